From an optimization exercise on the open Yosys and OpenROAD flow, aimed at small area, a short achievable clock period and few clock cycles; shortcuts taken in it are not production practice. At most, simulation tests tie the RTL to the original design; equivalence was not proved. Order is by start time. A run may have started before the one above it ended, and the first run may already hold edits. Not every run is shown, and edits may drop behaviour that the tests do not exercise. The RTL of runs 3 to 5 and 10 to 15 was laid out without a check of its function. Power is estimated from default activity; no workload was simulated.

==> design.v <==
`default_nettype none
package cipm_pkg;
  localparam int NUM_CPUS  = 8;
  localparam int NUM_MODES = 4;
  localparam int CPU_IDX_W  = (NUM_CPUS > 1) ? $clog2(NUM_CPUS) : 1;
  localparam int MODE_IDX_W = (NUM_MODES > 1) ? $clog2(NUM_MODES) : 1;
  typedef enum logic [1:0] {
    CMD_ENTER   = 2'd0,
    CMD_EXIT    = 2'd1,
    CMD_DISABLE = 2'd2,
    CMD_ENABLE  = 2'd3
  } cmd_e;
  typedef enum logic [1:0] {
    KIND_PLAIN   = 2'd0,
    KIND_CLUSTER = 2'd1,
    KIND_SYSTEM  = 2'd2,
    KIND_OTHER   = 2'd3
  } kind_e;
  typedef enum logic [2:0] {
    REG_SIBLINGS      = 3'd0,
    REG_ENTRY_ALLOWED = 3'd1,
    REG_RESIDENCY     = 3'd2,
    REG_PSCI_CODE     = 3'd3,
    REG_KIND          = 3'd4,
    REG_ONLINE        = 3'd5,
    REG_CLUSTER_MAP   = 3'd6
  } cfg_reg_e;
  localparam logic [7:0] COUNT_MAX = 8'hFF;
  typedef struct packed {
    logic [31:0] mode_siblings;
    logic [31:0] mode_entry_allowed;
    logic [63:0] mode_residency;
    logic [63:0] mode_psci_code;
    logic [7:0]  mode_kind;
    logic [7:0]  online_mask;
    logic [15:0] cpu_cluster_map;
  } cfg_t;
  typedef struct packed {
    logic [1:0]  cmd;
    logic [2:0]  cpu;
    logic [31:0] base_index;
    logic [15:0] sleep_length;
    logic        cancel;
    logic [1:0]  mode_type;
    logic        system_refused;
  } req_t;
  typedef struct packed {
    logic [31:0] result_index;
    logic [3:0]  entered_modes;
    logic [3:0]  exited_modes;
    logic [7:0]  wake_cpus;
    logic        core_off;
    logic        core_on;
    logic        cluster_off;
    logic        cluster_on;
    logic [1:0]  cluster_number;
    logic        system_enter;
    logic        system_exit;
    logic        exit_cancelled;
  } rsp_t;
endpackage
`default_nettype wire
`default_nettype none
module cipm_cfg_regs (
  input  wire logic        clk,
  input  wire logic        rst,
  input  wire logic        cfg_valid,
  output logic             cfg_ready,
  input  wire logic [2:0]  cfg_index,
  input  wire logic [63:0] cfg_data,
  output cipm_pkg::cfg_t             regs
);
  cipm_pkg::cfg_t regs_next;
  assign cfg_ready = 1'b1;
  always_comb begin
    regs_next = regs;
    if (cfg_valid) begin
      case (cfg_index)
        cipm_pkg::REG_SIBLINGS:      regs_next.mode_siblings      = cfg_data[31:0];
        cipm_pkg::REG_ENTRY_ALLOWED: regs_next.mode_entry_allowed = cfg_data[31:0];
        cipm_pkg::REG_RESIDENCY:     regs_next.mode_residency     = cfg_data;
        cipm_pkg::REG_PSCI_CODE:     regs_next.mode_psci_code     = cfg_data;
        cipm_pkg::REG_KIND:          regs_next.mode_kind          = cfg_data[7:0];
        cipm_pkg::REG_ONLINE:        regs_next.online_mask        = cfg_data[7:0];
        cipm_pkg::REG_CLUSTER_MAP:   regs_next.cpu_cluster_map    = cfg_data[15:0];
        default:           regs_next = regs;
      endcase
    end
  end
  always_ff @(posedge clk) begin
    if (rst) begin
      regs.mode_siblings      <= '0;
      regs.mode_entry_allowed <= '0;
      regs.mode_residency     <= '0;
      regs.mode_psci_code     <= '0;
      regs.mode_kind          <= '0;
      regs.online_mask        <= 8'hFF;
      regs.cpu_cluster_map    <= '0;
    end else begin
      regs <= regs_next;
    end
  end
endmodule
`default_nettype wire
`default_nettype none
module cipm_engine (
  input  wire logic clk,
  input  wire logic rst,
  input  wire logic item_valid,
  input  cipm_pkg::req_t      item,
  input  cipm_pkg::cfg_t      regs,
  input  wire logic out_ready,
  output logic      advance,
  output logic      out_valid,
  output cipm_pkg::rsp_t      out_rsp
);
  logic [cipm_pkg::NUM_CPUS-1:0]        cpu_down;
  logic [cipm_pkg::NUM_CPUS-1:0][15:0]  cpu_sleep;
  logic [cipm_pkg::NUM_MODES-1:0]       mode_down;
  logic [cipm_pkg::NUM_MODES-1:0][7:0]  mode_count;
  logic [cipm_pkg::NUM_MODES-1:0]       mode_down_next;
  logic [cipm_pkg::NUM_MODES-1:0][7:0]  mode_count_next;
  cipm_pkg::rsp_t                       rsp_next;
  logic [cipm_pkg::CPU_IDX_W-1:0] cpu_idx;
  logic                 in_range;
  logic                 is_enter;
  logic                 is_exit;
  assign advance  = item_valid && (!out_valid || out_ready);
  assign cpu_idx  = item.cpu[cipm_pkg::CPU_IDX_W-1:0];
  assign in_range = (int'(item.cpu) < cipm_pkg::NUM_CPUS);
  assign is_enter = in_range && (item.cmd == cipm_pkg::CMD_ENTER);
  assign is_exit  = in_range && (item.cmd == cipm_pkg::CMD_EXIT);
  always_comb begin
    logic [cipm_pkg::NUM_CPUS-1:0]  members;
    logic [cipm_pkg::NUM_CPUS-1:0]  allowed;
    logic [cipm_pkg::NUM_CPUS-1:0]  wake;
    logic [cipm_pkg::NUM_MODES-1:0] entered;
    logic [cipm_pkg::NUM_MODES-1:0] exited;
    logic [15:0]          residency;
    logic [1:0]           kind;
    logic                 sib_ok;
    logic                 down_c;
    logic [15:0]          sleep_c;
    rsp_next        = '0;
    mode_down_next  = mode_down;
    mode_count_next = mode_count;
    wake            = '0;
    entered         = '0;
    exited          = '0;
    if (in_range) begin
      rsp_next.cluster_number = regs.cpu_cluster_map[2*cpu_idx +: 2];
    end
    if (is_enter) begin
      rsp_next.core_off     = 1'b1;
      rsp_next.result_index = item.base_index;
    end
    if (is_exit) begin
      rsp_next.core_on = 1'b1;
    end
    for (int m = 0; m < cipm_pkg::NUM_MODES; m++) begin
      members   = regs.mode_siblings[8*m +: cipm_pkg::NUM_CPUS];
      allowed   = regs.mode_entry_allowed[8*m +: cipm_pkg::NUM_CPUS];
      residency = regs.mode_residency[16*m +: 16];
      kind      = regs.mode_kind[2*m +: 2];
      sib_ok = 1'b1;
      for (int c = 0; c < cipm_pkg::NUM_CPUS; c++) begin
        down_c  = cpu_down[c] || (is_enter && (cpu_idx == c[cipm_pkg::CPU_IDX_W-1:0]));
        sleep_c = (is_enter && (cpu_idx == c[cipm_pkg::CPU_IDX_W-1:0])) ? item.sleep_length
                                                            : cpu_sleep[c];
        if (members[c] && regs.online_mask[c] && (!down_c || (sleep_c < residency))) begin
          sib_ok = 1'b0;
        end
      end
      if (is_enter && members[cpu_idx] && (mode_count[m] == 8'd0) && allowed[cpu_idx]
          && sib_ok && !((kind == cipm_pkg::KIND_SYSTEM) && item.system_refused)) begin
        entered[m]        = 1'b1;
        mode_down_next[m] = 1'b1;
        rsp_next.result_index = rsp_next.result_index
                                | {16'd0, regs.mode_psci_code[16*m +: 16]};
        if (kind == cipm_pkg::KIND_CLUSTER) begin
          rsp_next.cluster_off = 1'b1;
        end
        if (kind == cipm_pkg::KIND_SYSTEM) begin
          rsp_next.system_enter = 1'b1;
        end
      end
      if (is_exit && members[cpu_idx] && mode_down[m]) begin
        exited[m]         = 1'b1;
        mode_down_next[m] = 1'b0;
        if (kind == cipm_pkg::KIND_CLUSTER) begin
          rsp_next.cluster_on = 1'b1;
        end
        if (kind == cipm_pkg::KIND_SYSTEM) begin
          rsp_next.system_exit    = 1'b1;
          rsp_next.exit_cancelled = item.cancel;
        end
      end
      if (in_range && members[cpu_idx] && (kind == item.mode_type)) begin
        if ((item.cmd == cipm_pkg::CMD_DISABLE) && (mode_count[m] != cipm_pkg::COUNT_MAX)) begin
          mode_count_next[m] = mode_count[m] + 8'd1;
          if (mode_count[m] == 8'd0) begin
            wake = wake | (members & regs.online_mask[cipm_pkg::NUM_CPUS-1:0]);
          end
        end else if ((item.cmd == cipm_pkg::CMD_ENABLE) && (mode_count[m] != 8'd0)) begin
          mode_count_next[m] = mode_count[m] - 8'd1;
        end
      end
    end
    rsp_next.entered_modes = 4'(entered);
    rsp_next.exited_modes  = 4'(exited);
    rsp_next.wake_cpus     = 8'(wake);
  end
  always_ff @(posedge clk) begin
    if (rst) begin
      for (int c = 0; c < cipm_pkg::NUM_CPUS; c++) begin
        cpu_down[c]  <= 1'b0;
        cpu_sleep[c] <= '0;
      end
      for (int m = 0; m < cipm_pkg::NUM_MODES; m++) begin
        mode_count[m] <= '0;
      end
      mode_down <= '0;
      out_valid <= 1'b0;
    end else begin
      if (advance) begin
        if (is_enter) begin
          cpu_down[cpu_idx]  <= 1'b1;
          cpu_sleep[cpu_idx] <= item.sleep_length;
        end
        if (is_exit) begin
          cpu_down[cpu_idx] <= 1'b0;
        end
        mode_down  <= mode_down_next;
        mode_count <= mode_count_next;
        out_valid  <= 1'b1;
      end else if (out_ready) begin
        out_valid <= 1'b0;
      end
    end
  end
  always_ff @(posedge clk) begin
    if (advance) begin
      out_rsp <= rsp_next;
    end
  end
endmodule
`default_nettype wire
`default_nettype none
module cpu_idle_power_mode_controller (
  input  wire logic        clk,
  input  wire logic        rst,
  input  wire logic        req_valid,
  output logic             req_ready,
  input  wire logic [1:0]  req_cmd,
  input  wire logic [2:0]  req_cpu,
  input  wire logic [31:0] req_base_index,
  input  wire logic [15:0] req_sleep_length,
  input  wire logic        req_cancel,
  input  wire logic [1:0]  req_mode_type,
  input  wire logic        req_system_refused,
  output logic             rsp_valid,
  input  wire logic        rsp_ready,
  output logic [31:0]      rsp_result_index,
  output logic [3:0]       rsp_entered_modes,
  output logic [3:0]       rsp_exited_modes,
  output logic [7:0]       rsp_wake_cpus,
  output logic             rsp_core_off,
  output logic             rsp_core_on,
  output logic             rsp_cluster_off,
  output logic             rsp_cluster_on,
  output logic [1:0]       rsp_cluster_number,
  output logic             rsp_system_enter,
  output logic             rsp_system_exit,
  output logic             rsp_exit_cancelled,
  input  wire logic        cfg_valid,
  output logic             cfg_ready,
  input  wire logic [2:0]  cfg_index,
  input  wire logic [63:0] cfg_data
);
  cipm_pkg::cfg_t regs;
  cipm_pkg::req_t item;
  logic item_valid;
  logic advance;
  logic out_valid;
  cipm_pkg::rsp_t out_rsp;
  assign req_ready = !item_valid || advance;
  always_ff @(posedge clk) begin
    if (rst) begin
      item_valid <= 1'b0;
    end else if (req_ready) begin
      item_valid <= req_valid;
    end
  end
  always_ff @(posedge clk) begin
    if (req_valid && req_ready) begin
      item.cmd            <= req_cmd;
      item.cpu            <= req_cpu;
      item.base_index     <= req_base_index;
      item.sleep_length   <= req_sleep_length;
      item.cancel         <= req_cancel;
      item.mode_type      <= req_mode_type;
      item.system_refused <= req_system_refused;
    end
  end
  cipm_cfg_regs u_cfg_regs (
    .clk       (clk),
    .rst       (rst),
    .cfg_valid (cfg_valid),
    .cfg_ready (cfg_ready),
    .cfg_index (cfg_index),
    .cfg_data  (cfg_data),
    .regs      (regs)
  );
  cipm_engine u_engine (
    .clk        (clk),
    .rst        (rst),
    .item_valid (item_valid),
    .item       (item),
    .regs       (regs),
    .out_ready  (rsp_ready),
    .advance    (advance),
    .out_valid  (out_valid),
    .out_rsp    (out_rsp)
  );
  assign rsp_valid          = out_valid;
  assign rsp_result_index   = out_rsp.result_index;
  assign rsp_entered_modes  = out_rsp.entered_modes;
  assign rsp_exited_modes   = out_rsp.exited_modes;
  assign rsp_wake_cpus      = out_rsp.wake_cpus;
  assign rsp_core_off       = out_rsp.core_off;
  assign rsp_core_on        = out_rsp.core_on;
  assign rsp_cluster_off    = out_rsp.cluster_off;
  assign rsp_cluster_on     = out_rsp.cluster_on;
  assign rsp_cluster_number = out_rsp.cluster_number;
  assign rsp_system_enter   = out_rsp.system_enter;
  assign rsp_system_exit    = out_rsp.system_exit;
  assign rsp_exit_cancelled = out_rsp.exit_cancelled;
endmodule
`default_nettype wire
==> run.sh <==
#!/bin/bash
# synth_recipe.tcl (not shown) runs the flow's synth.tcl, then flattens the netlist and writes it again
# the make line also repeats each setting of config.mk as NAME=value (left out here)
make -C /OpenROAD-flow-scripts/flow DESIGN_CONFIG=/design/flow/config.mk WORK_HOME=/design/flow/orfs CLKGATE_MAP_FILE= SYNTH_SCRIPT=/design/flow/synth_recipe.tcl finish
==> config.mk <==
export PLATFORM = sky130hd
export DESIGN_NAME = cpu_idle_power_mode_controller
export DESIGN_NICKNAME = cpu_idle_power_mode_controller
export VERILOG_FILES = /design/flow/design.v
export SDC_FILE = /design/flow/constraint.sdc
export NUM_CORES = 4
export LEC_CHECK = 0
export CAP_MARGIN = 20
export CORE_MARGIN = 2
export CORE_UTILIZATION = 40
export SLEW_MARGIN = 20
==> constraint.sdc <==
create_clock -name core_clock -period 5.5 [get_ports {clk}]
set_input_delay 1.1000 -clock core_clock [delete_from_list [all_inputs] [get_ports {clk}]]
set_output_delay 1.1000 -clock core_clock [all_outputs]
set_load 0.01 [all_outputs]
==> results_dict.tcl, run 1 <==
set metrics [dict create \
    cts_setup_buffers 0 \
    cts.sinks 512 \
    ys_warn_count 3 \
    synth-compound-area-share_pct 18.8 \
    use_met2_pct 45.0 \
    dpl.cell_count 4802 \
    muxShareOfSynthArea_pct 6.08 \
    synth_cell_types 94 \
    cts_max_level 2 \
    die_w_um 291 \
    dr.pass1.iters 6 \
    synth-main-ff-cell "dfxtp_1" \
    ys_top_cells_by_count "nand2_1 (560), ha_1 (512), dfxtp_1 (398), a21oi_1 (376), nor2_1 (251)" \
    tritoncts "done" \
    synth_top_area_share_pct 24.1 \
    cp-start-kind "register" \
    tns_ns 0 \
    grt_pass1_wl_um 187000 \
    synth_fa_ha_area_share_pct 19.6 \
    viasPerCell 6.05 \
    first_iter_violations 3254 \
    worst_ep_required_time_ns 5.90 \
    maxSlewHeadroom_pct 27.4 \
    cp_max_fo 17 \
    cp.arrival_ns 5.65 \
    num_vias 29700 \
    synth-xor-area-share_pct 0.848 \
    place.gp.congestion 1.06 \
    grt_busiest_layer "met2" \
    numPortBuffers 187 \
    dieArea_um2 85000 \
    drive_gt1_share_pct 9.53 \
    worst-slew-pin-transition_ns 1.06 \
    insertion_delay_ns 0.66 \
    drc 0 \
    initial_core_util_pct 40.3 \
    clockBufferDepth 3 \
    synthCells 3627 \
    synthTopCellsByArea "dfxtp_1 (24%), ha_1 (19%), edfxtp_1 (10%)" \
    clockRootBuffer "clkbuf_16" \
    syn_area_um2 33100 \
    syn_nets 4272 \
    endpoint_kind "register" \
    finalHoldViolations 0 \
    fillers 7937 \
    grt_pass1_vias 28000 \
    synth_most_common_cell "nand2_1" \
    power_density_nw_per_um2 244 \
    ant_nets 0 \
    synth.avg_cell_area_um2 9.11 \
    rows 105 \
    outcome "complete, no violations" \
    peakVddDrop_mv 0.249 \
    antenna_found_initial 4 \
    grt_max_degree 159 \
    grtUsageTotal_pct 29.5 \
    wl_um 129000 \
    finalClockSkew_ns 0.0427 \
    wl_per_cell_um 26.2 \
    core_um2 82000 \
    cts_made_buffers 58 \
    nNetsFinal 4437 \
    finalCriticalPeriod_ns 5.25 \
    timing.hold.ws_ns 0.451 \
    synth-async-reset-ratio_pct 0 \
    maxSlewViolCount 0 \
    yosysSeqAreaShare_pct 34.5 \
    rsz0062_at_grt "false" \
    leakagePower_nw 15.4 \
    worstSetupPathType "register to register" \
    met3_usage_pct 5.35 \
    layout.cells.non_filler 4911 \
    fmax_mhz 191 \
    grt-ovfl-total 0 \
    synth-seq-cells 512 \
    drv_cap 0 \
    syn2layout_area_growth_pct 16.0 \
    synth_edf_count 114 \
    yosys.area_share.simple_pct 16.9 \
    finalSetupViolCount 0 \
    hp-class "register to register" \
    total_power_mw 9.34 \
    io_pins 189 \
    synth_comb_area_leader "adder cells" \
    cts_resized 0 \
    yosysTopAreaCell "dfxtp_1" \
    dp_hpwl_um 94700 \
    cts_hold_buf 0 \
    gr-usage-met1_pct 40.3 \
    die_height_um 291 \
    clk_pin_slew_ns 0.06 \
    fin_crit_sh_pct 95.4 \
]
==> layer usage <==
metal	part of all wire [%]	wire, um
met2	43	55500
met5	0	0
met4	5.1	6620
met1	43	55000
met3	8.9	11500
==> through the flow <==
step	cell area, um^2	utilization [%]	worst slack, ns
global placement	36300	44.3	0.426
finish	38400	46.8	0.255
CTS	38300	46.8	0.372
floorplan	33100	-	0.303
detailed placement	36300	44.3	0.351
global route	38400	46.8	0.0208
==> layout make-up <==
type | instances | area (um^2) | share of cell area (%)
Multi-Input combinational cell | 2846 | 20600 | 53.7
Sequential cell | 512 | 11400 | 29.7
Timing Repair Buffer | 273 | 2570 | 6.71
Clock buffer | 87 | 1750 | 4.57
Tap cell | 1070 | 1340 | 3.49
Inverter | 101 | 380 | 0.992
Clock inverter | 21 | 303 | 0.789
Antenna cell | 1 | 2.50 | 0.00652
==> placed cells by master (no fill, tap or decap), types with 99 or more instances in the layout <==
cell             Yosys  layout
edfxtp_1           114     114
clkdlybuf4s50_1      0     186
mux2_2             126     126
inv_1              100      99
nor2_1             251     247
nand2_1            560     557
a22oi_1            164     164
ha_1               512     512
dfxtp_1            398     398
a21oi_1            376     376
==> registers in the layout, indices dropped and copies added, names as in the netlist <==
signal / count
item: 57
u_engine.mode_down: 4
u_engine.mode_count: 32
u_cfg_regs.regs: 224
u_engine.out_rsp: 57
u_engine.cpu_sleep: 128
u_engine.out_valid: 1
item_valid: 1
u_engine.cpu_down: 8
==> critical path, stage by stage, from the launching register on <==
cell and delay, ns:
edfxtp_1 0.52, inv_1 0.17, ha_1 0.19, ha_1 0.20, nor3b_4 0.69, buf_4 0.30
mux2_2 0.40, ha_1 0.21, nand2b_1 0.14, a2111oi_0 0.38, o21ai_0 0.20, a221oi_1 0.44
o2111a_1 0.31, nor4b_1 0.08, nand3b_1 0.11, buf_4 0.27, o21ai_0 0.11, a221o_1 0.27
==> cell families (layout without fill, tap and decap cells) <==
kind of cell,Yosys count,in the layout
flip-flops,512,512
AO/OA/AOI/OAI,951,951
buffers and inverters,269,482
XOR/XNOR,32,32
other,1,2
AND/OR/NAND/NOR,1184,1184
adder cells (fa/ha/maj),516,516
multiplexers,162,162
==> power by group <==
| group | leakage, nW | internal [mW] | switching [mW] |
|---|---|---|---|
| combinational | 10.0 | 0.434 | 0.690 |
| clock | 1.02 | 2.49 | 1.70 |
| sequential | 4.30 | 3.93 | 0.102 |
==> worst paths after layout <==
| kind | from | endpoint | slack, ns | depth (start not counted) |
|---|---|---|---|---|
| setup / recovery | item[52] | u_engine.out_rsp[33] | 0.25 | 17 |
| setup reg to reg | item[52] | u_engine.out_rsp[33] | 0.25 | 17 |
| hold / removal | u_cfg_regs.regs[12] | u_cfg_regs.regs[12] | 0.45 | 2 |
| hold reg to reg | u_cfg_regs.regs[12] | u_cfg_regs.regs[12] | 0.45 | 2 |
Testbench counts, summed over its fixed seeds: cycles 21,158.
==> inputs of run 2 (changes only) <==
==> design.v (replaced) <==
`default_nettype none
package cipm_pkg;
  localparam int NUM_CPUS  = 8;
  localparam int NUM_MODES = 4;
  localparam int CPU_IDX_W  = (NUM_CPUS > 1) ? $clog2(NUM_CPUS) : 1;
  localparam int MODE_IDX_W = (NUM_MODES > 1) ? $clog2(NUM_MODES) : 1;
  typedef enum logic [1:0] {
    CMD_ENTER   = 2'd0,
    CMD_EXIT    = 2'd1,
    CMD_DISABLE = 2'd2,
    CMD_ENABLE  = 2'd3
  } cmd_e;
  typedef enum logic [1:0] {
    KIND_PLAIN   = 2'd0,
    KIND_CLUSTER = 2'd1,
    KIND_SYSTEM  = 2'd2,
    KIND_OTHER   = 2'd3
  } kind_e;
  typedef enum logic [2:0] {
    REG_SIBLINGS      = 3'd0,
    REG_ENTRY_ALLOWED = 3'd1,
    REG_RESIDENCY     = 3'd2,
    REG_PSCI_CODE     = 3'd3,
    REG_KIND          = 3'd4,
    REG_ONLINE        = 3'd5,
    REG_CLUSTER_MAP   = 3'd6
  } cfg_reg_e;
  localparam logic [7:0] COUNT_MAX = 8'hFF;
  typedef struct packed {
    logic [31:0] mode_siblings;
    logic [31:0] mode_entry_allowed;
    logic [63:0] mode_residency;
    logic [63:0] mode_psci_code;
    logic [7:0]  mode_kind;
    logic [7:0]  online_mask;
    logic [15:0] cpu_cluster_map;
  } cfg_t;
  typedef struct packed {
    logic [1:0]  cmd;
    logic [2:0]  cpu;
    logic [31:0] base_index;
    logic [15:0] sleep_length;
    logic        cancel;
    logic [1:0]  mode_type;
    logic        system_refused;
  } req_t;
  typedef struct packed {
    logic [31:0] result_index;
    logic [3:0]  entered_modes;
    logic [3:0]  exited_modes;
    logic [7:0]  wake_cpus;
    logic        core_off;
    logic        core_on;
    logic        cluster_off;
    logic        cluster_on;
    logic [1:0]  cluster_number;
    logic        system_enter;
    logic        system_exit;
    logic        exit_cancelled;
  } rsp_t;
endpackage
`default_nettype wire
`default_nettype none
module cipm_cfg_regs (
  input  wire logic        clk,
  input  wire logic        rst,
  input  wire logic        cfg_valid,
  output logic             cfg_ready,
  input  wire logic [2:0]  cfg_index,
  input  wire logic [63:0] cfg_data,
  output cipm_pkg::cfg_t             regs
);
  cipm_pkg::cfg_t regs_next;
  assign cfg_ready = 1'b1;
  always_comb begin
    regs_next = regs;
    if (cfg_valid) begin
      case (cfg_index)
        cipm_pkg::REG_SIBLINGS:      regs_next.mode_siblings      = cfg_data[31:0];
        cipm_pkg::REG_ENTRY_ALLOWED: regs_next.mode_entry_allowed = cfg_data[31:0];
        cipm_pkg::REG_RESIDENCY:     regs_next.mode_residency     = cfg_data;
        cipm_pkg::REG_PSCI_CODE:     regs_next.mode_psci_code     = cfg_data;
        cipm_pkg::REG_KIND:          regs_next.mode_kind          = cfg_data[7:0];
        cipm_pkg::REG_ONLINE:        regs_next.online_mask        = cfg_data[7:0];
        cipm_pkg::REG_CLUSTER_MAP:   regs_next.cpu_cluster_map    = cfg_data[15:0];
        default:           regs_next = regs;
      endcase
    end
  end
  always_ff @(posedge clk) begin
    if (rst) begin
      regs.mode_siblings      <= '0;
      regs.mode_entry_allowed <= '0;
      regs.mode_residency     <= '0;
      regs.mode_psci_code     <= '0;
      regs.mode_kind          <= '0;
      regs.online_mask        <= 8'hFF;
      regs.cpu_cluster_map    <= '0;
    end else begin
      regs <= regs_next;
    end
  end
endmodule
`default_nettype wire
`default_nettype none
module cipm_engine (
  input  wire logic           clk,
  input  wire logic           rst,
  input  wire logic           req_valid,
  output logic                req_ready,
  input  cipm_pkg::req_t      req,
  input  cipm_pkg::cfg_t      regs,
  input  wire logic           res_wr,
  input  wire logic           out_ready,
  output logic                out_valid,
  output cipm_pkg::rsp_t      out_rsp
);
  localparam int NC = cipm_pkg::NUM_CPUS;
  localparam int NM = cipm_pkg::NUM_MODES;
  logic [NC-1:0]          cpu_down;
  logic [NC-1:0][15:0]    cpu_sleep;
  logic [NC-1:0][NM-1:0]  cpu_ge;
  logic [NM-1:0]          mode_down;
  logic [NM-1:0][7:0]     mode_count;
  logic                   rc_busy;
  logic [2:0]             rc_idx;
  logic                   a_valid;
  logic [2:0]             a_cpu;
  logic                   a_enter;
  logic                   a_exit;
  logic [NM-1:0]          a_ge;
  logic [NM-1:0]          a_ent;
  logic [NM-1:0]          a_ext;
  logic [NM-1:0]          a_dis;
  logic [NM-1:0]          a_ena;
  logic [1:0]             a_cluster;
  logic [31:0]            a_base;
  logic                   a_cancel;
  logic [NM-1:0][NC-1:0]  sib;
  logic [NM-1:0][NC-1:0]  need;       
  logic [NM-1:0]          kind_cl;
  logic [NM-1:0]          kind_sys;
  always_comb begin
    for (int m = 0; m < NM; m++) begin
      sib[m]      = regs.mode_siblings[8*m +: NC];
      need[m]     = regs.mode_siblings[8*m +: NC] & regs.online_mask[NC-1:0];
      kind_cl[m]  = (regs.mode_kind[2*m +: 2] == cipm_pkg::KIND_CLUSTER);
      kind_sys[m] = (regs.mode_kind[2*m +: 2] == cipm_pkg::KIND_SYSTEM);
    end
  end
  logic b_free;
  logic a_free;
  logic b_adv;
  logic accept;
  assign b_free    = !out_valid || out_ready;
  assign a_free    = !a_valid || b_free;
  assign b_adv     = a_valid && b_free;
  assign req_ready = a_free && !rc_busy;
  assign accept    = req_valid && req_ready;
  logic [15:0]   cmp_sleep;
  logic [NM-1:0] cmp_ge;
  logic [NM-1:0] in_member;
  logic [NM-1:0] in_allowed;
  logic          in_online;
  logic          in_enter;
  logic          in_exit;
  logic          in_dis;
  logic          in_ena;
  logic [NM-1:0] in_ent;
  logic [NM-1:0] in_ext;
  logic [NM-1:0] in_dis_m;
  logic [NM-1:0] in_ena_m;
  assign cmp_sleep = rc_busy ? cpu_sleep[rc_idx] : req.sleep_length;
  assign in_enter  = (req.cmd == cipm_pkg::CMD_ENTER);
  assign in_exit   = (req.cmd == cipm_pkg::CMD_EXIT);
  assign in_dis    = (req.cmd == cipm_pkg::CMD_DISABLE);
  assign in_ena    = (req.cmd == cipm_pkg::CMD_ENABLE);
  assign in_online = regs.online_mask[req.cpu];
  always_comb begin
    for (int m = 0; m < NM; m++) begin
      cmp_ge[m]     = (cmp_sleep >= regs.mode_residency[16*m +: 16]);
      in_member[m]  = regs.mode_siblings[8*m + req.cpu];
      in_allowed[m] = regs.mode_entry_allowed[8*m + req.cpu];
      in_ent[m]     = in_enter && in_member[m] && in_allowed[m]
                      && (cmp_ge[m] || !in_online)
                      && !(kind_sys[m] && req.system_refused);
      in_ext[m]     = in_exit && in_member[m];
      in_dis_m[m]   = in_dis && in_member[m] && (regs.mode_kind[2*m +: 2] == req.mode_type);
      in_ena_m[m]   = in_ena && in_member[m] && (regs.mode_kind[2*m +: 2] == req.mode_type);
    end
  end
  always_ff @(posedge clk) begin
    if (rst) begin
      a_valid <= 1'b0;
    end else if (a_free) begin
      a_valid <= accept;
    end
  end
  always_ff @(posedge clk) begin
    if (a_free) begin
      a_cpu     <= req.cpu;
      a_enter   <= in_enter;
      a_exit    <= in_exit;
      a_ge      <= cmp_ge;
      a_ent     <= in_ent;
      a_ext     <= in_ext;
      a_dis     <= in_dis_m;
      a_ena     <= in_ena_m;
      a_cluster <= regs.cpu_cluster_map[2*req.cpu +: 2];
      a_base    <= in_enter ? req.base_index : 32'd0;
      a_cancel  <= req.cancel;
    end
  end
  always_ff @(posedge clk) begin
    for (int c = 0; c < NC; c++) begin
      if (accept && in_enter && (req.cpu == c[2:0])) begin
        cpu_sleep[c] <= req.sleep_length;
      end
    end
  end
  logic [NC-1:0]  a_sel;
  logic [NM-1:0]  cnt_zero;
  logic [NM-1:0]  cnt_full;
  logic [NM-1:0]  entered;
  logic [NM-1:0]  exited;
  logic [NM-1:0]  woken;
  logic [NM-1:0]  sib_ok;
  logic [NM-1:0][7:0] count_next;
  cipm_pkg::rsp_t rsp_next;
  always_comb begin
    for (int c = 0; c < NC; c++) a_sel[c] = (a_cpu == c[2:0]);
    for (int m = 0; m < NM; m++) begin
      cnt_zero[m] = (mode_count[m] == 8'd0);
      cnt_full[m] = (mode_count[m] == cipm_pkg::COUNT_MAX);
      sib_ok[m] = 1'b1;
      for (int c = 0; c < NC; c++) begin
        if (need[m][c] && !a_sel[c] && !(cpu_down[c] && cpu_ge[c][m])) sib_ok[m] = 1'b0;
      end
      entered[m] = a_ent[m] && cnt_zero[m] && sib_ok[m];
      exited[m]  = a_ext[m] && mode_down[m];
      woken[m]   = a_dis[m] && cnt_zero[m];
      if (a_dis[m] && !cnt_full[m])      count_next[m] = mode_count[m] + 8'd1;
      else if (a_ena[m] && !cnt_zero[m]) count_next[m] = mode_count[m] - 8'd1;
      else                               count_next[m] = mode_count[m];
    end
    rsp_next = '0;
    rsp_next.result_index   = a_base;
    rsp_next.entered_modes  = entered;
    rsp_next.exited_modes   = exited;
    rsp_next.core_off       = a_enter;
    rsp_next.core_on        = a_exit;
    rsp_next.cluster_number = a_cluster;
    rsp_next.cluster_off    = |(entered & kind_cl);
    rsp_next.system_enter   = |(entered & kind_sys);
    rsp_next.cluster_on     = |(exited & kind_cl);
    rsp_next.system_exit    = |(exited & kind_sys);
    rsp_next.exit_cancelled = |(exited & kind_sys) && a_cancel;
    for (int m = 0; m < NM; m++) begin
      if (entered[m]) rsp_next.result_index[15:0] = rsp_next.result_index[15:0]
                                                    | regs.mode_psci_code[16*m +: 16];
      if (woken[m])   rsp_next.wake_cpus = rsp_next.wake_cpus | need[m];
    end
  end
  always_ff @(posedge clk) begin
    if (rst) begin
      out_valid  <= 1'b0;
      cpu_down   <= '0;
      mode_down  <= '0;
      mode_count <= '0;
    end else begin
      if (b_free) begin
        out_valid <= a_valid;
      end
      if (b_adv) begin
        if (a_enter) cpu_down <= cpu_down | a_sel;
        if (a_exit)  cpu_down <= cpu_down & ~a_sel;
        mode_down  <= (mode_down | entered) & ~exited;
        mode_count <= count_next;
      end
    end
  end
  always_ff @(posedge clk) begin
    if (b_free) begin
      out_rsp <= rsp_next;
    end
  end
  always_ff @(posedge clk) begin
    if (rst) begin
      rc_busy <= 1'b0;
      rc_idx  <= '0;
    end else if (res_wr) begin
      rc_busy <= 1'b1;
      rc_idx  <= '0;
    end else if (rc_busy) begin
      rc_busy <= (rc_idx != 3'(NC - 1));
      rc_idx  <= rc_idx + 3'd1;
    end
  end
  always_ff @(posedge clk) begin
    for (int c = 0; c < NC; c++) begin
      if (rc_busy && (rc_idx == c[2:0])) begin
        cpu_ge[c] <= cmp_ge;
      end else if (b_adv && a_enter && a_sel[c]) begin
        cpu_ge[c] <= a_ge;
      end
    end
  end
endmodule
`default_nettype wire
`default_nettype none
module cpu_idle_power_mode_controller (
  input  wire logic        clk,
  input  wire logic        rst,
  input  wire logic        req_valid,
  output logic             req_ready,
  input  wire logic [1:0]  req_cmd,
  input  wire logic [2:0]  req_cpu,
  input  wire logic [31:0] req_base_index,
  input  wire logic [15:0] req_sleep_length,
  input  wire logic        req_cancel,
  input  wire logic [1:0]  req_mode_type,
  input  wire logic        req_system_refused,
  output logic             rsp_valid,
  input  wire logic        rsp_ready,
  output logic [31:0]      rsp_result_index,
  output logic [3:0]       rsp_entered_modes,
  output logic [3:0]       rsp_exited_modes,
  output logic [7:0]       rsp_wake_cpus,
  output logic             rsp_core_off,
  output logic             rsp_core_on,
  output logic             rsp_cluster_off,
  output logic             rsp_cluster_on,
  output logic [1:0]       rsp_cluster_number,
  output logic             rsp_system_enter,
  output logic             rsp_system_exit,
  output logic             rsp_exit_cancelled,
  input  wire logic        cfg_valid,
  output logic             cfg_ready,
  input  wire logic [2:0]  cfg_index,
  input  wire logic [63:0] cfg_data
);
  cipm_pkg::cfg_t regs;
  cipm_pkg::req_t req;
  logic out_valid;
  cipm_pkg::rsp_t out_rsp;
  logic res_wr;
  assign req.cmd            = req_cmd;
  assign req.cpu            = req_cpu;
  assign req.base_index     = req_base_index;
  assign req.sleep_length   = req_sleep_length;
  assign req.cancel         = req_cancel;
  assign req.mode_type      = req_mode_type;
  assign req.system_refused = req_system_refused;
  assign res_wr = cfg_valid && (cfg_index == cipm_pkg::REG_RESIDENCY);
  cipm_cfg_regs u_cfg_regs (
    .clk       (clk),
    .rst       (rst),
    .cfg_valid (cfg_valid),
    .cfg_ready (cfg_ready),
    .cfg_index (cfg_index),
    .cfg_data  (cfg_data),
    .regs      (regs)
  );
  cipm_engine u_engine (
    .clk       (clk),
    .rst       (rst),
    .req_valid (req_valid),
    .req_ready (req_ready),
    .req       (req),
    .regs      (regs),
    .res_wr    (res_wr),
    .out_ready (rsp_ready),
    .out_valid (out_valid),
    .out_rsp   (out_rsp)
  );
  assign rsp_valid          = out_valid;
  assign rsp_result_index   = out_rsp.result_index;
  assign rsp_entered_modes  = out_rsp.entered_modes;
  assign rsp_exited_modes   = out_rsp.exited_modes;
  assign rsp_wake_cpus      = out_rsp.wake_cpus;
  assign rsp_core_off       = out_rsp.core_off;
  assign rsp_core_on        = out_rsp.core_on;
  assign rsp_cluster_off    = out_rsp.cluster_off;
  assign rsp_cluster_on     = out_rsp.cluster_on;
  assign rsp_cluster_number = out_rsp.cluster_number;
  assign rsp_system_enter   = out_rsp.system_enter;
  assign rsp_system_exit    = out_rsp.system_exit;
  assign rsp_exit_cancelled = out_rsp.exit_cancelled;
endmodule
`default_nettype wire
==> results_dict.tcl, run 2 <==
set metrics [dict create \
    worst_ep_required_time_ns 5.82 \
    diodes 0 \
    endpoint_kind "register" \
    fin_crit_sh_pct 80.6 \
    finalSetupViolCount 0 \
    cts_made_buffers 59 \
    cts_setup_buffers 0 \
    finalHoldViolations 0 \
    tritoncts "done" \
    cp_max_fo 27 \
    maxSlewViolCount 0 \
    tns_ns 0 \
    numPortBuffers 187 \
    clkPwrFrac_pct 42.6 \
    use_met2_pct 37.4 \
    internal-power_mw 6.94 \
    clockRootBuffer "clkbuf_16" \
    met3_usage_pct 3.38 \
    dr.pass1.iters 8 \
    cts_resized 0 \
    seq_area_um2 13800 \
    dp_hpwl_um 52600 \
    p_switching_mw 2.12 \
    power_density_nw_per_um2 311 \
    wl_per_cell_um 22.1 \
    cp-start-kind "register" \
    ys_warn_count 2 \
    clockBufferDepth 3 \
    leakagePower_nw 10.2 \
    drive_gt1_share_pct 7.79 \
    synthTopCellsByArea "edfxtp_1 (34%), dfxtp_1 (22%), nand2_1 (9.4%)" \
    largest-register "u_cfg_regs.regs" \
    rows 90 \
    grt-ovfl-total 0 \
    cp.arrival_ns 4.75 \
    final_cell_mix "nand2_1 (608), a21oi_1 (280), edfxtp_1 (277)" \
    grt_max_degree 210 \
    synth_edf_count 277 \
    synth.avg_cell_area_um2 10.3 \
    place.gp.congestion 0.961 \
    grt_busiest_layer "met2" \
    drc 0 \
    synth_most_common_cell "nand2_1" \
    fillers 5500 \
    synthCells 2383 \
    synth-main-ff-cell "edfxtp_1" \
    yosysTopAreaCell "edfxtp_1" \
    worstSetupPathType "register to register" \
    reg_top3 "u_cfg_regs.regs: 224 flops, u_engine.cpu_sleep: 128 flops, u_engine.out_rsp: 57 flops" \
    syn_area_um2 24500 \
    peakVddDrop_mv 0.269 \
    io_pins 189 \
    insertion_delay_ns 0.62 \
    syn_nets 2610 \
    rsz0062_at_grt "false" \
    switching_share_pct 23.4 \
    clk_pin_slew_ns 0.06 \
    ys_top_cells_by_count "nand2_1 (610), a21oi_1 (281), edfxtp_1 (277), dfxtp_1 (274), nor2_1 (103)" \
    fmax_mhz 226 \
    viasPerCell 5.52 \
    layout.cells.non_filler 3374 \
    hp-class "register to register" \
    finalClockSkew_ns 0.0164 \
    antenna_found_initial 0 \
    cts_max_level 2 \
    yosysSeqAreaShare_pct 56.4 \
    initial_core_util_pct 40.5 \
    gr-usage-met1_pct 32.1 \
    cts_hold_buf 0 \
    final_common_cell "nand2_1" \
    outcome "complete, no violations" \
    dpl-instance-area_um2 27200 \
    grt_pass1_wl_um 111000 \
    multi_input_comb_area_um2 9920 \
    timing.final.ws_setup_ns 1.07 \
    stdcell_area_um2 29100 \
    drv_cap 0 \
    core_um2 60500 \
    power_frac_seq_pct 49.5 \
    nNetsFinal 2770 \
    finalCriticalPeriod_ns 4.43 \
    largest_reg_flops 224 \
    grtUsageTotal_pct 23.3 \
    synth_cell_types 57 \
    combPwrFrac_pct 7.8 \
    num_vias 18600 \
    grt_pass1_vias 18100 \
    syn2layout_area_growth_pct 18.8 \
    cts.sinks 551 \
    synth_top_area_share_pct 34.0 \
    wl_um 74600 \
    die_height_um 251 \
    synth-seq-cells 551 \
    dieArea_um2 63200 \
    total_power_mw 9.06 \
    worst-slew-pin-transition_ns 1.21 \
    first_iter_violations 1758 \
    maxSlewHeadroom_pct 19.4 \
    die_w_um 251 \
    synth-async-reset-ratio_pct 0 \
    ant_nets 0 \
    pre_cts_slack_ns 0.776 \
    dpl.cell_count 3262 \
]
run 2: cell count changes after synthesis, moves of 50 or more:
cell      delta
a22oi_1    -137
dfxtp_1    -124
nand2_1     +50
ha_1       -418
mux2_2     -123
a21o_1      -57
a21oi_1     -95
edfxtp_1   +163
nor2_1     -148
run 2: cell families (layout without fill, tap and decap cells):
kind of cell	after synthesis	count (layout)	share of synthesized area, %
simple gates	921	921	16.1
mux	82	82	6.13
flops	551	551	56.4
xor+xnor	37	37	1.32
compound gates	482	482	11.5
buf+inv	211	420	3.44
other cells	1	1	0.0153
fa+ha+maj	98	98	5.13
run 2: metal layers:
| layer | vias up | part of all wire, % | wire [um] |
|---|---|---|---|
| met5 | - | 0 | 0 |
| met1 | 9124 | 44 | 32600 |
| met2 | 646 | 47 | 34800 |
| met3 | 128 | 6.3 | 4720 |
| met4 | 0 | 3.4 | 2510 |
| li1 | 8725 | - | - |
run 2: worst max-delay path: stages (launching register included):
cell,delay [ns]
dfxtp_2,0.97
mux4_2,0.38
nand2_1,0.06
a31oi_1,0.69
ha_1,0.38
a21o_1,0.16
a21oi_1,0.15
o21ai_0,0.15
a2111oi_0,0.42
o21a_1,0.55
a2111oi_0,0.22
run 2: layout make-up:
cell class / instances / share of cell area [%]
tap: 782 / 3.36
clock buffer: 85 / 5.59
inverter: 86 / 1.11
clock inverter: 25 / 0.839
timing repair buffer: 224 / 7.51
sequential: 551 / 47.5
multi-input combinational: 1621 / 34.1
run 2: path summary, 6_finish.rpt:
kind                            cells past startpoint                    to                start  slack [ns]
worst min register to register                      0  u_engine.out_rsp[50]  u_engine.a_base[25]        0.42
worst max register to register                     10     u_engine.a_ent[0]   u_engine.rc_idx[0]        1.07
worst max-delay path                               10     u_engine.a_ent[0]   u_engine.rc_idx[0]        1.07
worst min-delay path                                0  u_engine.out_rsp[50]  u_engine.a_base[25]        0.42
run 2: power groups by stage:
stage / sequential, mW / clock [mW] / combinational (mW)
2_1_floorplan: 4.55 / 0 / 0.355
3_3_place_gp: 4.57 / 0 / 0.687
3_5_place_dp: 4.57 / 0 / 0.699
4_1_cts: 4.48 / 3.93 / 0.704
5_1_grt: 4.49 / 4.08 / 0.770
6_report: 4.49 / 3.86 / 0.709
run 2: through the flow:
stage               utilization (%)  hold slack [ns]
CTS                            48.0            0.419
floorplan                         -            0.400
detailed placement             44.9            0.405
finish                         48.1            0.419
global placement               44.9            0.402
global route                   48.1            0.423
Testbench counts for the RTL of run 2, summed over its fixed seeds: cycles 21,318.
==> inputs of run 3 (changes only) <==
--- a/design.v
+++ b/design.v
@@ -59,4 +59,17 @@
     logic        exit_cancelled;
   } rsp_t;
+  function automatic logic ge16(input logic [15:0] a, input logic [15:0] b);
+    logic [15:0] gt;
+    logic [15:0] eq;
+    gt = a & ~b;
+    eq = ~(a ^ b);
+    for (int w = 1; w < 16; w = w * 2) begin
+      for (int i = 0; i < 16; i = i + 2 * w) begin
+        gt[i] = gt[i + w] | (eq[i + w] & gt[i]);
+        eq[i] = eq[i + w] & eq[i];
+      end
+    end
+    ge16 = gt[0] | eq[0];
+  endfunction
 endpackage
 `default_nettype wire
@@ -71,33 +84,23 @@
   output cipm_pkg::cfg_t             regs
 );
-  cipm_pkg::cfg_t regs_next;
+  logic [63:0] wdata;    
+  logic [7:0]  wdata_on;   
+  logic [6:0]  we;
   assign cfg_ready = 1'b1;
+  assign wdata     = rst ? 64'd0 : cfg_data;
+  assign wdata_on  = rst ? 8'hFF : cfg_data[7:0];
   always_comb begin
-    regs_next = regs;
-    if (cfg_valid) begin
-      case (cfg_index)
-        cipm_pkg::REG_SIBLINGS:      regs_next.mode_siblings      = cfg_data[31:0];
-        cipm_pkg::REG_ENTRY_ALLOWED: regs_next.mode_entry_allowed = cfg_data[31:0];
-        cipm_pkg::REG_RESIDENCY:     regs_next.mode_residency     = cfg_data;
-        cipm_pkg::REG_PSCI_CODE:     regs_next.mode_psci_code     = cfg_data;
-        cipm_pkg::REG_KIND:          regs_next.mode_kind          = cfg_data[7:0];
-        cipm_pkg::REG_ONLINE:        regs_next.online_mask        = cfg_data[7:0];
-        cipm_pkg::REG_CLUSTER_MAP:   regs_next.cpu_cluster_map    = cfg_data[15:0];
-        default:           regs_next = regs;
-      endcase
+    for (int i = 0; i < 7; i++) begin
+      we[i] = rst || (cfg_valid && (cfg_index == 3'(i)));
     end
   end
   always_ff @(posedge clk) begin
-    if (rst) begin
-      regs.mode_siblings      <= '0;
-      regs.mode_entry_allowed <= '0;
-      regs.mode_residency     <= '0;
-      regs.mode_psci_code     <= '0;
-      regs.mode_kind          <= '0;
-      regs.online_mask        <= 8'hFF;
-      regs.cpu_cluster_map    <= '0;
-    end else begin
-      regs <= regs_next;
-    end
+    if (we[cipm_pkg::REG_SIBLINGS])      regs.mode_siblings      <= wdata[31:0];
+    if (we[cipm_pkg::REG_ENTRY_ALLOWED]) regs.mode_entry_allowed <= wdata[31:0];
+    if (we[cipm_pkg::REG_RESIDENCY])     regs.mode_residency     <= wdata;
+    if (we[cipm_pkg::REG_PSCI_CODE])     regs.mode_psci_code     <= wdata;
+    if (we[cipm_pkg::REG_KIND])          regs.mode_kind          <= wdata[7:0];
+    if (we[cipm_pkg::REG_ONLINE])        regs.online_mask        <= wdata_on;
+    if (we[cipm_pkg::REG_CLUSTER_MAP])   regs.cpu_cluster_map    <= wdata[15:0];
   end
 endmodule
@@ -124,5 +127,9 @@
   logic [NM-1:0][7:0]     mode_count;
   logic                   rc_busy;
+  logic                   rc_load;    
+  logic                   rc_cmp;     
   logic [2:0]             rc_idx;
+  logic [2:0]             rc_widx;
+  logic [15:0]            rc_sleep;
   logic                   a_valid;
   logic [2:0]             a_cpu;
@@ -171,5 +178,5 @@
   logic [NM-1:0] in_dis_m;
   logic [NM-1:0] in_ena_m;
-  assign cmp_sleep = rc_busy ? cpu_sleep[rc_idx] : req.sleep_length;
+  assign cmp_sleep = rc_cmp ? rc_sleep : req.sleep_length;
   assign in_enter  = (req.cmd == cipm_pkg::CMD_ENTER);
   assign in_exit   = (req.cmd == cipm_pkg::CMD_EXIT);
@@ -179,5 +186,5 @@
   always_comb begin
     for (int m = 0; m < NM; m++) begin
-      cmp_ge[m]     = (cmp_sleep >= regs.mode_residency[16*m +: 16]);
+      cmp_ge[m]     = cipm_pkg::ge16(cmp_sleep, regs.mode_residency[16*m +: 16]);
       in_member[m]  = regs.mode_siblings[8*m + req.cpu];
       in_allowed[m] = regs.mode_entry_allowed[8*m + req.cpu];
@@ -285,19 +292,29 @@
     end
   end
+  assign rc_busy = rc_load || rc_cmp;
   always_ff @(posedge clk) begin
     if (rst) begin
-      rc_busy <= 1'b0;
+      rc_load <= 1'b0;
+      rc_cmp  <= 1'b0;
       rc_idx  <= '0;
     end else if (res_wr) begin
-      rc_busy <= 1'b1;
+      rc_load <= 1'b1;
+      rc_cmp  <= 1'b0;
       rc_idx  <= '0;
-    end else if (rc_busy) begin
-      rc_busy <= (rc_idx != 3'(NC - 1));
-      rc_idx  <= rc_idx + 3'd1;
+    end else begin
+      rc_cmp <= rc_load;
+      if (rc_load) begin
+        rc_load <= (rc_idx != 3'(NC - 1));
+        rc_idx  <= rc_idx + 3'd1;
+      end
     end
   end
   always_ff @(posedge clk) begin
+    rc_sleep <= cpu_sleep[rc_idx];
+    rc_widx  <= rc_idx;
+  end
+  always_ff @(posedge clk) begin
     for (int c = 0; c < NC; c++) begin
-      if (rc_busy && (rc_idx == c[2:0])) begin
+      if (rc_cmp && (rc_widx == c[2:0])) begin
         cpu_ge[c] <= cmp_ge;
       end else if (b_adv && a_enter && a_sel[c]) begin
--- a/config.mk
+++ b/config.mk
@@ -6,6 +6,8 @@
 export NUM_CORES = 4
 export LEC_CHECK = 0
+export ABC_CLOCK_PERIOD_IN_PS = 2500
 export CAP_MARGIN = 20
 export CORE_MARGIN = 2
 export CORE_UTILIZATION = 40
+export SETUP_SLACK_MARGIN = 2.8
 export SLEW_MARGIN = 20
==> results_dict.tcl, run 3 <==
set metrics [dict create \
    outcome "complete, no violations" \
    synth-async-reset-ratio_pct 0 \
    grt_pass1_vias 15300 \
    layout.cells.non_filler 2759 \
    finalSetupViolCount 0 \
    power_density_nw_per_um2 336 \
    yosysSeqAreaShare_pct 66.9 \
    hp-class "register to register" \
    numPortBuffers 187 \
    nNetsFinal 2147 \
    synthCells 1679 \
    worstSetupPathType "input port to output port" \
    cts_hold_buf 0 \
    drc 0 \
    clk_pin_slew_ns 0.06 \
    drv_cap 0 \
    final_common_cell "edfxtp_1" \
    ys_warn_count 2 \
    dpl.cell_count 2611 \
    final_util_pct 50.6 \
    initial_core_util_pct 40.6 \
    seq_area_um2 16500 \
    largest-register "u_cfg_regs.regs" \
    grt-ovfl-total 0 \
    drive_gt1_share_pct 20.5 \
    place.gp.congestion 0.922 \
    endpoint_kind "output port" \
    num_vias 15300 \
    fillers 5111 \
    worst-slew-pin-transition_ns 1.13 \
    io_pins 189 \
    first_iter_violations 1430 \
    worst_ep_required_time_ns 4.40 \
    cts_made_buffers 58 \
    grtUsageTotal_pct 20.9 \
    wl_um 67300 \
    viasPerCell 5.53 \
    fin_crit_sh_pct 49.9 \
    synthTopCellsByArea "edfxtp_1 (61%), dfxtp_1 (5.7%), mux4_2 (4.9%)" \
    maxSlewViolCount 0 \
    syn2layout_area_growth_pct 24.6 \
    peakVddDrop_mv 0.244 \
    insertion_delay_ns 0.65 \
    cp-start-kind "input port" \
    reg_top3 "u_cfg_regs.regs: 224 flops, u_engine.cpu_sleep: 128 flops, u_engine.out_rsp: 57 flops" \
    tritoncts "done" \
    grt_max_degree 69 \
    dr.pass1.iters 5 \
    final_cell_mix "edfxtp_1 (501), clkdlybuf4s50_1 (162), nand2_1 (97)" \
    grt_pass1_wl_um 97900 \
    antenna_found_initial 5 \
    total_power_mw 10.3 \
    tns_ns 0 \
    synth_cell_types 60 \
    cts_max_level 2 \
    synth_top_area_share_pct 61.2 \
    synth-seq-cells 571 \
    maxSlewHeadroom_pct 24.8 \
    yosysTopAreaCell "edfxtp_1" \
    clockRootBuffer "clkbuf_16" \
    synth_edf_count 501 \
    synth.avg_cell_area_um2 14.6 \
    fmax_mhz 365 \
    finalCriticalPeriod_ns 2.74 \
    clockBufferDepth 3 \
    ys_top_cells_by_count "edfxtp_1 (501), nand2_1 (102), inv_1 (94), ha_1 (90), nor2b_1 (77)" \
    core_um2 60600 \
    die_w_um 252 \
    finalClockSkew_ns 0.0516 \
    syn_area_um2 24600 \
    wl_per_cell_um 24.4 \
    rsz0062_at_grt "true" \
    finalHoldViolations 0 \
    dp_hpwl_um 46000 \
    leakagePower_nw 11.0 \
    synth-main-ff-cell "edfxtp_1" \
    cp.arrival_ns 1.64 \
    rows 90 \
    synth_most_common_cell "edfxtp_1" \
    dieArea_um2 63400 \
    ant_nets 0 \
    largest_reg_flops 224 \
    cts.sinks 571 \
    syn_nets 1902 \
    cp_max_fo 3 \
    die_height_um 252 \
    multi_input_comb_area_um2 8360 \
]
[run 3: worst max-delay path, stage by stage]
cell and delay [ns]:
buf_8 0.10, nor2b_4 0.17, a211oi_2 0.10, buf_4 0.17
[run 3: report_power, final]
part / leakage, nW / internal, mW / total (mW) / switching (mW)
clock: 0.963 / 2.37 / 4.11 / 1.73
combinational: 4.46 / 0.484 / 1.06 / 0.573
sequential: 5.57 / 4.99 / 5.12 / 0.136
total: 11.0 / 7.84 / 10.3 / 2.44
[run 3: path summary, 6_finish.rpt]
| check | start | end | slack [ns] | cells past startpoint |
|---|---|---|---|---|
| max | rsp_ready | req_ready | 2.76 | 4 |
| max reg2reg | u_engine.rc_cmp | u_engine.cpu_ge[3] | 2.80 | 11 |
| min reg2reg | u_engine.a_base[31] | u_engine.out_rsp[56] | 0.42 | 0 |
| min | u_engine.a_base[31] | u_engine.out_rsp[56] | 0.42 | 0 |
[run 3: what timing repair did]
action	4_1_cts	5_1_grt
setup buffers	26	8
gates resized for setup	126	63
pin swaps	25	34
endpoints found under the setup margin	314	90
[run 3: logic make-up (layout without fill, tap and decap cells)]
logic type / after synthesis / after routing / synth area share (%)
AO/OA/AOI/OAI: 234 / 234 / 6.29
XOR/XNOR: 37 / 37 / 1.32
adder cells (fa/ha/maj): 94 / 94 / 4.91
buffers and inverters: 160 / 454 / 2.59
flip-flops: 571 / 571 / 66.9
multiplexers: 131 / 131 / 8.34
other: 1 / 5 / 0.0153
AND/OR/NAND/NOR: 451 / 451 / 9.62
[run 3: layout make-up]
cell class	instances	area share (%)
sequential	571	53.7
multi-input combinational	948	27.3
timing repair buffer	250	8.10
clock buffer	71	5.00
tap	782	3.19
clock inverter	38	1.52
inverter	95	1.18
antenna	4	0.0327
[run 3: metrics by stage]
stage	setup slack, ns	cell area [um^2]	hold slack [ns]
after floorplan	2.35	25000	0.353
after global placement	1.44	27800	0.401
after detailed placement	1.33	27800	0.405
after CTS	2.67	30300	0.419
after global routing	2.72	30600	0.425
final	2.76	30600	0.419
[run 3: layer usage]
layer	global-route usage, %	vias to the layer above	routed length, um
met5	0	-	0
met4	6.90	0	2130
met3	3.49	127	4300
met2	34.4	568	32000
met1	28.4	7697	28800
li1	-	6861	-
==> inputs of run 4 (changes only) <==
--- a/config.mk
+++ b/config.mk
@@ -6,8 +6,8 @@
 export NUM_CORES = 4
 export LEC_CHECK = 0
-export ABC_CLOCK_PERIOD_IN_PS = 2500
 export CAP_MARGIN = 20
 export CORE_MARGIN = 2
-export CORE_UTILIZATION = 40
-export SETUP_SLACK_MARGIN = 2.8
+export CORE_UTILIZATION = 55
+export CTS_BUF_LIST = sky130_fd_sc_hd__clkbuf_4 sky130_fd_sc_hd__clkbuf_8
+export SETUP_SLACK_MARGIN = 3.3
 export SLEW_MARGIN = 20
==> results_dict.tcl, run 4 <==
set metrics [dict create \
    synth_most_common_cell "edfxtp_1" \
    viasPerCell 5.89 \
    dr.pass1.iters 6 \
    largest-register "u_cfg_regs.regs" \
    stdcell_area_um2 31900 \
    synth-xor-area-share_pct 1.32 \
    cpPeakStageDelay_ns 0.37 \
    grt_pass1_vias 15700 \
    finalSetupViolCount 0 \
    die_w_um 215 \
    reg_top3 "u_cfg_regs.regs: 224 flops, u_engine.cpu_sleep: 128 flops, u_engine.out_rsp: 57 flops" \
    synth_cell_types 60 \
    grt-ovfl-total 0 \
    synthTopCellsByArea "edfxtp_1 (61%), dfxtp_1 (5.7%), mux4_2 (4.9%)" \
    timing.hold.ws_ns 0.420 \
    rsz0062_at_grt "true" \
    place.gp.congestion 0.961 \
    crit_start "u_engine.rc_cmp" \
    dp_hpwl_um 42800 \
    tns_ns 0 \
    maxSlewHeadroom_pct 23.5 \
    synth_fa_ha_area_share_pct 4.91 \
    yosysTopAreaCell "edfxtp_1" \
    outcome "complete, no violations" \
    rows 77 \
    hold_end "u_engine.out_rsp[43]" \
    ys_top_cells_by_count "edfxtp_1 (501), nand2_1 (102), inv_1 (94), ha_1 (90), nor2b_1 (77)" \
    dpl-instance-area_um2 27500 \
    worst_ep_required_time_ns 5.92 \
    clk_pin_slew_ns 0.06 \
    endpoint_kind "register" \
    drc 0 \
    synth_top_area_share_pct 61.2 \
    clockRootBuffer "clkbuf_8" \
    crit_slowest_cell "mux2_4" \
    crit_chain "buf_12, buf_12, mux2_4, ha_4, a21oi_2, nand2_1, a211oi_2, a21oi_2, o22ai_4, inv_2, mux2_2" \
    diodes 0 \
    die_height_um 215 \
    fillers 2943 \
    grtUsageTotal_pct 28.8 \
    syn_area_um2 24600 \
    grt_pass1_wl_um 97900 \
    syn_nets 1902 \
    regToRegStartpoint "u_engine.rc_cmp" \
    dieArea_um2 46400 \
    largest_reg_flops 224 \
    worst_r2r_path_depth 11 \
    cp-start-kind "register" \
    power_density_nw_per_um2 308 \
    maxSlewViolCount 0 \
    num_vias 16100 \
    cpLargestDelayFamily "compound AO/OA/AOI/OAI gates" \
    cts_made_buffers 95 \
    yosys.area_share.simple_pct 9.62 \
    antenna_found_initial 4 \
    tritoncts "done" \
    r2r-end "u_engine.cpu_ge[18]" \
    grt_max_degree 68 \
    muxShareOfSynthArea_pct 8.34 \
    finalCriticalPeriod_ns 2.74 \
    insertion_delay_ns 0.68 \
    synth.avg_cell_area_um2 14.6 \
    hold_depth 0 \
    crit_buf_inv 3 \
    finalClockSkew_ns 0.0237 \
    synth-seq-cells 571 \
    drive_gt1_share_pct 35.7 \
    hp-class "register to register" \
    ant_nets 0 \
    synthCells 1679 \
    wl_um 68200 \
    fmax_mhz 365 \
    wl_per_cell_um 25.0 \
    fin_crit_sh_pct 49.8 \
    ys_warn_count 2 \
    cp_max_fo 6 \
    first_iter_violations 1557 \
    synth-async-reset-ratio_pct 0 \
    cts.sinks 571 \
    io_pins 189 \
    nNetsFinal 2283 \
    leakagePower_nw 12.0 \
    reg2reg_setup_slack_ns 2.76 \
    drv_cap 0 \
    hold_start "u_engine.a_base[18]" \
    layout.cells.non_filler 2727 \
    final_cell_mix "edfxtp_1 (501), clkdlybuf4s50_1 (105), clkbuf_8 (98)" \
    synth-main-ff-cell "edfxtp_1" \
    peakVddDrop_mv 0.223 \
    dpl.cell_count 2416 \
    core_um2 44100 \
    yosysSeqAreaShare_pct 66.9 \
    syn2layout_area_growth_pct 30.0 \
    worst-slew-pin-transition_ns 1.14 \
    synth_edf_count 501 \
    clockBufferDepth 3 \
    cts_max_level 3 \
    cp.arrival_ns 3.15 \
    synth_comb_area_leader "simple AND/OR/NAND/NOR gates" \
    finalHoldViolations 0 \
    worstSetupPathType "register to register" \
    final_common_cell "edfxtp_1" \
    numPortBuffers 187 \
    initial_core_util_pct 55.7 \
    synth-compound-area-share_pct 6.29 \
]
## run 4: cell counts after synthesis
Identical to the previous run, type by type.
## run 4: per-layer routing
metal	part of all wire, %	track usage (%)	routed length [um]
met1	41	39.9	28200
met2	49	46.7	33500
met3	6.7	5.34	4600
met5	0.019	0	13
met4	2.8	9.24	1900
## run 4: worst register-to-register path, delay by kind of cell (launching register included)
family          cells  cell delay (ns)
flops               1             0.36
simple gates        1             0.08
buf+inv             3             0.36
compound gates      4             0.81
mux                 2             0.64
fa+ha+maj           1             0.25
## run 4: how the worst max path moves through the flow
stage | to | slack, ns | cells past startpoint
final | u_engine.cpu_ge[18] | 2.76 | 11
after global routing | u_engine.cpu_ge[4] | 2.69 | 11
after CTS | req_ready | 2.79 | 3
after detailed placement | u_engine.cpu_ge[18] | 1.41 | 10
after global placement | u_engine.cpu_ge[18] | 1.44 | 10
after floorplan | u_engine.cpu_ge[0] | 2.35 | 6
## run 4: metrics by stage
stage	util (%)	setup WS [ns]	power, mW
global placement	62.4	1.44	6.12
detailed placement	62.4	1.41	6.14
floorplan	-	2.35	5.70
finish	72.4	2.76	9.84
global route	72.4	2.69	10.2
CTS	69.7	2.79	9.77
## run 4: timing repair
item,4_1_cts,5_1_grt
hold buffers,0,0
cloned,13,1
setup buffers,82,43
gates resized for setup,527,162
pin swaps,89,98
endpoints found under the setup margin,536,400
## run 4: layout make-up
type | instances | area [um^2] | area share (%)
multi-input combinational | 951 | 9140 | 28.6
sequential | 571 | 16500 | 51.8
timing repair buffer | 346 | 3350 | 10.5
inverter | 95 | 362 | 1.13
clock buffer | 135 | 1630 | 5.09
clock inverter | 37 | 190 | 0.595
tap | 592 | 741 | 2.32
## run 4: kinds of logic after synthesis
kind of cell,count (synthesis)
flip-flops,571
AO/OA/AOI/OAI,234
AND/OR/NAND/NOR,451
adder cells (fa/ha/maj),94
XOR/XNOR,37
multiplexers,131
other,1
buffers and inverters,160
## run 4: power by group
part,total [mW],internal (mW),switching [mW]
sequential,5.12,4.98,0.138
clock,3.57,1.91,1.66
combinational,1.15,0.538,0.611
total,9.84,7.43,2.41
==> inputs of run 5 (changes only) <==
==> flow/run.sh (new file) <==
#!/bin/bash
# Layout flow: the standard flow, with the port buffers of buffer_ports made from
# sky130_fd_sc_hd__buf_1 instead of the cell buffer_ports picks by itself. The synthesis is the
# standard one, unchanged. Each step's full output goes to a log of its own in this folder.
set -euo pipefail
bash standard.sh synth > synth.log 2>&1
export BUFFER_PORTS_ARGS="-buffer_cell sky130_fd_sc_hd__buf_1"
bash standard.sh floorplan > floorplan.log 2>&1
bash standard.sh place > place.log 2>&1
bash standard.sh cts > cts.log 2>&1
bash standard.sh route > route.log 2>&1
bash standard.sh finish > finish.log 2>&1
==> standard.sh (new file) <==
#!/bin/bash
# synth_recipe.tcl (not shown) runs the flow's synth.tcl, then flattens the netlist and writes it again
# the make line also repeats each setting of config.mk as NAME=value (left out here)
make -C /OpenROAD-flow-scripts/flow DESIGN_CONFIG=/design/flow/config.mk WORK_HOME=/design/flow/orfs CLKGATE_MAP_FILE= SYNTH_SCRIPT=/design/flow/synth_recipe.tcl "${@:-finish}"
--- a/config.mk
+++ b/config.mk
@@ -9,5 +9,6 @@
 export CORE_MARGIN = 2
 export CORE_UTILIZATION = 55
-export CTS_BUF_LIST = sky130_fd_sc_hd__clkbuf_4 sky130_fd_sc_hd__clkbuf_8
-export SETUP_SLACK_MARGIN = 3.3
+export CTS_CLUSTER_DIAMETER = 80
+export CTS_CLUSTER_SIZE = 25
+export SETUP_SLACK_MARGIN = 2.8
 export SLEW_MARGIN = 20
removed: run.sh
==> results_dict.tcl, run 5 <==
set metrics [dict create \
    synth-main-ff-cell "edfxtp_1" \
    final_cell_mix "edfxtp_1 (501), buf_1 (169), nand2_1 (97)" \
    synth-seq-cells 571 \
    drive_gt1_share_pct 18.4 \
    ant_nets 0 \
    cts_max_level 2 \
    cts_hold_buf 0 \
    initial_core_util_pct 55.7 \
    finalClockSkew_ns 0.0232 \
    synth_edf_count 501 \
    die_w_um 215 \
    reg_top3 "u_cfg_regs.regs: 224 flops, u_engine.cpu_sleep: 128 flops, u_engine.out_rsp: 57 flops" \
    use_met2_pct 43.2 \
    clockRootBuffer "clkbuf_16" \
    finalSetupViolCount 0 \
    fin_crit_sh_pct 50.7 \
    maxSlewHeadroom_pct 24.5 \
    endpoint_kind "register" \
    grt_max_degree 121 \
    cp.arrival_ns 3.10 \
    yosysSeqAreaShare_pct 66.9 \
    synthTopCellsByArea "edfxtp_1 (61%), dfxtp_1 (5.7%), mux4_2 (4.9%)" \
    first_iter_violations 1336 \
    cts.sinks 571 \
    wl_um 61500 \
    leakagePower_nw 9.99 \
    rsz0062_at_grt "true" \
    syn_nets 1902 \
    gr-usage-met1_pct 35.7 \
    largest_reg_flops 224 \
    met3_usage_pct 5.12 \
    dieArea_um2 46400 \
    diodes 0 \
    synth.avg_cell_area_um2 14.6 \
    dp_hpwl_um 41700 \
    finalHoldViolations 0 \
    synth-async-reset-ratio_pct 0 \
    drv_cap 0 \
    dpl.cell_count 2413 \
    worst_ep_required_time_ns 5.82 \
    wl_per_cell_um 24.6 \
    final_util_pct 64.3 \
    core_um2 44100 \
    num_vias 14800 \
    synth_top_area_share_pct 61.2 \
    insertion_delay_ns 0.58 \
    place.gp.congestion 0.926 \
    drc 0 \
    ys_top_cells_by_count "edfxtp_1 (501), nand2_1 (102), inv_1 (94), ha_1 (90), nor2b_1 (77)" \
    grt_pass1_vias 14800 \
    tns_ns 0 \
    numPortBuffers 187 \
    io_pins 189 \
    finalCriticalPeriod_ns 2.79 \
    tritoncts "done" \
    outcome "complete, no violations" \
    antenna_found_initial 4 \
    grt_pass1_wl_um 90600 \
    maxSlewViolCount 0 \
    clk_pin_slew_ns 0.08 \
    worstSetupPathType "input port to register" \
    synthCells 1679 \
    synth_cell_types 60 \
    worst-slew-pin-transition_ns 1.13 \
    dr.pass1.iters 6 \
    hp-class "register to register" \
    die_height_um 215 \
    final_common_cell "edfxtp_1" \
    grt-ovfl-total 0 \
    grt_busiest_layer "met2" \
    fmax_mhz 359 \
    cp-start-kind "input port" \
    syn_area_um2 24600 \
    synth_most_common_cell "edfxtp_1" \
    ys_warn_count 2 \
    syn2layout_area_growth_pct 15.5 \
    fillers 3355 \
    clockBufferDepth 3 \
    grtUsageTotal_pct 26.5 \
    cp_max_fo 5 \
    viasPerCell 5.94 \
    rows 77 \
    nNetsFinal 2108 \
    largest-register "u_cfg_regs.regs" \
    yosysTopAreaCell "edfxtp_1" \
    peakVddDrop_mv 0.337 \
    power_density_nw_per_um2 314 \
    cts_made_buffers 34 \
    layout.cells.non_filler 2500 \
]
## run 5: cell count changes in the layout (fill, tap and decap cells not counted), sizes merged
cell and change:
bufinv +2, clkdlybuf4s50 -105, inv +2, buf +1, clkinv -28, clkbuf -92, dlymetal6s2s -2, dlygate4sd2 -2
clkdlybuf4s15 -4, clkinvlp +4, or2 -3
## run 5: path summary, 6_finish.rpt
check	startpoint	endpoint	slack, ns	cells past startpoint
setup / recovery	req_sleep_length[10]	u_engine.cpu_ge[16]	2.71	10
hold / removal	u_engine.a_base[26]	u_engine.out_rsp[51]	0.43	0
setup reg to reg	u_engine.rc_cmp	u_engine.cpu_ge[19]	2.77	11
hold reg to reg	u_engine.a_base[26]	u_engine.out_rsp[51]	0.43	0
## run 5: cell families after synthesis
family,count (synthesis),synth area share (%)
DFF,571,66.9
and+or+nand+nor,451,9.62
AOI/OAI and AO/OA,234,6.29
buffers and inverters,160,2.59
muxes,131,8.34
adders and majority gates,94,4.91
xor gates and xnor gates,37,1.32
other,1,0.0153
## run 5: per-layer routing
layer  share of wire [%]  up-vias
li1                    -     6755
met1                  41     7446
met2                  49      522
met3                 6.6      120
met4                 3.7        2
met5               0.018        -
## run 5: final cells by class
class	count	area, um^2	area share (%)
Timing Repair Buffer	235	1290	4.54
Tap cell	592	741	2.61
Inverter	95	363	1.28
Sequential cell	571	16500	58.0
Clock inverter	17	208	0.732
Multi-Input combinational cell	948	8380	29.5
Clock buffer	42	945	3.33
## run 5: report_power, final
group	switching, mW	internal, mW
Sequential	0.132	4.98
Clock	1.48	1.37
Combinational	0.563	0.402
Total	2.17	6.75
## run 5: worst max-delay path, stage by stage
cell      delay, ns
buf_12         0.10
mux2_4         0.32
ha_4           0.26
a21oi_2        0.13
nand2_1        0.07
a211oi_2       0.33
a21oi_2        0.12
o22ai_4        0.27
inv_2          0.12
mux2_2         0.28
## run 5: repair_timing
item	CTS	global route
endpoints found under the setup margin	93	105
pin swaps	27	33
setup buffers	14	14
hold endpoints to repair	0	0
gates resized for setup	76	69
## run 5: metrics by stage
step	setup WS, ns	hold WS, ns	area (um^2)	total power [mW]
finish	2.71	0.425	28400	8.92
global route	2.67	0.431	28400	9.21
CTS	2.72	0.428	27900	8.91
detailed placement	1.68	0.406	26300	6.04
global placement	1.78	0.402	26300	6.01
floorplan	2.35	0.353	25000	5.69
==> inputs of run 6 (changes only) <==
--- a/design.v
+++ b/design.v
@@ -126,8 +126,10 @@
   logic [NM-1:0]          mode_down;
   logic [NM-1:0][7:0]     mode_count;
-  logic                   rc_busy;
+  logic                   rc_busy;    
   logic                   rc_load;    
   logic                   rc_cmp;     
+  logic                   rc_wr;      
   logic [2:0]             rc_idx;
+  logic [2:0]             rc_cidx;
   logic [2:0]             rc_widx;
   logic [15:0]            rc_sleep;
@@ -160,9 +162,17 @@
   logic b_adv;
   logic accept;
+  logic both_full;
   assign b_free    = !out_valid || out_ready;
   assign a_free    = !a_valid || b_free;
   assign b_adv     = a_valid && b_free;
-  assign req_ready = a_free && !rc_busy;
+  assign req_ready = !rc_busy && (out_ready || !both_full);
   assign accept    = req_valid && req_ready;
+  always_ff @(posedge clk) begin
+    if (rst) begin
+      both_full <= 1'b0;
+    end else begin
+      both_full <= (a_free ? accept : a_valid) && (b_free ? a_valid : out_valid);
+    end
+  end
   logic [15:0]   cmp_sleep;
   logic [NM-1:0] cmp_ge;
@@ -292,16 +302,21 @@
     end
   end
-  assign rc_busy = rc_load || rc_cmp;
   always_ff @(posedge clk) begin
     if (rst) begin
+      rc_busy <= 1'b0;
       rc_load <= 1'b0;
       rc_cmp  <= 1'b0;
+      rc_wr   <= 1'b0;
       rc_idx  <= '0;
     end else if (res_wr) begin
+      rc_busy <= 1'b1;
       rc_load <= 1'b1;
       rc_cmp  <= 1'b0;
+      rc_wr   <= 1'b0;
       rc_idx  <= '0;
     end else begin
+      rc_busy <= rc_load;
       rc_cmp <= rc_load;
+      rc_wr  <= rc_cmp;
       if (rc_load) begin
         rc_load <= (rc_idx != 3'(NC - 1));
@@ -312,11 +327,10 @@
   always_ff @(posedge clk) begin
     rc_sleep <= cpu_sleep[rc_idx];
-    rc_widx  <= rc_idx;
+    rc_cidx  <= rc_idx;
+    rc_widx  <= rc_cidx;
   end
   always_ff @(posedge clk) begin
     for (int c = 0; c < NC; c++) begin
-      if (rc_cmp && (rc_widx == c[2:0])) begin
-        cpu_ge[c] <= cmp_ge;
-      end else if (b_adv && a_enter && a_sel[c]) begin
+      if ((rc_wr && (rc_widx == c[2:0])) || (b_adv && a_enter && a_sel[c])) begin
         cpu_ge[c] <= a_ge;
       end
==> results_dict.tcl, run 6 <==
set metrics [dict create \
    synth.avg_cell_area_um2 15.1 \
    timing.final.ws_setup_ns 2.83 \
    cts_made_buffers 34 \
    syn_nets 1837 \
    hp-class "register to register" \
    yosysSeqAreaShare_pct 67.9 \
    die_height_um 215 \
    clk_pin_slew_ns 0.08 \
    synth_edf_count 501 \
    synth-seq-cells 577 \
    drt-met1-wl_um 24800 \
    nNetsFinal 2032 \
    endpoint_kind "output port" \
    final_util_pct 62.2 \
    clockBufferDepth 3 \
    synth_cell_types 59 \
    grt_pass1_wl_um 86700 \
    wl_met2_um 28600 \
    tritoncts "done" \
    largest-register "u_cfg_regs.regs" \
    dpl-instance-area_um2 26000 \
    largest_reg_flops 224 \
    place.gp.congestion 0.954 \
    ant_nets 0 \
    viasPerCell 5.87 \
    worstSetupPathType "input port to output port" \
    cts_max_level 2 \
    cp-start-kind "input port" \
    synthTopCellsByArea "edfxtp_1 (62%), dfxtp_1 (6.2%), mux4_2 (5.0%)" \
    io_pins 189 \
    dieArea_um2 46100 \
    drive_gt1_share_pct 14.7 \
    rows 77 \
    worst-slew-pin-transition_ns 1.15 \
    reg_top3 "u_cfg_regs.regs: 224 flops, u_engine.cpu_sleep: 128 flops, u_engine.out_rsp: 57 flops" \
    clockRootBuffer "clkbuf_16" \
    antenna_found_initial 1 \
    finalCriticalPeriod_ns 2.67 \
    muxShareOfSynthArea_pct 7.68 \
    finalHoldViolations 0 \
    fmax_mhz 374 \
    synth-async-reset-ratio_pct 0 \
    dr.pass1.iters 6 \
    ys_warn_count 2 \
    wl_met3_um 3000 \
    highest_layer "met4" \
    synth_comb_area_leader "simple AND/OR/NAND/NOR gates" \
    synth-compound-area-share_pct 6.22 \
    crit_top_cell "buf_4" \
    cp_max_fo 3 \
    cts.sinks 577 \
    wl_per_cell_um 24.1 \
    cpPeakStageDelay_ns 0.16 \
    grtUsageTotal_pct 25.5 \
    numPortBuffers 187 \
    synth-xor-area-share_pct 1.33 \
    ys_top_cells_by_count "edfxtp_1 (501), nand2_1 (93), ha_1 (90), inv_1 (84), nor2_1 (81)" \
    peakVddDrop_mv 0.308 \
    pre_cts_slack_ns 1.82 \
    grt_max_degree 73 \
    drc 0 \
    diodes 0 \
    grt_pass1_vias 13800 \
    syn_area_um2 24400 \
    stdcell_area_um2 27400 \
    synth_fa_ha_area_share_pct 4.94 \
    synth-main-ff-cell "edfxtp_1" \
    crit_chain "buf_4, inv_8, a21oi_4, buf_4" \
    syn2layout_area_growth_pct 12.1 \
    first_iter_violations 1139 \
    drv_cap 0 \
    grt-ovfl-total 0 \
    synth_most_common_cell "edfxtp_1" \
    final_cell_mix "edfxtp_1 (501), buf_1 (175), nand2_1 (90)" \
    final_common_cell "edfxtp_1" \
    yosysTopAreaCell "edfxtp_1" \
    wl_um 58400 \
    maxSlewHeadroom_pct 23.4 \
    insertion_delay_ns 0.57 \
    initial_core_util_pct 55.4 \
    cp.arrival_ns 1.57 \
    crit_slowest_cell "buf_4" \
    power_density_nw_per_um2 320 \
    outcome "complete, no violations" \
    worst_ep_required_time_ns 4.40 \
    fin_crit_sh_pct 48.6 \
    core_um2 44000 \
    synthCells 1614 \
    dp_hpwl_um 40900 \
    maxSlewViolCount 0 \
    leakagePower_nw 9.82 \
    rsz0062_at_grt "true" \
    tns_ns 0 \
    finalClockSkew_ns 0.0216 \
    die_w_um 215 \
    synth_top_area_share_pct 61.6 \
    num_vias 14200 \
    finalSetupViolCount 0 \
    yosys.area_share.simple_pct 9.43 \
]
[run 6: routing by layer]
metal | up-vias | global-route usage (%)
met4 | 0 | 8.40
met5 | - | 0
met2 | 425 | 43.0
met3 | 107 | 2.89
met1 | 7158 | 34.8
li1 | 6521 | -
[run 6: per-stage QoR]
step | power (mW) | hold slack (ns) | std cells
2_1_floorplan | 5.67 | 0.310 | 1614
3_3_place_gp | 5.98 | 0.311 | 2357
3_5_place_dp | 6.00 | 0.314 | 2357
4_1_cts | 8.80 | 0.333 | 2420
5_1_grt | 9.04 | 0.336 | 2423
6_report | 8.75 | 0.332 | 2423
[run 6: cell type report]
class / instances / area, um^2
well taps: 592 / 741
clock buffers: 43 / 958
fillers: 3391 / 16700
multi-input cells: 891 / 7550
inverters: 84 / 334
repair inverters: 1 / 5.00
clock inverters: 15 / 188
repair buffers: 220 / 1020
flip-flops and latches: 577 / 16600
[run 6: cell families (layout without fill, tap and decap cells)]
family | after synthesis | count (layout)
AO/OA/AOI/OAI | 211 | 211
AND/OR/NAND/NOR | 433 | 433
XOR/XNOR | 37 | 37
other | 1 | 1
adder cells (fa/ha/maj) | 94 | 94
multiplexers | 115 | 115
buffers and inverters | 146 | 363
flip-flops | 577 | 577
[run 6: timing repair]
action,4_1_cts,5_1_grt
hold buffers,0,0
setup endpoints to repair,239,146
setup buffers,5,2
gates resized for setup,13,35
gates cloned,0,1
pin swaps,2,6
[run 6: worst paths after layout]
kind | cells after the start | endpoint | slack (ns) | from
max | 4 | req_ready | 2.83 | rsp_ready
min | 0 | u_engine.rc_widx[0] | 0.33 | u_engine.rc_cidx[0]
max reg2reg | 8 | u_engine.a_ent[2] | 2.91 | u_engine.rc_cmp
min reg2reg | 0 | u_engine.rc_widx[0] | 0.33 | u_engine.rc_cidx[0]
[run 6: power breakdown]
part / internal, mW / total, mW / switching [mW]
sequential: 5.02 / 5.16 / 0.141
combinational: 0.295 / 0.750 / 0.456
clock: 1.36 / 2.84 / 1.48
[run 6: worst max-delay path, delay by kind of cell]
kind                   cells  cell delay (ns)
buffers and inverters      3             0.33
AO/OA/AOI/OAI              1             0.14
Testbench counts for the RTL of run 6, summed over its fixed seeds: cycles 21,366.
==> inputs of run 7 (changes only) <==
--- a/config.mk
+++ b/config.mk
@@ -8,7 +8,7 @@
 export CAP_MARGIN = 20
 export CORE_MARGIN = 2
-export CORE_UTILIZATION = 55
+export CORE_UTILIZATION = 65
 export CTS_CLUSTER_DIAMETER = 80
 export CTS_CLUSTER_SIZE = 25
-export SETUP_SLACK_MARGIN = 2.8
+export SETUP_SLACK_MARGIN = 3.0
 export SLEW_MARGIN = 20
==> results_dict.tcl, run 7 <==
set metrics [dict create \
    synth_cell_types 59 \
    nNetsFinal 2042 \
    die_w_um 198 \
    largest-register "u_cfg_regs.regs" \
    ys_top_cells_by_count "edfxtp_1 (501), nand2_1 (93), ha_1 (90), inv_1 (84), nor2_1 (81)" \
    reg2reg_setup_slack_ns 2.98 \
    endpoint_kind "output port" \
    finalClockSkew_ns 0.0207 \
    hold_start "u_engine.rc_cidx[1]" \
    internal-power_mw 6.48 \
    diodes 0 \
    highest_layer "met4" \
    fin_crit_sh_pct 47.1 \
    clkPwrFrac_pct 29.3 \
    synth_edf_count 501 \
    cp-start-kind "input port" \
    layout.cells.non_filler 2310 \
    pre_cts_slack_ns 1.94 \
    drc 0 \
    clockRootBuffer "clkbuf_16" \
    fillers 2233 \
    hold_depth 0 \
    dieArea_um2 39100 \
    insertion_delay_ns 0.61 \
    grt_pass1_wl_um 85800 \
    drt-met1-wl_um 23300 \
    synth_most_common_cell "edfxtp_1" \
    ys_warn_count 2 \
    numPortBuffers 187 \
    maxSlewHeadroom_pct 17.2 \
    num_vias 14600 \
    rows 70 \
    timing.final.ws_setup_ns 2.91 \
    power_density_nw_per_um2 306 \
    final_cell_mix "edfxtp_1 (501), buf_1 (170), nand2_1 (87)" \
    first_iter_violations 1434 \
    worst_ep_required_time_ns 4.40 \
    combPwrFrac_pct 10.1 \
    drive_gt1_share_pct 18.4 \
    cp.arrival_ns 1.49 \
    cts_max_level 1 \
    maxSlewViolCount 0 \
    p_switching_mw 2.03 \
    total_power_mw 8.51 \
    place.gp.congestion 0.928 \
    r2r-end "u_engine.mode_count[15]" \
    fmax_mhz 386 \
    die_height_um 198 \
    tns_ns 0 \
    finalSetupViolCount 0 \
    cts_hold_buf 0 \
    rsz0062_at_grt "true" \
    final_common_cell "edfxtp_1" \
    tritoncts "done" \
    hp-class "register to register" \
    synth-async-reset-ratio_pct 0 \
    switching_share_pct 23.8 \
    grt-ovfl-total 0 \
    outcome "complete, no violations" \
    leakagePower_nw 9.87 \
    syn_area_um2 24400 \
    drv_cap 0 \
    regToRegStartpoint "u_engine.mode_count[8]" \
    ant_nets 0 \
    dpl-instance-area_um2 25900 \
    dpl.cell_count 2223 \
    grt_max_degree 65 \
    wl_met2_um 30500 \
    cts.sinks 577 \
    core_um2 36800 \
    finalHoldViolations 0 \
    synth-main-ff-cell "edfxtp_1" \
    power_frac_seq_pct 60.6 \
    worstSetupPathType "input port to output port" \
    wl_met3_um 3810 \
    yosysSeqAreaShare_pct 67.9 \
    worst_r2r_path_depth 9 \
    clockBufferDepth 3 \
    hold_end "u_engine.rc_widx[1]" \
    io_pins 189 \
    grtUsageTotal_pct 30.0 \
    antenna_found_initial 1 \
    synthCells 1614 \
    worst-slew-pin-transition_ns 1.24 \
    syn2layout_area_growth_pct 13.8 \
    stdcell_area_um2 27800 \
    largest_reg_flops 224 \
    synth.avg_cell_area_um2 15.1 \
    cts_made_buffers 29 \
    reg_top3 "u_cfg_regs.regs: 224 flops, u_engine.cpu_sleep: 128 flops, u_engine.out_rsp: 57 flops" \
    clk_pin_slew_ns 0.09 \
    synthTopCellsByArea "edfxtp_1 (62%), dfxtp_1 (6.2%), mux4_2 (5.0%)" \
    syn_nets 1837 \
    synth-seq-cells 577 \
    grt_pass1_vias 14300 \
    wl_um 59500 \
    yosysTopAreaCell "edfxtp_1" \
    wl_per_cell_um 25.8 \
    dr.pass1.iters 7 \
    viasPerCell 6.31 \
    peakVddDrop_mv 0.296 \
    cp_max_fo 2 \
    finalCriticalPeriod_ns 2.59 \
    initial_core_util_pct 66.3 \
    synth_top_area_share_pct 61.6 \
    dp_hpwl_um 40000 \
]
==> run 7: repair_timing <==
action / in CTS / in global routing
setup buffers: 15 / 16
gates resized for setup: 60 / 85
setup endpoints to repair: 396 / 233
gates cloned: 0 / 2
pin swaps: 14 / 49
==> run 7: routing by layer <==
metal	vias up	track usage, %
li1	6546	-
met1	7291	40.4
met2	608	51.8
met3	123	3.95
met4	0	8.80
met5	-	0
==> run 7: final cells by class <==
| cell class | count | area, um^2 | area share, % |
|---|---|---|---|
| flip-flops and latches | 577 | 16600 | 59.7 |
| multi-input cells | 892 | 8080 | 29.1 |
| repair buffers | 234 | 1230 | 4.43 |
| clock buffers | 45 | 827 | 2.98 |
| well taps | 468 | 586 | 2.11 |
| inverters | 84 | 339 | 1.22 |
| clock inverters | 9 | 118 | 0.423 |
| repair inverters | 1 | 5.00 | 0.0180 |
==> run 7: power groups by stage <==
stage,registers [mW],clock network [mW],logic (mW)
after floorplan,5.21,0,0.483
after global placement,5.25,0,0.729
after detailed placement,5.26,0,0.755
after CTS,5.16,2.51,0.790
after global routing,5.18,2.65,0.926
final,5.16,2.49,0.857
==> run 7: through the flow <==
step,utilization [%],hold WS (ns)
2_1_floorplan,-,0.310
3_3_place_gp,70.3,0.311
3_5_place_dp,70.4,0.314
4_1_cts,74.0,0.338
5_1_grt,75.5,0.351
6_report,75.5,0.340
==> run 7: worst max-delay path: stages <==
cell     delay [ns]
buf_12         0.10
inv_12         0.03
a21oi_4        0.14
buf_6          0.12
==> run 7: worst max-delay path by stage <==
stage                 start                     end  slack, ns  cells after the start
6_report          rsp_ready               req_ready       2.91                      4
5_1_grt        cfg_index[2]    u_cfg_regs.regs[111]       2.88                      5
4_1_cts                 rst    u_cfg_regs.regs[134]       2.78                      4
3_5_place_dp     req_cmd[1]  u_engine.cpu_sleep[79]       1.94                      6
3_3_place_gp     req_cmd[1]  u_engine.cpu_sleep[78]       2.00                      6
2_1_floorplan     cfg_valid    u_cfg_regs.regs[100]       2.56                      4
==> run 7: logic make-up (layout without fill, tap and decap cells) <==
family                     after synthesis  after routing  synth area share, %
other                                    1              1               0.0154
and+or+nand+nor                        433            434                 9.43
AOI/OAI and AO/OA                      211            211                 6.22
buffers and inverters                  146            373                 2.50
adders and majority gates               94             94                 4.94
xor gates and xnor gates                37             37                 1.33
DFF                                    577            577                 67.9
muxes                                  115            115                 7.68
==> inputs of run 8 (changes only) <==
--- a/config.mk
+++ b/config.mk
@@ -9,6 +9,6 @@
 export CORE_MARGIN = 2
 export CORE_UTILIZATION = 65
-export CTS_CLUSTER_DIAMETER = 80
-export CTS_CLUSTER_SIZE = 25
+export CTS_CLUSTER_DIAMETER = 90
+export CTS_CLUSTER_SIZE = 30
 export SETUP_SLACK_MARGIN = 3.0
 export SLEW_MARGIN = 20
==> results_dict.tcl, run 8 <==
set metrics [dict create \
    outcome "complete, no violations" \
    worst_ep_required_time_ns 4.40 \
    initial_core_util_pct 66.3 \
    cp-start-kind "input port" \
    reg_top3 "u_cfg_regs.regs: 224 flops, u_engine.cpu_sleep: 128 flops, u_engine.out_rsp: 57 flops" \
    place.gp.congestion 0.928 \
    syn_area_um2 24400 \
    ys_top_cells_by_count "edfxtp_1 (501), nand2_1 (93), ha_1 (90), inv_1 (84), nor2_1 (81)" \
    peakVddDrop_mv 0.422 \
    finalHoldViolations 0 \
    clockRootBuffer "clkbuf_16" \
    crit_slowest_cell "a21oi_4" \
    dpl-instance-area_um2 25900 \
    regToRegStartpoint "u_engine.rc_cmp" \
    die_w_um 198 \
    wl_per_cell_um 25.4 \
    final_common_cell "edfxtp_1" \
    maxSlewViolCount 0 \
    cts_max_level 1 \
    hp-class "register to register" \
    crit_cells 4 \
    clockBufferDepth 3 \
    tns_ns 0 \
    pre_cts_slack_ns 1.94 \
    crit_chain "buf_12, inv_12, a21oi_4, buf_6" \
    endpoint_kind "output port" \
    hold_depth 0 \
    drive_gt1_share_pct 18.4 \
    antenna_found_initial 2 \
    die_height_um 198 \
    numPortBuffers 187 \
    final_cell_mix "edfxtp_1 (501), buf_1 (171), nand2_1 (87)" \
    drv_cap 0 \
    cpPeakStageDelay_ns 0.14 \
    nNetsFinal 2051 \
    cp.arrival_ns 1.49 \
    yosysSeqAreaShare_pct 67.9 \
    first_iter_violations 1496 \
    core_um2 36800 \
    hold_start "u_engine.rc_cidx[1]" \
    synth-seq-cells 577 \
    grt_pass1_wl_um 85300 \
    dieArea_um2 39100 \
    largest_reg_flops 224 \
    cts_made_buffers 23 \
    finalSetupViolCount 0 \
    cts.sinks 577 \
    synth-async-reset-ratio_pct 0 \
    finalClockSkew_ns 0.0299 \
    synth_most_common_cell "edfxtp_1" \
    synthCells 1614 \
    clk_pin_slew_ns 0.11 \
    power_density_nw_per_um2 295 \
    fmax_mhz 386 \
    cpLargestDelayFamily "buffers and inverters" \
    num_vias 14500 \
    wl_um 58800 \
    cp_max_fo 2 \
    rsz0062_at_grt "true" \
    synth_cell_types 59 \
    syn2layout_area_growth_pct 13.1 \
    worstSetupPathType "input port to output port" \
    grt_pass1_vias 14200 \
    yosysTopAreaCell "edfxtp_1" \
    grt-ovfl-total 0 \
    finalCriticalPeriod_ns 2.59 \
    synth.avg_cell_area_um2 15.1 \
    syn_nets 1837 \
    leakagePower_nw 9.84 \
    maxSlewHeadroom_pct 18.4 \
    dr.pass1.iters 6 \
    tritoncts "done" \
    fin_crit_sh_pct 47.1 \
    crit_start "rsp_ready" \
    ant_nets 0 \
    timing.hold.ws_ns 0.339 \
    synthTopCellsByArea "edfxtp_1 (62%), dfxtp_1 (6.2%), mux4_2 (5.0%)" \
    grt_max_degree 65 \
    worst_r2r_path_depth 10 \
    dp_hpwl_um 40000 \
    synth_edf_count 501 \
    stdcell_area_um2 27600 \
    synth_top_area_share_pct 61.6 \
    largest-register "u_cfg_regs.regs" \
    crit_buf_inv 3 \
    insertion_delay_ns 0.58 \
    synth-main-ff-cell "edfxtp_1" \
    ys_warn_count 2 \
    worst-slew-pin-transition_ns 1.22 \
    viasPerCell 6.28 \
    io_pins 189 \
    timing.final.ws_setup_ns 2.91 \
    rows 70 \
    fillers 2286 \
    drc 0 \
    grtUsageTotal_pct 29.9 \
]
[run 8: routing by layer]
layer / vias to the layer above / track usage, % / part of all wire, %
li1: 6541 / - / -
met1: 7254 / 40.6 / 39
met2: 628 / 52.1 / 51
met3: 114 / 2.73 / 6.6
met4: 0 / 8.74 / 3.2
met5: - / 0 / 0
[run 8: logic make-up (layout without fill, tap and decap cells)]
| family | Yosys count | in the layout | share of synthesized area (%) |
|---|---|---|---|
| compound gates | 211 | 211 | 6.22 |
| flops | 577 | 577 | 67.9 |
| mux | 115 | 115 | 7.68 |
| xor+xnor | 37 | 37 | 1.33 |
| fa+ha+maj | 94 | 94 | 4.94 |
| buf+inv | 146 | 377 | 2.50 |
| simple gates | 433 | 433 | 9.43 |
| other cells | 1 | 2 | 0.0154 |
[run 8: timing repair]
action | CTS | global route
hold buffers | 0 | 0
resized for setup | 64 | 88
endpoints found under the setup margin | 398 | 49
pin swaps | 16 | 49
gates cloned | 1 | 0
setup buffers | 18 | 29
[run 8: layout make-up]
class	count	area (um^2)	share of cell area, %
Sequential cell	577	16600	60.2
Multi-Input combinational cell	891	7990	29.0
Timing Repair Buffer	250	1370	4.97
Clock buffer	38	642	2.33
Tap cell	468	586	2.12
Inverter	84	335	1.21
Clock inverter	4	58.8	0.213
Timing Repair inverter	1	7.51	0.0272
Antenna cell	1	2.50	0.00906
[run 8: metrics by stage]
| step | instances | util (%) | power, mW |
|---|---|---|---|
| floorplan | 1614 | - | 5.69 |
| global placement | 2222 | 70.3 | 5.98 |
| detailed placement | 2223 | 70.4 | 6.01 |
| CTS | 2284 | 73.5 | 8.12 |
| global route | 2313 | 75.0 | 8.41 |
| finish | 2314 | 75.0 | 8.15 |
[run 8: final timing paths]
kind / endpoint / slack [ns]
max reg2reg: u_engine.a_ent[3] / 3.00
min reg2reg: u_engine.rc_widx[1] / 0.34
min: u_engine.rc_widx[1] / 0.34
max: req_ready / 2.91
[run 8: report_power, final]
group	switching, mW	total, mW	internal [mW]
Sequential	0.139	5.16	5.02
Combinational	0.509	0.853	0.344
Clock	1.27	2.14	0.872
Total	1.92	8.15	6.24
==> inputs of run 9 (changes only) <==
--- a/config.mk
+++ b/config.mk
@@ -9,6 +9,6 @@
 export CORE_MARGIN = 2
 export CORE_UTILIZATION = 65
-export CTS_CLUSTER_DIAMETER = 90
-export CTS_CLUSTER_SIZE = 30
-export SETUP_SLACK_MARGIN = 3.0
+export CTS_CLUSTER_DIAMETER = 80
+export CTS_CLUSTER_SIZE = 25
+export SETUP_SLACK_MARGIN = 3.2
 export SLEW_MARGIN = 20
==> results_dict.tcl, run 9 <==
set metrics [dict create \
    dpl.cell_count 2221 \
    tritoncts "done" \
    clk_pin_slew_ns 0.10 \
    worst_ep_required_time_ns 4.40 \
    rows 70 \
    syn_area_um2 24400 \
    first_iter_violations 1485 \
    ys_warn_count 2 \
    wl_per_cell_um 26.2 \
    cp.arrival_ns 1.48 \
    ant_nets 0 \
    drive_gt1_share_pct 24.4 \
    die_w_um 198 \
    worstSetupPathType "input port to output port" \
    yosysSeqAreaShare_pct 67.9 \
    grtUsageTotal_pct 31.5 \
    fillers 2115 \
    cp_max_fo 2 \
    timing.hold.ws_ns 0.338 \
    clockBufferDepth 3 \
    die_height_um 198 \
    ys_top_cells_by_count "edfxtp_1 (501), nand2_1 (93), ha_1 (90), inv_1 (84), nor2_1 (81)" \
    maxSlewViolCount 0 \
    synth_top_area_share_pct 61.6 \
    seq_area_um2 16600 \
    yosysTopAreaCell "edfxtp_1" \
    leakagePower_nw 10.3 \
    synth_cell_types 59 \
    layout.cells.non_filler 2372 \
    synth.avg_cell_area_um2 15.1 \
    maxSlewHeadroom_pct 30.0 \
    finalSetupViolCount 0 \
    antenna_found_initial 1 \
    finalClockSkew_ns 0.0208 \
    synth-async-reset-ratio_pct 0 \
    wl_um 62300 \
    synth-main-ff-cell "edfxtp_1" \
    dr.pass1.iters 6 \
    cts.sinks 577 \
    synth_most_common_cell "edfxtp_1" \
    nNetsFinal 2104 \
    tns_ns 0 \
    synthCells 1614 \
    core_um2 36800 \
    final_cell_mix "edfxtp_1 (501), buf_1 (170), nand2_1 (85)" \
    largest_reg_flops 224 \
    grt_max_degree 65 \
    fin_crit_sh_pct 47.0 \
    multi_input_comb_area_um2 8430 \
    peakVddDrop_mv 0.311 \
    worst-slew-pin-transition_ns 1.05 \
    drc 0 \
    outcome "complete, no violations" \
    grt-ovfl-total 0 \
    cts_max_level 1 \
    synthTopCellsByArea "edfxtp_1 (62%), dfxtp_1 (6.2%), mux4_2 (5.0%)" \
    cts_hold_buf 0 \
    power_density_nw_per_um2 293 \
    final_common_cell "edfxtp_1" \
    cp-start-kind "input port" \
    viasPerCell 6.33 \
    grt_pass1_vias 14700 \
    io_pins 189 \
    finalCriticalPeriod_ns 2.58 \
    finalHoldViolations 0 \
    dp_hpwl_um 39700 \
    fmax_mhz 387 \
    initial_core_util_pct 66.3 \
    syn_nets 1837 \
    endpoint_kind "output port" \
    synth-seq-cells 577 \
    place.gp.congestion 0.955 \
    cts_made_buffers 28 \
    numPortBuffers 187 \
    hp-class "register to register" \
    reg_top3 "u_cfg_regs.regs: 224 flops, u_engine.cpu_sleep: 128 flops, u_engine.out_rsp: 57 flops" \
    num_vias 15000 \
    drv_cap 0 \
    dieArea_um2 39100 \
    largest-register "u_cfg_regs.regs" \
    clockRootBuffer "clkbuf_16" \
    synth_edf_count 501 \
    insertion_delay_ns 0.61 \
    syn2layout_area_growth_pct 18.1 \
    grt_pass1_wl_um 89400 \
    rsz0062_at_grt "true" \
]
-- run 9: cell counts after synthesis --
No cell type changed its count.
-- run 9: cells by family (layout without fill, tap and decap cells) --
kind of cell / count (synthesis) / in the layout / share of synthesized area [%]
multiplexers: 115 / 115 / 7.68
flip-flops: 577 / 577 / 67.9
buffers and inverters: 146 / 434 / 2.50
XOR/XNOR: 37 / 37 / 1.33
AO/OA/AOI/OAI: 211 / 211 / 6.22
adder cells (fa/ha/maj): 94 / 94 / 4.94
other: 1 / 2 / 0.0154
AND/OR/NAND/NOR: 433 / 434 / 9.43
-- run 9: critical path: stages --
cell,delay [ns]
buf_12,0.09
inv_12,0.03
a21oi_4,0.14
buf_6,0.12
-- run 9: power breakdown --
group	internal (mW)	switching (mW)
registers	5.01	0.139
logic	0.377	0.533
clock network	1.02	1.35
-- run 9: what timing repair did --
item,CTS,global route
resized for setup,160,101
setup buffers,57,32
endpoints found under the setup margin,518,130
pin swaps,61,68
cloned,8,1
-- run 9: per-layer routing --
metal | wire, um | track usage, % | vias up
met5 | 0 | 0 | -
met4 | 2570 | 11.5 | 0
met3 | 4860 | 5.45 | 137
met2 | 31200 | 53.3 | 664
met1 | 23600 | 41.6 | 7535
li1 | - | - | 6668
-- run 9: path summary, 6_finish.rpt --
check	start	end	slack (ns)	cells past startpoint
max	rsp_ready	req_ready	2.92	4
min	u_engine.rc_cidx[2]	u_engine.rc_widx[2]	0.34	0
max reg2reg	u_engine.a_cpu[1]	u_engine.out_rsp[33]	2.93	12
min reg2reg	u_engine.rc_cidx[2]	u_engine.rc_widx[2]	0.34	0
-- run 9: metrics by stage --
| step | total power, mW | area, um^2 | worst slack, ns | util, % |
|---|---|---|---|---|
| 5_1_grt | 8.69 | 28800 | 2.88 | 78.4 |
| 2_1_floorplan | 5.69 | 24900 | 2.56 | - |
| 4_1_cts | 8.40 | 28100 | 2.91 | 76.3 |
| 6_report | 8.43 | 28800 | 2.92 | 78.4 |
| 3_5_place_dp | 6.01 | 25900 | 1.64 | 70.4 |
| 3_3_place_gp | 5.98 | 25900 | 1.80 | 70.4 |
-- run 9: layout make-up --
cell class,instances,area share (%)
Sequential cell,577,57.8
Multi-Input combinational cell,892,29.2
Timing Repair Buffer,296,6.73
Clock buffer,45,2.76
Tap cell,468,2.03
Inverter,84,1.18
Clock inverter,7,0.243
Timing Repair inverter,2,0.0434
Antenna cell,1,0.00868
==> inputs of run 10 (changes only) <==
--- a/design.v
+++ b/design.v
@@ -129,23 +129,21 @@
   logic                   rc_load;    
   logic                   rc_cmp;     
-  logic                   rc_wr;      
   logic [2:0]             rc_idx;
-  logic [2:0]             rc_cidx;
   logic [2:0]             rc_widx;
   logic [15:0]            rc_sleep;
-  logic                   a_valid;
-  logic [2:0]             a_cpu;
-  logic                   a_enter;
-  logic                   a_exit;
-  logic [NM-1:0]          a_ge;
-  logic [NM-1:0]          a_ent;
-  logic [NM-1:0]          a_ext;
-  logic [NM-1:0]          a_dis;
-  logic [NM-1:0]          a_ena;
-  logic [1:0]             a_cluster;
-  logic [31:0]            a_base;
-  logic                   a_cancel;
+  logic b_free;
+  logic accept;
+  assign b_free    = !out_valid || out_ready;
+  assign req_ready = !rc_busy && (out_ready || !out_valid);
+  assign accept    = req_valid && req_ready;
   logic [NM-1:0][NC-1:0]  sib;
-  logic [NM-1:0][NC-1:0]  need;       
+  logic [NM-1:0][NC-1:0]  need;
+  logic [NM-1:0][NC-1:0]  okc;
+  logic [NM-1:0][NC-1:0]  ent_ok;
+  logic [NM-1:0][NC-1:0]  ext_ok;
+  logic [NM-1:0]          cnt_zero;
+  logic [NM-1:0]          cnt_full;
+  logic [NM-1:0][7:0]     cnt_inc;
+  logic [NM-1:0][7:0]     cnt_dec;
   logic [NM-1:0]          kind_cl;
   logic [NM-1:0]          kind_sys;
@@ -156,125 +154,96 @@
       kind_cl[m]  = (regs.mode_kind[2*m +: 2] == cipm_pkg::KIND_CLUSTER);
       kind_sys[m] = (regs.mode_kind[2*m +: 2] == cipm_pkg::KIND_SYSTEM);
-    end
-  end
-  logic b_free;
-  logic a_free;
-  logic b_adv;
-  logic accept;
-  logic both_full;
-  assign b_free    = !out_valid || out_ready;
-  assign a_free    = !a_valid || b_free;
-  assign b_adv     = a_valid && b_free;
-  assign req_ready = !rc_busy && (out_ready || !both_full);
-  assign accept    = req_valid && req_ready;
-  always_ff @(posedge clk) begin
-    if (rst) begin
-      both_full <= 1'b0;
-    end else begin
-      both_full <= (a_free ? accept : a_valid) && (b_free ? a_valid : out_valid);
+      cnt_zero[m] = (mode_count[m] == 8'd0);
+      cnt_full[m] = (mode_count[m] == cipm_pkg::COUNT_MAX);
+      cnt_inc[m]  = mode_count[m] + 8'd1;
+      cnt_dec[m]  = mode_count[m] - 8'd1;
+      for (int c = 0; c < NC; c++) begin
+        okc[m][c] = !need[m][c] || (cpu_down[c] && cpu_ge[c][m]);
+      end
+      for (int c = 0; c < NC; c++) begin
+        ent_ok[m][c] = sib[m][c] && regs.mode_entry_allowed[8*m + c] && cnt_zero[m];
+        for (int d = 0; d < NC; d++) begin
+          if (d != c) ent_ok[m][c] = ent_ok[m][c] && okc[m][d];
+        end
+        ext_ok[m][c] = sib[m][c] && mode_down[m];
+      end
     end
   end
   logic [15:0]   cmp_sleep;
   logic [NM-1:0] cmp_ge;
-  logic [NM-1:0] in_member;
-  logic [NM-1:0] in_allowed;
-  logic          in_online;
-  logic          in_enter;
-  logic          in_exit;
-  logic          in_dis;
-  logic          in_ena;
-  logic [NM-1:0] in_ent;
-  logic [NM-1:0] in_ext;
-  logic [NM-1:0] in_dis_m;
-  logic [NM-1:0] in_ena_m;
+  logic          is_enter;
+  logic          is_exit;
+  logic          is_dis;
+  logic          is_ena;
+  logic [NM-1:0] entered;
+  logic [NM-1:0] exited;
+  logic [NM-1:0] tmatch;
+  logic [NM-1:0] inc;
+  logic [NM-1:0] dec;
+  logic [NM-1:0] woken;
+  logic [NC-1:0] wake;
   assign cmp_sleep = rc_cmp ? rc_sleep : req.sleep_length;
-  assign in_enter  = (req.cmd == cipm_pkg::CMD_ENTER);
-  assign in_exit   = (req.cmd == cipm_pkg::CMD_EXIT);
-  assign in_dis    = (req.cmd == cipm_pkg::CMD_DISABLE);
-  assign in_ena    = (req.cmd == cipm_pkg::CMD_ENABLE);
-  assign in_online = regs.online_mask[req.cpu];
+  assign is_enter  = (req.cmd == cipm_pkg::CMD_ENTER);
+  assign is_exit   = (req.cmd == cipm_pkg::CMD_EXIT);
+  assign is_dis    = (req.cmd == cipm_pkg::CMD_DISABLE);
+  assign is_ena    = (req.cmd == cipm_pkg::CMD_ENABLE);
   always_comb begin
     for (int m = 0; m < NM; m++) begin
-      cmp_ge[m]     = cipm_pkg::ge16(cmp_sleep, regs.mode_residency[16*m +: 16]);
-      in_member[m]  = regs.mode_siblings[8*m + req.cpu];
-      in_allowed[m] = regs.mode_entry_allowed[8*m + req.cpu];
-      in_ent[m]     = in_enter && in_member[m] && in_allowed[m]
-                      && (cmp_ge[m] || !in_online)
-                      && !(kind_sys[m] && req.system_refused);
-      in_ext[m]     = in_exit && in_member[m];
-      in_dis_m[m]   = in_dis && in_member[m] && (regs.mode_kind[2*m +: 2] == req.mode_type);
-      in_ena_m[m]   = in_ena && in_member[m] && (regs.mode_kind[2*m +: 2] == req.mode_type);
+      cmp_ge[m]  = cipm_pkg::ge16(cmp_sleep, regs.mode_residency[16*m +: 16]);
+      entered[m] = is_enter && ent_ok[m][req.cpu]
+                   && (cmp_ge[m] || !need[m][req.cpu])
+                   && !(kind_sys[m] && req.system_refused);
+      exited[m]  = is_exit && ext_ok[m][req.cpu];
+      tmatch[m]  = sib[m][req.cpu] && (regs.mode_kind[2*m +: 2] == req.mode_type);
+      inc[m]     = is_dis && tmatch[m] && !cnt_full[m];
+      dec[m]     = is_ena && tmatch[m] && !cnt_zero[m];
+      woken[m]   = is_dis && tmatch[m] && cnt_zero[m];
     end
-  end
-  always_ff @(posedge clk) begin
-    if (rst) begin
-      a_valid <= 1'b0;
-    end else if (a_free) begin
-      a_valid <= accept;
-    end
-  end
-  always_ff @(posedge clk) begin
-    if (a_free) begin
-      a_cpu     <= req.cpu;
-      a_enter   <= in_enter;
-      a_exit    <= in_exit;
-      a_ge      <= cmp_ge;
-      a_ent     <= in_ent;
-      a_ext     <= in_ext;
-      a_dis     <= in_dis_m;
-      a_ena     <= in_ena_m;
-      a_cluster <= regs.cpu_cluster_map[2*req.cpu +: 2];
-      a_base    <= in_enter ? req.base_index : 32'd0;
-      a_cancel  <= req.cancel;
+    wake = '0;
+    for (int m = 0; m < NM; m++) begin
+      if (woken[m]) wake = wake | need[m];
     end
   end
+  logic [31:0]   r_base;
+  logic [NM-1:0] r_entered;
+  logic [NM-1:0] r_exited;
+  logic [NC-1:0] r_wake;
+  logic          r_core_off;
+  logic          r_core_on;
+  logic          r_cluster_on;
+  logic          r_system_exit;
+  logic          r_exit_cancelled;
+  logic [1:0]    r_cluster;
   always_ff @(posedge clk) begin
-    for (int c = 0; c < NC; c++) begin
-      if (accept && in_enter && (req.cpu == c[2:0])) begin
-        cpu_sleep[c] <= req.sleep_length;
-      end
+    if (b_free) begin
+      r_base           <= is_enter ? req.base_index : 32'd0;
+      r_entered        <= entered;
+      r_exited         <= exited;
+      r_wake           <= wake;
+      r_core_off       <= is_enter;
+      r_core_on        <= is_exit;
+      r_cluster_on     <= |(exited & kind_cl);
+      r_system_exit    <= |(exited & kind_sys);
+      r_exit_cancelled <= |(exited & kind_sys) && req.cancel;
+      r_cluster        <= regs.cpu_cluster_map[2*req.cpu +: 2];
     end
   end
-  logic [NC-1:0]  a_sel;
-  logic [NM-1:0]  cnt_zero;
-  logic [NM-1:0]  cnt_full;
-  logic [NM-1:0]  entered;
-  logic [NM-1:0]  exited;
-  logic [NM-1:0]  woken;
-  logic [NM-1:0]  sib_ok;
-  logic [NM-1:0][7:0] count_next;
-  cipm_pkg::rsp_t rsp_next;
   always_comb begin
-    for (int c = 0; c < NC; c++) a_sel[c] = (a_cpu == c[2:0]);
+    out_rsp = '0;
+    out_rsp.result_index   = r_base;
+    out_rsp.entered_modes  = r_entered;
+    out_rsp.exited_modes   = r_exited;
+    out_rsp.wake_cpus      = r_wake;
+    out_rsp.core_off       = r_core_off;
+    out_rsp.core_on        = r_core_on;
+    out_rsp.cluster_number = r_cluster;
+    out_rsp.cluster_off    = |(r_entered & kind_cl);
+    out_rsp.system_enter   = |(r_entered & kind_sys);
+    out_rsp.cluster_on     = r_cluster_on;
+    out_rsp.system_exit    = r_system_exit;
+    out_rsp.exit_cancelled = r_exit_cancelled;
     for (int m = 0; m < NM; m++) begin
-      cnt_zero[m] = (mode_count[m] == 8'd0);
-      cnt_full[m] = (mode_count[m] == cipm_pkg::COUNT_MAX);
-      sib_ok[m] = 1'b1;
-      for (int c = 0; c < NC; c++) begin
-        if (need[m][c] && !a_sel[c] && !(cpu_down[c] && cpu_ge[c][m])) sib_ok[m] = 1'b0;
-      end
-      entered[m] = a_ent[m] && cnt_zero[m] && sib_ok[m];
-      exited[m]  = a_ext[m] && mode_down[m];
-      woken[m]   = a_dis[m] && cnt_zero[m];
-      if (a_dis[m] && !cnt_full[m])      count_next[m] = mode_count[m] + 8'd1;
-      else if (a_ena[m] && !cnt_zero[m]) count_next[m] = mode_count[m] - 8'd1;
-      else                               count_next[m] = mode_count[m];
-    end
-    rsp_next = '0;
-    rsp_next.result_index   = a_base;
-    rsp_next.entered_modes  = entered;
-    rsp_next.exited_modes   = exited;
-    rsp_next.core_off       = a_enter;
-    rsp_next.core_on        = a_exit;
-    rsp_next.cluster_number = a_cluster;
-    rsp_next.cluster_off    = |(entered & kind_cl);
-    rsp_next.system_enter   = |(entered & kind_sys);
-    rsp_next.cluster_on     = |(exited & kind_cl);
-    rsp_next.system_exit    = |(exited & kind_sys);
-    rsp_next.exit_cancelled = |(exited & kind_sys) && a_cancel;
-    for (int m = 0; m < NM; m++) begin
-      if (entered[m]) rsp_next.result_index[15:0] = rsp_next.result_index[15:0]
-                                                    | regs.mode_psci_code[16*m +: 16];
-      if (woken[m])   rsp_next.wake_cpus = rsp_next.wake_cpus | need[m];
+      if (r_entered[m]) out_rsp.result_index[15:0] = out_rsp.result_index[15:0]
+                                                     | regs.mode_psci_code[16*m +: 16];
     end
   end
@@ -287,17 +256,26 @@
     end else begin
       if (b_free) begin
-        out_valid <= a_valid;
+        out_valid <= accept;
       end
-      if (b_adv) begin
-        if (a_enter) cpu_down <= cpu_down | a_sel;
-        if (a_exit)  cpu_down <= cpu_down & ~a_sel;
-        mode_down  <= (mode_down | entered) & ~exited;
-        mode_count <= count_next;
+      if (accept) begin
+        for (int c = 0; c < NC; c++) begin
+          if (req.cpu == c[2:0]) begin
+            if (is_enter) cpu_down[c] <= 1'b1;
+            if (is_exit)  cpu_down[c] <= 1'b0;
+          end
+        end
+        mode_down <= (mode_down | entered) & ~exited;
+        for (int m = 0; m < NM; m++) begin
+          if (inc[m])      mode_count[m] <= cnt_inc[m];
+          else if (dec[m]) mode_count[m] <= cnt_dec[m];
+        end
       end
     end
   end
   always_ff @(posedge clk) begin
-    if (b_free) begin
-      out_rsp <= rsp_next;
+    for (int c = 0; c < NC; c++) begin
+      if (accept && is_enter && (req.cpu == c[2:0])) begin
+        cpu_sleep[c] <= req.sleep_length;
+      end
     end
   end
@@ -307,5 +285,4 @@
       rc_load <= 1'b0;
       rc_cmp  <= 1'b0;
-      rc_wr   <= 1'b0;
       rc_idx  <= '0;
     end else if (res_wr) begin
@@ -313,10 +290,8 @@
       rc_load <= 1'b1;
       rc_cmp  <= 1'b0;
-      rc_wr   <= 1'b0;
       rc_idx  <= '0;
     end else begin
       rc_busy <= rc_load;
-      rc_cmp <= rc_load;
-      rc_wr  <= rc_cmp;
+      rc_cmp  <= rc_load;
       if (rc_load) begin
         rc_load <= (rc_idx != 3'(NC - 1));
@@ -327,11 +302,12 @@
   always_ff @(posedge clk) begin
     rc_sleep <= cpu_sleep[rc_idx];
-    rc_cidx  <= rc_idx;
-    rc_widx  <= rc_cidx;
+    rc_widx  <= rc_idx;
   end
   always_ff @(posedge clk) begin
     for (int c = 0; c < NC; c++) begin
-      if ((rc_wr && (rc_widx == c[2:0])) || (b_adv && a_enter && a_sel[c])) begin
-        cpu_ge[c] <= a_ge;
+      if (rc_cmp && (rc_widx == c[2:0])) begin
+        cpu_ge[c] <= cmp_ge;
+      end else if (accept && is_enter && (req.cpu == c[2:0])) begin
+        cpu_ge[c] <= cmp_ge;
       end
     end
--- a/config.mk
+++ b/config.mk
@@ -11,4 +11,4 @@
 export CTS_CLUSTER_DIAMETER = 80
 export CTS_CLUSTER_SIZE = 25
-export SETUP_SLACK_MARGIN = 3.2
+export SETUP_SLACK_MARGIN = 3.0
 export SLEW_MARGIN = 20
==> results_dict.tcl, run 10 <==
set metrics [dict create \
    outcome "complete, no violations" \
    grt-ovfl-total 0 \
    synth_fa_ha_area_share_pct 5.23 \
    cts.sinks 509 \
    numPortBuffers 187 \
    drive_gt1_share_pct 23.2 \
    cts_hold_buf 0 \
    synthCells 1709 \
    grtUsageTotal_pct 31.9 \
    io_pins 189 \
    largest-register "u_cfg_regs.regs" \
    wl_um 61300 \
    reg2reg_setup_slack_ns 2.30 \
    synth-main-ff-cell "edfxtp_1" \
    rsz0062_at_grt "true" \
    power_density_nw_per_um2 284 \
    clockBufferDepth 3 \
    synth_edf_count 439 \
    grt_max_degree 76 \
    grt_pass1_vias 14900 \
    largest_reg_flops 224 \
    cp-start-kind "input port" \
    reg_top3 "u_cfg_regs.regs: 224 flops, u_engine.cpu_sleep: 128 flops" \
    synth_most_common_cell "edfxtp_1" \
    hp-class "register to register" \
    syn_nets 1932 \
    leakagePower_nw 9.78 \
    yosysTopAreaCell "edfxtp_1" \
    worst-slew-pin-transition_ns 1.17 \
    die_w_um 192 \
    place.gp.congestion 0.961 \
    hold_start "u_engine.mode_down[0]" \
    synth_cell_types 71 \
    rows 68 \
    worst_ep_required_time_ns 5.97 \
    yosysSeqAreaShare_pct 63.3 \
    final_util_pct 79.6 \
    syn2layout_area_growth_pct 19.9 \
    dr.pass1.iters 7 \
    initial_core_util_pct 66.4 \
    finalHoldViolations 0 \
    final_cell_mix "edfxtp_1 (439), buf_1 (158), nand2_1 (130)" \
    ys_top_cells_by_count "edfxtp_1 (439), nand2_1 (131), inv_1 (91), ha_1 (90), a21oi_1 (83)" \
    synth_comb_area_leader "simple AND/OR/NAND/NOR gates" \
    synth-xor-area-share_pct 1.22 \
    synth_top_area_share_pct 57.2 \
    fin_crit_sh_pct 60.7 \
    cp.arrival_ns 3.81 \
    hold_depth 1 \
    tns_ns 0 \
    endpoint_kind "register" \
    finalSetupViolCount 0 \
    grt_pass1_wl_um 87500 \
    core_um2 34700 \
    synth.avg_cell_area_um2 13.5 \
    muxShareOfSynthArea_pct 6.67 \
    dieArea_um2 37000 \
    regToRegStartpoint "u_cfg_regs.regs[210]" \
    maxSlewViolCount 0 \
    yosys.area_share.simple_pct 10.5 \
    ys_warn_count 2 \
    finalClockSkew_ns 0.0254 \
    clockRootBuffer "clkbuf_16" \
    num_vias 15800 \
    nNetsFinal 2193 \
    insertion_delay_ns 0.59 \
    clk_pin_slew_ns 0.10 \
    drv_cap 0 \
    ant_nets 0 \
    fmax_mhz 299 \
    cts_made_buffers 25 \
    viasPerCell 6.45 \
    cp_max_fo 6 \
    finalCriticalPeriod_ns 3.34 \
    r2r-end "u_engine.mode_count[23]" \
    synthTopCellsByArea "edfxtp_1 (57%), dfxtp_1 (6.1%), ha_1 (4.9%)" \
    wl_per_cell_um 25.1 \
    layout.cells.non_filler 2445 \
    cts_max_level 1 \
    dpl.cell_count 2276 \
    peakVddDrop_mv 0.392 \
    syn_area_um2 23000 \
    die_height_um 192 \
    tritoncts "done" \
    synth-async-reset-ratio_pct 0 \
    antenna_found_initial 2 \
    worstSetupPathType "input port to register" \
    hold_end "u_engine.mode_down[0]" \
    final_common_cell "edfxtp_1" \
    synth-compound-area-share_pct 9.75 \
    dp_hpwl_um 39400 \
    maxSlewHeadroom_pct 21.8 \
    first_iter_violations 1757 \
    synth-seq-cells 509 \
    worst_r2r_path_depth 11 \
    drc 0 \
]
## run 10: cell types whose count changed in the layout (fill, tap and decap cells not counted), moves of 13 or more
cell | before | now
a211oi_1 | 5 | 20
dfxtp_1 | 45 | 68
o21ai_0 | 7 | 43
a31oi_1 | 1 | 15
a311oi_1 | 1 | 15
dfxtp_4 | 18 | 1
a21oi_1 | 42 | 57
nand2_1 | 85 | 130
nand4_1 | 41 | 22
nand3_1 | 26 | 50
buf_6 | 20 | 35
edfxtp_1 | 501 | 439
mux4_2 | 54 | 41
## run 10: worst max path at each step
stage               startpoint                       to  slack [ns]
detailed placement  req_cpu[1]  u_engine.mode_count[31]        1.03
CTS                 req_cpu[1]  u_engine.mode_count[23]        2.21
finish              req_cpu[1]  u_engine.mode_count[31]        2.16
global route        req_cpu[1]  u_engine.mode_count[31]        2.09
global placement    req_cpu[1]  u_engine.mode_count[31]        1.17
floorplan           req_cpu[1]  u_engine.mode_count[22]        1.71
## run 10: per-stage QoR
step           setup slack (ns)  cell area, um^2  power, mW  hold slack, ns
2_1_floorplan              1.71            23700       5.17           0.353
3_3_place_gp               1.17            24500       5.45           0.479
3_5_place_dp               1.03            24500       5.48           0.478
4_1_cts                    2.21            26700       7.73           0.510
5_1_grt                    2.09            27600       8.08           0.511
6_report                   2.16            27600       7.85           0.504
## run 10: where the power goes
group | leakage (nW) | total [mW] | switching [mW] | internal [mW]
clock network | 0.390 | 2.21 | 1.20 | 1.01
logic | 4.55 | 1.07 | 0.616 | 0.454
registers | 4.83 | 4.57 | 0.144 | 4.42
total | 9.78 | 7.85 | 1.96 | 5.89
## run 10: cells by family (layout without fill, tap and decap cells)
group,count (synthesis),in the layout
XOR/XNOR,32,32
buffers and inverters,177,455
AND/OR/NAND/NOR,469,470
AO/OA/AOI/OAI,329,330
other,1,2
flip-flops,509,509
multiplexers,98,98
adder cells (fa/ha/maj),94,94
## run 10: layout make-up
class,instances,area [um^2]
repair buffers,317,2290
multi-input cells,1025,8950
diodes,1,2.50
inverters,92,405
well taps,455,569
clock inverters,6,109
flip-flops and latches,509,14600
fillers,2000,7090
clock buffers,40,713
## run 10: critical path, cell delays in order
cell       delay (ns)
clkbuf_16        0.14
buf_6            0.12
buf_12           0.12
buf_6            0.11
buf_12           0.12
mux2i_4          0.18
a22oi_2          0.19
nand4_1          0.14
buf_6            0.19
ha_4             0.25
a21oi_4          0.14
o211ai_1         0.15
o41ai_2          0.37
xnor2_1          0.18
a21oi_1          0.08
a31o_2           0.22
## run 10: routing by layer
layer | track usage (%) | vias to the layer above | share of wire (%) | wire, um
li1 | - | 6996 | - | -
met1 | 43.7 | 7687 | 38 | 23400
met2 | 51.4 | 896 | 47 | 29100
met3 | 4.22 | 188 | 9.1 | 5600
met4 | 14.5 | 2 | 5.1 | 3130
met5 | 0 | - | 0.023 | 14
## run 10: what timing repair did
item,4_1_cts,5_1_grt
gates cloned,2,4
setup buffers,77,39
pin swaps,72,92
resized for setup,126,120
endpoints found under the hold margin,0,0
setup endpoints to repair,310,264
==> inputs of run 11 (changes only) <==
--- a/config.mk
+++ b/config.mk
@@ -11,4 +11,4 @@
 export CTS_CLUSTER_DIAMETER = 80
 export CTS_CLUSTER_SIZE = 25
-export SETUP_SLACK_MARGIN = 3.0
+export SETUP_SLACK_MARGIN = 2.9
 export SLEW_MARGIN = 20
==> results_dict.tcl, run 11 <==
set metrics [dict create \
    syn_area_um2 23000 \
    leakagePower_nw 9.72 \
    hp-class "register to register" \
    fillers 2032 \
    cts_made_buffers 26 \
    reg_top3 "u_cfg_regs.regs: 224 flops, u_engine.cpu_sleep: 128 flops" \
    stdcell_area_um2 27300 \
    clkPwrFrac_pct 28.2 \
    hold_depth 1 \
    grt-ovfl-total 0 \
    dpl-instance-area_um2 24400 \
    ys_warn_count 2 \
    wl_um 61000 \
    finalSetupViolCount 0 \
    worst-slew-pin-transition_ns 1.10 \
    grt_pass1_wl_um 88100 \
    die_height_um 192 \
    synth_edf_count 439 \
    largest_reg_flops 224 \
    dr.pass1.iters 6 \
    synth-seq-cells 509 \
    finalClockSkew_ns 0.0256 \
    fmax_mhz 309 \
    clockRootBuffer "clkbuf_16" \
    nNetsFinal 2189 \
    cp.arrival_ns 3.73 \
    tritoncts "done" \
    viasPerCell 6.41 \
    dp_hpwl_um 39600 \
    endpoint_kind "register" \
    finalHoldViolations 0 \
    cts.sinks 509 \
    drv_cap 0 \
    hold_start "u_engine.mode_down[0]" \
    cp_max_fo 5 \
    initial_core_util_pct 66.4 \
    core_um2 34700 \
    combPwrFrac_pct 13.4 \
    rsz0062_at_grt "true" \
    p_switching_mw 2.00 \
    maxSlewViolCount 0 \
    ant_nets 0 \
    cts_hold_buf 0 \
    antenna_found_initial 1 \
    hold_end "u_engine.mode_down[0]" \
    final_cell_mix "edfxtp_1 (439), buf_1 (158), nand2_1 (129)" \
    tns_ns 0 \
    clockBufferDepth 3 \
    rows 68 \
    worst_ep_required_time_ns 5.99 \
    syn_nets 1932 \
    largest-register "u_cfg_regs.regs" \
    grtUsageTotal_pct 32.2 \
    place.gp.congestion 0.980 \
    maxSlewHeadroom_pct 26.4 \
    yosysTopAreaCell "edfxtp_1" \
    grt_pass1_vias 15000 \
    outcome "complete, no violations" \
    synth-async-reset-ratio_pct 0 \
    yosysSeqAreaShare_pct 63.3 \
    dieArea_um2 37000 \
    synthCells 1709 \
    cp-start-kind "input port" \
    synthTopCellsByArea "edfxtp_1 (57%), dfxtp_1 (6.1%), ha_1 (4.9%)" \
    reg2reg_setup_slack_ns 2.36 \
    drc 0 \
    final_util_pct 78.6 \
    numPortBuffers 187 \
    internal-power_mw 5.83 \
    ys_top_cells_by_count "edfxtp_1 (439), nand2_1 (131), inv_1 (91), ha_1 (90), a21oi_1 (83)" \
    worst_r2r_path_depth 11 \
    drive_gt1_share_pct 21.7 \
    cts_max_level 1 \
    first_iter_violations 1750 \
    regToRegStartpoint "u_cfg_regs.regs[215]" \
    power_frac_seq_pct 58.3 \
    r2r-end "u_engine.mode_count[22]" \
    synth_most_common_cell "edfxtp_1" \
    power_density_nw_per_um2 287 \
    synth-main-ff-cell "edfxtp_1" \
    grt_max_degree 69 \
    peakVddDrop_mv 0.299 \
    switching_share_pct 25.5 \
    total_power_mw 7.83 \
    num_vias 15700 \
    io_pins 189 \
    synth.avg_cell_area_um2 13.5 \
    finalCriticalPeriod_ns 3.24 \
    final_common_cell "edfxtp_1" \
    wl_per_cell_um 25.0 \
    clk_pin_slew_ns 0.10 \
    syn2layout_area_growth_pct 18.5 \
    insertion_delay_ns 0.61 \
    fin_crit_sh_pct 58.9 \
    synth_top_area_share_pct 57.2 \
    worstSetupPathType "input port to register" \
    die_w_um 192 \
    synth_cell_types 71 \
]
run 11: cell counts after synthesis:
No cell type changed its count.
run 11: per-stage QoR:
| step | worst slack [ns] | std cells | hold WS (ns) |
|---|---|---|---|
| floorplan | 1.71 | 1709 | 0.353 |
| global placement | 1.17 | 2279 | 0.480 |
| detailed placement | 1.01 | 2279 | 0.485 |
| CTS | 2.26 | 2407 | 0.500 |
| global route | 2.20 | 2439 | 0.526 |
| finish | 2.26 | 2441 | 0.524 |
run 11: cell families after synthesis:
family	after synthesis	share of synthesized area, %
multiplexers	98	6.67
AO/OA/AOI/OAI	329	9.75
flip-flops	509	63.3
other	1	0.0163
buffers and inverters	177	3.30
XOR/XNOR	32	1.22
adder cells (fa/ha/maj)	94	5.23
AND/OR/NAND/NOR	469	10.5
run 11: critical path: stages:
cell      delay, ns
buf_12         0.11
buf_12         0.11
and2_4         0.14
buf_6          0.12
a211oi_4       0.25
nand4_1        0.16
buf_6          0.18
buf_12         0.13
ha_4           0.25
nand3_2        0.08
o211ai_1       0.14
o41ai_2        0.44
xnor2_1        0.17
buf_4          0.15
a31o_2         0.21
run 11: worst max path at each step:
stage,from,end,depth (start not counted)
2_1_floorplan,req_cpu[1],u_engine.mode_count[22],13
3_3_place_gp,req_cpu[1],u_engine.mode_count[7],11
3_5_place_dp,req_cpu[1],u_engine.mode_count[31],11
4_1_cts,req_cpu[1],u_engine.mode_count[23],12
5_1_grt,req_cpu[1],u_engine.mode_count[22],13
6_report,req_cpu[2],u_engine.mode_count[31],15
run 11: power groups by stage:
stage | Combinational [mW] | Clock (mW) | Sequential [mW]
6_report | 1.05 | 2.21 | 4.56
5_1_grt | 1.13 | 2.34 | 4.58
4_1_cts | 0.956 | 2.23 | 4.55
3_5_place_dp | 0.829 | 0 | 4.65
3_3_place_gp | 0.801 | 0 | 4.65
2_1_floorplan | 0.575 | 0 | 4.58
run 11: area by class of cell:
class                   instances  area [um^2]  share of cell area [%]
flip-flops and latches        509        14600                    53.4
multi-input cells            1023         8780                    32.2
repair buffers                314         2150                    7.87
clock buffers                  36          691                    2.53
well taps                     455          569                    2.09
inverters                      92          379                    1.39
clock inverters                10          135                   0.495
diodes                          2         5.00                  0.0183
run 11: routing by layer:
metal  GRT usage [%]  up-vias  share of wire [%]
li1                -     6974                  -
met1            44.6     7656                 39
met2            52.9      863                 48
met3            4.29      165                8.4
met4            12.2        0                4.6
met5               0        -                  0
run 11: timing repair:
item | 4_1_cts | 5_1_grt
gates cloned | 3 | 1
hold endpoints to repair | 0 | 0
pin swaps | 80 | 90
setup buffers | 79 | 31
resized for setup | 102 | 102
setup endpoints to repair | 245 | 166
==> inputs of run 12 (changes only) <==
--- a/design.v
+++ b/design.v
@@ -72,4 +72,20 @@
     ge16 = gt[0] | eq[0];
   endfunction
+  function automatic logic [7:0] inc8(input logic [7:0] x);
+    logic carry;
+    carry = 1'b1;
+    for (int i = 0; i < 8; i++) begin
+      inc8[i] = x[i] ^ carry;
+      carry   = carry & x[i];
+    end
+  endfunction
+  function automatic logic [7:0] dec8(input logic [7:0] x);
+    logic borrow;
+    borrow = 1'b1;
+    for (int i = 0; i < 8; i++) begin
+      dec8[i] = x[i] ^ borrow;
+      borrow  = borrow & !x[i];
+    end
+  endfunction
 endpackage
 `default_nettype wire
@@ -156,6 +172,6 @@
       cnt_zero[m] = (mode_count[m] == 8'd0);
       cnt_full[m] = (mode_count[m] == cipm_pkg::COUNT_MAX);
-      cnt_inc[m]  = mode_count[m] + 8'd1;
-      cnt_dec[m]  = mode_count[m] - 8'd1;
+      cnt_inc[m]  = cipm_pkg::inc8(mode_count[m]);
+      cnt_dec[m]  = cipm_pkg::dec8(mode_count[m]);
       for (int c = 0; c < NC; c++) begin
         okc[m][c] = !need[m][c] || (cpu_down[c] && cpu_ge[c][m]);
--- a/config.mk
+++ b/config.mk
@@ -11,4 +11,4 @@
 export CTS_CLUSTER_DIAMETER = 80
 export CTS_CLUSTER_SIZE = 25
-export SETUP_SLACK_MARGIN = 2.9
+export SETUP_SLACK_MARGIN = 3.0
 export SLEW_MARGIN = 20
==> results_dict.tcl, run 12 <==
set metrics [dict create \
    fillers 2028 \
    total_power_mw 7.88 \
    synth_cell_types 79 \
    largest_reg_flops 224 \
    antenna_found_initial 0 \
    diodes 0 \
    cp_max_fo 16 \
    final_util_pct 77.7 \
    hp-class "register to register" \
    yosysTopAreaCell "edfxtp_1" \
    insertion_delay_ns 0.58 \
    viasPerCell 6.48 \
    grtUsageTotal_pct 33.4 \
    finalSetupViolCount 0 \
    peakVddDrop_mv 0.314 \
    syn2layout_area_growth_pct 17.7 \
    timing.hold.ws_ns 0.514 \
    synthTopCellsByArea "edfxtp_1 (58%), dfxtp_1 (6.1%), mux4_2 (4.6%)" \
    synth_fa_ha_area_share_pct 3.62 \
    drive_gt1_share_pct 21.5 \
    ys_warn_count 2 \
    core_um2 34500 \
    synth-compound-area-share_pct 8.71 \
    finalClockSkew_ns 0.0268 \
    first_iter_violations 1988 \
    place.gp.congestion 1.00 \
    num_vias 15400 \
    numPortBuffers 187 \
    synthCells 1678 \
    synth-xor-area-share_pct 0.653 \
    grt_max_degree 78 \
    yosysSeqAreaShare_pct 64.0 \
    largest-register "u_cfg_regs.regs" \
    dp_hpwl_um 41100 \
    final_common_cell "edfxtp_1" \
    cts_max_level 1 \
    synth-seq-cells 509 \
    seq_area_um2 14600 \
    dpl-instance-area_um2 24200 \
    synth-main-ff-cell "edfxtp_1" \
    power_density_nw_per_um2 294 \
    drc 0 \
    wl_per_cell_um 25.9 \
    clockBufferDepth 3 \
    io_pins 189 \
    cp-start-kind "register" \
    cts.sinks 509 \
    drv_cap 0 \
    tritoncts "done" \
    finalHoldViolations 0 \
    wl_um 61800 \
    grt_pass1_wl_um 89900 \
    synth-async-reset-ratio_pct 0 \
    layout.cells.non_filler 2383 \
    leakagePower_nw 9.49 \
    timing.final.ws_setup_ns 2.43 \
    syn_nets 1873 \
    multi_input_comb_area_um2 8540 \
    synth_comb_area_leader "simple AND/OR/NAND/NOR gates" \
    outcome "complete, no violations" \
    ant_nets 0 \
    worstSetupPathType "register to output port" \
    grt_pass1_vias 14800 \
    maxSlewHeadroom_pct 30.7 \
    synth.avg_cell_area_um2 13.6 \
    maxSlewViolCount 0 \
    pre_cts_slack_ns 1.43 \
    grt-ovfl-total 0 \
    synth_top_area_share_pct 57.8 \
    cts_made_buffers 27 \
    dr.pass1.iters 5 \
    syn_area_um2 22800 \
    nNetsFinal 2103 \
    final_cell_mix "edfxtp_1 (439), buf_1 (160), nand2_1 (121)" \
    yosys.area_share.simple_pct 12.1 \
    rsz0062_at_grt "true" \
    rows 68 \
    cp.arrival_ns 1.97 \
    dpl.cell_count 2251 \
    synth_edf_count 439 \
    ys_top_cells_by_count "edfxtp_1 (439), nand2_1 (124), a21oi_1 (97), inv_1 (79), nor2b_1 (76)" \
    fin_crit_sh_pct 55.8 \
    initial_core_util_pct 66.0 \
    synth_most_common_cell "edfxtp_1" \
    clockRootBuffer "clkbuf_16" \
    die_w_um 191 \
    reg_top3 "u_cfg_regs.regs: 224 flops, u_engine.cpu_sleep: 128 flops" \
    die_height_um 191 \
    muxShareOfSynthArea_pct 7.75 \
    endpoint_kind "output port" \
    stdcell_area_um2 26800 \
    worst_ep_required_time_ns 4.40 \
    worst-slew-pin-transition_ns 1.04 \
    fmax_mhz 326 \
    clk_pin_slew_ns 0.10 \
    finalCriticalPeriod_ns 3.07 \
    tns_ns 0 \
    dieArea_um2 36600 \
]
## run 12: kinds of logic (layout without fill, tap and decap cells)
family / count (synthesis) / in the layout
muxes: 109 / 109
and+or+nand+nor: 508 / 508
xor gates and xnor gates: 17 / 17
AOI/OAI and AO/OA: 301 / 302
DFF: 509 / 509
adders and majority gates: 66 / 66
buffers and inverters: 167 / 416
other: 1 / 1
## run 12: layout make-up
class / instances / area share [%]
clock buffers: 40 / 2.74
clock inverters: 9 / 0.466
inverters: 80 / 1.20
flip-flops and latches: 509 / 54.3
repair buffers: 287 / 7.32
multi-input cells: 1003 / 31.8
well taps: 455 / 2.12
## run 12: final timing paths
path / from / end / slack, ns / cells after the start
min reg2reg: u_engine.mode_down[2] / u_engine.mode_down[2] / 0.51 / 1
min: u_engine.mode_down[2] / u_engine.mode_down[2] / 0.51 / 1
max reg2reg: u_engine.rc_cmp / u_engine.mode_down[2] / 2.75 / 11
max: u_engine.r_entered[0] / rsp_result_index[10] / 2.43 / 4
## run 12: worst max-delay path: stages, from the launching register on
cell and delay [ns]:
edfxtp_1 0.43, buf_12 0.18, a222oi_1 0.52, nand2_1 0.09
buf_1 0.15
## run 12: what timing repair did
| action | 4_1_cts | 5_1_grt |
|---|---|---|
| setup buffers | 52 | 26 |
| hold buffers | 0 | 0 |
| setup endpoints to repair | 376 | 217 |
| gates resized for setup | 175 | 53 |
| cloned | 2 | 3 |
| hold endpoints to repair | 0 | 0 |
| pin swaps | 51 | 41 |
## run 12: where the power goes
part	internal [mW]	switching (mW)
registers	4.43	0.141
clock network	0.996	1.25
logic	0.441	0.625
total	5.86	2.02
## run 12: layer usage
| layer | part of all wire [%] | global-route usage [%] |
|---|---|---|
| met1 | 39 | 47.3 |
| met2 | 48 | 53.8 |
| met3 | 9.3 | 5.07 |
| met4 | 3.4 | 10.6 |
| met5 | 0 | 0 |
==> inputs of run 13 (changes only) <==
--- a/design.v
+++ b/design.v
@@ -145,21 +145,23 @@
   logic                   rc_load;    
   logic                   rc_cmp;     
+  logic                   rc_wr;      
   logic [2:0]             rc_idx;
+  logic [2:0]             rc_cidx;
   logic [2:0]             rc_widx;
   logic [15:0]            rc_sleep;
-  logic b_free;
-  logic accept;
-  assign b_free    = !out_valid || out_ready;
-  assign req_ready = !rc_busy && (out_ready || !out_valid);
-  assign accept    = req_valid && req_ready;
+  logic                   a_valid;
+  logic [2:0]             a_cpu;
+  logic                   a_enter;
+  logic                   a_exit;
+  logic [NM-1:0]          a_ge;
+  logic [NM-1:0]          a_ent;
+  logic [NM-1:0]          a_ext;
+  logic [NM-1:0]          a_dis;
+  logic [NM-1:0]          a_ena;
+  logic [1:0]             a_cluster;
+  logic [31:0]            a_base;
+  logic                   a_cancel;
   logic [NM-1:0][NC-1:0]  sib;
-  logic [NM-1:0][NC-1:0]  need;
-  logic [NM-1:0][NC-1:0]  okc;
-  logic [NM-1:0][NC-1:0]  ent_ok;
-  logic [NM-1:0][NC-1:0]  ext_ok;
-  logic [NM-1:0]          cnt_zero;
-  logic [NM-1:0]          cnt_full;
-  logic [NM-1:0][7:0]     cnt_inc;
-  logic [NM-1:0][7:0]     cnt_dec;
+  logic [NM-1:0][NC-1:0]  need;       
   logic [NM-1:0]          kind_cl;
   logic [NM-1:0]          kind_sys;
@@ -170,96 +172,125 @@
       kind_cl[m]  = (regs.mode_kind[2*m +: 2] == cipm_pkg::KIND_CLUSTER);
       kind_sys[m] = (regs.mode_kind[2*m +: 2] == cipm_pkg::KIND_SYSTEM);
-      cnt_zero[m] = (mode_count[m] == 8'd0);
-      cnt_full[m] = (mode_count[m] == cipm_pkg::COUNT_MAX);
-      cnt_inc[m]  = cipm_pkg::inc8(mode_count[m]);
-      cnt_dec[m]  = cipm_pkg::dec8(mode_count[m]);
-      for (int c = 0; c < NC; c++) begin
-        okc[m][c] = !need[m][c] || (cpu_down[c] && cpu_ge[c][m]);
-      end
-      for (int c = 0; c < NC; c++) begin
-        ent_ok[m][c] = sib[m][c] && regs.mode_entry_allowed[8*m + c] && cnt_zero[m];
-        for (int d = 0; d < NC; d++) begin
-          if (d != c) ent_ok[m][c] = ent_ok[m][c] && okc[m][d];
-        end
-        ext_ok[m][c] = sib[m][c] && mode_down[m];
-      end
+    end
+  end
+  logic b_free;
+  logic a_free;
+  logic b_adv;
+  logic accept;
+  logic both_full;
+  assign b_free    = !out_valid || out_ready;
+  assign a_free    = !a_valid || b_free;
+  assign b_adv     = a_valid && b_free;
+  assign req_ready = !rc_busy && (out_ready || !both_full);
+  assign accept    = req_valid && req_ready;
+  always_ff @(posedge clk) begin
+    if (rst) begin
+      both_full <= 1'b0;
+    end else begin
+      both_full <= (a_free ? accept : a_valid) && (b_free ? a_valid : out_valid);
     end
   end
   logic [15:0]   cmp_sleep;
   logic [NM-1:0] cmp_ge;
-  logic          is_enter;
-  logic          is_exit;
-  logic          is_dis;
-  logic          is_ena;
-  logic [NM-1:0] entered;
-  logic [NM-1:0] exited;
-  logic [NM-1:0] tmatch;
-  logic [NM-1:0] inc;
-  logic [NM-1:0] dec;
-  logic [NM-1:0] woken;
-  logic [NC-1:0] wake;
+  logic [NM-1:0] in_member;
+  logic [NM-1:0] in_allowed;
+  logic          in_online;
+  logic          in_enter;
+  logic          in_exit;
+  logic          in_dis;
+  logic          in_ena;
+  logic [NM-1:0] in_ent;
+  logic [NM-1:0] in_ext;
+  logic [NM-1:0] in_dis_m;
+  logic [NM-1:0] in_ena_m;
   assign cmp_sleep = rc_cmp ? rc_sleep : req.sleep_length;
-  assign is_enter  = (req.cmd == cipm_pkg::CMD_ENTER);
-  assign is_exit   = (req.cmd == cipm_pkg::CMD_EXIT);
-  assign is_dis    = (req.cmd == cipm_pkg::CMD_DISABLE);
-  assign is_ena    = (req.cmd == cipm_pkg::CMD_ENABLE);
+  assign in_enter  = (req.cmd == cipm_pkg::CMD_ENTER);
+  assign in_exit   = (req.cmd == cipm_pkg::CMD_EXIT);
+  assign in_dis    = (req.cmd == cipm_pkg::CMD_DISABLE);
+  assign in_ena    = (req.cmd == cipm_pkg::CMD_ENABLE);
+  assign in_online = regs.online_mask[req.cpu];
   always_comb begin
     for (int m = 0; m < NM; m++) begin
-      cmp_ge[m]  = cipm_pkg::ge16(cmp_sleep, regs.mode_residency[16*m +: 16]);
-      entered[m] = is_enter && ent_ok[m][req.cpu]
-                   && (cmp_ge[m] || !need[m][req.cpu])
-                   && !(kind_sys[m] && req.system_refused);
-      exited[m]  = is_exit && ext_ok[m][req.cpu];
-      tmatch[m]  = sib[m][req.cpu] && (regs.mode_kind[2*m +: 2] == req.mode_type);
-      inc[m]     = is_dis && tmatch[m] && !cnt_full[m];
-      dec[m]     = is_ena && tmatch[m] && !cnt_zero[m];
-      woken[m]   = is_dis && tmatch[m] && cnt_zero[m];
+      cmp_ge[m]     = cipm_pkg::ge16(cmp_sleep, regs.mode_residency[16*m +: 16]);
+      in_member[m]  = regs.mode_siblings[8*m + req.cpu];
+      in_allowed[m] = regs.mode_entry_allowed[8*m + req.cpu];
+      in_ent[m]     = in_enter && in_member[m] && in_allowed[m]
+                      && (cmp_ge[m] || !in_online)
+                      && !(kind_sys[m] && req.system_refused);
+      in_ext[m]     = in_exit && in_member[m];
+      in_dis_m[m]   = in_dis && in_member[m] && (regs.mode_kind[2*m +: 2] == req.mode_type);
+      in_ena_m[m]   = in_ena && in_member[m] && (regs.mode_kind[2*m +: 2] == req.mode_type);
     end
-    wake = '0;
-    for (int m = 0; m < NM; m++) begin
-      if (woken[m]) wake = wake | need[m];
+  end
+  always_ff @(posedge clk) begin
+    if (rst) begin
+      a_valid <= 1'b0;
+    end else if (a_free) begin
+      a_valid <= accept;
     end
   end
-  logic [31:0]   r_base;
-  logic [NM-1:0] r_entered;
-  logic [NM-1:0] r_exited;
-  logic [NC-1:0] r_wake;
-  logic          r_core_off;
-  logic          r_core_on;
-  logic          r_cluster_on;
-  logic          r_system_exit;
-  logic          r_exit_cancelled;
-  logic [1:0]    r_cluster;
   always_ff @(posedge clk) begin
-    if (b_free) begin
-      r_base           <= is_enter ? req.base_index : 32'd0;
-      r_entered        <= entered;
-      r_exited         <= exited;
-      r_wake           <= wake;
-      r_core_off       <= is_enter;
-      r_core_on        <= is_exit;
-      r_cluster_on     <= |(exited & kind_cl);
-      r_system_exit    <= |(exited & kind_sys);
-      r_exit_cancelled <= |(exited & kind_sys) && req.cancel;
-      r_cluster        <= regs.cpu_cluster_map[2*req.cpu +: 2];
+    if (a_free) begin
+      a_cpu     <= req.cpu;
+      a_enter   <= in_enter;
+      a_exit    <= in_exit;
+      a_ge      <= cmp_ge;
+      a_ent     <= in_ent;
+      a_ext     <= in_ext;
+      a_dis     <= in_dis_m;
+      a_ena     <= in_ena_m;
+      a_cluster <= regs.cpu_cluster_map[2*req.cpu +: 2];
+      a_base    <= in_enter ? req.base_index : 32'd0;
+      a_cancel  <= req.cancel;
+    end
+  end
+  always_ff @(posedge clk) begin
+    for (int c = 0; c < NC; c++) begin
+      if (accept && in_enter && (req.cpu == c[2:0])) begin
+        cpu_sleep[c] <= req.sleep_length;
+      end
     end
   end
+  logic [NC-1:0]  a_sel;
+  logic [NM-1:0]  cnt_zero;
+  logic [NM-1:0]  cnt_full;
+  logic [NM-1:0]  entered;
+  logic [NM-1:0]  exited;
+  logic [NM-1:0]  woken;
+  logic [NM-1:0]  sib_ok;
+  logic [NM-1:0][7:0] count_next;
+  cipm_pkg::rsp_t rsp_next;
   always_comb begin
-    out_rsp = '0;
-    out_rsp.result_index   = r_base;
-    out_rsp.entered_modes  = r_entered;
-    out_rsp.exited_modes   = r_exited;
-    out_rsp.wake_cpus      = r_wake;
-    out_rsp.core_off       = r_core_off;
-    out_rsp.core_on        = r_core_on;
-    out_rsp.cluster_number = r_cluster;
-    out_rsp.cluster_off    = |(r_entered & kind_cl);
-    out_rsp.system_enter   = |(r_entered & kind_sys);
-    out_rsp.cluster_on     = r_cluster_on;
-    out_rsp.system_exit    = r_system_exit;
-    out_rsp.exit_cancelled = r_exit_cancelled;
+    for (int c = 0; c < NC; c++) a_sel[c] = (a_cpu == c[2:0]);
     for (int m = 0; m < NM; m++) begin
-      if (r_entered[m]) out_rsp.result_index[15:0] = out_rsp.result_index[15:0]
-                                                     | regs.mode_psci_code[16*m +: 16];
+      cnt_zero[m] = (mode_count[m] == 8'd0);
+      cnt_full[m] = (mode_count[m] == cipm_pkg::COUNT_MAX);
+      sib_ok[m] = 1'b1;
+      for (int c = 0; c < NC; c++) begin
+        if (need[m][c] && !a_sel[c] && !(cpu_down[c] && cpu_ge[c][m])) sib_ok[m] = 1'b0;
+      end
+      entered[m] = a_ent[m] && cnt_zero[m] && sib_ok[m];
+      exited[m]  = a_ext[m] && mode_down[m];
+      woken[m]   = a_dis[m] && cnt_zero[m];
+      if (a_dis[m] && !cnt_full[m])      count_next[m] = cipm_pkg::inc8(mode_count[m]);
+      else if (a_ena[m] && !cnt_zero[m]) count_next[m] = cipm_pkg::dec8(mode_count[m]);
+      else                               count_next[m] = mode_count[m];
+    end
+    rsp_next = '0;
+    rsp_next.result_index   = a_base;
+    rsp_next.entered_modes  = entered;
+    rsp_next.exited_modes   = exited;
+    rsp_next.core_off       = a_enter;
+    rsp_next.core_on        = a_exit;
+    rsp_next.cluster_number = a_cluster;
+    rsp_next.cluster_off    = |(entered & kind_cl);
+    rsp_next.system_enter   = |(entered & kind_sys);
+    rsp_next.cluster_on     = |(exited & kind_cl);
+    rsp_next.system_exit    = |(exited & kind_sys);
+    rsp_next.exit_cancelled = |(exited & kind_sys) && a_cancel;
+    for (int m = 0; m < NM; m++) begin
+      if (entered[m]) rsp_next.result_index[15:0] = rsp_next.result_index[15:0]
+                                                    | regs.mode_psci_code[16*m +: 16];
+      if (woken[m])   rsp_next.wake_cpus = rsp_next.wake_cpus | need[m];
     end
   end
@@ -272,26 +303,17 @@
     end else begin
       if (b_free) begin
-        out_valid <= accept;
+        out_valid <= a_valid;
       end
-      if (accept) begin
-        for (int c = 0; c < NC; c++) begin
-          if (req.cpu == c[2:0]) begin
-            if (is_enter) cpu_down[c] <= 1'b1;
-            if (is_exit)  cpu_down[c] <= 1'b0;
-          end
-        end
-        mode_down <= (mode_down | entered) & ~exited;
-        for (int m = 0; m < NM; m++) begin
-          if (inc[m])      mode_count[m] <= cnt_inc[m];
-          else if (dec[m]) mode_count[m] <= cnt_dec[m];
-        end
+      if (b_adv) begin
+        if (a_enter) cpu_down <= cpu_down | a_sel;
+        if (a_exit)  cpu_down <= cpu_down & ~a_sel;
+        mode_down  <= (mode_down | entered) & ~exited;
+        mode_count <= count_next;
       end
     end
   end
   always_ff @(posedge clk) begin
-    for (int c = 0; c < NC; c++) begin
-      if (accept && is_enter && (req.cpu == c[2:0])) begin
-        cpu_sleep[c] <= req.sleep_length;
-      end
+    if (b_free) begin
+      out_rsp <= rsp_next;
     end
   end
@@ -301,4 +323,5 @@
       rc_load <= 1'b0;
       rc_cmp  <= 1'b0;
+      rc_wr   <= 1'b0;
       rc_idx  <= '0;
     end else if (res_wr) begin
@@ -306,8 +329,10 @@
       rc_load <= 1'b1;
       rc_cmp  <= 1'b0;
+      rc_wr   <= 1'b0;
       rc_idx  <= '0;
     end else begin
       rc_busy <= rc_load;
-      rc_cmp  <= rc_load;
+      rc_cmp <= rc_load;
+      rc_wr  <= rc_cmp;
       if (rc_load) begin
         rc_load <= (rc_idx != 3'(NC - 1));
@@ -318,12 +343,11 @@
   always_ff @(posedge clk) begin
     rc_sleep <= cpu_sleep[rc_idx];
-    rc_widx  <= rc_idx;
+    rc_cidx  <= rc_idx;
+    rc_widx  <= rc_cidx;
   end
   always_ff @(posedge clk) begin
     for (int c = 0; c < NC; c++) begin
-      if (rc_cmp && (rc_widx == c[2:0])) begin
-        cpu_ge[c] <= cmp_ge;
-      end else if (accept && is_enter && (req.cpu == c[2:0])) begin
-        cpu_ge[c] <= cmp_ge;
+      if ((rc_wr && (rc_widx == c[2:0])) || (b_adv && a_enter && a_sel[c])) begin
+        cpu_ge[c] <= a_ge;
       end
     end
==> results_dict.tcl, run 13 <==
set metrics [dict create \
    outcome "complete, no violations" \
    die_w_um 196 \
    power_frac_seq_pct 62.0 \
    synth_fa_ha_area_share_pct 3.44 \
    cts_max_level 1 \
    cts.sinks 577 \
    insertion_delay_ns 0.60 \
    synth_top_area_share_pct 62.7 \
    synth_comb_area_leader "simple AND/OR/NAND/NOR gates" \
    timing.final.ws_setup_ns 2.85 \
    internal-power_mw 6.36 \
    final_cell_mix "edfxtp_1 (501), buf_1 (169), nand2_1 (104)" \
    rows 70 \
    synth-compound-area-share_pct 5.15 \
    worst-slew-pin-transition_ns 1.13 \
    reg_top3 "u_cfg_regs.regs: 224 flops, u_engine.cpu_sleep: 128 flops, u_engine.out_rsp: 57 flops" \
    fin_crit_sh_pct 48.2 \
    dpl.cell_count 2213 \
    dr.pass1.iters 7 \
    endpoint_kind "register" \
    cts_made_buffers 28 \
    drv_cap 0 \
    synthCells 1607 \
    numPortBuffers 187 \
    cts_hold_buf 0 \
    wl_per_cell_um 25.3 \
    yosysSeqAreaShare_pct 69.1 \
    tritoncts "done" \
    synth_cell_types 64 \
    dp_hpwl_um 38400 \
    cp_max_fo 64 \
    viasPerCell 6.27 \
    synth-async-reset-ratio_pct 0 \
    finalClockSkew_ns 0.0213 \
    antenna_found_initial 2 \
    grt_pass1_vias 13800 \
    synth.avg_cell_area_um2 14.9 \
    pre_cts_slack_ns 2.07 \
    power_density_nw_per_um2 306 \
    final_util_pct 74.8 \
    stdcell_area_um2 27300 \
    synth_edf_count 501 \
    synthTopCellsByArea "edfxtp_1 (63%), dfxtp_1 (6.3%), mux4_2 (5.1%)" \
    combPwrFrac_pct 9.9 \
    clockRootBuffer "clkbuf_16" \
    finalCriticalPeriod_ns 2.65 \
    syn_area_um2 24000 \
    drc 0 \
    drive_gt1_share_pct 17.1 \
    tns_ns 0 \
    yosysTopAreaCell "edfxtp_1" \
    peakVddDrop_mv 0.303 \
    final_common_cell "edfxtp_1" \
    ys_top_cells_by_count "edfxtp_1 (501), nor2_1 (107), nand2_1 (106), inv_1 (86), dfxtp_1 (76)" \
    layout.cells.non_filler 2292 \
    switching_share_pct 23.7 \
    dieArea_um2 38500 \
    num_vias 14400 \
    grtUsageTotal_pct 29.8 \
    synth_most_common_cell "edfxtp_1" \
    nNetsFinal 1997 \
    reg2reg_setup_slack_ns 2.91 \
    rsz0062_at_grt "true" \
    grt_max_degree 65 \
    clockBufferDepth 3 \
    syn2layout_area_growth_pct 13.6 \
    clk_pin_slew_ns 0.09 \
    diodes 0 \
    fillers 2222 \
    finalSetupViolCount 0 \
    io_pins 189 \
    place.gp.congestion 0.940 \
    worst_ep_required_time_ns 5.72 \
    finalHoldViolations 0 \
    initial_core_util_pct 65.8 \
    muxShareOfSynthArea_pct 7.30 \
    syn_nets 1802 \
    p_switching_mw 1.97 \
    yosys.area_share.simple_pct 10.8 \
    core_um2 36400 \
    cp.arrival_ns 2.87 \
    fmax_mhz 377 \
    clkPwrFrac_pct 28.1 \
    cp-start-kind "input port" \
    maxSlewViolCount 0 \
    dpl-instance-area_um2 25500 \
    synth-main-ff-cell "edfxtp_1" \
    total_power_mw 8.34 \
    hp-class "register to register" \
    synth-seq-cells 577 \
    ant_nets 0 \
    largest-register "u_cfg_regs.regs" \
    ys_warn_count 2 \
    die_height_um 196 \
    first_iter_violations 1409 \
    leakagePower_nw 9.41 \
    worstSetupPathType "input port to register" \
    synth-xor-area-share_pct 1.57 \
    maxSlewHeadroom_pct 24.3 \
    grt-ovfl-total 0 \
    largest_reg_flops 224 \
    grt_pass1_wl_um 84200 \
    wl_um 58100 \
    timing.hold.ws_ns 0.334 \
]
run 13: timing repair:
item                       4_1_cts  5_1_grt
gates resized for setup         55       78
pin swaps                       17       36
setup endpoints to repair      189      274
setup buffers                   10       16
cloned                           1        0
run 13: area by class of cell:
cell class                      count  area (um^2)  area share [%]
Inverter                           86          333            1.22
Clock buffer                       47          793            2.91
Tap cell                          468          586            2.15
Clock inverter                      5         58.8           0.216
Timing Repair inverter              1         7.51          0.0275
Sequential cell                   577        16600            60.8
Timing Repair Buffer              227         1230            4.52
Multi-Input combinational cell    881         7670            28.2
run 13: power by group through the flow:
stage	Clock, mW	Sequential, mW	Combinational [mW]
CTS	2.38	5.17	0.740
detailed placement	0	5.27	0.703
floorplan	0	5.21	0.452
global placement	0	5.26	0.683
global route	2.51	5.19	0.887
finish	2.34	5.17	0.823
run 13: kinds of logic (layout without fill, tap and decap cells):
logic type,Yosys count,after routing
AOI/OAI and AO/OA,178,178
xor gates and xnor gates,43,43
adders and majority gates,66,66
buffers and inverters,149,366
DFF,577,577
muxes,103,103
other,1,1
and+or+nand+nor,490,490
run 13: worst paths after layout:
check                            from                  end  depth (start not counted)
setup / recovery                  rst  u_cfg_regs.regs[35]                          3
hold / removal    u_engine.rc_cidx[2]  u_engine.rc_widx[2]                          0
setup reg to reg      u_engine.rc_cmp    u_engine.a_ent[3]                         10
hold reg to reg   u_engine.rc_cidx[2]  u_engine.rc_widx[2]                          0
run 13: layer usage:
layer	vias to the layer above	global-route usage (%)	wire length, um
li1	6428	-	-
met1	7167	40.2	22300
met2	656	51.2	29500
met3	112	3.06	4150
met4	0	10.4	2170
met5	-	0	0
run 13: critical path: stages:
cell      delay [ns]
clkbuf_4        0.36
buf_4           0.48
a31o_4          0.75
==> inputs of run 14 (changes only) <==
--- a/config.mk
+++ b/config.mk
@@ -12,3 +12,3 @@
 export CTS_CLUSTER_SIZE = 25
 export SETUP_SLACK_MARGIN = 3.0
-export SLEW_MARGIN = 20
+export SLEW_MARGIN = 70
==> results_dict.tcl, run 14 <==
set metrics [dict create \
    dieArea_um2 38500 \
    numPortBuffers 187 \
    finalCriticalPeriod_ns 2.58 \
    synthTopCellsByArea "edfxtp_1 (63%), dfxtp_1 (6.3%), mux4_2 (5.1%)" \
    synth-seq-cells 577 \
    total_power_mw 8.38 \
    ys_warn_count 2 \
    leakagePower_nw 9.63 \
    grtUsageTotal_pct 30.0 \
    cp.arrival_ns 1.48 \
    synth_cell_types 64 \
    initial_core_util_pct 65.8 \
    finalClockSkew_ns 0.0255 \
    yosys.area_share.simple_pct 10.8 \
    drc 0 \
    cp-start-kind "input port" \
    clk_pin_slew_ns 0.09 \
    synth-xor-area-share_pct 1.57 \
    cp_max_fo 2 \
    synth-async-reset-ratio_pct 0 \
    finalSetupViolCount 0 \
    reg_top3 "u_cfg_regs.regs: 224 flops, u_engine.cpu_sleep: 128 flops, u_engine.out_rsp: 57 flops" \
    synth_most_common_cell "edfxtp_1" \
    ys_top_cells_by_count "edfxtp_1 (501), nor2_1 (107), nand2_1 (106), inv_1 (86), dfxtp_1 (76)" \
    cts.sinks 577 \
    cts_made_buffers 28 \
    grt_max_degree 43 \
    synth-compound-area-share_pct 5.15 \
    syn_area_um2 24000 \
    dr.pass1.iters 5 \
    outcome "complete, no violations" \
    synthCells 1607 \
    nNetsFinal 2018 \
    place.gp.congestion 0.940 \
    largest-register "u_cfg_regs.regs" \
    dpl.cell_count 2246 \
    muxShareOfSynthArea_pct 7.30 \
    grt_pass1_wl_um 84600 \
    fmax_mhz 388 \
    yosysSeqAreaShare_pct 69.1 \
    synth_fa_ha_area_share_pct 3.44 \
    peakVddDrop_mv 0.281 \
    maxSlewViolCount 0 \
    endpoint_kind "output port" \
    synth.avg_cell_area_um2 14.9 \
    syn2layout_area_growth_pct 15.3 \
    yosysTopAreaCell "edfxtp_1" \
    wl_um 58200 \
    synth-main-ff-cell "edfxtp_1" \
    layout.cells.non_filler 2314 \
    drv_cap 0 \
    synth_top_area_share_pct 62.7 \
    worstSetupPathType "input port to output port" \
    power_density_nw_per_um2 303 \
    drive_gt1_share_pct 19.7 \
    ant_nets 0 \
    dp_hpwl_um 40600 \
    tns_ns 0 \
    hp-class "register to register" \
    cts_max_level 1 \
    first_iter_violations 1133 \
    final_cell_mix "edfxtp_1 (501), buf_1 (170), nand2_1 (104)" \
    final_util_pct 75.9 \
    grt_pass1_vias 14000 \
    largest_reg_flops 224 \
    die_height_um 196 \
    clockBufferDepth 3 \
    final_common_cell "edfxtp_1" \
    wl_per_cell_um 25.2 \
    insertion_delay_ns 0.61 \
    clockRootBuffer "clkbuf_16" \
    synth_edf_count 501 \
    viasPerCell 6.23 \
    die_w_um 196 \
    num_vias 14400 \
    rows 70 \
    finalHoldViolations 0 \
    grt-ovfl-total 0 \
    tritoncts "done" \
    synth_comb_area_leader "simple AND/OR/NAND/NOR gates" \
    core_um2 36400 \
    io_pins 189 \
    fin_crit_sh_pct 46.9 \
    rsz0062_at_grt "true" \
    worst_ep_required_time_ns 4.40 \
    antenna_found_initial 1 \
    syn_nets 1802 \
]
[run 14: cell types whose count changed in the layout (fill, tap and decap cells not counted), moves of 5 or more]
cell,previous run,this run
ha_4,35,28
nor2b_1,72,40
buf_2,2,11
nor2b_4,2,14
nor2b_2,0,20
buf_6,9,14
buf_8,1,7
ha_1,31,38
[run 14: critical path, cell delays in order]
cell,delay (ns)
buf_8,0.07
inv_2,0.03
a21oi_2,0.13
buf_2,0.15
[run 14: final timing paths]
path | slack [ns] | start | depth (start not counted) | endpoint
setup / recovery | 2.92 | rsp_ready | 4 | req_ready
hold / removal | 0.33 | u_engine.rc_cidx[2] | 0 | u_engine.rc_widx[2]
setup reg to reg | 2.97 | u_engine.rc_cmp | 9 | u_engine.a_ent[0]
hold reg to reg | 0.33 | u_engine.rc_cidx[2] | 0 | u_engine.rc_widx[2]
[run 14: where the power goes]
group / switching (mW) / internal [mW] / total, mW
Combinational: 0.498 / 0.340 / 0.838
Sequential: 0.144 / 5.02 / 5.17
Clock: 1.34 / 1.03 / 2.37
[run 14: area by class of cell]
| cell class | instances | area [um^2] |
|---|---|---|
| Antenna cell | 1 | 2.50 |
| Clock inverter | 4 | 53.8 |
| Sequential cell | 577 | 16600 |
| Fill cell | 2213 | 8790 |
| Clock buffer | 48 | 807 |
| Tap cell | 468 | 586 |
| Inverter | 86 | 330 |
| Timing Repair Buffer | 249 | 1480 |
| Multi-Input combinational cell | 881 | 7800 |
[run 14: metal layers]
metal | vias up | GRT usage [%] | share of wire (%)
met5 | - | 0 | 0
met4 | 0 | 11.5 | 4.3
met3 | 139 | 4.78 | 7.5
met2 | 629 | 50.7 | 50
met1 | 7187 | 39.9 | 38
li1 | 6465 | - | -
[run 14: metrics by stage]
step	setup slack (ns)	cell area [um^2]	hold slack, ns
after floorplan	2.39	24500	0.310
after global placement	2.08	25500	0.312
after detailed placement	2.11	26100	0.317
after CTS	2.92	27200	0.338
after global routing	2.91	27600	0.351
final	2.92	27600	0.335
[run 14: what timing repair did]
action                     CTS  global route
setup endpoints to repair   19            57
pin swaps                   13            20
gates resized for setup     48            49
hold buffers                 0             0
cloned                       0             0
setup buffers                5             8
[run 14: cell families after synthesis]
kind of cell,Yosys count
AO/OA/AOI/OAI,178
XOR/XNOR,43
adder cells (fa/ha/maj),66
buffers and inverters,149
flip-flops,577
multiplexers,103
other,1
AND/OR/NAND/NOR,490
==> inputs of run 15 (changes only) <==
--- a/config.mk
+++ b/config.mk
@@ -6,5 +6,5 @@
 export NUM_CORES = 4
 export LEC_CHECK = 0
-export CAP_MARGIN = 20
+export CAP_MARGIN = 50
 export CORE_MARGIN = 2
 export CORE_UTILIZATION = 65
==> results_dict.tcl, run 15 <==
set metrics [dict create \
    power_density_nw_per_um2 303 \
    cp.arrival_ns 1.48 \
    dp_hpwl_um 40600 \
    reg_top3 "u_cfg_regs.regs: 224 flops, u_engine.cpu_sleep: 128 flops, u_engine.out_rsp: 57 flops" \
    crit_slowest_cell "buf_2" \
    numPortBuffers 187 \
    grt-ovfl-total 0 \
    dr.pass1.iters 5 \
    ant_nets 0 \
    cp-start-kind "input port" \
    tritoncts "done" \
    grtUsageTotal_pct 30.0 \
    synth-main-ff-cell "edfxtp_1" \
    viasPerCell 6.23 \
    total_power_mw 8.38 \
    cts_hold_buf 0 \
    place.gp.congestion 0.940 \
    synth_edf_count 501 \
    endpoint_kind "output port" \
    ys_warn_count 2 \
    nNetsFinal 2018 \
    leakagePower_nw 9.63 \
    worstSetupPathType "input port to output port" \
    largest_reg_flops 224 \
    synthTopCellsByArea "edfxtp_1 (63%), dfxtp_1 (6.3%), mux4_2 (5.1%)" \
    synth-seq-cells 577 \
    io_pins 189 \
    hp-class "register to register" \
    num_vias 14400 \
    maxSlewViolCount 0 \
    clockBufferDepth 3 \
    final_common_cell "edfxtp_1" \
    pre_cts_slack_ns 2.11 \
    synth-async-reset-ratio_pct 0 \
    antenna_found_initial 1 \
    finalClockSkew_ns 0.0255 \
    grt_pass1_wl_um 84600 \
    insertion_delay_ns 0.61 \
    crit_chain "buf_8, inv_2, a21oi_2, buf_2" \
    die_w_um 196 \
    drv_cap 0 \
    peakVddDrop_mv 0.281 \
    cpPeakStageDelay_ns 0.15 \
    synth.avg_cell_area_um2 14.9 \
    wl_um 58200 \
    clk_pin_slew_ns 0.09 \
    syn_nets 1802 \
    rsz0062_at_grt "true" \
    synth_top_area_share_pct 62.7 \
    drc 0 \
    syn2layout_area_growth_pct 15.3 \
    clockRootBuffer "clkbuf_16" \
    first_iter_violations 1133 \
    outcome "complete, no violations" \
    timing.final.ws_setup_ns 2.92 \
    largest-register "u_cfg_regs.regs" \
    finalSetupViolCount 0 \
    synthCells 1607 \
    finalHoldViolations 0 \
    core_um2 36400 \
    yosysTopAreaCell "edfxtp_1" \
    cts_made_buffers 28 \
    drive_gt1_share_pct 19.7 \
    initial_core_util_pct 65.8 \
    fin_crit_sh_pct 46.9 \
    yosysSeqAreaShare_pct 69.1 \
    worst_ep_required_time_ns 4.40 \
    grt_pass1_vias 14000 \
    tns_ns 0 \
    synth_cell_types 64 \
    ys_top_cells_by_count "edfxtp_1 (501), nor2_1 (107), nand2_1 (106), inv_1 (86), dfxtp_1 (76)" \
    syn_area_um2 24000 \
    cts.sinks 577 \
    grt_max_degree 43 \
    synth_most_common_cell "edfxtp_1" \
    wl_per_cell_um 25.2 \
    crit_buf_inv 3 \
    cp_max_fo 2 \
    die_height_um 196 \
    dieArea_um2 38500 \
    cts_max_level 1 \
    finalCriticalPeriod_ns 2.58 \
    final_cell_mix "edfxtp_1 (501), buf_1 (170), nand2_1 (104)" \
    cpLargestDelayFamily "buffers and inverters" \
    rows 70 \
    fmax_mhz 388 \
]
## run 15: metal layers
| layer | up-vias | part of all wire (%) | track usage, % |
|---|---|---|---|
| met5 | - | 0 | 0 |
| met4 | 0 | 4.3 | 11.5 |
| met3 | 139 | 7.5 | 4.78 |
| met2 | 629 | 50 | 50.7 |
| met1 | 7187 | 38 | 39.9 |
| li1 | 6465 | - | - |
## run 15: final cells by class
class,count,area (um^2)
Clock inverter,4,53.8
Clock buffer,48,807
Inverter,86,330
Multi-Input combinational cell,881,7800
Antenna cell,1,2.50
Tap cell,468,586
Sequential cell,577,16600
Timing Repair Buffer,249,1480
Fill cell,2213,8790
## run 15: path summary, 6_finish.rpt
path | depth (start not counted) | start | to | slack [ns]
max | 4 | rsp_ready | req_ready | 2.92
min | 0 | u_engine.rc_cidx[2] | u_engine.rc_widx[2] | 0.33
max reg2reg | 9 | u_engine.rc_cmp | u_engine.a_ent[0] | 2.97
min reg2reg | 0 | u_engine.rc_cidx[2] | u_engine.rc_widx[2] | 0.33
## run 15: through the flow
stage | util, % | area (um^2) | cells | hold slack (ns)
2_1_floorplan | - | 24500 | 1607 | 0.310
3_3_place_gp | 70.0 | 25500 | 2213 | 0.312
3_5_place_dp | 71.7 | 26100 | 2246 | 0.317
4_1_cts | 74.7 | 27200 | 2303 | 0.338
5_1_grt | 75.9 | 27600 | 2313 | 0.351
6_report | 75.9 | 27600 | 2314 | 0.335
## run 15: where the power goes
| part | switching (mW) | total [mW] | internal [mW] | leakage [nW] |
|---|---|---|---|---|
| clock network | 1.34 | 2.37 | 1.03 | 0.414 |
| logic | 0.498 | 0.838 | 0.340 | 3.59 |
| registers | 0.144 | 5.17 | 5.02 | 5.63 |
| total | 1.99 | 8.38 | 6.39 | 9.63 |
## run 15: cells by family (layout without fill, tap and decap cells)
logic type / after synthesis / in the layout / synth area share, %
flops: 577 / 577 / 69.1
mux: 103 / 103 / 7.30
xor+xnor: 43 / 43 / 1.57
simple gates: 490 / 490 / 10.8
fa+ha+maj: 66 / 66 / 3.44
buf+inv: 149 / 387 / 2.69
other cells: 1 / 2 / 0.0156
compound gates: 178 / 178 / 5.15
## run 15: repair_timing
item	CTS	global route
setup buffers	5	8
cloned	0	0
pin swaps	13	20
gates resized for setup	48	49
endpoints found under the setup margin	19	57
==> inputs of run 16 (changes only) <==
--- a/design.v
+++ b/design.v
@@ -147,7 +147,4 @@
   logic                   rc_wr;      
   logic [2:0]             rc_idx;
-  logic [2:0]             rc_cidx;
-  logic [2:0]             rc_widx;
-  logic [15:0]            rc_sleep;
   logic                   a_valid;
   logic [2:0]             a_cpu;
@@ -204,5 +201,5 @@
   logic [NM-1:0] in_dis_m;
   logic [NM-1:0] in_ena_m;
-  assign cmp_sleep = rc_cmp ? rc_sleep : req.sleep_length;
+  assign cmp_sleep = rc_cmp ? a_base[15:0] : req.sleep_length;
   assign in_enter  = (req.cmd == cipm_pkg::CMD_ENTER);
   assign in_exit   = (req.cmd == cipm_pkg::CMD_EXIT);
@@ -241,5 +238,7 @@
       a_ena     <= in_ena_m;
       a_cluster <= regs.cpu_cluster_map[2*req.cpu +: 2];
-      a_base    <= in_enter ? req.base_index : 32'd0;
+      if (rc_load)       a_base <= {16'd0, cpu_sleep[rc_idx]};
+      else if (in_enter) a_base <= req.base_index;
+      else               a_base <= 32'd0;
       a_cancel  <= req.cancel;
     end
@@ -337,13 +336,12 @@
       if (rc_load) begin
         rc_load <= (rc_idx != 3'(NC - 1));
+      end
+      if (rc_load || rc_cmp) begin
         rc_idx  <= rc_idx + 3'd1;
       end
     end
   end
-  always_ff @(posedge clk) begin
-    rc_sleep <= cpu_sleep[rc_idx];
-    rc_cidx  <= rc_idx;
-    rc_widx  <= rc_cidx;
-  end
+  logic [2:0] rc_widx;
+  assign rc_widx = rc_idx - 3'd2;
   always_ff @(posedge clk) begin
     for (int c = 0; c < NC; c++) begin
--- a/config.mk
+++ b/config.mk
@@ -6,5 +6,5 @@
 export NUM_CORES = 4
 export LEC_CHECK = 0
-export CAP_MARGIN = 50
+export CAP_MARGIN = 20
 export CORE_MARGIN = 2
 export CORE_UTILIZATION = 65
==> results_dict.tcl, run 16 <==
set metrics [dict create \
    outcome "complete, no violations" \
    finalClockSkew_ns 0.0228 \
    synth_fa_ha_area_share_pct 3.64 \
    drive_gt1_share_pct 22.5 \
    cts_max_level 1 \
    synth_cell_types 71 \
    synth-xor-area-share_pct 1.59 \
    core_um2 35700 \
    stdcell_area_um2 27800 \
    worst_ep_required_time_ns 4.40 \
    total_power_mw 8.31 \
    hp-class "register to register" \
    synth-async-reset-ratio_pct 0 \
    clockBufferDepth 3 \
    ys_top_cells_by_count "edfxtp_1 (501), nand2_1 (160), nor2_1 (106), inv_1 (80), nor2b_1 (74)" \
    wl_per_cell_um 24.3 \
    synth-compound-area-share_pct 5.39 \
    numPortBuffers 187 \
    synth_most_common_cell "edfxtp_1" \
    finalHoldViolations 0 \
    cts_made_buffers 29 \
    r2r-end "u_engine.a_ge[3]" \
    grtUsageTotal_pct 30.3 \
    drv_cap 0 \
    syn_nets 1846 \
    grt_max_degree 58 \
    final_cell_mix "edfxtp_1 (501), buf_1 (167), nand2_1 (154)" \
    fin_crit_sh_pct 47.1 \
    tns_ns 0 \
    ys_warn_count 2 \
    reg_top3 "u_cfg_regs.regs: 224 flops, u_engine.cpu_sleep: 128 flops, u_engine.out_rsp: 57 flops" \
    power_density_nw_per_um2 299 \
    largest-register "u_cfg_regs.regs" \
    hold_end "u_engine.out_rsp[43]" \
    synth.avg_cell_area_um2 14.4 \
    leakagePower_nw 9.78 \
    wl_um 58000 \
    dp_hpwl_um 41000 \
    synth_edf_count 501 \
    hold_depth 0 \
    io_pins 189 \
    num_vias 14800 \
    clk_pin_slew_ns 0.09 \
    dr.pass1.iters 6 \
    tritoncts "done" \
    initial_core_util_pct 66.4 \
    fmax_mhz 386 \
    peakVddDrop_mv 0.285 \
    hold_start "u_engine.a_base[18]" \
    cp_max_fo 3 \
    reg2reg_setup_slack_ns 2.94 \
    dpl-instance-area_um2 25900 \
    grt_pass1_vias 14300 \
    clockRootBuffer "clkbuf_16" \
    grt-ovfl-total 0 \
    cp-start-kind "input port" \
    antenna_found_initial 1 \
    worstSetupPathType "input port to output port" \
    endpoint_kind "output port" \
    drc 0 \
    muxShareOfSynthArea_pct 7.34 \
    first_iter_violations 1539 \
    synth-seq-cells 555 \
    synthTopCellsByArea "edfxtp_1 (63%), mux4_2 (5.1%), dfxtp_1 (4.6%)" \
    timing.hold.ws_ns 0.425 \
    pre_cts_slack_ns 2.05 \
    synth_top_area_share_pct 63.4 \
    grt_pass1_wl_um 86000 \
    synth-main-ff-cell "edfxtp_1" \
    cts_hold_buf 0 \
    yosysSeqAreaShare_pct 68.0 \
    largest_reg_flops 224 \
    yosys.area_share.simple_pct 11.4 \
    finalCriticalPeriod_ns 2.59 \
    timing.final.ws_setup_ns 2.91 \
    cts.sinks 555 \
    worst_r2r_path_depth 9 \
    diodes 0 \
    finalSetupViolCount 0 \
    viasPerCell 6.22 \
    die_height_um 195 \
    place.gp.congestion 0.953 \
    die_w_um 195 \
    rsz0062_at_grt "true" \
    dieArea_um2 38000 \
    cp.arrival_ns 1.49 \
    nNetsFinal 2102 \
    synthCells 1648 \
    final_common_cell "edfxtp_1" \
    maxSlewViolCount 0 \
    syn2layout_area_growth_pct 17.2 \
    yosysTopAreaCell "edfxtp_1" \
    syn_area_um2 23700 \
    insertion_delay_ns 0.60 \
    rows 69 \
    synth_comb_area_leader "simple AND/OR/NAND/NOR gates" \
    regToRegStartpoint "u_engine.rc_cmp" \
    ant_nets 0 \
]
run 16: changes by cell type after synthesis, moves of 7 or more:
cell / change
a21oi_1: +22
a222oi_1: +8
a22oi_1: -14
a32oi_1: -7
and2_1: -19
clkbuf_1: +7
dfxtp_1: -22
nand2_1: +54
nand3_1: +27
nand3b_1: -12
nand4_1: -9
o21ai_0: +19
run 16: routing by layer:
metal	vias up	GRT usage, %	wire length, um
li1	6682	-	-
met1	7315	43.3	23100
met2	738	49.9	28400
met5	-	0	0
met4	0	9.58	2020
met3	112	3.35	4600
run 16: worst max path at each step:
stage,end,cells past startpoint,slack [ns],from
6_report,req_ready,4,2.91,rsp_ready
5_1_grt,req_ready,4,2.89,rsp_ready
4_1_cts,req_ready,4,2.91,rsp_ready
3_5_place_dp,u_engine.cpu_sleep[69],9,2.05,req_cmd[1]
3_3_place_gp,u_engine.cpu_sleep[73],4,1.88,req_cmd[1]
2_1_floorplan,u_engine.cpu_ge[16],6,2.50,rsp_ready
run 16: logic make-up (layout without fill, tap and decap cells):
logic type	after synthesis	count (layout)
flops	555	555
other cells	1	1
compound gates	197	197
xor+xnor	43	43
buf+inv	150	429
mux	102	102
fa+ha+maj	69	69
simple gates	531	531
run 16: final cells by class:
type                            count  area [um^2]
Tap cell                          461          577
Inverter                           80          315
Clock buffer                       42          785
Fill cell                        2136         7950
Clock inverter                     12          125
Timing Repair Buffer              295         1850
Multi-Input combinational cell    943         8000
Sequential cell                   555        16100
run 16: metrics by stage:
stage | util [%] | cells
after CTS | 75.6 | 2347
after global routing | 77.8 | 2388
after global placement | 70.8 | 2241
after detailed placement | 72.3 | 2276
after floorplan | - | 1648
final | 77.8 | 2388
run 16: what timing repair did:
item	CTS	global route
gates resized for setup	50	85
setup buffers	17	35
endpoints found under the setup margin	55	38
pin swaps	8	29
gates cloned	0	1
run 16: critical path, stage by stage:
cell and delay (ns):
buf_12 0.08, inv_8 0.03, a21oi_4 0.15, buf_6 0.12
run 16: power by group:
| group | internal [mW] | leakage (nW) | switching, mW | total, mW |
|---|---|---|---|---|
| sequential | 4.87 | 5.44 | 0.143 | 5.01 |
| clock | 1.04 | 0.437 | 1.35 | 2.39 |
| combinational | 0.379 | 3.90 | 0.536 | 0.914 |
| total | 6.28 | 9.78 | 2.03 | 8.31 |
Testbench counts for the RTL of run 16, summed over its fixed seeds: cycles 21,366.
==> inputs of run 17 (changes only) <==
--- a/config.mk
+++ b/config.mk
@@ -11,4 +11,4 @@
 export CTS_CLUSTER_DIAMETER = 80
 export CTS_CLUSTER_SIZE = 25
-export SETUP_SLACK_MARGIN = 3.0
+export SETUP_SLACK_MARGIN = 3.1
 export SLEW_MARGIN = 70
==> results_dict.tcl, run 17 <==
set metrics [dict create \
    final_cell_mix "edfxtp_1 (501), buf_1 (166), nand2_1 (153)" \
    synth.avg_cell_area_um2 14.4 \
    clockRootBuffer "clkbuf_16" \
    final_common_cell "edfxtp_1" \
    syn_nets 1846 \
    grtUsageTotal_pct 31.3 \
    synth-main-ff-cell "edfxtp_1" \
    yosysTopAreaCell "edfxtp_1" \
    fmax_mhz 391 \
    nNetsFinal 2105 \
    maxSlewViolCount 0 \
    worst_r2r_path_depth 9 \
    worst_ep_required_time_ns 4.40 \
    crit_slowest_cell "a21oi_4" \
    wl_per_cell_um 25.4 \
    outcome "complete, no violations" \
    synth_comb_area_leader "simple AND/OR/NAND/NOR gates" \
    dieArea_um2 38000 \
    synth_cell_types 71 \
    cpPeakStageDelay_ns 0.12 \
    cts_made_buffers 28 \
    cts.sinks 555 \
    endpoint_kind "output port" \
    hold_depth 0 \
    finalSetupViolCount 0 \
    synth_most_common_cell "edfxtp_1" \
    numPortBuffers 187 \
    drive_gt1_share_pct 25.0 \
    viasPerCell 6.34 \
    clockBufferDepth 3 \
    crit_chain "buf_12, inv_8, a21oi_4, buf_6" \
    regToRegStartpoint "u_engine.rc_cmp" \
    num_vias 15100 \
    grt-ovfl-total 0 \
    synth-seq-cells 555 \
    hold_start "u_engine.a_base[18]" \
    wl_um 60600 \
    muxShareOfSynthArea_pct 7.34 \
    die_w_um 195 \
    synthTopCellsByArea "edfxtp_1 (63%), mux4_2 (5.1%), dfxtp_1 (4.6%)" \
    core_um2 35700 \
    drc 0 \
    finalHoldViolations 0 \
    grt_max_degree 62 \
    grt_pass1_wl_um 88200 \
    place.gp.congestion 0.949 \
    grt_pass1_vias 14700 \
    initial_core_util_pct 66.4 \
    ys_top_cells_by_count "edfxtp_1 (501), nand2_1 (160), nor2_1 (106), inv_1 (80), nor2b_1 (74)" \
    synth-xor-area-share_pct 1.59 \
    synth-async-reset-ratio_pct 0 \
    insertion_delay_ns 0.60 \
    largest-register "u_cfg_regs.regs" \
    cp.arrival_ns 1.46 \
    drv_cap 0 \
    yosysSeqAreaShare_pct 68.0 \
    antenna_found_initial 1 \
    ys_warn_count 2 \
    yosys.area_share.simple_pct 11.4 \
    dr.pass1.iters 6 \
    synth_edf_count 501 \
    leakagePower_nw 9.92 \
    reg_top3 "u_cfg_regs.regs: 224 flops, u_engine.cpu_sleep: 128 flops, u_engine.out_rsp: 57 flops" \
    r2r-end "u_engine.a_ent[2]" \
    clk_pin_slew_ns 0.09 \
    power_density_nw_per_um2 295 \
    hp-class "register to register" \
    finalClockSkew_ns 0.0215 \
    diodes 0 \
    synthCells 1648 \
    first_iter_violations 1749 \
    cp_max_fo 2 \
    timing.hold.ws_ns 0.429 \
    worstSetupPathType "input port to output port" \
    syn2layout_area_growth_pct 19.3 \
    syn_area_um2 23700 \
    reg2reg_setup_slack_ns 2.98 \
    fin_crit_sh_pct 46.5 \
    cp-start-kind "input port" \
    hold_end "u_engine.out_rsp[43]" \
    synth_top_area_share_pct 63.4 \
    finalCriticalPeriod_ns 2.56 \
    rsz0062_at_grt "true" \
    tritoncts "done" \
    die_height_um 195 \
    synth-compound-area-share_pct 5.39 \
    final_util_pct 79.2 \
    largest_reg_flops 224 \
    cts_max_level 1 \
    synth_fa_ha_area_share_pct 3.64 \
    rows 69 \
    dp_hpwl_um 41300 \
    io_pins 189 \
    peakVddDrop_mv 0.241 \
    tns_ns 0 \
    ant_nets 0 \
]
==> run 17: worst max-delay path: cells and delay by family <==
kind / cells / cell delay (ns)
buf+inv: 3 / 0.24
compound gates: 1 / 0.12
==> run 17: stage by stage <==
stage	area [um^2]	total power, mW	worst slack, ns	std cells
floorplan	24300	5.54	2.50	1648
global placement	25300	5.83	1.87	2239
detailed placement	25800	5.89	2.02	2274
CTS	27500	8.24	2.90	2352
global route	28300	8.58	2.90	2382
finish	28300	8.33	2.94	2382
==> run 17: worst max path at each step <==
stage | startpoint | depth (start not counted) | slack [ns] | endpoint
2_1_floorplan | rsp_ready | 6 | 2.50 | u_engine.cpu_ge[16]
3_3_place_gp | req_cpu[0] | 6 | 1.87 | u_engine.a_ena[2]
3_5_place_dp | req_sleep_length[14] | 8 | 2.02 | u_engine.a_ent[3]
4_1_cts | rsp_ready | 4 | 2.90 | req_ready
5_1_grt | req_sleep_length[1] | 10 | 2.90 | u_engine.a_ent[0]
6_report | rsp_ready | 4 | 2.94 | req_ready
==> run 17: where the power goes <==
group          leakage [nW]  internal [mW]  total (mW)  switching [mW]
clock network         0.414           1.04        2.35            1.31
logic                  4.06          0.401       0.963           0.562
registers              5.45           4.87        5.02           0.154
==> run 17: per-layer routing <==
| layer | vias to the layer above | part of all wire [%] | track usage (%) |
|---|---|---|---|
| met5 | - | 0 | 0 |
| met4 | 0 | 3.4 | 13.2 |
| met3 | 109 | 8.3 | 3.92 |
| met2 | 787 | 49 | 50.1 |
| met1 | 7534 | 39 | 44.1 |
| li1 | 6666 | - | - |
==> run 17: what timing repair did <==
action	in CTS	in global routing
setup buffers	33	24
gates cloned	1	2
resized for setup	123	93
hold buffers	0	0
endpoints found under the hold margin	0	0
setup endpoints to repair	100	65
pin swaps	38	57
==> run 17: kinds of logic after synthesis <==
| kind of cell | count (synthesis) |
|---|---|
| flip-flops | 555 |
| AO/OA/AOI/OAI | 197 |
| buffers and inverters | 150 |
| XOR/XNOR | 43 |
| other | 1 |
| adder cells (fa/ha/maj) | 69 |
| multiplexers | 102 |
| AND/OR/NAND/NOR | 531 |
==> run 17: final cells by class <==
type / count / area (um^2)
inverter: 80 / 315
fill: 2018 / 7440
tap: 461 / 577
multi-input combinational: 943 / 8390
clock inverter: 9 / 111
timing repair buffer: 299 / 2020
sequential: 555 / 16100
clock buffer: 35 / 748
==> inputs of run 18 (changes only) <==
--- a/config.mk
+++ b/config.mk
@@ -9,6 +9,7 @@
 export CORE_MARGIN = 2
 export CORE_UTILIZATION = 65
-export CTS_CLUSTER_DIAMETER = 80
-export CTS_CLUSTER_SIZE = 25
-export SETUP_SLACK_MARGIN = 3.1
+export CTS_BUF_LIST = sky130_fd_sc_hd__clkbuf_8
+export CTS_CLUSTER_DIAMETER = 60
+export CTS_CLUSTER_SIZE = 20
+export SETUP_SLACK_MARGIN = 3.0
 export SLEW_MARGIN = 70
==> results_dict.tcl, run 18 <==
set metrics [dict create \
    synth_cell_types 71 \
    final_cell_mix "edfxtp_1 (501), buf_1 (168), nand2_1 (155)" \
    largest_reg_flops 224 \
    num_vias 14800 \
    cts_made_buffers 39 \
    largest-register "u_cfg_regs.regs" \
    yosysTopAreaCell "edfxtp_1" \
    fmax_mhz 388 \
    drv_cap 0 \
    outcome "complete, no violations" \
    synth-seq-cells 555 \
    cp-start-kind "input port" \
    dp_hpwl_um 41000 \
    wl_met3_um 4560 \
    endpoint_kind "output port" \
    viasPerCell 6.23 \
    dpl.cell_count 2276 \
    wl_per_cell_um 24.4 \
    cp_max_fo 3 \
    drt-met1-wl_um 23000 \
    maxSlewHeadroom_pct 66.0 \
    dieArea_um2 38000 \
    numPortBuffers 187 \
    worstSetupPathType "input port to output port" \
    reg_top3 "u_cfg_regs.regs: 224 flops, u_engine.cpu_sleep: 128 flops, u_engine.out_rsp: 57 flops" \
    antenna_found_initial 1 \
    fin_crit_sh_pct 46.9 \
    layout.cells.non_filler 2373 \
    die_w_um 195 \
    nNetsFinal 2087 \
    synth.avg_cell_area_um2 14.4 \
    synth_most_common_cell "edfxtp_1" \
    synth_top_area_share_pct 63.4 \
    cp.arrival_ns 1.48 \
    synth_edf_count 501 \
    tns_ns 0 \
    ant_nets 0 \
    power_density_nw_per_um2 298 \
    core_um2 35700 \
    grt_pass1_wl_um 85500 \
    clockRootBuffer "clkbuf_8" \
    insertion_delay_ns 0.63 \
    rsz0062_at_grt "true" \
    fillers 2188 \
    diodes 0 \
    synth-main-ff-cell "edfxtp_1" \
    synthCells 1648 \
    final_common_cell "edfxtp_1" \
    worst_ep_required_time_ns 4.40 \
    ys_top_cells_by_count "edfxtp_1 (501), nand2_1 (160), nor2_1 (106), inv_1 (80), nor2b_1 (74)" \
    syn2layout_area_growth_pct 15.4 \
    cts.sinks 555 \
    clk_pin_slew_ns 0.11 \
    die_height_um 195 \
    drive_gt1_share_pct 21.7 \
    first_iter_violations 1596 \
    synth-async-reset-ratio_pct 0 \
    finalCriticalPeriod_ns 2.58 \
    cts_hold_buf 0 \
    tritoncts "done" \
    initial_core_util_pct 66.4 \
    finalHoldViolations 0 \
    peakVddDrop_mv 0.267 \
    wl_met2_um 28200 \
    wl_um 57800 \
    rows 69 \
    io_pins 189 \
    finalSetupViolCount 0 \
    place.gp.congestion 0.953 \
    yosysSeqAreaShare_pct 68.0 \
    grtUsageTotal_pct 30.3 \
    drc 0 \
    maxSlewViolCount 0 \
    syn_nets 1846 \
    ys_warn_count 2 \
    hp-class "register to register" \
    grt-ovfl-total 0 \
    synthTopCellsByArea "edfxtp_1 (63%), mux4_2 (5.1%), dfxtp_1 (4.6%)" \
    syn_area_um2 23700 \
    grt_pass1_vias 14300 \
    worst-slew-pin-transition_ns 0.505 \
    leakagePower_nw 9.61 \
    grt_max_degree 58 \
    finalClockSkew_ns 0.0383 \
    highest_layer "met4" \
    clockBufferDepth 3 \
    dr.pass1.iters 6 \
    cts_max_level 2 \
]
==> run 18: changes by cell type in the layout (fill, tap and decap cells not counted), sizes merged <==
cell | previous run | this run
clkbuf | 42 | 55
inv | 82 | 86
buf | 292 | 254
clkinv | 3 | 10
bufinv | 1 | 4
clkinvlp | 3 | 5
==> run 18: metal layers <==
metal | global-route usage, % | vias up
met5 | 0 | -
met1 | 43.1 | 7282
met4 | 10.4 | 0
met3 | 3.82 | 111
li1 | - | 6643
met2 | 49.4 | 758
==> run 18: logic make-up (layout without fill, tap and decap cells) <==
group / Yosys count / count (layout) / synth area share [%]
flops: 555 / 555 / 68.0
mux: 102 / 102 / 7.34
other cells: 1 / 1 / 0.0158
buf+inv: 150 / 414 / 2.63
fa+ha+maj: 69 / 69 / 3.64
xor+xnor: 43 / 43 / 1.59
compound gates: 197 / 197 / 5.39
simple gates: 531 / 531 / 11.4
==> run 18: final cells by class <==
class                           instances  area [um^2]  area share [%]
Tap cell                              461          577            2.11
Inverter                               80          315            1.15
Sequential cell                       555        16100            58.9
Clock inverter                         25          295            1.08
Timing Repair Buffer                  270         1600            5.83
Clock buffer                           39          537            1.96
Multi-Input combinational cell        943         7920            28.9
==> run 18: stage by stage <==
step	hold slack (ns)	setup slack (ns)	instance area, um^2	utilization (%)	power, mW
after detailed placement	0.405	2.05	25900	72.3	5.89
after global placement	0.402	1.88	25300	70.8	5.82
final	0.425	2.92	27400	76.6	8.15
after CTS	0.430	2.92	26900	75.3	8.11
after global routing	0.435	2.91	27400	76.6	8.42
after floorplan	0.400	2.50	24300	-	5.54
==> run 18: worst paths after layout <==
path                                     startpoint                    to  slack, ns  cells after the start
worst max-delay path                      rsp_ready             req_ready       2.92                      4
worst min register to register  u_engine.a_base[19]  u_engine.out_rsp[44]       0.43                      0
worst max register to register      u_engine.rc_cmp     u_engine.a_ent[3]       3.01                      9
worst min-delay path            u_engine.a_base[19]  u_engine.out_rsp[44]       0.43                      0
==> run 18: timing repair <==
item	4_1_cts	5_1_grt
cloned	0	1
pin swaps	5	20
setup buffers	16	11
resized for setup	40	47
setup endpoints to repair	41	36
==> run 18: power by group <==
part / total, mW / leakage (nW) / internal [mW] / switching [mW]
clock: 2.26 / 0.423 / 0.902 / 1.36
sequential: 5.01 / 5.44 / 4.87 / 0.141
combinational: 0.877 / 3.74 / 0.351 / 0.525
total: 8.15 / 9.61 / 6.12 / 2.03
==> run 18: worst max-delay path, cell delays in order <==
cell and delay, ns:
buf_12 0.08, inv_8 0.03, a21oi_4 0.14, buf_6 0.12
==> inputs of run 19 (changes only) <==
--- a/config.mk
+++ b/config.mk
@@ -8,5 +8,5 @@
 export CAP_MARGIN = 20
 export CORE_MARGIN = 2
-export CORE_UTILIZATION = 65
+export CORE_UTILIZATION = 60
 export CTS_BUF_LIST = sky130_fd_sc_hd__clkbuf_8
 export CTS_CLUSTER_DIAMETER = 60
==> results_dict.tcl, run 19 <==
set metrics [dict create \
    synthTopCellsByArea "edfxtp_1 (63%), mux4_2 (5.1%), dfxtp_1 (4.6%)" \
    hold_end "u_engine.out_rsp[55]" \
    core_um2 38800 \
    insertion_delay_ns 0.65 \
    largest_reg_flops 224 \
    maxSlewHeadroom_pct 65.6 \
    cts.sinks 555 \
    timing.hold.ws_ns 0.429 \
    yosysTopAreaCell "edfxtp_1" \
    synth-main-ff-cell "edfxtp_1" \
    regToRegStartpoint "u_engine.rc_cmp" \
    initial_core_util_pct 61.1 \
    finalClockSkew_ns 0.0401 \
    maxSlewViolCount 0 \
    num_vias 14700 \
    grt-ovfl-total 0 \
    final_common_cell "edfxtp_1" \
    worst_ep_required_time_ns 5.88 \
    viasPerCell 6.01 \
    drv_cap 0 \
    cts_max_level 2 \
    synth_most_common_cell "edfxtp_1" \
    grt_max_degree 61 \
    leakagePower_nw 9.84 \
    grt_pass1_vias 14400 \
    rows 72 \
    finalCriticalPeriod_ns 2.60 \
    synth_cell_types 71 \
    nNetsFinal 2113 \
    final_cell_mix "edfxtp_1 (501), buf_1 (167), nand2_1 (154)" \
    syn2layout_area_growth_pct 18.2 \
    rsz0062_at_grt "true" \
    pre_cts_slack_ns 2.04 \
    dieArea_um2 41100 \
    synth_edf_count 501 \
    io_pins 189 \
    worst_r2r_path_depth 9 \
    dr.pass1.iters 6 \
    first_iter_violations 1408 \
    drc 0 \
    cp_max_fo 9 \
    antenna_found_initial 1 \
    clkPwrFrac_pct 26.4 \
    switching_share_pct 25.9 \
    finalHoldViolations 0 \
    fin_crit_sh_pct 47.2 \
    hold_depth 0 \
    crit_cells 9 \
    die_height_um 203 \
    syn_area_um2 23700 \
    synthCells 1648 \
    cpPeakStageDelay_ns 0.35 \
    crit_buf_inv 2 \
    crit_start "req_sleep_length[15]" \
    p_switching_mw 2.10 \
    largest-register "u_cfg_regs.regs" \
    cts_made_buffers 40 \
    worstSetupPathType "input port to register" \
    total_power_mw 8.09 \
    wl_um 59500 \
    crit_slowest_cell "a2111o_1" \
    numPortBuffers 187 \
    synth-seq-cells 555 \
    r2r-end "u_engine.a_ent[3]" \
    synth.avg_cell_area_um2 14.4 \
    endpoint_kind "register" \
    outcome "complete, no violations" \
    synth-async-reset-ratio_pct 0 \
    ys_warn_count 2 \
    hold_start "u_engine.a_base[30]" \
    cpLargestDelayFamily "compound AO/OA/AOI/OAI gates" \
    dp_hpwl_um 41900 \
    cp-start-kind "input port" \
    dpl.cell_count 2332 \
    cts_hold_buf 0 \
    power_frac_seq_pct 62.1 \
    die_w_um 203 \
    tritoncts "done" \
    yosysSeqAreaShare_pct 68.0 \
    tns_ns 0 \
    peakVddDrop_mv 0.264 \
    wl_per_cell_um 24.3 \
    grt_pass1_wl_um 87500 \
    layout.cells.non_filler 2454 \
    diodes 0 \
    worst-slew-pin-transition_ns 0.502 \
    clockBufferDepth 3 \
    clk_pin_slew_ns 0.10 \
    power_density_nw_per_um2 289 \
    grtUsageTotal_pct 28.9 \
    reg_top3 "u_cfg_regs.regs: 224 flops, u_engine.cpu_sleep: 128 flops, u_engine.out_rsp: 57 flops" \
    reg2reg_setup_slack_ns 2.92 \
    timing.final.ws_setup_ns 2.90 \
    crit_chain "clkbuf_4, mux2_4, buf_12, ha_4, a21oi_2, o21ai_2, a2111o_1, o21ai_4, a2111oi_4" \
    finalSetupViolCount 0 \
    synth_top_area_share_pct 63.4 \
    fmax_mhz 385 \
    syn_nets 1846 \
    place.gp.congestion 0.959 \
    internal-power_mw 6.00 \
    ys_top_cells_by_count "edfxtp_1 (501), nand2_1 (160), nor2_1 (106), inv_1 (80), nor2b_1 (74)" \
    drive_gt1_share_pct 24.8 \
    combPwrFrac_pct 11.6 \
    clockRootBuffer "clkbuf_8" \
    cp.arrival_ns 2.97 \
    ant_nets 0 \
    hp-class "register to register" \
]
## run 19: worst reg2reg max path, cell delays in order (launching register included)
cell	delay, ns
dfxtp_4	0.42
clkbuf_16	0.17
mux2_4	0.35
buf_12	0.15
ha_4	0.24
a21oi_2	0.16
o21ai_2	0.10
a2111o_1	0.35
o21ai_4	0.27
a2111oi_4	0.11
## run 19: what timing repair did
item,in CTS,in global routing
hold endpoints to repair,0,0
setup endpoints to repair,38,44
setup buffers,27,27
gates cloned,1,2
gates resized for setup,61,108
pin swaps,14,56
## run 19: stage by stage
step / area, um^2 / utilization [%]
global placement: 25400 / 65.3
floorplan: 24300 / -
finish: 28000 / 72.2
global route: 28000 / 72.2
CTS: 27100 / 69.9
detailed placement: 26000 / 66.9
## run 19: logic make-up after synthesis
logic type	after synthesis	share of synthesized area, %
mux	102	7.34
compound gates	197	5.39
buf+inv	150	2.63
xor+xnor	43	1.59
flops	555	68.0
fa+ha+maj	69	3.64
simple gates	531	11.4
other cells	1	0.0158
## run 19: how the worst max path moves through the flow
| stage | slack (ns) | end |
|---|---|---|
| 3_5_place_dp | 2.04 | u_engine.cpu_sleep[8] |
| 2_1_floorplan | 2.50 | u_engine.cpu_ge[16] |
| 3_3_place_gp | 1.97 | u_engine.cpu_sleep[67] |
| 6_report | 2.90 | u_engine.a_ent[3] |
| 5_1_grt | 2.88 | u_engine.a_ent[3] |
| 4_1_cts | 2.90 | req_ready |
## run 19: metal layers
layer	track usage, %	vias to the layer above	routed length (um)
met5	0	-	0
met1	40.9	7286	24700
met4	10.8	0	2050
met3	3.64	122	4080
met2	46.8	637	28700
li1	-	6693	-
## run 19: power groups by stage
stage / clock (mW) / combinational (mW) / sequential, mW
final: 2.14 / 0.935 / 5.02
after global routing: 2.32 / 1.01 / 5.04
after detailed placement: 0 / 0.790 / 5.11
after global placement: 0 / 0.739 / 5.10
after floorplan: 0 / 0.485 / 5.05
after CTS: 2.18 / 0.836 / 5.01
## run 19: area by class of cell
class                   count  area (um^2)
flip-flops and latches    555        16100
fillers                  2574        10800
multi-input cells         943         8300
repair buffers            295         1880
well taps                 518          648
clock buffers              40          551
inverters                  80          315
clock inverters            23          199
==> inputs of run 20 (changes only) <==
--- a/config.mk
+++ b/config.mk
@@ -8,8 +8,8 @@
 export CAP_MARGIN = 20
 export CORE_MARGIN = 2
-export CORE_UTILIZATION = 60
+export CORE_UTILIZATION = 65
 export CTS_BUF_LIST = sky130_fd_sc_hd__clkbuf_8
-export CTS_CLUSTER_DIAMETER = 60
-export CTS_CLUSTER_SIZE = 20
+export CTS_CLUSTER_DIAMETER = 50
+export CTS_CLUSTER_SIZE = 16
 export SETUP_SLACK_MARGIN = 3.0
 export SLEW_MARGIN = 70
==> results_dict.tcl, run 20 <==
set metrics [dict create \
    wl_um 58400 \
    synth-async-reset-ratio_pct 0 \
    synth-seq-cells 555 \
    crit_slowest_cell "a21oi_4" \
    initial_core_util_pct 66.4 \
    syn_area_um2 23700 \
    synth-compound-area-share_pct 5.39 \
    hold_start "u_engine.a_base[23]" \
    yosysSeqAreaShare_pct 68.0 \
    fin_crit_sh_pct 46.5 \
    grtUsageTotal_pct 30.7 \
    yosysTopAreaCell "edfxtp_1" \
    pre_cts_slack_ns 2.05 \
    rsz0062_at_grt "true" \
    final_cell_mix "edfxtp_1 (501), buf_1 (169), nand2_1 (156)" \
    fmax_mhz 391 \
    grt_pass1_vias 14500 \
    diodes 0 \
    worst_r2r_path_depth 8 \
    reg2reg_setup_slack_ns 3.01 \
    largest_reg_flops 224 \
    synth_fa_ha_area_share_pct 3.64 \
    largest-register "u_cfg_regs.regs" \
    grt_pass1_wl_um 86500 \
    synth_cell_types 71 \
    finalSetupViolCount 0 \
    tritoncts "done" \
    cp_max_fo 2 \
    clockBufferDepth 3 \
    final_common_cell "edfxtp_1" \
    hold_end "u_engine.out_rsp[48]" \
    ant_nets 0 \
    wl_per_cell_um 24.3 \
    grt_busiest_layer "met2" \
    fillers 2166 \
    dr.pass1.iters 6 \
    peakVddDrop_mv 0.269 \
    cpPeakStageDelay_ns 0.12 \
    yosys.area_share.simple_pct 11.4 \
    first_iter_violations 1493 \
    use_met2_pct 50.0 \
    tns_ns 0 \
    cts_made_buffers 48 \
    grt_max_degree 58 \
    synth_comb_area_leader "simple AND/OR/NAND/NOR gates" \
    clockRootBuffer "clkbuf_8" \
    place.gp.congestion 0.953 \
    die_height_um 195 \
    num_vias 14800 \
    rows 69 \
    r2r-end "u_engine.a_ent[3]" \
    crit_cells 4 \
    worst_ep_required_time_ns 4.40 \
    insertion_delay_ns 0.67 \
    reg_top3 "u_cfg_regs.regs: 224 flops, u_engine.cpu_sleep: 128 flops, u_engine.out_rsp: 57 flops" \
    gr-usage-met1_pct 42.9 \
    synth-xor-area-share_pct 1.59 \
    antenna_found_initial 0 \
    synthCells 1648 \
    synth_top_area_share_pct 63.4 \
    outcome "complete, no violations" \
    synth.avg_cell_area_um2 14.4 \
    cts_max_level 2 \
    timing.final.ws_setup_ns 2.94 \
    muxShareOfSynthArea_pct 7.34 \
    viasPerCell 6.14 \
    hold_depth 0 \
    crit_buf_inv 3 \
    maxSlewViolCount 0 \
    cts.sinks 555 \
    hp-class "register to register" \
    nNetsFinal 2103 \
    grt-ovfl-total 0 \
    io_pins 189 \
    cp.arrival_ns 1.46 \
    synth-main-ff-cell "edfxtp_1" \
    drc 0 \
    die_w_um 195 \
    power_density_nw_per_um2 302 \
    cpLargestDelayFamily "buffers and inverters" \
    synth_most_common_cell "edfxtp_1" \
    synth_edf_count 501 \
    regToRegStartpoint "u_engine.rc_cmp" \
    numPortBuffers 187 \
    cp-start-kind "input port" \
    dpl-instance-area_um2 25900 \
    leakagePower_nw 9.77 \
    syn_nets 1846 \
    finalHoldViolations 0 \
    syn2layout_area_growth_pct 16.2 \
    endpoint_kind "output port" \
    drive_gt1_share_pct 22.2 \
    synthTopCellsByArea "edfxtp_1 (63%), mux4_2 (5.1%), dfxtp_1 (4.6%)" \
    dieArea_um2 38000 \
    crit_chain "buf_12, inv_8, a21oi_4, buf_6" \
    finalCriticalPeriod_ns 2.56 \
    stdcell_area_um2 27500 \
    clk_pin_slew_ns 0.09 \
    drv_cap 0 \
    ys_top_cells_by_count "edfxtp_1 (501), nand2_1 (160), nor2_1 (106), inv_1 (80), nor2b_1 (74)" \
    worstSetupPathType "input port to output port" \
    core_um2 35700 \
    finalClockSkew_ns 0.0388 \
    met3_usage_pct 5.16 \
    dp_hpwl_um 41000 \
    ys_warn_count 2 \
]
run 20: cell counts after synthesis:
No cell type changed its count.
run 20: how the worst max path moves through the flow:
| stage | start | to | slack, ns |
|---|---|---|---|
| finish | rsp_ready | req_ready | 2.94 |
| global route | rsp_ready | req_ready | 2.93 |
| floorplan | rsp_ready | u_engine.cpu_ge[16] | 2.50 |
| global placement | req_cmd[1] | u_engine.cpu_sleep[73] | 1.88 |
| detailed placement | req_cmd[1] | u_engine.cpu_sleep[69] | 2.05 |
| CTS | rsp_ready | req_ready | 2.91 |
run 20: per-stage QoR:
stage | hold slack (ns) | total power [mW] | util, % | instances
finish | 0.425 | 8.32 | 77.1 | 2404
global route | 0.434 | 8.60 | 77.1 | 2404
CTS | 0.425 | 8.30 | 75.8 | 2383
detailed placement | 0.405 | 5.89 | 72.3 | 2276
global placement | 0.402 | 5.82 | 70.8 | 2241
floorplan | 0.400 | 5.54 | - | 1648
run 20: report_power, final:
group | total, mW | switching, mW | internal [mW] | leakage [nW]
sequential | 5.01 | 0.141 | 4.87 | 5.44
clock | 2.44 | 1.42 | 1.02 | 0.550
combinational | 0.876 | 0.524 | 0.351 | 3.78
total | 8.32 | 2.08 | 6.24 | 9.77
run 20: repair_timing:
action,CTS,global route
gates cloned,0,1
hold buffers,0,0
pin swaps,5,20
setup endpoints to repair,39,32
resized for setup,39,49
setup buffers,19,15
run 20: cells by family after synthesis:
kind of cell,after synthesis
xor+xnor,43
buf+inv,150
other cells,1
compound gates,197
flops,555
fa+ha+maj,69
mux,102
simple gates,531
run 20: layer usage:
metal | vias up | part of all wire (%)
met4 | 0 | 3.1
met3 | 105 | 8.0
met2 | 697 | 49
met5 | - | 0
li1 | 6677 | -
met1 | 7282 | 40
run 20: cell type report:
| type | count | area (um^2) | share of cell area, % |
|---|---|---|---|
| Clock inverter | 39 | 310 | 1.13 |
| Clock buffer | 49 | 674 | 2.45 |
| Multi-Input combinational cell | 943 | 7930 | 28.8 |
| Timing Repair Buffer | 277 | 1610 | 5.85 |
| Inverter | 80 | 315 | 1.14 |
| Sequential cell | 555 | 16100 | 58.6 |
| Tap cell | 461 | 577 | 2.09 |
==> inputs of run 21 (changes only) <==
--- a/config.mk
+++ b/config.mk
@@ -12,4 +12,5 @@
 export CTS_CLUSTER_DIAMETER = 50
 export CTS_CLUSTER_SIZE = 16
+export GPL_ROUTABILITY_DRIVEN = 0
 export SETUP_SLACK_MARGIN = 3.0
 export SLEW_MARGIN = 70
==> results_dict.tcl, run 21 <==
set metrics [dict create \
    outcome "complete, no violations" \
    timing.hold.ws_ns 0.434 \
    ys_warn_count 2 \
    wl_per_cell_um 24.0 \
    endpoint_kind "output port" \
    rsz0062_at_grt "true" \
    power_density_nw_per_um2 301 \
    dpl-instance-area_um2 25900 \
    stdcell_area_um2 27500 \
    clockRootBuffer "clkbuf_8" \
    final_cell_mix "edfxtp_1 (501), buf_1 (168), nand2_1 (154)" \
    drc 0 \
    clk_pin_slew_ns 0.10 \
    core_um2 35700 \
    syn_nets 1846 \
    rows 69 \
    maxSlewViolCount 0 \
    synth_most_common_cell "edfxtp_1" \
    fmax_mhz 392 \
    io_pins 189 \
    synth-async-reset-ratio_pct 0 \
    yosysTopAreaCell "edfxtp_1" \
    worst_ep_required_time_ns 4.40 \
    grtUsageTotal_pct 30.1 \
    first_iter_violations 1745 \
    dp_hpwl_um 40300 \
    synth.avg_cell_area_um2 14.4 \
    grt_pass1_vias 14600 \
    ant_nets 0 \
    fin_crit_sh_pct 46.4 \
    synthCells 1648 \
    synthTopCellsByArea "edfxtp_1 (63%), mux4_2 (5.1%), dfxtp_1 (4.6%)" \
    synth_top_area_share_pct 63.4 \
    clockBufferDepth 3 \
    initial_core_util_pct 66.4 \
    power_frac_seq_pct 60.4 \
    drv_cap 0 \
    final_common_cell "edfxtp_1" \
    finalSetupViolCount 0 \
    antenna_found_initial 0 \
    worst-slew-pin-transition_ns 0.515 \
    fillers 2135 \
    synth_edf_count 501 \
    finalCriticalPeriod_ns 2.55 \
    largest_reg_flops 224 \
    reg_top3 "u_cfg_regs.regs: 224 flops, u_engine.cpu_sleep: 128 flops, u_engine.out_rsp: 57 flops" \
    diodes 0 \
    grt-ovfl-total 0 \
    die_w_um 195 \
    largest-register "u_cfg_regs.regs" \
    synth-main-ff-cell "edfxtp_1" \
    syn2layout_area_growth_pct 15.9 \
    grt_max_degree 65 \
    yosysSeqAreaShare_pct 68.0 \
    die_height_um 195 \
    cts_made_buffers 49 \
    dr.pass1.iters 9 \
    finalHoldViolations 0 \
    cts_max_level 2 \
    wl_um 57600 \
    cp.arrival_ns 1.45 \
    worstSetupPathType "input port to output port" \
    cts.sinks 555 \
    num_vias 15000 \
    viasPerCell 6.25 \
    finalClockSkew_ns 0.0230 \
    hp-class "register to register" \
    maxSlewHeadroom_pct 64.7 \
    synth-seq-cells 555 \
    drive_gt1_share_pct 22.1 \
    ys_top_cells_by_count "edfxtp_1 (501), nand2_1 (160), nor2_1 (106), inv_1 (80), nor2b_1 (74)" \
    combPwrFrac_pct 10.5 \
    insertion_delay_ns 0.66 \
    tns_ns 0 \
    cp_max_fo 2 \
    peakVddDrop_mv 0.245 \
    syn_area_um2 23700 \
    grt_pass1_wl_um 85200 \
    final_util_pct 76.9 \
    internal-power_mw 6.17 \
    numPortBuffers 187 \
    cp-start-kind "input port" \
    p_switching_mw 2.12 \
    synth_cell_types 71 \
    switching_share_pct 25.5 \
    dieArea_um2 38000 \
    tritoncts "done" \
    clkPwrFrac_pct 29.2 \
    nNetsFinal 2103 \
    leakagePower_nw 9.75 \
]
## run 21: logic make-up after synthesis
kind of cell / share of synthesized area [%]
AOI/OAI and AO/OA: 5.39
xor gates and xnor gates: 1.59
adders and majority gates: 3.64
buffers and inverters: 2.63
DFF: 68.0
muxes: 7.34
other: 0.0158
and+or+nand+nor: 11.4
## run 21: worst max-delay path, stage by stage
cell,delay (ns)
buf_12,0.08
inv_8,0.03
a21oi_4,0.12
buf_6,0.12
## run 21: power by group through the flow
stage | Sequential, mW | Combinational [mW] | Clock, mW
5_1_grt | 5.02 | 0.930 | 2.60
4_1_cts | 5.00 | 0.825 | 2.45
2_1_floorplan | 5.05 | 0.485 | 0
3_3_place_gp | 5.09 | 0.730 | 0
3_5_place_dp | 5.10 | 0.783 | 0
6_report | 5.00 | 0.867 | 2.42
## run 21: final timing paths
| path | from | end | slack [ns] | cells after the start |
|---|---|---|---|---|
| worst min register to register | u_engine.a_base[20] | u_engine.out_rsp[45] | 0.43 | 0 |
| worst max register to register | u_engine.a_cpu[1] | u_engine.out_rsp[25] | 3.02 | 10 |
| worst min-delay path | u_engine.a_base[20] | u_engine.out_rsp[45] | 0.43 | 0 |
| worst max-delay path | rsp_ready | req_ready | 2.95 | 4 |
## run 21: stage by stage
stage               power, mW  cells  worst slack [ns]
floorplan                5.54   1648              2.50
global placement         5.82   2238              1.95
detailed placement       5.88   2275              2.13
CTS                      8.27   2388              2.93
global route             8.55   2401              2.94
finish                   8.29   2401              2.95
## run 21: layout make-up
type	instances	area [um^2]	share of cell area [%]
Timing Repair Buffer	276	1620	5.88
Sequential cell	555	16100	58.7
Tap cell	461	577	2.10
Inverter	80	315	1.15
Clock buffer	51	702	2.55
Clock inverter	35	265	0.965
Multi-Input combinational cell	943	7890	28.7
## run 21: per-layer routing
metal | GRT usage (%) | up-vias | share of wire, %
li1 | - | 6674 | -
met3 | 4.35 | 179 | 8.3
met5 | 0 | - | 0
met1 | 42.1 | 7350 | 40
met2 | 48.6 | 801 | 48
met4 | 11.7 | 0 | 4.0
## run 21: timing repair
| action | 4_1_cts | 5_1_grt |
|---|---|---|
| setup endpoints to repair | 41 | 37 |
| setup buffers | 27 | 8 |
| gates cloned | 0 | 1 |
| hold buffers | 0 | 0 |
| gates resized for setup | 50 | 24 |
| pin swaps | 9 | 16 |
==> inputs of run 22 (changes only) <==
--- a/config.mk
+++ b/config.mk
@@ -12,5 +12,5 @@
 export CTS_CLUSTER_DIAMETER = 50
 export CTS_CLUSTER_SIZE = 16
-export GPL_ROUTABILITY_DRIVEN = 0
+export PLACE_DENSITY = 0.75
 export SETUP_SLACK_MARGIN = 3.0
 export SLEW_MARGIN = 70
==> results_dict.tcl, run 22 <==
set metrics [dict create \
    outcome "complete, no violations" \
    crit_slowest_cell "a21oi_4" \
    dieArea_um2 38000 \
    grt_pass1_wl_um 86100 \
    cp-start-kind "input port" \
    synthTopCellsByArea "edfxtp_1 (63%), mux4_2 (5.1%), dfxtp_1 (4.6%)" \
    cts_made_buffers 47 \
    first_iter_violations 1602 \
    synth_most_common_cell "edfxtp_1" \
    endpoint_kind "output port" \
    final_cell_mix "edfxtp_1 (501), buf_1 (168), nand2_1 (156)" \
    crit_chain "buf_8, inv_8, a21oi_4, buf_6" \
    largest_reg_flops 224 \
    synth-compound-area-share_pct 5.39 \
    drv_cap 0 \
    ys_warn_count 2 \
    insertion_delay_ns 0.64 \
    yosysSeqAreaShare_pct 68.0 \
    dr.pass1.iters 7 \
    largest-register "u_cfg_regs.regs" \
    worstSetupPathType "input port to output port" \
    synth_comb_area_leader "simple AND/OR/NAND/NOR gates" \
    synth-seq-cells 555 \
    worst-slew-pin-transition_ns 0.509 \
    antenna_found_initial 0 \
    drive_gt1_share_pct 22.8 \
    tritoncts "done" \
    tns_ns 0 \
    maxSlewViolCount 0 \
    num_vias 14900 \
    synth-xor-area-share_pct 1.59 \
    viasPerCell 6.22 \
    worst_r2r_path_depth 10 \
    hp-class "register to register" \
    initial_core_util_pct 66.4 \
    die_height_um 195 \
    synthCells 1648 \
    clockRootBuffer "clkbuf_8" \
    cp.arrival_ns 1.48 \
    grt-ovfl-total 0 \
    hold_depth 0 \
    rows 69 \
    final_util_pct 77.3 \
    syn_area_um2 23700 \
    worst_ep_required_time_ns 4.40 \
    synth_fa_ha_area_share_pct 3.64 \
    fmax_mhz 387 \
    grt_max_degree 77 \
    clockBufferDepth 3 \
    finalCriticalPeriod_ns 2.58 \
    clk_pin_slew_ns 0.10 \
    leakagePower_nw 9.81 \
    io_pins 189 \
    synth_top_area_share_pct 63.4 \
    syn_nets 1846 \
    diodes 0 \
    muxShareOfSynthArea_pct 7.34 \
    final_common_cell "edfxtp_1" \
    cts_max_level 2 \
    synth-main-ff-cell "edfxtp_1" \
    maxSlewHeadroom_pct 65.1 \
    peakVddDrop_mv 0.305 \
    grt_pass1_vias 14600 \
    synth_edf_count 501 \
    ant_nets 0 \
    synth_cell_types 71 \
    finalSetupViolCount 0 \
    fillers 2148 \
    grtUsageTotal_pct 30.6 \
    crit_buf_inv 3 \
    numPortBuffers 187 \
    finalHoldViolations 0 \
    finalClockSkew_ns 0.0227 \
    rsz0062_at_grt "true" \
    crit_cells 4 \
    synth.avg_cell_area_um2 14.4 \
    cpPeakStageDelay_ns 0.14 \
    yosys.area_share.simple_pct 11.4 \
    wl_per_cell_um 24.2 \
    core_um2 35700 \
    synth-async-reset-ratio_pct 0 \
    cp_max_fo 3 \
    nNetsFinal 2106 \
    die_w_um 195 \
    yosysTopAreaCell "edfxtp_1" \
    dp_hpwl_um 40600 \
    cpLargestDelayFamily "buffers and inverters" \
    drc 0 \
    fin_crit_sh_pct 46.9 \
    cts.sinks 555 \
    syn2layout_area_growth_pct 16.5 \
    power_density_nw_per_um2 298 \
    reg_top3 "u_cfg_regs.regs: 224 flops, u_engine.cpu_sleep: 128 flops, u_engine.out_rsp: 57 flops" \
    ys_top_cells_by_count "edfxtp_1 (501), nand2_1 (160), nor2_1 (106), inv_1 (80), nor2b_1 (74)" \
    wl_um 58200 \
    place.gp.congestion 0.945 \
]
==> run 22: cell counts after synthesis <==
Identical to the previous run, type by type.
==> run 22: stage by stage <==
stage	hold WS [ns]	power (mW)	std cells	worst slack [ns]	instance area, um^2
6_report	0.432	8.25	2402	2.92	27600
5_1_grt	0.443	8.51	2402	2.90	27600
4_1_cts	0.434	8.23	2380	2.89	27200
3_5_place_dp	0.406	5.89	2271	2.08	25800
2_1_floorplan	0.400	5.54	1648	2.50	24300
3_3_place_gp	0.400	5.82	2237	1.97	25300
==> run 22: final timing paths <==
kind / from / to / slack (ns)
hold / removal: u_engine.a_cluster[0] / u_engine.out_rsp[3] / 0.43
setup / recovery: rsp_ready / req_ready / 2.92
setup reg to reg: u_engine.a_cpu[2] / u_engine.out_rsp[31] / 2.94
hold reg to reg: u_engine.a_cluster[0] / u_engine.out_rsp[3] / 0.43
==> run 22: report_power, final <==
part / leakage, nW / switching (mW) / internal, mW
Sequential: 5.44 / 0.146 / 4.87
Clock: 0.523 / 1.39 / 0.971
Combinational: 3.84 / 0.521 / 0.353
Total: 9.81 / 2.06 / 6.19
==> run 22: what timing repair did <==
action                     4_1_cts  5_1_grt
setup endpoints to repair       49       54
setup buffers                   26       19
pin swaps                       14       26
hold buffers                     0        0
resized for setup               65       58
cloned                           1        1
==> run 22: kinds of logic (layout without fill, tap and decap cells) <==
kind of cell             Yosys count  after routing
AO/OA/AOI/OAI                    197            197
adder cells (fa/ha/maj)           69             69
multiplexers                     102            102
flip-flops                       555            555
AND/OR/NAND/NOR                  531            531
other                              1              1
buffers and inverters            150            443
XOR/XNOR                          43             43
==> run 22: worst register-to-register path, stage by stage, from the launching register on <==
cell	delay, ns
edfxtp_1	0.52
buf_6	0.17
o31a_1	0.32
nand3_1	0.09
nand4_1	0.22
nor4_4	0.41
buf_4	0.21
buf_6	0.12
buf_8	0.14
a21oi_2	0.08
nand3_1	0.11
==> run 22: final cells by class <==
class,instances,area (um^2),share of cell area [%]
Timing Repair Buffer,281,1700,6.14
Clock inverter,32,241,0.874
Tap cell,461,577,2.09
Clock buffer,50,688,2.49
Sequential cell,555,16100,58.4
Multi-Input combinational cell,943,7980,28.9
Inverter,80,315,1.14
==> run 22: layer usage <==
layer,part of all wire (%),up-vias,GRT usage (%)
li1,-,6685,-
met1,40,7399,42.0
met2,48,722,49.7
met3,8.0,133,4.91
met4,3.8,0,12.4
met5,0,-,0
==> inputs of run 23 (changes only) <==
--- a/design.v
+++ b/design.v
@@ -180,5 +180,5 @@
   assign b_adv     = a_valid && b_free;
   assign req_ready = !rc_busy && (out_ready || !both_full);
-  assign accept    = req_valid && req_ready;
+  assign accept    = req_valid && !rc_busy && a_free;
   always_ff @(posedge clk) begin
     if (rst) begin
--- a/config.mk
+++ b/config.mk
@@ -12,5 +12,4 @@
 export CTS_CLUSTER_DIAMETER = 50
 export CTS_CLUSTER_SIZE = 16
-export PLACE_DENSITY = 0.75
 export SETUP_SLACK_MARGIN = 3.0
 export SLEW_MARGIN = 70
==> results_dict.tcl, run 23 <==
set metrics [dict create \
    peakVddDrop_mv 0.277 \
    worst_r2r_path_depth 7 \
    wl_per_cell_um 25.3 \
    use_met2_pct 49.1 \
    largest_reg_flops 224 \
    antenna_found_initial 0 \
    reg_top3 "u_cfg_regs.regs: 224 flops, u_engine.cpu_sleep: 128 flops, u_engine.out_rsp: 57 flops" \
    final_common_cell "edfxtp_1" \
    cts_hold_buf 0 \
    dr.pass1.iters 6 \
    synth_edf_count 501 \
    timing.hold.ws_ns 0.427 \
    drv_cap 0 \
    clockRootBuffer "clkbuf_8" \
    leakagePower_nw 9.62 \
    synth.avg_cell_area_um2 14.4 \
    yosysSeqAreaShare_pct 67.9 \
    finalHoldViolations 0 \
    synth_most_common_cell "edfxtp_1" \
    finalSetupViolCount 0 \
    synth_top_area_share_pct 63.4 \
    clkPwrFrac_pct 28.3 \
    finalClockSkew_ns 0.0321 \
    grt_busiest_layer "met2" \
    synth-main-ff-cell "edfxtp_1" \
    rsz0062_at_grt "true" \
    synthTopCellsByArea "edfxtp_1 (63%), mux4_2 (5.1%), dfxtp_1 (4.6%)" \
    viasPerCell 6.34 \
    cts_made_buffers 47 \
    dpl-instance-area_um2 25900 \
    clk_pin_slew_ns 0.09 \
    combPwrFrac_pct 10.2 \
    crit_chain "buf_8, inv_4, a21oi_2, buf_2" \
    ant_nets 0 \
    layout.cells.non_filler 2358 \
    cp_max_fo 2 \
    dp_hpwl_um 42700 \
    core_um2 35700 \
    num_vias 15000 \
    fmax_mhz 396 \
    io_pins 189 \
    gr-usage-met1_pct 46.5 \
    tns_ns 0 \
    r2r-end "u_engine.out_rsp[40]" \
    dpl.cell_count 2268 \
    power_density_nw_per_um2 300 \
    initial_core_util_pct 66.4 \
    drc 0 \
    maxSlewViolCount 0 \
    synth-seq-cells 555 \
    tritoncts "done" \
    grt_pass1_wl_um 88000 \
    cp-start-kind "input port" \
    die_height_um 195 \
    reg2reg_setup_slack_ns 3.04 \
    cts.sinks 555 \
    regToRegStartpoint "u_engine.a_cpu[1]" \
    synth-async-reset-ratio_pct 0 \
    wl_um 59600 \
    cts_max_level 2 \
    met3_usage_pct 4.02 \
    die_w_um 195 \
    internal-power_mw 6.12 \
    worstSetupPathType "input port to output port" \
    p_switching_mw 2.04 \
    hold_start "u_engine.a_base[28]" \
    clockBufferDepth 3 \
    syn_nets 1843 \
    largest-register "u_cfg_regs.regs" \
    stdcell_area_um2 27200 \
    ys_warn_count 2 \
    nNetsFinal 2066 \
    rows 69 \
    grtUsageTotal_pct 31.6 \
    place.gp.congestion 0.993 \
    dieArea_um2 38100 \
    syn_area_um2 23700 \
    endpoint_kind "output port" \
    crit_slowest_cell "buf_2" \
    fin_crit_sh_pct 45.9 \
    synthCells 1645 \
    grt_max_degree 68 \
    switching_share_pct 25.0 \
    syn2layout_area_growth_pct 14.5 \
    grt_pass1_vias 14500 \
    cpPeakStageDelay_ns 0.13 \
    fillers 2245 \
    finalCriticalPeriod_ns 2.53 \
    yosysTopAreaCell "edfxtp_1" \
    drive_gt1_share_pct 20.4 \
    first_iter_violations 1764 \
    hold_end "u_engine.out_rsp[53]" \
    cp.arrival_ns 1.43 \
    grt-ovfl-total 0 \
    final_cell_mix "edfxtp_1 (501), buf_1 (167), nand2_1 (124)" \
    outcome "complete, no violations" \
    synth_cell_types 63 \
    power_frac_seq_pct 61.5 \
    diodes 0 \
    ys_top_cells_by_count "edfxtp_1 (501), nand2_1 (128), inv_1 (107), nor2_1 (83), nor2b_1 (73)" \
    numPortBuffers 187 \
    insertion_delay_ns 0.66 \
    worst_ep_required_time_ns 4.40 \
    hp-class "register to register" \
    hold_depth 0 \
]
==> run 23: how the worst max path moves through the flow <==
stage | to | from | cells past startpoint | slack [ns]
after floorplan | u_engine.cpu_ge[16] | rsp_ready | 6 | 2.43
after global placement | u_cfg_regs.regs[126] | rst | 4 | 2.12
after detailed placement | u_engine.a_ent[0] | req_sleep_length[0] | 9 | 2.11
after CTS | req_ready | rsp_ready | 4 | 2.96
after global routing | req_ready | rsp_ready | 4 | 2.94
final | req_ready | rsp_ready | 4 | 2.97
==> run 23: cells by family after synthesis <==
logic type / Yosys count / share of synthesized area [%]
simple gates: 470 / 10.1
flops: 555 / 67.9
other cells: 1 / 0.0158
fa+ha+maj: 69 / 3.64
compound gates: 228 / 6.30
buf+inv: 176 / 3.04
mux: 100 / 7.25
xor+xnor: 46 / 1.70
==> run 23: area by class of cell <==
class / count / area, um^2 / share of cell area, %
multi-input combinational: 914 / 7790 / 28.7
inverter: 107 / 412 / 1.51
timing repair buffer: 243 / 1360 / 5.01
tap: 461 / 577 / 2.12
sequential: 555 / 16100 / 59.4
clock inverter: 28 / 210 / 0.773
clock buffer: 50 / 688 / 2.53
==> run 23: timing repair <==
item / in CTS / in global routing
resized for setup: 32 / 30
setup endpoints to repair: 25 / 21
pin swaps: 2 / 10
cloned: 1 / 1
setup buffers: 1 / 7
endpoints found under the hold margin: 0 / 0
==> run 23: routing by layer <==
layer / routed length [um] / vias to the layer above / share of wire [%]
li1: - / 6626 / -
met1: 24300 / 7414 / 41
met2: 27500 / 796 / 46
met3: 5590 / 125 / 9.4
met4: 2290 / 0 / 3.8
met5: 0 / - / 0
==> run 23: through the flow <==
step / worst slack [ns] / util, % / total power [mW]
after floorplan: 2.43 / - / 5.53
after detailed placement: 2.11 / 72.5 / 5.89
after CTS: 2.96 / 75.3 / 8.15
after global routing: 2.94 / 76.0 / 8.42
after global placement: 2.12 / 70.8 / 5.82
final: 2.97 / 76.0 / 8.16
==> run 23: power groups by stage <==
| stage | registers, mW | clock network [mW] | logic (mW) |
|---|---|---|---|
| after floorplan | 5.05 | 0 | 0.475 |
| after global placement | 5.10 | 0 | 0.721 |
| after detailed placement | 5.11 | 0 | 0.782 |
| after CTS | 5.01 | 2.34 | 0.797 |
| after global routing | 5.04 | 2.49 | 0.899 |
| final | 5.02 | 2.31 | 0.832 |
==> run 23: worst max-delay path: cells and delay by family <==
family / cells / cell delay [ns]
AO/OA/AOI/OAI: 1 / 0.09
buffers and inverters: 3 / 0.24
Testbench counts for the RTL of run 23, summed over its fixed seeds: cycles 21,366.
==> inputs of run 24 (changes only) <==
--- a/config.mk
+++ b/config.mk
@@ -12,4 +12,4 @@
 export CTS_CLUSTER_DIAMETER = 50
 export CTS_CLUSTER_SIZE = 16
-export SETUP_SLACK_MARGIN = 3.0
+export SETUP_SLACK_MARGIN = 2.95
 export SLEW_MARGIN = 70
==> results_dict.tcl, run 24 <==
set metrics [dict create \
    outcome "complete, no violations" \
    yosysSeqAreaShare_pct 67.9 \
    die_w_um 195 \
    drv_cap 0 \
    power_frac_seq_pct 60.7 \
    synth-seq-cells 555 \
    nNetsFinal 2089 \
    synth.avg_cell_area_um2 14.4 \
    seq_area_um2 16100 \
    finalHoldViolations 0 \
    internal-power_mw 6.21 \
    tns_ns 0 \
    endpoint_kind "output port" \
    ys_top_cells_by_count "edfxtp_1 (501), nand2_1 (128), inv_1 (107), nor2_1 (83), nor2b_1 (73)" \
    dieArea_um2 38100 \
    rows 69 \
    ant_nets 0 \
    finalSetupViolCount 0 \
    num_vias 15000 \
    ys_warn_count 2 \
    synthCells 1645 \
    core_um2 35700 \
    synth-compound-area-share_pct 6.30 \
    clk_pin_slew_ns 0.08 \
    synthTopCellsByArea "edfxtp_1 (63%), mux4_2 (5.1%), dfxtp_1 (4.6%)" \
    tritoncts "done" \
    reg_top3 "u_cfg_regs.regs: 224 flops, u_engine.cpu_sleep: 128 flops, u_engine.out_rsp: 57 flops" \
    combPwrFrac_pct 10.3 \
    leakagePower_nw 9.74 \
    cts_hold_buf 0 \
    fmax_mhz 387 \
    rsz0062_at_grt "true" \
    finalClockSkew_ns 0.0274 \
    die_height_um 195 \
    cp_max_fo 2 \
    multi_input_comb_area_um2 7760 \
    total_power_mw 8.26 \
    hp-class "register to register" \
    grt_max_degree 68 \
    muxShareOfSynthArea_pct 7.25 \
    synth-main-ff-cell "edfxtp_1" \
    syn_area_um2 23700 \
    numPortBuffers 187 \
    hold_depth 0 \
    synth_top_area_share_pct 63.4 \
    dr.pass1.iters 8 \
    cts.sinks 555 \
    fin_crit_sh_pct 47.0 \
    io_pins 189 \
    cts_max_level 2 \
    clockRootBuffer "clkbuf_8" \
    cts_made_buffers 47 \
    worst_r2r_path_depth 9 \
    synth-async-reset-ratio_pct 0 \
    largest-register "u_cfg_regs.regs" \
    synth-xor-area-share_pct 1.70 \
    p_switching_mw 2.06 \
    initial_core_util_pct 66.4 \
    yosysTopAreaCell "edfxtp_1" \
    grt_pass1_vias 14600 \
    switching_share_pct 24.9 \
    worst_ep_required_time_ns 4.40 \
    largest_reg_flops 224 \
    synth_edf_count 501 \
    syn2layout_area_growth_pct 15.3 \
    worstSetupPathType "input port to output port" \
    final_common_cell "edfxtp_1" \
    clkPwrFrac_pct 29.0 \
    wl_um 61000 \
    grt_pass1_wl_um 89700 \
    synth_most_common_cell "edfxtp_1" \
    clockBufferDepth 3 \
    finalCriticalPeriod_ns 2.58 \
    insertion_delay_ns 0.67 \
    drc 0 \
    grt-ovfl-total 0 \
    drive_gt1_share_pct 21.0 \
    cp-start-kind "input port" \
    maxSlewViolCount 0 \
    syn_nets 1843 \
    fillers 2227 \
    peakVddDrop_mv 0.286 \
    power_density_nw_per_um2 302 \
    wl_per_cell_um 25.7 \
    synth_cell_types 63 \
    final_cell_mix "edfxtp_1 (501), buf_1 (171), nand2_1 (124)" \
    synth_comb_area_leader "simple AND/OR/NAND/NOR gates" \
    synth_fa_ha_area_share_pct 3.64 \
    place.gp.congestion 0.966 \
    dp_hpwl_um 43100 \
    grtUsageTotal_pct 32.4 \
    yosys.area_share.simple_pct 10.1 \
    first_iter_violations 1833 \
    viasPerCell 6.32 \
    cp.arrival_ns 1.48 \
    antenna_found_initial 1 \
]
run 24: critical path, stage by stage:
cell     delay [ns]
buf_8          0.08
inv_2          0.03
a21oi_2        0.13
buf_2          0.14
run 24: power groups by stage:
stage | combinational [mW] | clock, mW | sequential, mW
CTS | 0.812 | 2.42 | 5.01
floorplan | 0.474 | 0 | 5.05
detailed placement | 0.784 | 0 | 5.11
global placement | 0.718 | 0 | 5.11
global route | 0.917 | 2.56 | 5.04
finish | 0.850 | 2.39 | 5.02
run 24: kinds of logic (layout without fill, tap and decap cells):
kind of cell | Yosys count | count (layout)
DFF | 555 | 555
other | 1 | 2
buffers and inverters | 176 | 446
adders and majority gates | 69 | 69
and+or+nand+nor | 470 | 470
muxes | 100 | 100
AOI/OAI and AO/OA | 228 | 228
xor gates and xnor gates | 46 | 46
run 24: layout make-up:
class	instances	area share [%]
Sequential cell	555	59.0
Multi-Input combinational cell	914	28.4
Timing Repair Buffer	266	5.67
Clock buffer	49	2.46
Tap cell	461	2.11
Inverter	107	1.49
Clock inverter	24	0.910
Antenna cell	1	0.00914
run 24: worst paths after layout:
check / start / endpoint / slack [ns]
min: u_engine.a_base[30] / u_engine.out_rsp[55] / 0.42
min reg2reg: u_engine.a_base[30] / u_engine.out_rsp[55] / 0.42
max: rsp_ready / req_ready / 2.92
max reg2reg: u_engine.a_cpu[1] / u_engine.out_rsp[36] / 2.98
run 24: per-stage QoR:
stage               setup WS [ns]  area (um^2)  instances  utilization (%)  hold slack [ns]
floorplan                    2.43        24300       1645                -            0.400
global placement             2.05        25300       2239             70.8            0.401
detailed placement           2.11        25900       2273             72.5            0.405
CTS                          2.93        27100       2367             75.9            0.426
global route                 2.89        27400       2377             76.6            0.433
finish                       2.92        27400       2377             76.6            0.425
run 24: timing repair:
item                       CTS  global route
setup buffers               20             5
setup endpoints to repair   27            20
pin swaps                   10            15
gates resized for setup     38            26
hold endpoints to repair     0             0
cloned                       1             0
run 24: per-layer routing:
| layer | part of all wire [%] | track usage (%) | wire length, um | up-vias |
|---|---|---|---|---|
| met4 | 3.3 | 12.0 | 2030 | 0 |
| met2 | 47 | 49.7 | 28400 | 786 |
| met5 | 0 | 0 | 0 | - |
| li1 | - | - | - | 6654 |
| met1 | 41 | 48.1 | 25200 | 7459 |
| met3 | 8.7 | 4.66 | 5340 | 123 |
==> inputs of run 25 (changes only) <==
--- a/config.mk
+++ b/config.mk
@@ -12,4 +12,5 @@
 export CTS_CLUSTER_DIAMETER = 50
 export CTS_CLUSTER_SIZE = 16
-export SETUP_SLACK_MARGIN = 2.95
+export GPL_ROUTABILITY_DRIVEN = 0
+export SETUP_SLACK_MARGIN = 3.0
 export SLEW_MARGIN = 70
==> results_dict.tcl, run 25 <==
set metrics [dict create \
    dp_hpwl_um 41800 \
    synth_edf_count 501 \
    rows 69 \
    wl_per_cell_um 25.0 \
    grt_pass1_vias 14400 \
    finalHoldViolations 0 \
    seq_area_um2 16100 \
    synth_most_common_cell "edfxtp_1" \
    synth.avg_cell_area_um2 14.4 \
    final_cell_mix "edfxtp_1 (501), buf_1 (167), nand2_1 (124)" \
    insertion_delay_ns 0.65 \
    synth-seq-cells 555 \
    drive_gt1_share_pct 21.3 \
    cp-start-kind "input port" \
    worst_ep_required_time_ns 4.40 \
    finalCriticalPeriod_ns 2.54 \
    grt_pass1_wl_um 87600 \
    worstSetupPathType "input port to output port" \
    dr.pass1.iters 8 \
    viasPerCell 6.29 \
    antenna_found_initial 2 \
    syn_area_um2 23700 \
    use_met2_pct 47.3 \
    hp-class "register to register" \
    numPortBuffers 187 \
    first_iter_violations 1750 \
    outcome "complete, no violations" \
    synth-main-ff-cell "edfxtp_1" \
    synth-async-reset-ratio_pct 0 \
    synth_top_area_share_pct 63.4 \
    wl_um 59400 \
    rsz0062_at_grt "true" \
    met3_usage_pct 6.03 \
    io_pins 189 \
    cp.arrival_ns 1.44 \
    largest-register "u_cfg_regs.regs" \
    die_height_um 195 \
    fin_crit_sh_pct 46.2 \
    ant_nets 0 \
    ys_warn_count 2 \
    dieArea_um2 38100 \
    num_vias 15000 \
    syn_nets 1843 \
    cts_made_buffers 47 \
    cts_max_level 2 \
    initial_core_util_pct 66.4 \
    fillers 2191 \
    multi_input_comb_area_um2 7840 \
    maxSlewViolCount 0 \
    finalClockSkew_ns 0.0392 \
    final_common_cell "edfxtp_1" \
    stdcell_area_um2 27500 \
    yosysSeqAreaShare_pct 67.9 \
    clockRootBuffer "clkbuf_8" \
    dpl-instance-area_um2 25800 \
    leakagePower_nw 9.79 \
    synthTopCellsByArea "edfxtp_1 (63%), mux4_2 (5.1%), dfxtp_1 (4.6%)" \
    drv_cap 0 \
    reg_top3 "u_cfg_regs.regs: 224 flops, u_engine.cpu_sleep: 128 flops, u_engine.out_rsp: 57 flops" \
    finalSetupViolCount 0 \
    cts_hold_buf 0 \
    largest_reg_flops 224 \
    grt_busiest_layer "met2" \
    endpoint_kind "output port" \
    grt_max_degree 48 \
    core_um2 35700 \
    nNetsFinal 2080 \
    die_w_um 195 \
    total_power_mw 8.41 \
    grtUsageTotal_pct 31.4 \
    syn2layout_area_growth_pct 15.8 \
    timing.final.ws_setup_ns 2.96 \
    cp_max_fo 2 \
    synth_cell_types 63 \
    dpl.cell_count 2262 \
    synthCells 1645 \
    tns_ns 0 \
    tritoncts "done" \
    reg2reg_setup_slack_ns 2.97 \
    timing.hold.ws_ns 0.425 \
    cts.sinks 555 \
    clockBufferDepth 3 \
    layout.cells.non_filler 2381 \
    yosysTopAreaCell "edfxtp_1" \
    final_util_pct 76.9 \
    clk_pin_slew_ns 0.09 \
    gr-usage-met1_pct 45.9 \
    grt-ovfl-total 0 \
    drc 0 \
    fmax_mhz 393 \
    power_density_nw_per_um2 306 \
    pre_cts_slack_ns 2.07 \
    peakVddDrop_mv 0.249 \
    ys_top_cells_by_count "edfxtp_1 (501), nand2_1 (128), inv_1 (107), nor2_1 (83), nor2b_1 (73)" \
]
==> run 25: timing repair <==
item / in CTS / in global routing
gates cloned: 1 / 2
pin swaps: 4 / 12
gates resized for setup: 36 / 46
endpoints found under the setup margin: 21 / 25
setup buffers: 8 / 15
==> run 25: metal layers <==
layer	share of wire (%)	routed length [um]	vias up
li1	-	-	6662
met3	10	6020	159
met5	0	0	-
met1	40	23800	7279
met2	45	27000	868
met4	4.4	2610	0
==> run 25: layout make-up <==
cell class              instances  share of cell area, %
diodes                          1                0.00910
clock buffers                  53                   2.65
clock inverters                33                   1.20
inverters                     107                   1.49
multi-input cells             914                   28.5
flip-flops and latches        555                   58.7
well taps                     461                   2.10
repair buffers                257                   5.36
==> run 25: logic make-up (layout without fill, tap and decap cells) <==
family | count (synthesis) | in the layout | share of synthesized area, %
AO/OA/AOI/OAI | 228 | 228 | 6.30
multiplexers | 100 | 100 | 7.25
AND/OR/NAND/NOR | 470 | 470 | 10.1
flip-flops | 555 | 555 | 67.9
buffers and inverters | 176 | 450 | 3.04
adder cells (fa/ha/maj) | 69 | 69 | 3.64
XOR/XNOR | 46 | 46 | 1.70
other | 1 | 2 | 0.0158
==> run 25: report_power, final <==
| part | internal (mW) | switching [mW] | total (mW) |
|---|---|---|---|
| registers | 4.87 | 0.150 | 5.02 |
| logic | 0.340 | 0.505 | 0.844 |
| clock network | 1.16 | 1.39 | 2.55 |
| total | 6.36 | 2.04 | 8.41 |
==> run 25: worst paths after layout <==
path                        from              endpoint  depth (start not counted)
max                    rsp_ready             req_ready                          4
min          u_engine.a_base[16]  u_engine.out_rsp[41]                          0
max reg2reg    u_engine.a_cpu[1]  u_engine.out_rsp[38]                          8
min reg2reg  u_engine.a_base[16]  u_engine.out_rsp[41]                          0
==> run 25: critical path: stages <==
cell	delay (ns)
buf_8	0.07
inv_2	0.03
a21oi_2	0.10
buf_2	0.14

## what the ideal ports hide
Ports are ideal in the flow. The routed layouts listed here were re-timed in OpenROAD. Step 1 (the two cells are an assumption about what drives the block):
set clk [get_ports {clk}]
set_driving_cell -lib_cell sky130_fd_sc_hd__clkbuf_16 $clk
set_driving_cell -lib_cell sky130_fd_sc_hd__buf_2 [delete_from_list [all_inputs] $clk]
Step 2, shift: input delay + t, output delay - t, t = (earliest + latest rising clock arrival at the registers) / 2. This alone moves slack from input paths to output paths. Slacks: ideal ports / drivers / drivers and shift; pairs: ideal ports / drivers.
run | t (ns) | setup slack, ns | hold WS [ns] | worst data-port slew with drivers (ns)
run 1 | 0.702 | 0.255 / 0.255 / 0.255 | 0.451 / 0.451 / 0.451 | 0.05
run 2 | 0.671 | 1.068 / 1.068 / 0.703 | 0.419 / 0.419 / 0.419 | 0.09
run 3 | 0.686 | 2.757 / 2.714 / 2.108 | 0.419 / 0.419 / 0.419 | 0.07
run 4 | 0.722 | 2.763 / 2.763 / 2.105 | 0.420 / 0.420 / 0.420 | 0.07
run 5 | 0.627 | 2.713 / 2.721 / 2.095 | 0.425 / 0.425 / 0.425 | 0.07
run 6 | 0.625 | 2.825 / 2.800 / 2.243 | 0.332 / 0.332 / 0.332 | 0.07
run 7 | 0.661 | 2.908 / 2.846 / 2.334 | 0.340 / 0.340 / 0.340 | 0.09
run 8 | 0.625 | 2.909 / 2.847 / 2.296 | 0.339 / 0.339 / 0.339 | 0.08
run 9 | 0.656 | 2.917 / 2.851 / 2.410 | 0.338 / 0.338 / 0.338 | 0.06
run 10 | 0.630 | 2.160 / 2.142 / 1.512 | 0.504 / 0.504 / 0.504 | 0.11
run 11 | 0.653 | 2.262 / 2.237 / 1.584 | 0.524 / 0.524 / 0.524 | 0.16
run 12 | 0.629 | 2.430 / 2.371 / 2.080 | 0.514 / 0.514 / 0.514 | 0.23
run 13 | 0.645 | 2.849 / 2.865 / 2.235 | 0.334 / 0.334 / 0.334 | 0.07
run 14 | 0.654 | 2.921 / 2.868 / 2.301 | 0.335 / 0.335 / 0.335 | 0.08
run 15 | 0.654 | 2.921 / 2.868 / 2.301 | 0.335 / 0.335 / 0.335 | 0.08
run 16 | 0.653 | 2.910 / 2.850 / 2.275 | 0.425 / 0.425 / 0.425 | 0.08
run 17 | 0.646 | 2.943 / 2.881 / 2.332 | 0.429 / 0.429 / 0.429 | 0.07
run 18 | 0.665 | 2.923 / 2.863 / 2.318 | 0.425 / 0.425 / 0.425 | 0.06
run 19 | 0.686 | 2.903 / 2.854 / 2.242 | 0.429 / 0.429 / 0.429 | 0.06
run 20 | 0.712 | 2.941 / 2.881 / 2.330 | 0.425 / 0.425 / 0.425 | 0.06
run 21 | 0.700 | 2.950 / 2.877 / 2.332 | 0.434 / 0.434 / 0.434 | 0.07
run 22 | 0.679 | 2.919 / 2.864 / 2.337 | 0.432 / 0.432 / 0.432 | 0.07
run 23 | 0.690 | 2.974 / 2.922 / 2.392 | 0.427 / 0.427 / 0.427 | 0.07
run 24 | 0.704 | 2.917 / 2.865 / 2.284 | 0.425 / 0.425 / 0.425 | 0.09
run 25 | 0.686 | 2.959 / 2.905 / 2.350 | 0.425 / 0.425 / 0.425 | 0.09
After both steps setup and hold are still met in every run listed. The setup slack of run 11, which loses most, moves by -0.025 ns with the drivers and by -0.678 ns with both steps.
